Background: an optimization exercise with open tools, aiming at small area and few clock cycles. Do not read the settings as production practice.
RTL that was checked went through simulation tests only; none was proved equivalent to the original.
Runs are listed by start time; runs that overlapped did not see each other's results, and the first one shown may already differ from the original design.
Some runs may be left out. An edit can pass the tests and still lose a function that they never use.
Function not checked in runs 3 to 6 and 10 to 14: the RTL went through the layout flow alone.
The flow treats the clock pin as an ideal source, which a real chip does not have.
No activity file was given, so power comes from the tool's default toggle rates.

[flow/design.v]
package spd_pkg;
    localparam int PAYLOAD_DEPTH = 32;
    localparam int HALF_DEPTH = (PAYLOAD_DEPTH + 1) / 2;
    localparam int HALF_AW    = $clog2(HALF_DEPTH);
    localparam int RAM_AW     = HALF_AW + 1;
    localparam int RAM_DEPTH  = 1 << RAM_AW;
    localparam int END_BIT = 7;
    localparam logic [1:0] ST_OK        = 2'd0;
    localparam logic [1:0] ST_CHECKSUM  = 2'd1;
    localparam logic [1:0] ST_HEADER    = 2'd2;
    localparam logic [1:0] ST_LENGTH    = 2'd3;
    localparam logic KIND_INERTIAL   = 1'b0;
    localparam logic KIND_QUATERNION = 1'b1;
    localparam logic [7:0] INERTIAL_LEN   = 8'd20;
    localparam logic [7:0] QUATERNION_LEN = 8'd10;
    localparam logic [3:0] INERTIAL_WORDS   = 4'd9;
    localparam logic [3:0] QUATERNION_WORDS = 4'd4;
    localparam logic [3:0] GYRO_WORDS       = 4'd3;
    localparam logic [3:0] FRAC_GYRO      = 4'd4;
    localparam logic [3:0] FRAC_ACCEL_MAG = 4'd11;
    localparam logic [3:0] FRAC_QUAT      = 4'd15;
    localparam logic CFG_INERTIAL_CODE   = 1'b0;
    localparam logic CFG_QUATERNION_CODE = 1'b1;
    typedef struct packed {
        logic [1:0] status;
        logic       kind;
        logic       bank;
    } t_job;
    typedef struct packed {
        logic              en;
        logic [RAM_AW-1:0] addr_odd;
        logic [RAM_AW-1:0] addr_even;
    } t_rd_req;
endpackage
module spd_ram #(
    parameter int WIDTH = 8,
    parameter int DEPTH = 32
) (
    input  logic                     i_clk,
    input  logic                     i_we,
    input  logic [$clog2(DEPTH)-1:0] i_waddr,
    input  logic [WIDTH-1:0]         i_wdata,
    input  logic                     i_re,
    input  logic [$clog2(DEPTH)-1:0] i_raddr,
    output logic [WIDTH-1:0]         o_rdata
);
    logic [WIDTH-1:0] r_mem [DEPTH];
    logic [WIDTH-1:0] r_rdata;
    always_ff @(posedge i_clk) begin
        if (i_we) begin
            r_mem[i_waddr] <= i_wdata;
        end
        if (i_re) begin
            r_rdata <= r_mem[i_raddr];
        end
    end
    assign o_rdata = r_rdata;
endmodule
module spd_emit (
    input  logic                 i_clk,
    input  logic                 i_rst_n,
    input  logic                 i_job_valid,
    input  spd_pkg::t_job        i_job,
    output logic                 o_pend_full,
    output spd_pkg::t_rd_req     o_rd,
    input  logic [7:0]           i_rd_odd,
    input  logic [7:0]           i_rd_even,
    output logic                 o_out_valid,
    input  logic                 i_out_ready,
    output logic [1:0]           o_status,
    output logic                 o_packet_kind,
    output logic [3:0]           o_word_index,
    output logic signed [15:0]   o_word_value,
    output logic [3:0]           o_fraction_bits,
    output logic                 o_last_flag
);
    typedef struct packed {
        logic [1:0] status;
        logic       kind;
        logic [3:0] idx;
        logic [3:0] frac;
        logic       last;
    } t_meta;
    logic          r_busy, n_busy;
    spd_pkg::t_job r_act, n_act;
    logic          r_pend_v, n_pend_v;
    spd_pkg::t_job r_pend, n_pend;
    logic [3:0]    r_k, n_k;
    logic          r_s1_v, n_s1_v;
    t_meta         r_s1, n_s1;
    logic          r_out_v, n_out_v;
    t_meta         r_out, n_out;
    logic [15:0]   r_word, n_word;
    logic          w_adv_out, w_mv_s1, w_issue, w_last, w_ok, w_done, w_free;
    logic [3:0]    w_words, w_k_next;
    t_meta         w_meta;
    always_comb begin
        w_ok      = (r_act.status == spd_pkg::ST_OK);
        w_words   = (r_act.kind == spd_pkg::KIND_QUATERNION) ? spd_pkg::QUATERNION_WORDS
                                                             : spd_pkg::INERTIAL_WORDS;
        w_last    = !w_ok || (r_k == w_words - 4'd1);
        w_adv_out = !r_out_v || i_out_ready;
        w_mv_s1   = r_s1_v && w_adv_out;
        w_issue   = r_busy && (!r_s1_v || w_adv_out);
        w_done    = w_issue && w_last;
        w_free    = !r_busy || w_done;
        w_k_next  = r_k + 4'd1;
        w_meta.status = r_act.status;
        w_meta.kind   = w_ok ? r_act.kind : spd_pkg::KIND_INERTIAL;
        w_meta.idx    = w_ok ? r_k : 4'd0;
        w_meta.last   = w_last;
        if (!w_ok) begin
            w_meta.frac = 4'd0;
        end else if (r_act.kind == spd_pkg::KIND_QUATERNION) begin
            w_meta.frac = spd_pkg::FRAC_QUAT;
        end else if (r_k < spd_pkg::GYRO_WORDS) begin
            w_meta.frac = spd_pkg::FRAC_GYRO;
        end else begin
            w_meta.frac = spd_pkg::FRAC_ACCEL_MAG;
        end
        o_rd.en        = w_issue && w_ok;
        o_rd.addr_odd  = {r_act.bank, spd_pkg::HALF_AW'(r_k)};
        o_rd.addr_even = {r_act.bank, spd_pkg::HALF_AW'(w_k_next)};
    end
    always_comb begin
        n_busy   = r_busy;
        n_act    = r_act;
        n_pend_v = r_pend_v;
        n_pend   = r_pend;
        n_k      = r_k;
        if (w_issue) begin
            n_k = w_last ? 4'd0 : w_k_next;
        end
        if (w_free) begin
            if (r_pend_v) begin
                n_busy   = 1'b1;
                n_act    = r_pend;
                n_pend_v = i_job_valid;
                n_pend   = i_job;
            end else if (i_job_valid) begin
                n_busy = 1'b1;
                n_act  = i_job;
            end else begin
                n_busy = 1'b0;
            end
        end else if (i_job_valid) begin
            n_pend_v = 1'b1;
            n_pend   = i_job;
        end
    end
    always_comb begin
        n_s1_v  = r_s1_v;
        n_s1    = r_s1;
        n_out_v = r_out_v;
        n_out   = r_out;
        n_word  = r_word;
        if (w_issue) begin
            n_s1_v = 1'b1;
            n_s1   = w_meta;
        end else if (w_mv_s1) begin
            n_s1_v = 1'b0;
        end
        if (w_mv_s1) begin
            n_out_v = 1'b1;
            n_out   = r_s1;
            n_word  = (r_s1.status == spd_pkg::ST_OK) ? {i_rd_odd, i_rd_even} : 16'd0;
        end else if (i_out_ready) begin
            n_out_v = 1'b0;
        end
    end
    always_ff @(posedge i_clk) begin
        if (!i_rst_n) begin
            r_busy   <= 1'b0;
            r_pend_v <= 1'b0;
            r_k      <= 4'd0;
            r_s1_v   <= 1'b0;
            r_out_v  <= 1'b0;
        end else begin
            r_busy   <= n_busy;
            r_pend_v <= n_pend_v;
            r_k      <= n_k;
            r_s1_v   <= n_s1_v;
            r_out_v  <= n_out_v;
        end
    end
    always_ff @(posedge i_clk) begin
        r_act  <= n_act;
        r_pend <= n_pend;
        r_s1   <= n_s1;
        r_out  <= n_out;
        r_word <= n_word;
    end
    assign o_pend_full     = r_pend_v;
    assign o_out_valid     = r_out_v;
    assign o_status        = r_out.status;
    assign o_packet_kind   = r_out.kind;
    assign o_word_index    = r_out.idx;
    assign o_word_value    = signed'(r_word);
    assign o_fraction_bits = r_out.frac;
    assign o_last_flag     = r_out.last;
endmodule
module seven_bit_framed_sensor_packet_decoder (
    input  logic                i_clk,
    input  logic                i_rst_n,
    input  logic                i_cfg_we,
    input  logic [0:0]          i_cfg_addr,
    input  logic [7:0]          i_cfg_data,
    input  logic                i_in_valid,
    output logic                o_in_ready,
    input  logic [7:0]          i_rx_byte,
    output logic                o_out_valid,
    input  logic                i_out_ready,
    output logic [1:0]          o_status,
    output logic                o_packet_kind,
    output logic [3:0]          o_word_index,
    output logic signed [15:0]  o_word_value,
    output logic [3:0]          o_fraction_bits,
    output logic                o_last_flag
);
    logic [7:0] r_inert_code, r_quat_code;
    logic [6:0] r_acc, n_acc;
    logic [2:0] r_pcnt, n_pcnt;
    logic [7:0] r_count, n_count;
    logic [7:0] r_sum, n_sum;
    logic [7:0] r_prev, n_prev;
    logic [7:0] r_header, n_header;
    logic       r_bank;
    logic              w_accept, w_has_dec, w_end, w_pend_full;
    logic              w_wr_en;
    logic [13:0]       w_wide;
    logic [2:0]        w_sh;
    logic [7:0]        w_dec;
    logic [6:0]        w_mask;
    logic [spd_pkg::RAM_AW-1:0] w_wr_addr;
    spd_pkg::t_job     w_job;
    spd_pkg::t_rd_req  w_rd;
    logic [7:0]        w_rd_odd, w_rd_even;
    always_ff @(posedge i_clk) begin
        if (!i_rst_n) begin
            r_inert_code <= 8'd9;
            r_quat_code  <= 8'd10;
        end else if (i_cfg_we) begin
            unique case (i_cfg_addr)
                spd_pkg::CFG_INERTIAL_CODE:   r_inert_code <= i_cfg_data;
                spd_pkg::CFG_QUATERNION_CODE: r_quat_code  <= i_cfg_data;
                default: ;
            endcase
        end
    end
    assign o_in_ready = !w_pend_full;
    assign w_accept   = i_in_valid && o_in_ready;
    assign w_end      = w_accept && i_rx_byte[spd_pkg::END_BIT];
    always_comb begin
        w_wide    = {r_acc, i_rx_byte[6:0]};
        w_has_dec = (r_pcnt != 3'd0);
        w_sh      = r_pcnt - 3'd1;
        w_dec     = 8'(w_wide >> w_sh);
        w_mask    = (7'd1 << w_sh) - 7'd1;
        n_acc    = w_has_dec ? (w_wide[6:0] & w_mask) : i_rx_byte[6:0];
        n_pcnt   = w_has_dec ? w_sh : 3'd7;
        n_count  = r_count;
        n_sum    = r_sum;
        n_prev   = r_prev;
        n_header = r_header;
        if (w_has_dec) begin
            if (r_count != 8'hFF) begin
                n_count = r_count + 8'd1;
            end
            if (r_count != 8'd0) begin
                n_sum = r_sum + r_prev;
            end
            n_prev = w_dec;
            if (r_count == 8'd0) begin
                n_header = w_dec;
            end
        end
        w_wr_en   = w_accept && w_has_dec && (32'(r_count) < spd_pkg::PAYLOAD_DEPTH);
        w_wr_addr = {r_bank, r_count[spd_pkg::HALF_AW:1]};
    end
    always_comb begin
        w_job.bank = r_bank;
        w_job.kind = spd_pkg::KIND_INERTIAL;
        if (n_count == 8'd0 || n_sum != n_prev) begin
            w_job.status = spd_pkg::ST_CHECKSUM;
        end else if (n_header == r_inert_code) begin
            w_job.status = (n_count == spd_pkg::INERTIAL_LEN) ? spd_pkg::ST_OK
                                                              : spd_pkg::ST_LENGTH;
        end else if (n_header == r_quat_code) begin
            if (n_count == spd_pkg::QUATERNION_LEN) begin
                w_job.status = spd_pkg::ST_OK;
                w_job.kind   = spd_pkg::KIND_QUATERNION;
            end else begin
                w_job.status = spd_pkg::ST_LENGTH;
            end
        end else begin
            w_job.status = spd_pkg::ST_HEADER;
        end
    end
    always_ff @(posedge i_clk) begin
        if (!i_rst_n) begin
            r_acc   <= 7'd0;
            r_pcnt  <= 3'd0;
            r_count <= 8'd0;
            r_sum   <= 8'd0;
            r_prev  <= 8'd0;
            r_bank  <= 1'b0;
        end else if (w_end) begin
            r_acc   <= 7'd0;
            r_pcnt  <= 3'd0;
            r_count <= 8'd0;
            r_sum   <= 8'd0;
            r_prev  <= 8'd0;
            r_bank  <= !r_bank;
        end else if (w_accept) begin
            r_acc   <= n_acc;
            r_pcnt  <= n_pcnt;
            r_count <= n_count;
            r_sum   <= n_sum;
            r_prev  <= n_prev;
        end
    end
    always_ff @(posedge i_clk) begin
        if (w_accept) begin
            r_header <= n_header;
        end
    end
    spd_ram #(
        .WIDTH(8),
        .DEPTH(spd_pkg::RAM_DEPTH)
    ) u_ram_even (
        .i_clk  (i_clk),
        .i_we   (w_wr_en && !r_count[0]),
        .i_waddr(w_wr_addr),
        .i_wdata(w_dec),
        .i_re   (w_rd.en),
        .i_raddr(w_rd.addr_even),
        .o_rdata(w_rd_even)
    );
    spd_ram #(
        .WIDTH(8),
        .DEPTH(spd_pkg::RAM_DEPTH)
    ) u_ram_odd (
        .i_clk  (i_clk),
        .i_we   (w_wr_en && r_count[0]),
        .i_waddr(w_wr_addr),
        .i_wdata(w_dec),
        .i_re   (w_rd.en),
        .i_raddr(w_rd.addr_odd),
        .o_rdata(w_rd_odd)
    );
    spd_emit u_emit (
        .i_clk          (i_clk),
        .i_rst_n        (i_rst_n),
        .i_job_valid    (w_end),
        .i_job          (w_job),
        .o_pend_full    (w_pend_full),
        .o_rd           (w_rd),
        .i_rd_odd       (w_rd_odd),
        .i_rd_even      (w_rd_even),
        .o_out_valid    (o_out_valid),
        .i_out_ready    (i_out_ready),
        .o_status       (o_status),
        .o_packet_kind  (o_packet_kind),
        .o_word_index   (o_word_index),
        .o_word_value   (o_word_value),
        .o_fraction_bits(o_fraction_bits),
        .o_last_flag    (o_last_flag)
    );
endmodule
[flow/run.sh]
#!/bin/bash
# synth_recipe.tcl (not shown) runs the flow's synth.tcl, then flattens the netlist and writes it again
# the make line also repeats each setting of config.mk as NAME=value (left out here)
make -C /OpenROAD-flow-scripts/flow DESIGN_CONFIG=/design/flow/config.mk WORK_HOME=/design/flow/orfs CLKGATE_MAP_FILE= SYNTH_SCRIPT=/design/flow/synth_recipe.tcl finish
[flow/config.mk]
export PLATFORM = sky130hd
export DESIGN_NAME = seven_bit_framed_sensor_packet_decoder
export DESIGN_NICKNAME = seven_bit_framed_sensor_packet_decoder
export VERILOG_FILES = /design/flow/design.v
export SDC_FILE = /design/flow/constraint.sdc
export NUM_CORES = 4
export LEC_CHECK = 0
export CAP_MARGIN = 20
export CORE_MARGIN = 2
export CORE_UTILIZATION = 40
export SLEW_MARGIN = 20
[flow/constraint.sdc]
create_clock -name core_clock -period 5.0 [get_ports {i_clk}]
set_input_delay 1.0000 -clock core_clock [delete_from_list [all_inputs] [get_ports {i_clk}]]
set_output_delay 1.0000 -clock core_clock [all_outputs]
set_load 0.01 [all_outputs]
==> results of run 1 <==
## sequential cells by signal, indices dropped and copies added (netlist names), 3 cells and up
signal              count
r_acc                   7
u_ram_odd.r_rdata       8
r_count                 8
u_emit.r_s1            10
r_sum                   8
u_emit.r_k              4
r_prev                  8
u_emit.r_pend           4
u_emit.r_out           10
u_ram_even.r_mem      256
u_emit.r_act            4
r_inert_code            8
u_ram_even.r_rdata      8
r_pcnt                  3
r_header                8
u_ram_odd.r_mem       256
r_quat_code             8
u_emit.r_word          16
## cell usage after synthesis (21+ instances only)
cell	n
clkbuf_1	55
nand2_1	84
dfxtp_1	59
edfxtp_1	580
mux2_2	21
o21ai_0	22
nand3_1	32
nor3_1	23
mux2i_1	22
mux4_2	167
a21oi_1	28
nor2_1	118
xnor2_1	30
inv_1	22
and2_1	27
## final timing paths
check                              endpoint  slack [ps]  depth (start not counted)
setup / recovery  u_emit.r_act[2]$_DFFE_PP_         590                         10
hold / removal    u_emit.r_out[9]$_DFFE_PP_         410                          0
setup reg to reg  u_emit.r_act[2]$_DFFE_PP_         590                         10
hold reg to reg   u_emit.r_out[9]$_DFFE_PP_         410                          0
## critical path, cell delays in order, from the launching register on
cell and delay (ps):
dfxtp_1 510, inv_2 200, ha_1 800, mux2i_1 290
mux4_2 620, o21ai_1 200, a21oi_1 60, or4_4 540
nor4_4 250, nand4_2 210, o41a_1 450
## stage by stage
stage,instance area [um2],worst slack (ps),instances
6_report,30600,593,2518
4_1_cts,30600,587,2518
2_1_floorplan,26400,923,1490
3_5_place_dp,28300,584,2396
5_1_grt,30600,191,2518
3_3_place_gp,28300,694,2396
## cell families (layout without fill, tap and decap cells)
family / after synthesis / after routing / synth area share (%)
AOI/OAI and AO/OA: 129 / 129 / 3.31
xor gates and xnor gates: 51 / 51 / 1.76
adders and majority gates: 17 / 17 / 0.833
buffers and inverters: 105 / 269 / 1.64
DFF: 639 / 639 / 70.3
muxes: 210 / 210 / 16.0
and+or+nand+nor: 339 / 339 / 6.16
## cells in the final DEF (no fill, tap or decap), types with 5 or more instances in the layout
master | netlist | final
nor2_1 | 118 | 117
a31oi_1 | 7 | 7
ha_1 | 16 | 15
edfxtp_1 | 580 | 580
xor2_1 | 20 | 19
inv_1 | 22 | 14
clkinv_2 | 0 | 15
a21oi_1 | 28 | 28
buf_4 | 4 | 71
clkdlybuf4s50_1 | 0 | 51
clkbuf_16 | 0 | 71
clkbuf_1 | 55 | 7
mux4_2 | 167 | 167
mux2_2 | 21 | 21
mux2i_1 | 22 | 22
a21boi_0 | 14 | 14
nand2_1 | 84 | 84
xnor2_1 | 30 | 29
nand3_1 | 32 | 32
o21ai_0 | 22 | 22
and2_1 | 27 | 27
clkinv_1 | 0 | 13
dfxtp_1 | 59 | 57
bufinv_16 | 0 | 8
inv_2 | 1 | 7
clkbuf_8 | 0 | 5
nor2b_1 | 7 | 6
nand2b_1 | 7 | 7
a211oi_1 | 14 | 14
nor3_1 | 23 | 22
## cell type report
class / count / area (um2) / area share, %
repair buffers: 124 / 1080 / 3.55
multi-input cells: 746 / 7430 / 24.3
inverters: 23 / 88.8 / 0.291
clock buffers: 83 / 1870 / 6.13
well taps: 864 / 1080 / 3.54
clock inverters: 39 / 395 / 1.29
flip-flops and latches: 639 / 18600 / 60.9
## power groups by stage
stage          combinational, mW  clock [mW]  sequential (mW)
6_report                   0.847        5.07             6.14
5_1_grt                    0.929        5.40             6.14
4_1_cts                    0.852        5.20             6.13
3_5_place_dp               0.852           0             6.25
3_3_place_gp               0.822           0             6.24
2_1_floorplan              0.549           0             6.23
## routing by layer
metal  routed length [um]  GRT usage, %
met4                 1160          5.38
met2                27400          27.4
met3                 3100          2.82
met1                25600          24.6
met5                    0             0
==> out/qor.csv, run 1 <==
metric,value,unit
synth_warnings,3,
viasPerCell,5.48,
grt_pass1_vias,13900,
die_area,0.0682,mm2
synth_async_sr_flop_share,0,%
rows,94,
post_cts_buffers,0,
outcome,no timing/DRC/antenna violations,
p_int,9.42,mW
grt_max_degree,66,
cts_tree,done,
tightest_slew,978,ps
total_power,12.1,mW
final.setup.tns,0,ps
seq_area_frac_synth,70.3,%
p_leak,9.69,nW
core_area,0.0656,mm2
initial_core_util,40.3,%
fin_nets,1642,
portBuffers,51,
synth_top_area_share,65.9,%
grt_pass1_wl,87.6,mm
seq_power_share,50.9,%
synth_nets,1529,
ys_top_cells_by_area,"edfxtp_1 (66%), mux4_2 (14%), dfxtp_1 (4.5%)",
cp-start-kind,register,
grtUsageTotal,17.3,%
finClkSkew,30.1,ps
swShare,21.9,%
ys_seq_elements,639,
cts_root_buf,clkbuf_16,
grt_overflow,0,
final_max_slew_viol_count,0,
htreeDepth,3,
numCtsBuffers,69,
synth.largest_area_cell,edfxtp_1,
die_w,261,um
place.gp.congestion,0.827,
worstPathRequired,5330,ps
rsz0062_at_grt,no,
fin_crit,4410,ps
wirelength,57.3,mm
max_slew_margin,34.8,%
hold_viol,0,
maxCapViolations,0,
nFillCells,5534,
power_density,394,mW/mm2
dieHeight,261,um
min_from,u_emit.r_s1[9]$_SDFFCE_PN0P_,
holdWs,413,ps
finish.utilization,46.6,%
vdd_ir_drop_max,0.200,mV
fmax,0.227,GHz
synth_ff_type,edfxtp_1,
hold_path.class,register to register,
postRouteAntennaNets,0,
via_count,13800,
avgRoutedWirePerCell,22.8,um
dr.first_iter.drc_count,1100,
drc,0,
crit_fanout,16,
io_pins,52,
antenna_cells,0,
postCtsResizedCells,0,
clockPowerShare,42.1,%
synth_edf_count,580,
cts_hold_buf,0,
syn_avg_cell_area,17.7,um2
setup_violations,0,
power_switching,2.64,mW
syn_inst,1490,
synth_cell_types,72,
drive_gt1_share,24.1,%
finalCritPeriodShare,88.1,%
clockBufferDepth,3,
crit_type,register to register,
path_clk_slew,60,ps
synthesis.area,0.0264,mm2
antenna_found_initial,2,
first_pass_iters,5,
cp.arrival,4740,ps
place_hpwl,35.8,mm
clock_sinks,639,
reg2reg_from,r_pcnt[0]$_SDFFE_PP0P_,
clock_latency,590,ps
syn_to_final_growth,15.6,%
combPwrFrac,7.0,%
cp-startpoint,r_pcnt[0]$_SDFFE_PP0P_,
cp-end-kind,register,
Testbench counts, summed over its fixed seeds: cycles 7,311.
==> inputs of run 2 (changes only) <==
==> flow/design.v (replaced) <==
package spd_pkg;
    localparam int STORE_WORDS = 9;
    localparam int STORE_BYTES = 2 * STORE_WORDS;
    localparam int END_BIT = 7;
    localparam logic [1:0] ST_OK        = 2'd0;
    localparam logic [1:0] ST_CHECKSUM  = 2'd1;
    localparam logic [1:0] ST_HEADER    = 2'd2;
    localparam logic [1:0] ST_LENGTH    = 2'd3;
    localparam logic KIND_INERTIAL   = 1'b0;
    localparam logic KIND_QUATERNION = 1'b1;
    localparam logic [4:0] INERTIAL_LEN   = 5'd20;
    localparam logic [4:0] QUATERNION_LEN = 5'd10;
    localparam logic [3:0] INERTIAL_WORDS   = 4'd9;
    localparam logic [3:0] QUATERNION_WORDS = 4'd4;
    localparam logic [3:0] GYRO_WORDS       = 4'd3;
    localparam logic [3:0] FRAC_GYRO      = 4'd4;
    localparam logic [3:0] FRAC_ACCEL_MAG = 4'd11;
    localparam logic [3:0] FRAC_QUAT      = 4'd15;
    localparam logic CFG_INERTIAL_CODE   = 1'b0;
    localparam logic CFG_QUATERNION_CODE = 1'b1;
    typedef struct packed {
        logic [1:0] status;
        logic       kind;
    } t_job;
endpackage
module spd_ram (
    input  logic        i_clk,
    input  logic        i_we,
    input  logic [4:0]  i_waddr,    
    input  logic [7:0]  i_wdata,
    input  logic [3:0]  i_rword,    
    output logic [15:0] o_rdata
);
    logic [7:0] r_hi [spd_pkg::STORE_WORDS];   
    logic [7:0] r_lo [spd_pkg::STORE_WORDS];   
    always_ff @(posedge i_clk) begin
        for (int k = 0; k < spd_pkg::STORE_WORDS; k++) begin
            if (i_we && i_waddr == 5'(1 + 2 * k)) begin
                r_hi[k] <= i_wdata;
            end
            if (i_we && i_waddr == 5'(2 + 2 * k)) begin
                r_lo[k] <= i_wdata;
            end
        end
    end
    always_comb begin
        o_rdata = 16'd0;
        for (int k = 0; k < spd_pkg::STORE_WORDS; k++) begin
            if (i_rword == 4'(k)) begin
                o_rdata = {r_hi[k], r_lo[k]};
            end
        end
    end
endmodule
module spd_emit (
    input  logic                 i_clk,
    input  logic                 i_rst_n,
    input  logic                 i_job_valid,
    input  spd_pkg::t_job        i_job,
    output logic                 o_pend_full,
    output logic                 o_act_ok,
    output logic                 o_act_kind,
    output logic [3:0]           o_rword,
    input  logic [15:0]          i_rdata,
    output logic                 o_out_valid,
    input  logic                 i_out_ready,
    output logic [1:0]           o_status,
    output logic                 o_packet_kind,
    output logic [3:0]           o_word_index,
    output logic signed [15:0]   o_word_value,
    output logic [3:0]           o_fraction_bits,
    output logic                 o_last_flag
);
    logic          r_act_v;
    spd_pkg::t_job r_act;
    logic          r_pend_v;
    spd_pkg::t_job r_pend;
    logic [3:0]    r_k;
    logic          w_ok, w_last, w_take, w_free;
    logic [3:0]    w_last_k;
    always_comb begin
        w_ok     = (r_act.status == spd_pkg::ST_OK);
        w_last_k = (r_act.kind == spd_pkg::KIND_QUATERNION) ? spd_pkg::QUATERNION_WORDS - 4'd1
                                                            : spd_pkg::INERTIAL_WORDS - 4'd1;
        w_last   = !w_ok || (r_k == w_last_k);
        w_take   = r_act_v && i_out_ready;
        w_free   = !r_act_v || (i_out_ready && w_last);
    end
    always_ff @(posedge i_clk) begin
        if (!i_rst_n) begin
            r_act_v  <= 1'b0;
            r_pend_v <= 1'b0;
            r_k      <= 4'd0;
        end else begin
            if (w_free) begin
                r_k <= 4'd0;
                if (r_pend_v) begin
                    r_act_v  <= 1'b1;
                    r_pend_v <= i_job_valid;
                end else begin
                    r_act_v  <= i_job_valid;
                end
            end else begin
                if (w_take) begin
                    r_k <= r_k + 4'd1;
                end
                if (i_job_valid) begin
                    r_pend_v <= 1'b1;
                end
            end
        end
    end
    always_ff @(posedge i_clk) begin
        if (w_free) begin
            if (r_pend_v) begin
                r_act  <= r_pend;
                r_pend <= i_job;
            end else begin
                r_act  <= i_job;
            end
        end else if (i_job_valid) begin
            r_pend <= i_job;
        end
    end
    assign o_pend_full = r_pend_v;
    assign o_act_ok    = r_act_v && w_ok;
    assign o_act_kind  = r_act.kind;
    assign o_rword     = r_k;
    always_comb begin
        o_out_valid   = r_act_v;
        o_status      = r_act.status;
        o_packet_kind = r_act.kind;
        o_word_index  = r_k;
        o_word_value  = w_ok ? signed'(i_rdata) : 16'sd0;
        o_last_flag   = w_last;
        if (!w_ok) begin
            o_fraction_bits = 4'd0;
        end else if (r_act.kind == spd_pkg::KIND_QUATERNION) begin
            o_fraction_bits = spd_pkg::FRAC_QUAT;
        end else if (r_k < spd_pkg::GYRO_WORDS) begin
            o_fraction_bits = spd_pkg::FRAC_GYRO;
        end else begin
            o_fraction_bits = spd_pkg::FRAC_ACCEL_MAG;
        end
    end
endmodule
module seven_bit_framed_sensor_packet_decoder (
    input  logic                i_clk,
    input  logic                i_rst_n,
    input  logic                i_cfg_we,
    input  logic [0:0]          i_cfg_addr,
    input  logic [7:0]          i_cfg_data,
    input  logic                i_in_valid,
    output logic                o_in_ready,
    input  logic [7:0]          i_rx_byte,
    output logic                o_out_valid,
    input  logic                i_out_ready,
    output logic [1:0]          o_status,
    output logic                o_packet_kind,
    output logic [3:0]          o_word_index,
    output logic signed [15:0]  o_word_value,
    output logic [3:0]          o_fraction_bits,
    output logic                o_last_flag
);
    logic [7:0] r_inert_code, r_quat_code;
    logic [6:0] r_acc;       
    logic [2:0] r_pcnt;      
    logic [4:0] r_cnt;       
    logic [7:0] r_sum;       
    logic [7:0] r_prev;      
    logic       r_hdr_i;     
    logic       r_hdr_q;     
    logic          w_accept, w_end, w_has_dec, w_first, w_pend_full, w_hold;
    logic          w_act_ok, w_act_kind;
    logic [2:0]    w_sh;
    logic [7:0]    w_dec, w_sum_dec, w_sum_n, w_prev_n;
    logic [4:0]    w_cnt_n;
    logic          w_hdr_i_n, w_hdr_q_n;
    logic [3:0]    w_rword;
    logic [15:0]   w_rdata;
    spd_pkg::t_job w_job;
    always_ff @(posedge i_clk) begin
        if (!i_rst_n) begin
            r_inert_code <= 8'd9;
            r_quat_code  <= 8'd10;
        end else if (i_cfg_we) begin
            unique case (i_cfg_addr)
                spd_pkg::CFG_INERTIAL_CODE:   r_inert_code <= i_cfg_data;
                spd_pkg::CFG_QUATERNION_CODE: r_quat_code  <= i_cfg_data;
                default: ;
            endcase
        end
    end
    always_comb begin
        w_has_dec = (r_pcnt != 3'd0);
        w_first   = w_has_dec && (r_cnt == 5'd0);
        w_sh      = r_pcnt - 3'd1;
        w_dec     = 8'({r_acc, i_rx_byte[6:0]} >> w_sh);
        w_sum_dec = (r_cnt == 5'd0) ? 8'd0 : r_sum + r_prev;
        w_cnt_n   = r_cnt;
        w_sum_n   = r_sum;
        w_prev_n  = r_prev;
        w_hdr_i_n = r_hdr_i;
        w_hdr_q_n = r_hdr_q;
        if (w_has_dec) begin
            if (r_cnt != 5'd31) begin
                w_cnt_n = r_cnt + 5'd1;
            end
            w_sum_n  = w_sum_dec;
            w_prev_n = w_dec;
        end
        if (w_first) begin
            w_hdr_i_n = (w_dec == r_inert_code);
            w_hdr_q_n = (w_dec == r_quat_code);
        end
    end
    always_comb begin
        w_hold = w_act_ok && w_has_dec && (r_cnt > {w_rword, 1'b0})
              && (r_cnt <= ((w_act_kind == spd_pkg::KIND_QUATERNION) ? 5'(2 * spd_pkg::QUATERNION_WORDS)
                                                                     : 5'(2 * spd_pkg::INERTIAL_WORDS)));
    end
    assign o_in_ready = !w_pend_full && !w_hold;
    assign w_accept   = i_in_valid && o_in_ready;
    assign w_end      = w_accept && i_rx_byte[spd_pkg::END_BIT];
    always_comb begin
        w_job.kind = spd_pkg::KIND_INERTIAL;
        if (w_cnt_n == 5'd0 || w_sum_n != w_prev_n) begin
            w_job.status = spd_pkg::ST_CHECKSUM;
        end else if (w_hdr_i_n) begin
            w_job.status = (w_cnt_n == spd_pkg::INERTIAL_LEN) ? spd_pkg::ST_OK
                                                              : spd_pkg::ST_LENGTH;
        end else if (w_hdr_q_n) begin
            if (w_cnt_n == spd_pkg::QUATERNION_LEN) begin
                w_job.status = spd_pkg::ST_OK;
                w_job.kind   = spd_pkg::KIND_QUATERNION;
            end else begin
                w_job.status = spd_pkg::ST_LENGTH;
            end
        end else begin
            w_job.status = spd_pkg::ST_HEADER;
        end
    end
    always_ff @(posedge i_clk) begin
        if (!i_rst_n) begin
            r_pcnt <= 3'd0;
            r_cnt  <= 5'd0;
        end else if (w_end) begin
            r_pcnt <= 3'd0;
            r_cnt  <= 5'd0;
        end else if (w_accept) begin
            r_pcnt <= w_has_dec ? w_sh : 3'd7;
            r_cnt  <= w_cnt_n;
        end
    end
    always_ff @(posedge i_clk) begin
        if (w_accept) begin
            r_acc   <= i_rx_byte[6:0];
            r_sum   <= w_sum_n;
            r_prev  <= w_prev_n;
            r_hdr_i <= w_hdr_i_n;
            r_hdr_q <= w_hdr_q_n;
        end
    end
    spd_ram u_ram (
        .i_clk  (i_clk),
        .i_we   (w_accept && w_has_dec),
        .i_waddr(r_cnt),
        .i_wdata(w_dec),
        .i_rword(w_rword),
        .o_rdata(w_rdata)
    );
    spd_emit u_emit (
        .i_clk          (i_clk),
        .i_rst_n        (i_rst_n),
        .i_job_valid    (w_end),
        .i_job          (w_job),
        .o_pend_full    (w_pend_full),
        .o_act_ok       (w_act_ok),
        .o_act_kind     (w_act_kind),
        .o_rword        (w_rword),
        .i_rdata        (w_rdata),
        .o_out_valid    (o_out_valid),
        .i_out_ready    (i_out_ready),
        .o_status       (o_status),
        .o_packet_kind  (o_packet_kind),
        .o_word_index   (o_word_index),
        .o_word_value   (o_word_value),
        .o_fraction_bits(o_fraction_bits),
        .o_last_flag    (o_last_flag)
    );
endmodule
==> run 2 against run 1 <==
Global-route usage rose by 0.12 points; synthesized cell count fell by 44%; clock-buffer cell count fell by 51; clock skew fell by 15 ps; largest cell class unchanged; largest power group unchanged.
==> out/qor.csv, run 2 <==
metric,value,unit,change
outcome,no timing/DRC/antenna violations,,unchanged
postCtsResizedCells,0,,unchanged
fin_nets,928,,was 1642
maxCapViolations,0,,unchanged
dr.first_iter.drc_count,548,,was 1100
synthesis.area,0.0100,mm2,was 0.0264 mm2
cts_hold_buf,0,,unchanged
die_area,0.0263,mm2,was 0.0682 mm2
place.gp.congestion,0.846,,was 0.827
ys_top_cells_by_area,"edfxtp_1 (52%), dfxtp_1 (6.0%), nand2_1 (3.5%)",,"was edfxtp_1 (66%), mux4_2 (14%), dfxtp_1 (4.5%)"
grt_overflow,0,,unchanged
final_max_slew_viol_count,0,,unchanged
cts_tree,done,,unchanged
power_density,353,mW/mm2,was 394 mW/mm2
swShare,24.8,%,was 21.9%
post-place-ws,769,ps,was 584 ps
cp-start-kind,register,,unchanged
r2r_cells,11,,was 10
worstPathRequired,4000,ps,was 5330 ps
crit_type,register to output port,,was register to register
dieHeight,162,um,was 261 um
grt_max_degree,33,,was 66
die_w,162,um,was 261 um
viasPerCell,5.50,,was 5.48
via_count,6718,,was 13800
hold_viol,0,,unchanged
synth_nets,883,,was 1529
setup_violations,0,,unchanged
cp.arrival,3580,ps,was 4740 ps
rows,57,,was 94
ys_seq_elements,205,,was 639
synth.most_common_cell,edfxtp_1,,unchanged
rsz0062_at_grt,no,,unchanged
seq_power_share,48.8,%,was 50.9%
io_pins,52,,unchanged
drc,0,,unchanged
seq_area_frac_synth,58.4,%,was 70.3%
synth_async_sr_flop_share,0,%,unchanged
grtUsageTotal,17.4,%,was 17.3%
largest_registers,"u_ram.r_hi x72, u_ram.r_lo x72",,"was u_ram_even.r_mem x256, u_ram_odd.r_mem x256, u_emit.r_word x16"
postRouteAntennaNets,0,,unchanged
finClkSkew,15.0,ps,was 30.1 ps
clockBufferDepth,3,,unchanged
fin_crit,4580,ps,was 4410 ps
numCtsBuffers,22,,was 69
wirelength,22.8,mm,was 57.3 mm
core_area,0.0245,mm2,was 0.0656 mm2
combPwrFrac,13.4,%,was 7.0%
power_switching,1.01,mW,was 2.64 mW
final_common_cell,edfxtp_1,,unchanged
synth_cell_types,65,,was 72
min_path_cells,2,,was 0
synth_top_area_share,52.4,%,was 65.9%
crit_fanout,32,,was 16
final.setup.tns,0,ps,unchanged
synth.largest_area_cell,edfxtp_1,,unchanged
layout_common_cells,"edfxtp_1 (175), nand2_1 (94), nor2_1 (62)",,"was edfxtp_1 (580), mux4_2 (167), nor2_1 (117)"
clockPowerShare,37.8,%,was 42.1%
worst_slack,424,ps,was 593 ps
cts_root_buf,clkbuf_16,,unchanged
clock_sinks,205,,was 639
avgRoutedWirePerCell,18.7,um,was 22.8 um
synth_edf_count,175,,was 580
hold_path.class,register to register,,unchanged
htreeDepth,1,,was 3
initial_core_util,41.0,%,was 40.3%
fmax,0.219,GHz,was 0.227 GHz
synth_ff_type,edfxtp_1,,unchanged
syn_to_final_growth,15.4,%,was 15.6%
syn_inst,836,,was 1490
vdd_ir_drop_max,0.231,mV,was 0.200 mV
post_cts_buffers,0,,unchanged
max_slew_margin,29.1,%,was 34.8%
cp-end-kind,output port,,was register
first_pass_iters,5,,unchanged
drive_gt1_share,9.48,%,was 24.1%
grt_pass1_wl,36.2,mm,was 87.6 mm
finalCritPeriodShare,91.5,%,was 88.1%
tightest_slew,1060,ps,was 978 ps
synth_common_cells,"edfxtp_1 (175), nand2_1 (94), nor2_1 (62), a21oi_1 (47), clkbuf_1 (35)",,"was edfxtp_1 (580), mux4_2 (167), nor2_1 (118), nand2_1 (84), dfxtp_1 (59)"
portBuffers,51,,unchanged
grt_pass1_vias,6462,,was 13900
synth_warnings,5,,was 3
place_hpwl,15.5,mm,was 35.8 mm
antenna_found_initial,0,,was 2
clock_latency,510,ps,was 590 ps
antenna_cells,0,,unchanged
path_clk_slew,60,ps,about the same
syn_avg_cell_area,12.0,um2,was 17.7 um2
p_leak,4.08,nW,was 9.69 nW
p_int,3.07,mW,was 9.42 mW
run 2: per-stage QoR:
step / hold slack (ps) / power, mW / util (%) / cell area [um2] / instances
3_5_place_dp: 463 / 2.58 / 44.5 / 10900 / 1181
4_1_cts: 472 / 4.12 / 47.3 / 11600 / 1221
3_3_place_gp: 462 / 2.57 / 44.5 / 10900 / 1181
6_report: 472 / 4.09 / 47.3 / 11600 / 1221
2_1_floorplan: 441 / 2.40 / - / 10000 / 836
5_1_grt: 497 / 4.26 / 47.3 / 11600 / 1221
run 2: worst max-delay path: stages, from the launching register on:
cell	delay, ps
dfxtp_1	410
inv_1	150
ha_1	240
nand2_1	770
o211ai_1	170
a311oi_1	420
a21oi_1	70
a21oi_1	170
a21o_1	110
clkdlybuf4s50_1	530
run 2: cell families after synthesis:
logic type               after synthesis  synth area share, %
AND/OR/NAND/NOR                      228                 10.2
multiplexers                          44                 6.05
adder cells (fa/ha/maj)               25                 3.19
buffers and inverters                 72                 3.14
flip-flops                           205                 58.4
AO/OA/AOI/OAI                        225                 15.6
XOR/XNOR                              37                 3.42
run 2: power groups by stage:
stage               clock [mW]  sequential [mW]  combinational, mW
floorplan                    0             2.02              0.387
global placement             0             2.03              0.543
detailed placement           0             2.03              0.547
CTS                       1.58             1.99              0.550
global route              1.65             2.00              0.606
finish                    1.55             1.99              0.547
run 2: worst paths after layout:
| path | from | slack [ps] | endpoint |
|---|---|---|---|
| max | u_emit.r_k[0]$_SDFFE_PP0P_ | 420 | o_word_value[15] |
| max reg2reg | r_pcnt[1]$_SDFFE_PP0N_ | 990 | u_emit.r_pend[1]$_DFFE_PP_ |
| min reg2reg | r_pcnt[1]$_SDFFE_PP0N_ | 470 | r_pcnt[1]$_SDFFE_PP0N_ |
| min | r_pcnt[1]$_SDFFE_PP0N_ | 470 | r_pcnt[1]$_SDFFE_PP0N_ |
run 2: area by class of cell:
cell class | instances | area [um2]
fillers | 2207 | 12900
flip-flops and latches | 205 | 5860
multi-input cells | 559 | 3870
repair buffers | 71 | 661
clock buffers | 32 | 648
well taps | 324 | 405
inverters | 22 | 82.6
clock inverters | 8 | 47.5
run 2: layer usage:
| metal | vias up | GRT usage, % | wire, um |
|---|---|---|---|
| li1 | 3255 | - | - |
| met1 | 3301 | 24.8 | 10700 |
| met2 | 140 | 28.8 | 10800 |
| met3 | 22 | 2.22 | 1010 |
| met4 | 0 | 3.42 | 330 |
| met5 | - | 0 | 0 |
Testbench counts for the RTL of run 2, summed over its fixed seeds: cycles 7,295.
==> inputs of run 3 (changes only) <==
--- a/flow/design.v
+++ b/flow/design.v
@@ -28,6 +28,7 @@
     input  logic        i_we,
     input  logic [4:0]  i_waddr,    
     input  logic [7:0]  i_wdata,
+    input  logic        i_re,       
     input  logic [3:0]  i_rword,    
     output logic [15:0] o_rdata
 );
@@ -43,12 +44,14 @@
             end
         end
     end
-    always_comb begin
+    logic [spd_pkg::STORE_WORDS-1:0] w_sel;
+    always_comb begin
+        for (int k = 0; k < spd_pkg::STORE_WORDS; k++) begin
+            w_sel[k] = i_re && (i_rword == 4'(k));
+        end
         o_rdata = 16'd0;
         for (int k = 0; k < spd_pkg::STORE_WORDS; k++) begin
-            if (i_rword == 4'(k)) begin
-                o_rdata = {r_hi[k], r_lo[k]};
-            end
+            o_rdata = o_rdata | ({16{w_sel[k]}} & {r_hi[k], r_lo[k]});
         end
     end
 endmodule
@@ -131,7 +134,7 @@
         o_status      = r_act.status;
         o_packet_kind = r_act.kind;
         o_word_index  = r_k;
-        o_word_value  = w_ok ? signed'(i_rdata) : 16'sd0;
+        o_word_value  = signed'(i_rdata);
         o_last_flag   = w_last;
         if (!w_ok) begin
             o_fraction_bits = 4'd0;
@@ -167,13 +170,14 @@
     logic [2:0] r_pcnt;      
     logic [4:0] r_cnt;       
     logic [7:0] r_sum;       
-    logic [7:0] r_prev;      
+    logic       r_chk;       
     logic       r_hdr_i;     
     logic       r_hdr_q;     
     logic          w_accept, w_end, w_has_dec, w_first, w_pend_full, w_hold;
     logic          w_act_ok, w_act_kind;
     logic [2:0]    w_sh;
-    logic [7:0]    w_dec, w_sum_dec, w_sum_n, w_prev_n;
+    logic [7:0]    w_dec, w_sum_old;
+    logic          w_chk_dec, w_chk_n;
     logic [4:0]    w_cnt_n;
     logic          w_hdr_i_n, w_hdr_q_n;
     logic [3:0]    w_rword;
@@ -196,18 +200,17 @@
         w_first   = w_has_dec && (r_cnt == 5'd0);
         w_sh      = r_pcnt - 3'd1;
         w_dec     = 8'({r_acc, i_rx_byte[6:0]} >> w_sh);
-        w_sum_dec = (r_cnt == 5'd0) ? 8'd0 : r_sum + r_prev;
+        w_sum_old = (r_cnt == 5'd0) ? 8'd0 : r_sum;
+        w_chk_dec = (w_sum_old == w_dec);
         w_cnt_n   = r_cnt;
-        w_sum_n   = r_sum;
-        w_prev_n  = r_prev;
+        w_chk_n   = r_chk;
         w_hdr_i_n = r_hdr_i;
         w_hdr_q_n = r_hdr_q;
         if (w_has_dec) begin
             if (r_cnt != 5'd31) begin
                 w_cnt_n = r_cnt + 5'd1;
             end
-            w_sum_n  = w_sum_dec;
-            w_prev_n = w_dec;
+            w_chk_n  = w_chk_dec;
         end
         if (w_first) begin
             w_hdr_i_n = (w_dec == r_inert_code);
@@ -224,7 +227,7 @@
     assign w_end      = w_accept && i_rx_byte[spd_pkg::END_BIT];
     always_comb begin
         w_job.kind = spd_pkg::KIND_INERTIAL;
-        if (w_cnt_n == 5'd0 || w_sum_n != w_prev_n) begin
+        if (w_cnt_n == 5'd0 || !w_chk_n) begin
             w_job.status = spd_pkg::ST_CHECKSUM;
         end else if (w_hdr_i_n) begin
             w_job.status = (w_cnt_n == spd_pkg::INERTIAL_LEN) ? spd_pkg::ST_OK
@@ -255,8 +258,10 @@
     always_ff @(posedge i_clk) begin
         if (w_accept) begin
             r_acc   <= i_rx_byte[6:0];
-            r_sum   <= w_sum_n;
-            r_prev  <= w_prev_n;
+            r_chk   <= w_chk_n;
+            if (w_has_dec) begin
+                r_sum <= w_sum_old + w_dec;
+            end
             r_hdr_i <= w_hdr_i_n;
             r_hdr_q <= w_hdr_q_n;
         end
@@ -266,6 +271,7 @@
         .i_we   (w_accept && w_has_dec),
         .i_waddr(r_cnt),
         .i_wdata(w_dec),
+        .i_re   (w_act_ok),
         .i_rword(w_rword),
         .o_rdata(w_rdata)
     );
--- a/flow/config.mk
+++ b/flow/config.mk
@@ -5,6 +5,7 @@
 export SDC_FILE = /design/flow/constraint.sdc
 export NUM_CORES = 4
 export LEC_CHECK = 0
+export ABC_AREA = 1
 export CAP_MARGIN = 20
 export CORE_MARGIN = 2
 export CORE_UTILIZATION = 40
==> run 3 against run 2 <==
Highest routed layer unchanged; clock skew shrank 4.5 ps; still clean; area after synthesis is 10% lower; sequential share of layout area grew 2.9 points; critical path type unchanged; power is 4.7% lower; synthesized cell count is 1.1% lower; final cell count fell by 2.4%; register-to-register slack worse by 100 ps; largest power group unchanged.
==> out/qor.csv, run 3 <==
metric,value,unit,change
outcome,no timing/DRC/antenna violations,,unchanged
min_path_cells,2,,unchanged
fmax,0.233,GHz,was 0.219 GHz
die_w,154,um,was 162 um
crit_fanout,9,,was 32
holdPathEnd,r_inert_code[5]$_SDFFE_PN0P_,,was r_pcnt[1]$_SDFFE_PP0N_
place.gp.congestion,0.912,,was 0.846
final_common_cell,edfxtp_1,,unchanged
avgRoutedWirePerCell,18.1,um,was 18.7 um
p_leak,4.00,nW,was 4.08 nW
clockBufferDepth,2,,was 3
die_area,0.0237,mm2,was 0.0263 mm2
synth_cell_types,37,,was 65
cts_hold_buf,0,,unchanged
synth.most_common_cell,edfxtp_1,,unchanged
cp_top_family,simple AND/OR/NAND/NOR gates,,was compound AO/OA/AOI/OAI gates
syn_inst,827,,was 836
postCtsResizedCells,0,,unchanged
drc,0,,unchanged
finalCritPeriodShare,85.9,%,was 91.5%
grt_pass1_vias,5903,,was 6462
rsz0062_at_grt,no,,unchanged
holdWs,475,ps,was 472 ps
finClkSkew,10.5,ps,was 15.0 ps
rows,54,,was 57
hold_path.class,register to register,,unchanged
wirelength,21.6,mm,was 22.8 mm
place_hpwl,14.6,mm,was 15.5 mm
drive_gt1_share,11.7,%,was 9.48%
setup_violations,0,,unchanged
cp.arrival,3290,ps,was 3580 ps
tightest_slew,1040,ps,was 1060 ps
portBuffers,51,,unchanged
cp-start-kind,register,,unchanged
ys_seq_elements,198,,was 205
final_max_slew_viol_count,0,,unchanged
dieHeight,154,um,was 162 um
placed_area,0.00993,mm2,was 0.0109 mm2
synth_common_cells,"edfxtp_1 (168), nand2_1 (161), inv_1 (87), nor2_1 (68), nand3_1 (66)",,"was edfxtp_1 (175), nand2_1 (94), nor2_1 (62), a21oi_1 (47), clkbuf_1 (35)"
fin_nets,946,,was 928
grtUsageTotal,18.9,%,was 17.4%
nFillCells,2012,,was 2207
postRouteAntennaNets,0,,unchanged
power_density,369,mW/mm2,was 353 mW/mm2
r2r-end,r_sum[6]$_DFFE_PP_,,was u_emit.r_pend[1]$_DFFE_PP_
hold_viol,0,,unchanged
cts_tree,done,,unchanged
crit_type,register to output port,,unchanged
slowest_stage,nor3_2,,was nand2_1
cp-end-kind,output port,,unchanged
stdcell_area,0.0106,mm2,was 0.0116 mm2
htreeDepth,4,,was 1
layout_common_cells,"edfxtp_1 (168), nand2_1 (161), inv_1 (87)",,"was edfxtp_1 (175), nand2_1 (94), nor2_1 (62)"
min_from,r_inert_code[5]$_SDFFE_PN0P_,,was r_pcnt[1]$_SDFFE_PP0N_
grt_max_degree,23,,was 33
viasPerCell,5.18,,was 5.50
antenna_found_initial,0,,unchanged
path_clk_slew,80,ps,was 60 ps
synth_async_sr_flop_share,0,%,unchanged
numCtsBuffers,17,,was 22
via_count,6177,,was 6718
crit_top_cell,inv_2,,was a21oi_1
syn_avg_cell_area,10.9,um2,was 12.0 um2
synth_warnings,5,,unchanged
core_area,0.0220,mm2,was 0.0245 mm2
crit_path_max_incr_delay,680,ps,was 770 ps
initial_core_util,41.0,%,about the same
worst-path-buf-inv,4,,was 2
grt_overflow,0,,unchanged
r2r_slack,890,ps,was 990 ps
post_cts_buffers,0,,unchanged
first_pass_iters,5,,unchanged
synth_ff_type,edfxtp_1,,unchanged
ys_top_cells_by_area,"edfxtp_1 (56%), nand2_1 (6.7%), dfxtp_1 (6.7%)",,"was edfxtp_1 (52%), dfxtp_1 (6.0%), nand2_1 (3.5%)"
syn_to_final_growth,17.3,%,was 15.4%
clock_sinks,198,,was 205
crit_path_cell_trace,nor2_1 > inv_2 > nor2_2 > inv_2 > nor3_2 > buf_4 > nand2_1 > o2111ai_1 > a221oi_1 > nand4_1 > clkdlybuf4s50_1,,was inv_1 > ha_1 > nand2_1 > o211ai_1 > a311oi_1 > a21oi_1 > a21oi_1 > a21o_1 > clkdlybuf4s50_1
final.setup.tns,0,ps,unchanged
worstPathRequired,4000,ps,about the same
reg2reg_from,r_pcnt[0]$_SDFFE_PP0N_,,was r_pcnt[1]$_SDFFE_PP0N_
multiInputGateArea,0.00289,mm2,was 0.00387 mm2
fin_crit,4290,ps,was 4580 ps
largest_registers,"u_ram.r_hi x72, u_ram.r_lo x72",,unchanged
synth_edf_count,168,,was 175
maxCapViolations,0,,unchanged
synth_top_area_share,56.1,%,was 52.4%
dr.first_iter.drc_count,514,,was 548
max_slew_margin,30.3,%,was 29.1%
vdd_ir_drop_max,0.208,mV,was 0.231 mV
r2r_cells,13,,was 11
grt_pass1_wl,33.8,mm,was 36.2 mm
seq_area_frac_synth,62.7,%,was 58.4%
antenna_cells,0,,unchanged
regArea,0.00565,mm2,was 0.00586 mm2
synth_nets,874,,was 883
io_pins,52,,unchanged
clock_latency,440,ps,was 510 ps
synth.largest_area_cell,edfxtp_1,,unchanged
synthesis.area,0.00900,mm2,was 0.0100 mm2
cts_root_buf,clkbuf_16,,unchanged
[run 3: kinds of logic after synthesis]
kind of cell    after synthesis  share of synthesized area [%]
simple gates                361                           18.7
flops                       198                           62.7
buf+inv                     117                           5.44
compound gates              113                           8.25
fa+ha+maj                    25                           3.56
xor+xnor                     13                           1.35
[run 3: per-layer routing]
layer	wire (um)	vias up	GRT usage [%]
li1	-	3054	-
met1	9920	2925	26.3
met2	10200	178	30.9
met3	1180	20	3.49
met4	244	0	4.94
met5	0	-	0
[run 3: per-stage QoR]
| stage | power (mW) | cells | utilization (%) | setup slack, ps |
|---|---|---|---|---|
| detailed placement | 2.50 | 1160 | 45.2 | 914 |
| CTS | 3.92 | 1192 | 48.1 | 648 |
| floorplan | 2.32 | 827 | - | 1860 |
| global placement | 2.50 | 1160 | 45.2 | 978 |
| global route | 4.06 | 1192 | 48.1 | 483 |
| finish | 3.90 | 1192 | 48.1 | 707 |
[run 3: power breakdown]
part	total [mW]	switching [mW]	leakage [nW]	internal, mW
Combinational	0.517	0.366	1.93	0.151
Clock	1.43	0.702	0.297	0.731
Sequential	1.95	0.0202	1.78	1.93
Total	3.90	1.09	4.00	2.81
[run 3: final cells by class]
class | instances | share of cell area (%)
flip-flops and latches | 198 | 53.5
inverters | 96 | 3.41
repair buffers | 74 | 6.47
multi-input cells | 512 | 27.4
clock buffers | 17 | 4.03
well taps | 280 | 3.32
clock inverters | 15 | 1.92
[run 3: how the worst max path moves through the flow]
stage,end,depth (start not counted),startpoint
after floorplan,u_emit.r_act[1]$_DFFE_PP_,17,r_pcnt[0]$_SDFFE_PP0N_
after global placement,u_emit.r_act[1]$_DFFE_PP_,17,r_pcnt[0]$_SDFFE_PP0N_
after detailed placement,u_emit.r_act[1]$_DFFE_PP_,17,r_pcnt[0]$_SDFFE_PP0N_
after CTS,o_word_value[13],7,u_emit.r_k[1]$_SDFFE_PP0P_
after global routing,u_emit.r_act[1]$_DFFE_PP_,17,r_pcnt[0]$_SDFFE_PP0N_
final,o_word_value[14],11,u_emit.r_act[2]$_DFFE_PP_
[run 3: tightest hold or removal path, delay by kind of cell (launching register included)]
kind | cells | cell delay (ps)
flops | 1 | 310
buf+inv | 1 | 70
compound gates | 1 | 50
==> inputs of run 4 (changes only) <==
--- a/flow/design.v
+++ b/flow/design.v
@@ -167,8 +167,7 @@
 );
     logic [7:0] r_inert_code, r_quat_code;
     logic [6:0] r_acc;       
-    logic [2:0] r_pcnt;      
-    logic [4:0] r_cnt;       
+    logic [4:0] r_raw;       
     logic [7:0] r_sum;       
     logic       r_chk;       
     logic       r_hdr_i;     
@@ -177,9 +176,9 @@
     logic          w_act_ok, w_act_kind;
     logic [2:0]    w_sh;
     logic [7:0]    w_dec, w_sum_old;
-    logic          w_chk_dec, w_chk_n;
-    logic [4:0]    w_cnt_n;
+    logic          w_chk_dec, w_chk_n, w_any;
     logic          w_hdr_i_n, w_hdr_q_n;
+    logic [4:0]    w_wslot, w_hold_lo, w_hold_hi;
     logic [3:0]    w_rword;
     logic [15:0]   w_rdata;
     spd_pkg::t_job w_job;
@@ -196,44 +195,66 @@
         end
     end
     always_comb begin
-        w_has_dec = (r_pcnt != 3'd0);
-        w_first   = w_has_dec && (r_cnt == 5'd0);
-        w_sh      = r_pcnt - 3'd1;
+        w_has_dec = (r_raw[2:0] != 3'd0);
+        w_first   = (r_raw == 5'd1);
+        w_sh      = ~r_raw[2:0];                  
         w_dec     = 8'({r_acc, i_rx_byte[6:0]} >> w_sh);
-        w_sum_old = (r_cnt == 5'd0) ? 8'd0 : r_sum;
+        w_sum_old = w_first ? 8'd0 : r_sum;
         w_chk_dec = (w_sum_old == w_dec);
-        w_cnt_n   = r_cnt;
-        w_chk_n   = r_chk;
-        w_hdr_i_n = r_hdr_i;
-        w_hdr_q_n = r_hdr_q;
-        if (w_has_dec) begin
-            if (r_cnt != 5'd31) begin
-                w_cnt_n = r_cnt + 5'd1;
-            end
-            w_chk_n  = w_chk_dec;
-        end
-        if (w_first) begin
-            w_hdr_i_n = (w_dec == r_inert_code);
-            w_hdr_q_n = (w_dec == r_quat_code);
-        end
+        w_chk_n   = w_has_dec ? w_chk_dec : r_chk;
+        w_any     = (r_raw != 5'd0);              
+        w_hdr_i_n = w_first ? ({r_acc, i_rx_byte[6]} == r_inert_code) : r_hdr_i;
+        w_hdr_q_n = w_first ? ({r_acc, i_rx_byte[6]} == r_quat_code)  : r_hdr_q;
+    end
+    always_comb begin
+        unique case (r_raw)
+            5'd2:  w_wslot = 5'd1;
+            5'd3:  w_wslot = 5'd2;
+            5'd4:  w_wslot = 5'd3;
+            5'd5:  w_wslot = 5'd4;
+            5'd6:  w_wslot = 5'd5;
+            5'd7:  w_wslot = 5'd6;
+            5'd9:  w_wslot = 5'd7;
+            5'd10: w_wslot = 5'd8;
+            5'd11: w_wslot = 5'd9;
+            5'd12: w_wslot = 5'd10;
+            5'd13: w_wslot = 5'd11;
+            5'd14: w_wslot = 5'd12;
+            5'd15: w_wslot = 5'd13;
+            5'd17: w_wslot = 5'd14;
+            5'd18: w_wslot = 5'd15;
+            5'd19: w_wslot = 5'd16;
+            5'd20: w_wslot = 5'd17;
+            5'd21: w_wslot = 5'd18;
+            default: w_wslot = 5'd0;
+        endcase
     end
     always_comb begin
-        w_hold = w_act_ok && w_has_dec && (r_cnt > {w_rword, 1'b0})
-              && (r_cnt <= ((w_act_kind == spd_pkg::KIND_QUATERNION) ? 5'(2 * spd_pkg::QUATERNION_WORDS)
-                                                                     : 5'(2 * spd_pkg::INERTIAL_WORDS)));
+        unique case (w_rword)
+            4'd0:    w_hold_lo = 5'd2;
+            4'd1:    w_hold_lo = 5'd4;
+            4'd2:    w_hold_lo = 5'd6;
+            4'd3:    w_hold_lo = 5'd9;
+            4'd4:    w_hold_lo = 5'd11;
+            4'd5:    w_hold_lo = 5'd13;
+            4'd6:    w_hold_lo = 5'd15;
+            4'd7:    w_hold_lo = 5'd18;
+            default: w_hold_lo = 5'd20;
+        endcase
+        w_hold_hi = (w_act_kind == spd_pkg::KIND_QUATERNION) ? 5'd10 : 5'd21;
+        w_hold = w_act_ok && (r_raw >= w_hold_lo) && (r_raw <= w_hold_hi);
     end
     assign o_in_ready = !w_pend_full && !w_hold;
     assign w_accept   = i_in_valid && o_in_ready;
     assign w_end      = w_accept && i_rx_byte[spd_pkg::END_BIT];
     always_comb begin
         w_job.kind = spd_pkg::KIND_INERTIAL;
-        if (w_cnt_n == 5'd0 || !w_chk_n) begin
+        if (!w_any || !w_chk_n) begin
             w_job.status = spd_pkg::ST_CHECKSUM;
         end else if (w_hdr_i_n) begin
-            w_job.status = (w_cnt_n == spd_pkg::INERTIAL_LEN) ? spd_pkg::ST_OK
-                                                              : spd_pkg::ST_LENGTH;
+            w_job.status = (r_raw == 5'd22) ? spd_pkg::ST_OK : spd_pkg::ST_LENGTH;
         end else if (w_hdr_q_n) begin
-            if (w_cnt_n == spd_pkg::QUATERNION_LEN) begin
+            if (r_raw == 5'd11) begin
                 w_job.status = spd_pkg::ST_OK;
                 w_job.kind   = spd_pkg::KIND_QUATERNION;
             end else begin
@@ -245,31 +266,31 @@
     end
     always_ff @(posedge i_clk) begin
         if (!i_rst_n) begin
-            r_pcnt <= 3'd0;
-            r_cnt  <= 5'd0;
+            r_raw <= 5'd0;
         end else if (w_end) begin
-            r_pcnt <= 3'd0;
-            r_cnt  <= 5'd0;
+            r_raw <= 5'd0;
         end else if (w_accept) begin
-            r_pcnt <= w_has_dec ? w_sh : 3'd7;
-            r_cnt  <= w_cnt_n;
+            r_raw[2:0] <= r_raw[2:0] + 3'd1;
+            if (r_raw[2:0] == 3'd7 && r_raw[4:3] != 2'd3) begin
+                r_raw[4:3] <= r_raw[4:3] + 2'd1;
+            end
         end
     end
     always_ff @(posedge i_clk) begin
         if (w_accept) begin
             r_acc   <= i_rx_byte[6:0];
             r_chk   <= w_chk_n;
+            r_hdr_i <= w_hdr_i_n;
+            r_hdr_q <= w_hdr_q_n;
             if (w_has_dec) begin
                 r_sum <= w_sum_old + w_dec;
             end
-            r_hdr_i <= w_hdr_i_n;
-            r_hdr_q <= w_hdr_q_n;
         end
     end
     spd_ram u_ram (
         .i_clk  (i_clk),
-        .i_we   (w_accept && w_has_dec),
-        .i_waddr(r_cnt),
+        .i_we   (w_accept),
+        .i_waddr(w_wslot),
         .i_wdata(w_dec),
         .i_re   (w_act_ok),
         .i_rword(w_rword),
--- a/flow/config.mk
+++ b/flow/config.mk
@@ -5,8 +5,10 @@
 export SDC_FILE = /design/flow/constraint.sdc
 export NUM_CORES = 4
 export LEC_CHECK = 0
-export ABC_AREA = 1
 export CAP_MARGIN = 20
 export CORE_MARGIN = 2
-export CORE_UTILIZATION = 40
+export CORE_UTILIZATION = 60
+export CTS_BUF_LIST = sky130_fd_sc_hd__clkbuf_4 sky130_fd_sc_hd__clkbuf_8
+export CTS_CLUSTER_DIAMETER = 40
+export CTS_CLUSTER_SIZE = 12
 export SLEW_MARGIN = 20
==> run 4 against run 3 <==
Clock-buffer cell count grew 2; design area shrank 2.5%; non-clock buffer count grew 13; area after synthesis grew 1.5%; largest power group unchanged; global-route usage grew 7.1 points; die area shrank 32%; setup slack lost 360 ps; highest routed layer unchanged; sequential power shrank 4%; combinational power shrank 42%; worst hold slack lost 0.75 ps; register-to-register slack gained 50 ps.
==> out/qor.csv, run 4 <==
metric,value,unit,change
outcome,no timing/DRC/antenna violations,,unchanged
io_pins,52,,unchanged
fin_nets,846,,was 946
final_max_slew_viol_count,0,,unchanged
p_leak,3.56,nW,was 4.00 nW
largest_registers,"u_ram.r_hi x72, u_ram.r_lo x72",,unchanged
antenna_found_initial,0,,unchanged
grt_busiest_layer,met2,,unchanged
cts_hold_buf,0,,unchanged
crit_fanout,14,,was 9
postRouteAntennaNets,0,,unchanged
dr.first_iter.drc_count,612,,was 514
final.setup.tns,0,ps,unchanged
antenna_cells,0,,unchanged
max_slew_margin,40.6,%,was 30.3%
clock_sinks,199,,was 198
syn_inst,723,,was 827
setup_violations,0,,unchanged
cp.arrival,3650,ps,was 3290 ps
seq_area_frac_synth,62.0,%,was 62.7%
path_clk_slew,100,ps,was 80 ps
layout_common_cells,"edfxtp_1 (168), nand2_1 (75), clkdlybuf4s50_1 (51)",,"was edfxtp_1 (168), nand2_1 (161), inv_1 (87)"
synth_nets,777,,was 874
fin_crit,4650,ps,was 4290 ps
die_area,0.0162,mm2,was 0.0237 mm2
synth_warnings,5,,unchanged
hold_path.class,register to register,,unchanged
final_cells,991,,was 1192
tightest_slew,890,ps,was 1040 ps
ys_seq_elements,199,,was 198
postCtsResizedCells,0,,unchanged
cts_tree,done,,unchanged
dieHeight,127,um,was 154 um
finalCritPeriodShare,93.0,%,was 85.9%
post-place-ws,321,ps,was 914 ps
syn_to_final_growth,12.7,%,was 17.3%
via_count,6073,,was 6177
drive_gt1_share,12.0,%,was 11.7%
wirelength,20.2,mm,was 21.6 mm
grt_max_degree,25,,was 23
synth.largest_area_cell,edfxtp_1,,unchanged
rows,45,,was 54
die_w,127,um,was 154 um
power_density,304,mW/mm2,was 369 mW/mm2
htreeDepth,4,,unchanged
grt_pass1_wl,32.0,mm,was 33.8 mm
initial_core_util,60.8,%,was 41.0%
finClkSkew,12.5,ps,was 10.5 ps
synth_ff_type,edfxtp_1,,unchanged
maxCapViolations,0,,unchanged
grt_pass1_vias,5955,,was 5903
grt_use_met3,4.56,%,was 3.49%
clock_latency,470,ps,was 440 ps
worstPathRequired,4000,ps,about the same
vdd_ir_drop_max,0.167,mV,was 0.208 mV
numCtsBuffers,17,,unchanged
synthesis.area,0.00914,mm2,was 0.00900 mm2
worst_slack,349,ps,was 707 ps
p_int,2.38,mW,was 2.81 mW
portBuffers,51,,unchanged
place_hpwl,14.0,mm,was 14.6 mm
synth_async_sr_flop_share,0,%,unchanged
hold_viol,0,,unchanged
ys_top_cells_by_area,"edfxtp_1 (55%), dfxtp_1 (6.8%), ha_1 (4.2%)",,"was edfxtp_1 (56%), nand2_1 (6.7%), dfxtp_1 (6.7%)"
total_power,3.13,mW,was 3.90 mW
synth_edf_count,168,,unchanged
synth_cell_types,70,,was 37
cts_root_buf,clkbuf_8,,was clkbuf_16
cp-end-kind,output port,,unchanged
crit_type,register to output port,,unchanged
grt_overflow,0,,unchanged
post_cts_buffers,0,,unchanged
avgRoutedWirePerCell,20.4,um,was 18.1 um
use_met1,35.9,%,was 26.3%
combPwrFrac,9.5,%,was 13.3%
synth_common_cells,"edfxtp_1 (168), nand2_1 (75), a22oi_1 (44), nor2_1 (38)",,"was edfxtp_1 (168), nand2_1 (161), inv_1 (87), nor2_1 (68), nand3_1 (66)"
grtUsageTotal,26.0,%,was 18.9%
cp-start-kind,register,,unchanged
crit_path_cell_trace,or4b_1 > nor3b_4 > a22oi_1 > nand2_1 > a221oi_1 > nand3_1 > clkdlybuf4s50_1,,was nor2_1 > inv_2 > nor2_2 > inv_2 > nor3_2 > buf_4 > nand2_1 > o2111ai_1 > a221oi_1 > nand4_1 > clkdlybuf4s50_1
fmax,0.215,GHz,was 0.233 GHz
crit_path_max_incr_delay,790,ps,was 680 ps
clockBufferDepth,2,,unchanged
finish.utilization,68.5,%,was 48.1%
nFillCells,1116,,was 2012
slowest_stage,or4b_1,,was nor3_2
syn_avg_cell_area,12.6,um2,was 10.9 um2
synth_top_area_share,55.2,%,was 56.1%
first_pass_iters,7,,was 5
seq_power_share,60.1,%,was 50.0%
viasPerCell,6.13,,was 5.18
dpl.cell_count,961,,was 1160
grt_use_met2,42.7,%,was 30.9%
clockPowerShare,30.4,%,was 36.8%
swShare,24.1,%,was 27.9%
drc,0,,unchanged
rsz0062_at_grt,no,,unchanged
final_common_cell,edfxtp_1,,unchanged
place.gp.congestion,0.883,,was 0.912
power_switching,0.755,mW,was 1.09 mW
core_area,0.0150,mm2,was 0.0220 mm2
synth.most_common_cell,edfxtp_1,,unchanged
-- run 4: cell types whose count changed after synthesis, moves of 25 or more --
cell     before  now
xnor2_1       0   25
a22oi_1       0   44
nor2_1       68   38
nand3_1      66   29
nand2_1     161   75
inv_1        87   21
-- run 4: final timing paths --
kind                                                  start                     endpoint  slack, ps  depth (start not counted)
worst min register to register  r_quat_code[7]$_SDFFE_PN0P_  r_quat_code[7]$_SDFFE_PN0P_        470                          2
worst max register to register        r_raw[1]$_SDFFE_PP0P_    u_emit.r_act[1]$_DFFE_PP_        940                         10
worst min-delay path            r_quat_code[7]$_SDFFE_PN0P_  r_quat_code[7]$_SDFFE_PN0P_        470                          2
worst max-delay path              u_emit.r_act[2]$_DFFE_PP_              o_word_value[3]        350                          7
-- run 4: kinds of logic after synthesis --
kind of cell             count (synthesis)  synth area share, %
buffers and inverters                   60                 3.23
AND/OR/NAND/NOR                        226                 12.6
AO/OA/AOI/OAI                          162                 12.8
flip-flops                             199                 62.0
XOR/XNOR                                25                 2.40
multiplexers                            19                 2.47
adder cells (fa/ha/maj)                 32                 4.46
-- run 4: layout make-up --
class,count,area (um2),area share [%]
inverter,23,86.3,0.839
timing repair buffer,87,781,7.58
clock inverter,11,100,0.972
clock buffer,19,249,2.42
sequential,199,5670,55.0
tap,188,235,2.28
multi-input combinational,464,3180,30.9
-- run 4: critical path, delay by kind of cell (launching register included) --
| kind | cells | cell delay [ps] |
|---|---|---|
| AOI/OAI and AO/OA | 2 | 300 |
| and+or+nand+nor | 4 | 1890 |
| buffers and inverters | 1 | 540 |
| DFF | 1 | 460 |
-- run 4: power groups by stage --
stage / clock network [mW] / registers [mW] / logic, mW
after floorplan: 0 / 1.91 / 0.195
after global placement: 0 / 1.92 / 0.286
after detailed placement: 0 / 1.92 / 0.296
after CTS: 0.967 / 1.88 / 0.298
after global routing: 1.02 / 1.89 / 0.330
final: 0.954 / 1.88 / 0.298
-- run 4: metrics by stage --
step	instance area [um2]	hold slack (ps)
6_report	10300	474
5_1_grt	10300	495
4_1_cts	10300	475
3_5_place_dp	9950	462
3_3_place_gp	9940	456
2_1_floorplan	9140	449
-- run 4: per-layer routing --
layer	up-vias	wire (um)
li1	2873	-
met1	2968	8900
met2	202	9610
met3	30	1320
met4	0	394
met5	-	0
==> inputs of run 5 (changes only) <==
--- a/flow/config.mk
+++ b/flow/config.mk
@@ -8,7 +8,7 @@
 export CAP_MARGIN = 20
 export CORE_MARGIN = 2
 export CORE_UTILIZATION = 60
-export CTS_BUF_LIST = sky130_fd_sc_hd__clkbuf_4 sky130_fd_sc_hd__clkbuf_8
-export CTS_CLUSTER_DIAMETER = 40
-export CTS_CLUSTER_SIZE = 12
+export CTS_BUF_LIST = sky130_fd_sc_hd__clkbuf_8
+export CTS_CLUSTER_DIAMETER = 60
+export CTS_CLUSTER_SIZE = 20
 export SLEW_MARGIN = 20
==> run 5 against run 4 <==
Combinational power about the same; wire length about the same; via count up 0.44%; critical endpoint unchanged; still clean; die area stayed put; sequential share of layout area hardly changed.
==> out/qor.csv, run 5 <==
metric,value,unit,change
grt_pass1_vias,5969,,was 5955
finalCritPeriodShare,92.2,%,was 93.0%
setup_violations,0,,unchanged
portBuffers,51,,unchanged
path_clk_slew,90,ps,was 100 ps
synthesis.area,0.00914,mm2,unchanged
die_area,0.0162,mm2,unchanged
synthSimpleGateAreaFrac,12.6,%,unchanged
post_cts_buffers,0,,unchanged
fmax,0.217,GHz,was 0.215 GHz
grt_pass1_wl,32.0,mm,about the same
outcome,no timing/DRC/antenna violations,,unchanged
postRouteAntennaNets,0,,unchanged
avgRoutedWirePerCell,20.4,um,about the same
via_count,6100,,was 6073
drc,0,,unchanged
final_max_slew_viol_count,0,,unchanged
synth-compound-area-share,12.8,%,unchanged
final.setup.tns,0,ps,unchanged
place.gp.congestion,0.883,,unchanged
cts_hold_buf,0,,unchanged
dr.first_iter.drc_count,636,,was 612
synth.most_common_cell,edfxtp_1,,unchanged
r2r_cells,10,,unchanged
cp-startpoint,u_emit.r_act[2]$_DFFE_PP_,,unchanged
rsz0062_at_grt,no,,unchanged
synth_async_sr_flop_share,0,%,unchanged
post-place-ws,321,ps,unchanged
numCtsBuffers,17,,unchanged
fin_crit,4610,ps,was 4650 ps
grt_max_degree,25,,unchanged
hold_path.class,register to register,,unchanged
wirelength,20.2,mm,about the same
worst_slack,388,ps,was 349 ps
power_density,303,mW/mm2,was 304 mW/mm2
synth_nets,777,,unchanged
place_hpwl,14.0,mm,unchanged
synth_ff_type,edfxtp_1,,unchanged
synth_xor_area_share,2.40,%,unchanged
postCtsResizedCells,0,,unchanged
grtUsageTotal,26.1,%,was 26.0%
ys_top_cells_by_area,"edfxtp_1 (55%), dfxtp_1 (6.8%), ha_1 (4.2%)",,unchanged
synthMuxAreaShare,2.47,%,unchanged
rows,45,,unchanged
antenna_cells,0,,unchanged
first_pass_iters,5,,was 7
fin_nets,846,,unchanged
clockBufferDepth,2,,unchanged
synth_comb_area_leader,compound AO/OA/AOI/OAI gates,,unchanged
htreeDepth,4,,unchanged
seq_area_frac_synth,62.0,%,unchanged
synth_top_area_share,55.2,%,unchanged
ys_seq_elements,199,,unchanged
synthAdderAreaFrac,4.46,%,unchanged
syn_to_final_growth,12.6,%,was 12.7%
cp-endpoint,o_word_value[3],,unchanged
placed_area,0.00995,mm2,unchanged
cp-end-kind,output port,,unchanged
die_w,127,um,unchanged
syn_inst,723,,unchanged
cp-start-kind,register,,unchanged
crit_path_max_incr_delay,790,ps,about the same
initial_core_util,60.8,%,unchanged
core_area,0.0150,mm2,unchanged
drive_gt1_share,11.7,%,was 12.0%
finClkSkew,15.8,ps,was 12.5 ps
syn_avg_cell_area,12.6,um2,unchanged
cp.arrival,3610,ps,was 3650 ps
cts_tree,done,,unchanged
clock_latency,470,ps,about the same
tightest_slew,867,ps,was 890 ps
synth_cell_types,70,,unchanged
io_pins,52,,unchanged
worstPathRequired,4000,ps,about the same
r2r_slack,950,ps,was 940 ps
crit_fanout,14,,unchanged
crit_path_cell_trace,or4b_1 > nor3b_4 > a22oi_1 > nand2_1 > a221oi_1 > nand3_1 > clkdlybuf4s50_1,,unchanged
max_slew_margin,42.2,%,was 40.6%
layout_common_cells,"edfxtp_1 (168), nand2_1 (75), clkdlybuf4s50_1 (51)",,unchanged
stdcell_area,0.0103,mm2,about the same
cts_root_buf,clkbuf_8,,unchanged
final_common_cell,edfxtp_1,,unchanged
slowest_stage,or4b_1,,unchanged
antenna_found_initial,0,,unchanged
dieHeight,127,um,unchanged
hold_viol,0,,unchanged
r2r-end,u_emit.r_act[1]$_DFFE_PP_,,unchanged
synth.largest_area_cell,edfxtp_1,,unchanged
synth_common_cells,"edfxtp_1 (168), nand2_1 (75), a22oi_1 (44), nor2_1 (38)",,unchanged
p_leak,3.56,nW,about the same
synth_warnings,5,,unchanged
clock_sinks,199,,unchanged
vdd_ir_drop_max,0.167,mV,about the same
grt_overflow,0,,unchanged
crit_type,register to output port,,unchanged
maxCapViolations,0,,unchanged
synth_edf_count,168,,unchanged
reg2reg_from,r_raw[1]$_SDFFE_PP0P_,,unchanged
viasPerCell,6.16,,was 6.13
largest_registers,"u_ram.r_hi x72, u_ram.r_lo x72",,unchanged
==> run 5: cell types whose count changed in the layout (fill, tap and decap cells not counted), sizes merged <==
cell	previous run	this run
clkbuf	19	17
inv	24	26
==> run 5: cell families after synthesis <==
family / count (synthesis)
and+or+nand+nor: 226
DFF: 199
AOI/OAI and AO/OA: 162
buffers and inverters: 60
adders and majority gates: 32
xor gates and xnor gates: 25
muxes: 19
==> run 5: how the worst min path moves through the flow <==
stage	cells after the start	to	slack, ps	start
2_1_floorplan	2	r_inert_code[1]$_SDFFE_PN0P_	450	r_inert_code[1]$_SDFFE_PN0P_
3_3_place_gp	2	r_quat_code[7]$_SDFFE_PN0P_	460	r_quat_code[7]$_SDFFE_PN0P_
3_5_place_dp	2	r_inert_code[6]$_SDFFE_PN0P_	460	r_inert_code[6]$_SDFFE_PN0P_
4_1_cts	2	r_inert_code[6]$_SDFFE_PN0P_	480	r_inert_code[6]$_SDFFE_PN0P_
5_1_grt	2	r_inert_code[2]$_SDFFE_PN0P_	500	r_inert_code[2]$_SDFFE_PN0P_
6_report	2	r_quat_code[7]$_SDFFE_PN0P_	470	r_quat_code[7]$_SDFFE_PN0P_
==> run 5: power by group <==
part,internal [mW],switching (mW)
clock network,0.386,0.546
logic,0.118,0.179
registers,1.86,0.0223
==> run 5: layer usage <==
| layer | share of wire, % | GRT usage (%) |
|---|---|---|
| met5 | 0 | 0 |
| met4 | 1.8 | 8.21 |
| met3 | 6.6 | 4.56 |
| met2 | 48 | 43.0 |
| met1 | 44 | 35.7 |
==> run 5: layout make-up <==
class | instances | area, um2
Fill cell | 1118 | 4750
Timing Repair Buffer | 87 | 781
Tap cell | 188 | 235
Sequential cell | 199 | 5670
Clock buffer | 17 | 234
Clock inverter | 13 | 108
Inverter | 23 | 86.3
Multi-Input combinational cell | 464 | 3180
==> run 5: per-stage QoR <==
| step | total power [mW] | hold slack [ps] | cells | util, % |
|---|---|---|---|---|
| 3_5_place_dp | 2.22 | 462 | 961 | 66.2 |
| 5_1_grt | 3.22 | 495 | 991 | 68.4 |
| 4_1_cts | 3.13 | 475 | 991 | 68.4 |
| 6_report | 3.11 | 472 | 991 | 68.4 |
| 3_3_place_gp | 2.21 | 456 | 961 | 66.1 |
| 2_1_floorplan | 2.11 | 449 | 723 | - |
==> run 5: worst max-delay path: cells and delay by family (launching register included) <==
| family | cells | cell delay (ps) |
|---|---|---|
| compound gates | 2 | 290 |
| flops | 1 | 450 |
| buf+inv | 1 | 540 |
| simple gates | 4 | 1870 |
==> inputs of run 6 (changes only) <==
==> flow/flow/run.sh (new file) <==
#!/bin/bash
# Standard layout, unchanged.
bash standard.sh > standard.log 2>&1
==> flow/standard.sh (new file) <==
#!/bin/bash
# synth_recipe.tcl (not shown) runs the flow's synth.tcl, then flattens the netlist and writes it again
# the make line also repeats each setting of config.mk as NAME=value (left out here)
make -C /OpenROAD-flow-scripts/flow DESIGN_CONFIG=/design/flow/config.mk WORK_HOME=/design/flow/orfs CLKGATE_MAP_FILE= SYNTH_SCRIPT=/design/flow/synth_recipe.tcl "${@:-finish}"
--- a/flow/config.mk
+++ b/flow/config.mk
@@ -7,8 +7,5 @@
 export LEC_CHECK = 0
 export CAP_MARGIN = 20
 export CORE_MARGIN = 2
-export CORE_UTILIZATION = 60
-export CTS_BUF_LIST = sky130_fd_sc_hd__clkbuf_8
-export CTS_CLUSTER_DIAMETER = 60
-export CTS_CLUSTER_SIZE = 20
+export CORE_UTILIZATION = 40
 export SLEW_MARGIN = 20
removed: flow/run.sh
==> run 6 against run 5 <==
Sequential share of layout area down 2.0 points; still clean on timing, DRC and antenna; critical path type unchanged; area after synthesis is the same; power rose by 15%; wire length up 5.5%; critical endpoint is now o_word_value[13]; final cell count is 10% higher; first-iteration DRC count fell by 26%; utilization is 21 points lower; clock power rose by 49%.
==> out/qor.csv, run 6 <==
metric,value,unit,change
outcome,no timing/DRC/antenna violations,,unchanged
seq_area_frac_synth,62.0,%,unchanged
via_count,6136,,was 6100
cp-startpoint,u_emit.r_act[2]$_DFFE_PP_,,unchanged
dieHeight,155,um,was 127 um
vdd_ir_drop_max,0.208,mV,was 0.167 mV
power_switching,0.873,mW,was 0.748 mW
crit_path_max_incr_delay,800,ps,was 790 ps
clockPowerShare,38.9,%,was 30.0%
post-place-ws,249,ps,was 321 ps
cp.arrival,3660,ps,was 3610 ps
antenna_found_initial,0,,unchanged
syn_inst,723,,unchanged
r2r_cells,10,,unchanged
syn_to_final_growth,16.9,%,was 12.6%
cts_tree,done,,unchanged
cts_root_buf,clkbuf_16,,was clkbuf_8
worstPathRequired,4000,ps,about the same
postCtsResizedCells,0,,unchanged
final_common_cell,edfxtp_1,,unchanged
fmax,0.215,GHz,was 0.217 GHz
reg2reg_from,r_raw[1]$_SDFFE_PP0P_,,unchanged
fin_crit,4660,ps,was 4610 ps
cp-endpoint,o_word_value[13],,was o_word_value[3]
final_max_slew_viol_count,0,,unchanged
htreeDepth,4,,unchanged
synth_ff_type,edfxtp_1,,unchanged
synth_top_area_share,55.2,%,unchanged
final_cells,1091,,was 991
worst_slack,345,ps,was 388 ps
clockBufferDepth,2,,unchanged
tightest_slew,859,ps,was 867 ps
seq_power_share,52.7,%,was 60.5%
r2r-end,u_emit.r_act[1]$_DFFE_PP_,,unchanged
drc,0,,unchanged
p_int,2.70,mW,was 2.36 mW
total_power,3.57,mW,was 3.11 mW
largest_registers,"u_ram.r_hi x72, u_ram.r_lo x72",,unchanged
cts_hold_buf,0,,unchanged
numCtsBuffers,17,,unchanged
viasPerCell,5.62,,was 6.16
finalCritPeriodShare,93.1,%,was 92.2%
portBuffers,51,,unchanged
combPwrFrac,8.4,%,was 9.6%
min_path_cells,2,,unchanged
wirelength,21.4,mm,was 20.2 mm
antenna_cells,0,,unchanged
die_area,0.0241,mm2,was 0.0162 mm2
initial_core_util,40.6,%,was 60.8%
power_density,335,mW/mm2,was 303 mW/mm2
fin_nets,847,,was 846
place.gp.congestion,0.797,,was 0.883
synth_edf_count,168,,unchanged
layout_common_cells,"edfxtp_1 (168), nand2_1 (75), clkdlybuf4s50_1 (51)",,unchanged
die_w,155,um,was 127 um
maxCapViolations,0,,unchanged
clock_sinks,199,,unchanged
drive_gt1_share,12.2,%,was 11.7%
first_pass_iters,4,,was 5
io_pins,52,,unchanged
dr.first_iter.drc_count,471,,was 636
finClkSkew,15.8,ps,about the same
ys_top_cells_by_area,"edfxtp_1 (55%), dfxtp_1 (6.8%), ha_1 (4.2%)",,unchanged
avgRoutedWirePerCell,19.6,um,was 20.4 um
synth_common_cells,"edfxtp_1 (168), nand2_1 (75), a22oi_1 (44), nor2_1 (38)",,unchanged
post_cts_buffers,0,,unchanged
final.setup.tns,0,ps,unchanged
hold_path.class,register to register,,unchanged
nFillCells,1985,,was 1118
grt_max_degree,28,,was 25
dpl.cell_count,1059,,was 961
path_clk_slew,70,ps,was 90 ps
rsz0062_at_grt,no,,unchanged
syn_avg_cell_area,12.6,um2,unchanged
p_leak,3.69,nW,was 3.56 nW
grt_overflow,0,,unchanged
regArea,0.00567,mm2,unchanged
synth.largest_area_cell,edfxtp_1,,unchanged
max_slew_margin,42.7,%,was 42.2%
r2r_slack,920,ps,was 950 ps
postRouteAntennaNets,0,,unchanged
crit_path_cell_trace,or4b_1 > nor2_2 > and2_1 > a222oi_1 > nand3_1 > a221o_1 > clkdlybuf4s50_1,,was or4b_1 > nor3b_4 > a22oi_1 > nand2_1 > a221oi_1 > nand3_1 > clkdlybuf4s50_1
crit_fanout,13,,was 14
synth.most_common_cell,edfxtp_1,,unchanged
synth_nets,777,,unchanged
crit_type,register to output port,,unchanged
swShare,24.4,%,was 24.0%
multiInputGateArea,0.00318,mm2,about the same
place_hpwl,14.6,mm,was 14.0 mm
synthesis.area,0.00914,mm2,unchanged
setup_violations,0,,unchanged
rows,55,,was 45
cp-end-kind,output port,,unchanged
core_area,0.0225,mm2,was 0.0150 mm2
ys_seq_elements,199,,unchanged
grt_pass1_vias,6320,,was 5969
slowest_stage,or4b_1,,unchanged
synth_async_sr_flop_share,0,%,unchanged
grtUsageTotal,18.7,%,was 26.1%
synth_warnings,5,,unchanged
cp-start-kind,register,,unchanged
grt_pass1_wl,34.5,mm,was 32.0 mm
hold_viol,0,,unchanged
clock_latency,440,ps,was 470 ps
synth_cell_types,70,,unchanged
==> run 6: cell count changes in the layout (fill, tap and decap cells not counted), moves of 2 or more <==
cell	previous run	this run
clkinv_8	0	4
clkinvlp_4	3	1
inv_1	23	21
inv_8	1	4
clkbuf_16	0	17
clkbuf_8	17	0
==> run 6: worst min path at each step <==
stage,startpoint,to,slack (ps)
after floorplan,r_inert_code[1]$_SDFFE_PN0P_,r_inert_code[1]$_SDFFE_PN0P_,450
after global placement,r_quat_code[7]$_SDFFE_PN0P_,r_quat_code[7]$_SDFFE_PN0P_,460
after detailed placement,r_quat_code[2]$_SDFFE_PN0P_,r_quat_code[2]$_SDFFE_PN0P_,460
after CTS,r_quat_code[2]$_SDFFE_PN0P_,r_quat_code[2]$_SDFFE_PN0P_,470
after global routing,r_quat_code[2]$_SDFFE_PN0P_,r_quat_code[2]$_SDFFE_PN0P_,480
final,r_quat_code[2]$_SDFFE_PN0P_,r_quat_code[2]$_SDFFE_PN0P_,470
==> run 6: metrics by stage <==
step / hold slack, ps / utilization (%) / instance area, um2
5_1_grt: 485 / 47.5 / 10700
4_1_cts: 472 / 47.5 / 10700
2_1_floorplan: 449 / - / 9140
3_5_place_dp: 462 / 44.8 / 10100
6_report: 469 / 47.5 / 10700
3_3_place_gp: 459 / 44.8 / 10100
==> run 6: logic make-up after synthesis <==
family / share of synthesized area [%]
xor+xnor: 2.40
buf+inv: 3.23
flops: 62.0
mux: 2.47
fa+ha+maj: 4.46
compound gates: 12.8
simple gates: 12.6
==> run 6: power by group through the flow <==
stage / Combinational (mW) / Clock (mW) / Sequential, mW
finish: 0.299 / 1.39 / 1.88
global route: 0.335 / 1.48 / 1.89
CTS: 0.300 / 1.41 / 1.88
detailed placement: 0.299 / 0 / 1.92
global placement: 0.285 / 0 / 1.92
floorplan: 0.195 / 0 / 1.91
==> run 6: metal layers <==
layer / vias up / share of wire [%] / GRT usage, % / wire [um]
met3: 21 / 5.2 / 4.29 / 1110
li1: 2895 / - / - / -
met1: 3052 / 45 / 24.5 / 9510
met2: 168 / 49 / 31.6 / 10500
met4: 0 / 1.2 / 4.67 / 258
met5: - / 0 / 0 / 0
==> run 6: critical path: cells and delay by family (launching register included) <==
family	cells	cell delay (ps)
AND/OR/NAND/NOR	4	1790
flip-flops	1	460
AO/OA/AOI/OAI	2	420
buffers and inverters	1	550
==> run 6: area by class of cell <==
type                    count  share of cell area (%)
clock buffers              18                    4.02
well taps                 285                    3.34
flip-flops and latches    199                    53.0
multi-input cells         464                    29.7
inverters                  23                   0.808
repair buffers             88                    7.38
clock inverters            14                    1.68
==> inputs of run 7 (changes only) <==
--- a/flow/design.v
+++ b/flow/design.v
@@ -178,7 +178,8 @@
     logic [7:0]    w_dec, w_sum_old;
     logic          w_chk_dec, w_chk_n, w_any;
     logic          w_hdr_i_n, w_hdr_q_n;
-    logic [4:0]    w_wslot, w_hold_lo, w_hold_hi;
+    logic [4:0]    w_wslot;
+    logic          w_wstore;
     logic [3:0]    w_rword;
     logic [15:0]   w_rdata;
     spd_pkg::t_job w_job;
@@ -207,42 +208,13 @@
         w_hdr_q_n = w_first ? ({r_acc, i_rx_byte[6]} == r_quat_code)  : r_hdr_q;
     end
     always_comb begin
-        unique case (r_raw)
-            5'd2:  w_wslot = 5'd1;
-            5'd3:  w_wslot = 5'd2;
-            5'd4:  w_wslot = 5'd3;
-            5'd5:  w_wslot = 5'd4;
-            5'd6:  w_wslot = 5'd5;
-            5'd7:  w_wslot = 5'd6;
-            5'd9:  w_wslot = 5'd7;
-            5'd10: w_wslot = 5'd8;
-            5'd11: w_wslot = 5'd9;
-            5'd12: w_wslot = 5'd10;
-            5'd13: w_wslot = 5'd11;
-            5'd14: w_wslot = 5'd12;
-            5'd15: w_wslot = 5'd13;
-            5'd17: w_wslot = 5'd14;
-            5'd18: w_wslot = 5'd15;
-            5'd19: w_wslot = 5'd16;
-            5'd20: w_wslot = 5'd17;
-            5'd21: w_wslot = 5'd18;
-            default: w_wslot = 5'd0;
-        endcase
+        w_wslot  = r_raw - 5'd1 - {3'd0, r_raw[4:3]};
+        w_wstore = w_has_dec && (w_wslot != 5'd0) && (w_wslot <= 5'(spd_pkg::STORE_BYTES));
     end
     always_comb begin
-        unique case (w_rword)
-            4'd0:    w_hold_lo = 5'd2;
-            4'd1:    w_hold_lo = 5'd4;
-            4'd2:    w_hold_lo = 5'd6;
-            4'd3:    w_hold_lo = 5'd9;
-            4'd4:    w_hold_lo = 5'd11;
-            4'd5:    w_hold_lo = 5'd13;
-            4'd6:    w_hold_lo = 5'd15;
-            4'd7:    w_hold_lo = 5'd18;
-            default: w_hold_lo = 5'd20;
-        endcase
-        w_hold_hi = (w_act_kind == spd_pkg::KIND_QUATERNION) ? 5'd10 : 5'd21;
-        w_hold = w_act_ok && (r_raw >= w_hold_lo) && (r_raw <= w_hold_hi);
+        w_hold = w_act_ok && w_has_dec && (w_wslot > {w_rword, 1'b0})
+              && (w_wslot <= ((w_act_kind == spd_pkg::KIND_QUATERNION) ? 5'(2 * spd_pkg::QUATERNION_WORDS)
+                                                                       : 5'(2 * spd_pkg::INERTIAL_WORDS)));
     end
     assign o_in_ready = !w_pend_full && !w_hold;
     assign w_accept   = i_in_valid && o_in_ready;
@@ -289,7 +261,7 @@
     end
     spd_ram u_ram (
         .i_clk  (i_clk),
-        .i_we   (w_accept),
+        .i_we   (w_accept && w_wstore),
         .i_waddr(w_wslot),
         .i_wdata(w_dec),
         .i_re   (w_act_ok),
==> flow/flow/run.sh (replaced) <==
#!/bin/bash
# Layout flow: the standard flow (standard.sh) with
#  - synthesis mapping the logic through a stronger ABC area script, without
#    ORFS's hard adder cells (flip-flops are mapped before ABC, as in the standard flow's);
#  - port buffers of the smallest buffer cell;
#  - a clock tree of clkbuf_8 leaves without dummy loads.
set -euo pipefail
here=$PWD
export BUFFER_PORTS_ARGS="-buffer_cell sky130_fd_sc_hd__buf_1"
export CTS_ARGS="-sink_clustering_enable -repair_clock_nets -dont_use_dummy_load -buf_list sky130_fd_sc_hd__clkbuf_8 -sink_clustering_size 20 -sink_clustering_max_diameter 60"
sed -e "s#SYNTH_SCRIPT=[^ ]*#SYNTH_SCRIPT=$here/flow/area_synth.tcl ADDER_MAP_FILE=#" standard.sh > area_standard.sh
bash area_standard.sh > area_standard.log 2>&1
==> flow/flow/abc_area.script (new file) <==
strash
&get -n
&fraig -x
&put
dc2
strash
&get -n
&dch -f
&nf -R 1000
&put
buffer -c
topo
stime -c
upsize -c
dnsize -c
==> flow/flow/area_synth.tcl (new file) <==
# The standard flow's synthesis script (synth_recipe.tcl), with ABC run on a stronger area script;
# flip-flops are mapped before ABC runs, so they are the same as the standard flow's.
proc synth {args} { yosys synth -nofsm -noshare {*}$args }
set ::area_abc_script [file join [file dirname [file normalize [info script]]] abc_area.script]

proc abc {args} {
  set i [lsearch -exact $args -script]
  if { $i >= 0 } {
    lset args [expr {$i + 1}] $::area_abc_script
  }
  set i [lsearch -exact $args -D]
  if { $i >= 0 } {
    set args [lreplace $args $i [expr {$i + 1}]]
  }
  yosys abc {*}$args
}
source $::env(SCRIPTS_DIR)/synth.tcl
# left out here: clear keep_hierarchy, flatten, clean up, hide names made inside functions, write 1_2_yosys.v
--- a/flow/config.mk
+++ b/flow/config.mk
@@ -7,5 +7,5 @@
 export LEC_CHECK = 0
 export CAP_MARGIN = 20
 export CORE_MARGIN = 2
-export CORE_UTILIZATION = 40
+export CORE_UTILIZATION = 60
 export SLEW_MARGIN = 20
==> run 7 against run 6 <==
Setup slack gained 540 ps; critical path depth up 6; sequential power down 3%; non-clock buffer count fell by 10; global-route usage grew 6.6 points; largest cell class unchanged.
==> out/qor.csv, run 7 <==
metric,value,unit,change
synthAdderAreaFrac,0.400,%,was 4.46%
synth_top_area_share,62.0,%,was 55.2%
grt_max_degree,31,,was 28
initial_core_util,61.4,%,was 40.6%
synthMuxAreaShare,1.45,%,was 2.47%
rsz0062_at_grt,no,,unchanged
cp-end-kind,register,,was output port
cp_top_family,simple AND/OR/NAND/NOR gates,,unchanged
regArea,0.00559,mm2,was 0.00567 mm2
crit_fanout,12,,was 13
hold_path.class,register to register,,unchanged
place_hpwl,11.7,mm,was 14.6 mm
cts_root_buf,clkbuf_8,,was clkbuf_16
clock_latency,460,ps,was 440 ps
cp-start-kind,register,,unchanged
syn_to_final_growth,9.18,%,was 16.9%
wirelength,17.4,mm,was 21.4 mm
drive_gt1_share,11.0,%,was 12.2%
synth_common_cells,"edfxtp_1 (168), nor2_1 (80), a222oi_1 (48), nand2_1 (39), dfxtp_1 (27)",,"was edfxtp_1 (168), nand2_1 (75), a22oi_1 (44), nor2_1 (38)"
io_pins,52,,unchanged
clock_sinks,195,,was 199
finClkSkew,36.2,ps,was 15.8 ps
postRouteAntennaNets,0,,unchanged
synth_edf_count,168,,unchanged
synth_ff_type,edfxtp_1,,unchanged
grt_pass1_vias,4957,,was 6320
synth_warnings,5,,unchanged
synth.most_common_cell,edfxtp_1,,unchanged
first_pass_iters,7,,was 4
path_clk_slew,90,ps,was 70 ps
worstPathRequired,5060,ps,was 4000 ps
synthesis.area,0.00814,mm2,was 0.00914 mm2
grt_overflow,0,,unchanged
ys_top_cells_by_area,"edfxtp_1 (62%), dfxtp_1 (6.6%), a222oi_1 (5.9%)",,"was edfxtp_1 (55%), dfxtp_1 (6.8%), ha_1 (4.2%)"
p_leak,2.93,nW,was 3.69 nW
rows,42,,was 55
multiInputGateArea,0.00241,mm2,was 0.00318 mm2
final.setup.tns,0,ps,unchanged
crit_path_max_incr_delay,550,ps,was 800 ps
dieHeight,120,um,was 155 um
maxCapViolations,0,,unchanged
holdWs,483,ps,was 469 ps
seq_area_frac_synth,68.6,%,was 62.0%
post_cts_buffers,0,,unchanged
worst-path-buf-inv,0,,was 1
hold_viol,0,,unchanged
max_slew_margin,39.8,%,was 42.7%
final_max_slew_viol_count,0,,unchanged
clockBufferDepth,2,,unchanged
outcome,no timing/DRC/antenna violations,,unchanged
drc,0,,unchanged
synth_xor_area_share,2.92,%,was 2.40%
portBuffers,51,,unchanged
numCtsBuffers,17,,unchanged
layout_common_cells,"edfxtp_1 (168), nor2_1 (80), buf_1 (51)",,"was edfxtp_1 (168), nand2_1 (75), clkdlybuf4s50_1 (51)"
cts_tree,done,,unchanged
htreeDepth,4,,unchanged
synth_nets,631,,was 777
synth_async_sr_flop_share,0,%,unchanged
avgRoutedWirePerCell,20.4,um,was 19.6 um
power_density,318,mW/mm2,was 335 mW/mm2
setup_violations,0,,unchanged
ys_seq_elements,195,,was 199
antenna_cells,0,,unchanged
fmax,0.243,GHz,was 0.215 GHz
synthSimpleGateAreaFrac,12.9,%,was 12.6%
crit_type,register to register,,was register to output port
vdd_ir_drop_max,0.155,mV,was 0.208 mV
nFillCells,1010,,was 1985
dr.first_iter.drc_count,639,,was 471
syn_avg_cell_area,13.4,um2,was 12.6 um2
grtUsageTotal,25.3,%,was 18.7%
place.gp.congestion,0.894,,was 0.797
cts_hold_buf,0,,unchanged
synth-compound-area-share,11.6,%,was 12.8%
viasPerCell,6.23,,was 5.62
grt_pass1_wl,27.2,mm,was 34.5 mm
largest_registers,"u_ram.r_hi x72, u_ram.r_lo x72",,unchanged
synth_comb_area_leader,simple AND/OR/NAND/NOR gates,,was compound AO/OA/AOI/OAI gates
tightest_slew,902,ps,was 859 ps
syn_inst,609,,was 723
fin_nets,698,,was 847
antenna_found_initial,0,,unchanged
via_count,5296,,was 6136
slowest_stage,nor2_1,,was or4b_1
die_w,120,um,was 155 um
cp.arrival,4180,ps,was 3660 ps
synth_cell_types,59,,was 70
final_common_cell,edfxtp_1,,unchanged
synth.largest_area_cell,edfxtp_1,,unchanged
die_area,0.0145,mm2,was 0.0241 mm2
fin_crit,4110,ps,was 4660 ps
crit_path_cell_trace,xor2_1 > or3_4 > and2b_4 > xnor2_4 > maj3_2 > maj3_2 > o21ai_2 > a31oi_4 > and2_4 > and2b_4 > nand3_4 > or3_1 > nor2_1,,was or4b_1 > nor2_2 > and2_1 > a222oi_1 > nand3_1 > a221o_1 > clkdlybuf4s50_1
postCtsResizedCells,0,,unchanged
finalCritPeriodShare,82.3,%,was 93.1%
core_area,0.0132,mm2,was 0.0225 mm2
[run 7: logic make-up after synthesis]
| family | after synthesis |
|---|---|
| multiplexers | 10 |
| adder cells (fa/ha/maj) | 3 |
| AND/OR/NAND/NOR | 212 |
| buffers and inverters | 41 |
| AO/OA/AOI/OAI | 123 |
| flip-flops | 195 |
| XOR/XNOR | 25 |
[run 7: report_power, final]
group	switching (mW)	internal, mW
Combinational	0.162	0.0829
Clock	0.450	0.301
Sequential	0.0163	1.82
Total	0.628	2.20
[run 7: path summary, 6_finish.rpt]
check / end / depth (start not counted) / slack, ps / start
max: u_ram.r_lo[2][3]$_DFFE_PP_ / 13 / 890 / r_raw[4]$_SDFFE_PP0P_
min: r_quat_code[6]$_SDFFE_PN0P_ / 2 / 480 / r_quat_code[6]$_SDFFE_PN0P_
max reg2reg: u_ram.r_lo[2][3]$_DFFE_PP_ / 13 / 890 / r_raw[4]$_SDFFE_PP0P_
min reg2reg: r_quat_code[6]$_SDFFE_PN0P_ / 2 / 480 / r_quat_code[6]$_SDFFE_PN0P_
[run 7: through the flow]
| stage | worst slack (ps) | power [mW] | area, um2 | cells | util (%) |
|---|---|---|---|---|---|
| 3_3_place_gp | 984 | 2.11 | 8650 | 833 | 65.3 |
| 5_1_grt | 558 | 2.94 | 8880 | 850 | 67.1 |
| 2_1_floorplan | 1190 | 2.04 | 8140 | 609 | - |
| 3_5_place_dp | 883 | 2.12 | 8650 | 833 | 65.3 |
| 6_report | 885 | 2.83 | 8880 | 850 | 67.1 |
| 4_1_cts | 841 | 2.84 | 8880 | 850 | 67.1 |
[run 7: cell type report]
class                           instances  area share, %
Sequential cell                       195           62.9
Multi-Input combinational cell        373           27.1
Timing Repair Buffer                   78           4.44
Clock buffer                           17           2.63
Tap cell                              176           2.48
Inverter                               11          0.465
[run 7: worst register-to-register path: cells and delay by family (launching register included)]
family,cells,cell delay [ps]
and+or+nand+nor,7,2240
DFF,1,430
adders and majority gates,2,420
xor gates and xnor gates,2,360
AOI/OAI and AO/OA,2,280
[run 7: per-layer routing]
metal	wire length (um)	GRT usage (%)
met5	0	0
met1	7360	34.2
met2	8740	42.5
met3	1130	5.05
met4	123	6.18
Testbench counts for the RTL of run 7, summed over its fixed seeds: cycles 7,295.
==> inputs of run 8 (changes only) <==
--- a/flow/flow/run.sh
+++ b/flow/flow/run.sh
@@ -7,6 +7,6 @@
 set -euo pipefail
 here=$PWD
 export BUFFER_PORTS_ARGS="-buffer_cell sky130_fd_sc_hd__buf_1"
-export CTS_ARGS="-sink_clustering_enable -repair_clock_nets -dont_use_dummy_load -buf_list sky130_fd_sc_hd__clkbuf_8 -sink_clustering_size 20 -sink_clustering_max_diameter 60"
+export CTS_ARGS="-sink_clustering_enable -repair_clock_nets -dont_use_dummy_load -buf_list sky130_fd_sc_hd__clkbuf_8 -sink_clustering_size 25 -sink_clustering_max_diameter 80"
 sed -e "s#SYNTH_SCRIPT=[^ ]*#SYNTH_SCRIPT=$here/flow/area_synth.tcl ADDER_MAP_FILE=#" standard.sh > area_standard.sh
 bash area_standard.sh > area_standard.log 2>&1
==> flow/flow/abc_area.script (replaced) <==
strash
dc2
strash
&get -n
&fraig -x
&put
strash
dch -f
amap
topo
buffer -c
upsize -c
dnsize -c
--- a/flow/config.mk
+++ b/flow/config.mk
@@ -7,5 +7,5 @@
 export LEC_CHECK = 0
 export CAP_MARGIN = 20
 export CORE_MARGIN = 2
-export CORE_UTILIZATION = 60
+export CORE_UTILIZATION = 70
 export SLEW_MARGIN = 20
==> run 8 against run 7 <==
Combinational power rose by 7%; sequential share of layout area rose by 1.0 points; clock skew rose by 2.2 ps; critical path type unchanged; largest cell class unchanged; highest routed layer unchanged.
==> out/qor.csv, run 8 <==
metric,value,unit,change
crit_path_cell_trace,inv_4 > nor2_4 > a21oi_2 > inv_2 > nor2_4 > nor2_4 > a21oi_1 > nor2_4 > inv_2 > o221ai_1 > o221ai_2 > a31oi_4 > nand2_4 > nor2_4 > nand4_1 > nor2_2 > nor2_1 > or3_4 > nor2_1,,was xor2_1 > or3_4 > and2b_4 > xnor2_4 > maj3_2 > maj3_2 > o21ai_2 > a31oi_4 > and2_4 > and2b_4 > nand3_4 > or3_1 > nor2_1
post_cts_buffers,0,,unchanged
io_pins,52,,unchanged
cts_hold_buf,0,,unchanged
r2r_slack,420,ps,was 890 ps
synthesis.area,0.00801,mm2,was 0.00814 mm2
r2r_cells,19,,was 13
layout_common_cells,"edfxtp_1 (168), nor2_1 (74), buf_1 (51)",,"was edfxtp_1 (168), nor2_1 (80), buf_1 (51)"
outcome,no timing/DRC/antenna violations,,unchanged
cp-endpoint,u_ram.r_hi[5][7]$_DFFE_PP_,,was u_ram.r_lo[2][3]$_DFFE_PP_
grt_pass1_wl,29.4,mm,was 27.2 mm
antenna_cells,0,,unchanged
power_density,327,mW/mm2,was 318 mW/mm2
clock_latency,460,ps,about the same
initial_core_util,71.1,%,was 61.4%
via_count,5601,,was 5296
htreeDepth,4,,unchanged
place_hpwl,12.8,mm,was 11.7 mm
synth_nets,623,,was 631
grt_pass1_vias,5543,,was 4957
place.gp.congestion,0.897,,was 0.894
synth_edf_count,168,,unchanged
cp-end-kind,register,,unchanged
first_pass_iters,6,,was 7
finClkSkew,38.4,ps,was 36.2 ps
postCtsResizedCells,0,,unchanged
syn_avg_cell_area,13.3,um2,was 13.4 um2
largest_registers,"u_ram.r_hi x72, u_ram.r_lo x72",,unchanged
grt_overflow,0,,unchanged
slowest_stage,dfxtp_1,,was nor2_1
p_leak,2.87,nW,was 2.93 nW
syn_inst,601,,was 609
hold_path.class,register to register,,unchanged
fin_nets,695,,was 698
synth.largest_area_cell,edfxtp_1,,unchanged
finish.utilization,77.6,%,was 67.1%
clock_sinks,195,,unchanged
drc,0,,unchanged
cp-startpoint,r_raw[1]$_SDFFE_PP0N_,,was r_raw[4]$_SDFFE_PP0P_
antenna_found_initial,0,,unchanged
cp.arrival,4660,ps,was 4180 ps
synth.most_common_cell,edfxtp_1,,unchanged
die_area,0.0123,mm2,was 0.0145 mm2
cts_root_buf,clkbuf_8,,unchanged
syn_to_final_growth,9.12,%,was 9.18%
grtUsageTotal,31.8,%,was 25.3%
worst_slack,424,ps,was 885 ps
worstPathRequired,5080,ps,was 5060 ps
clockBufferDepth,2,,unchanged
die_w,111,um,was 120 um
synth_ff_type,edfxtp_1,,unchanged
dr.first_iter.drc_count,733,,was 639
setup_violations,0,,unchanged
maxCapViolations,0,,unchanged
grt_max_degree,22,,was 31
max_slew_margin,39.6,%,was 39.8%
final_common_cell,edfxtp_1,,unchanged
post-place-ws,477,ps,was 883 ps
rsz0062_at_grt,no,,unchanged
seq_area_frac_synth,69.7,%,was 68.6%
numCtsBuffers,17,,unchanged
crit_type,register to register,,unchanged
avgRoutedWirePerCell,23.3,um,was 20.4 um
final_max_slew_viol_count,0,,unchanged
crit_path_max_incr_delay,730,ps,was 550 ps
synth_top_area_share,63.0,%,was 62.0%
tightest_slew,903,ps,was 902 ps
cp-start-kind,register,,unchanged
hold_viol,0,,unchanged
crit_fanout,18,,was 12
cts_tree,done,,unchanged
viasPerCell,6.88,,was 6.23
fmax,0.219,GHz,was 0.243 GHz
finalCritPeriodShare,91.5,%,was 82.3%
nFillCells,674,,was 1010
path_clk_slew,80,ps,was 90 ps
reg2reg_from,r_raw[1]$_SDFFE_PP0N_,,was r_raw[4]$_SDFFE_PP0P_
final.setup.tns,0,ps,unchanged
r2r-end,u_ram.r_hi[5][7]$_DFFE_PP_,,was u_ram.r_lo[2][3]$_DFFE_PP_
vdd_ir_drop_max,0.185,mV,was 0.155 mV
crit_top_cell,nor2_4,,
fin_crit,4580,ps,was 4110 ps
synth_cell_types,51,,was 59
ys_seq_elements,195,,unchanged
synth_warnings,5,,unchanged
portBuffers,51,,unchanged
holdWs,487,ps,was 483 ps
dieHeight,111,um,was 120 um
synth_async_sr_flop_share,0,%,unchanged
core_area,0.0113,mm2,was 0.0132 mm2
wirelength,19.0,mm,was 17.4 mm
rows,39,,was 42
postRouteAntennaNets,0,,unchanged
drive_gt1_share,12.1,%,was 11.0%
synth_common_cells,"edfxtp_1 (168), nor2_1 (74), a222oi_1 (47), nand2_1 (33), inv_1 (31)",,"was edfxtp_1 (168), nor2_1 (80), a222oi_1 (48), nand2_1 (39), dfxtp_1 (27)"
ys_top_cells_by_area,"edfxtp_1 (63%), dfxtp_1 (6.7%), a222oi_1 (5.9%)",,"was edfxtp_1 (62%), dfxtp_1 (6.6%), a222oi_1 (5.9%)"
-- run 8: worst min-delay path by stage --
stage	start	to	slack [ps]	cells after the start
2_1_floorplan	r_quat_code[5]$_SDFFE_PN0P_	r_quat_code[5]$_SDFFE_PN0P_	440	2
3_3_place_gp	r_quat_code[6]$_SDFFE_PN0P_	r_quat_code[6]$_SDFFE_PN0P_	460	2
3_5_place_dp	r_quat_code[5]$_SDFFE_PN0P_	r_quat_code[5]$_SDFFE_PN0P_	470	2
4_1_cts	r_quat_code[5]$_SDFFE_PN0P_	r_quat_code[5]$_SDFFE_PN0P_	480	2
5_1_grt	r_quat_code[5]$_SDFFE_PN0P_	r_quat_code[5]$_SDFFE_PN0P_	540	2
6_report	r_quat_code[5]$_SDFFE_PN0P_	r_quat_code[5]$_SDFFE_PN0P_	490	2
-- run 8: critical path: cells and delay by family (launching register included) --
kind | cells | cell delay, ps
simple gates | 11 | 2350
flops | 1 | 730
compound gates | 5 | 780
buf+inv | 3 | 350
-- run 8: logic make-up after synthesis --
group | share of synthesized area [%]
AO/OA/AOI/OAI | 16.2
AND/OR/NAND/NOR | 10.9
flip-flops | 69.7
buffers and inverters | 3.12
-- run 8: layout make-up --
| cell class | instances | area (um2) | area share, % |
|---|---|---|---|
| clock buffers | 17 | 234 | 2.68 |
| inverters | 39 | 149 | 1.70 |
| flip-flops and latches | 195 | 5590 | 63.9 |
| well taps | 143 | 179 | 2.05 |
| multi-input cells | 345 | 2220 | 25.4 |
| repair buffers | 75 | 372 | 4.25 |
-- run 8: through the flow --
stage               instances  cell area [um2]  total power [mW]
floorplan                 601             8010              2.04
global placement          797             8510              2.12
detailed placement        797             8510              2.13
CTS                       814             8740              2.86
global route              814             8740              2.94
finish                    814             8740              2.85
-- run 8: per-layer routing --
metal	up-vias	part of all wire, %	global-route usage (%)
met5	-	0	0
met4	0	2.5	14.0
met3	40	9.9	7.93
met2	350	50	53.0
met1	2679	37	39.8
li1	2532	-	-
-- run 8: where the power goes --
group / internal [mW] / total [mW] / switching (mW)
logic: 0.0810 / 0.261 / 0.180
clock network: 0.301 / 0.753 / 0.452
registers: 1.82 / 1.84 / 0.0192
total: 2.20 / 2.85 / 0.651
==> inputs of run 9 (changes only) <==
==> flow/flow/abc_area.script (replaced) <==
strash
&get -n
&fraig -x
&put
dc2
strash
&get -n
&dch -f
&nf -R 1000
&put
buffer -c
topo
stime -c
dnsize -c
--- a/flow/config.mk
+++ b/flow/config.mk
@@ -5,7 +5,7 @@
 export SDC_FILE = /design/flow/constraint.sdc
 export NUM_CORES = 4
 export LEC_CHECK = 0
-export CAP_MARGIN = 20
+export CAP_MARGIN = 10
 export CORE_MARGIN = 2
-export CORE_UTILIZATION = 70
-export SLEW_MARGIN = 20
+export CORE_UTILIZATION = 75
+export SLEW_MARGIN = 10
==> run 9 against run 8 <==
Maximum frequency is 4.9% lower; critical path type unchanged; worst hold slack better by 17 ps; utilization grew 6.3 points; combinational power fell by 6%; die area down 6.3%; synthesized cell count increased by 1.3%; design area shrank 0.56%; global-route usage is 1.8 points higher; clock-buffer cell count unchanged; largest power group unchanged; via count increased by 0.41%; clock power down 1%; sequential power barely moved.
==> out/qor.csv, run 9 <==
metric,value,unit,change
grt_max_degree,31,,was 22
cts_tree,done,,unchanged
clockBufferDepth,2,,unchanged
cts_hold_buf,0,,unchanged
ys_top_cells_by_area,"edfxtp_1 (63%), dfxtp_1 (6.7%), a222oi_1 (6.0%)",,"was edfxtp_1 (63%), dfxtp_1 (6.7%), a222oi_1 (5.9%)"
portBuffers,51,,unchanged
cp.arrival,4880,ps,was 4660 ps
power_density,325,mW/mm2,was 327 mW/mm2
place_hpwl,12.2,mm,was 12.8 mm
grt_busiest_layer,met2,,unchanged
die_area,0.0115,mm2,was 0.0123 mm2
final_max_slew_viol_count,0,,unchanged
synth_cell_types,47,,was 51
outcome,no timing/DRC/antenna violations,,unchanged
antenna_cells,0,,unchanged
grtUsageTotal,33.6,%,was 31.8%
dieHeight,107,um,was 111 um
core_area,0.0104,mm2,was 0.0113 mm2
via_count,5624,,was 5601
p_leak,2.87,nW,about the same
die_w,107,um,was 111 um
grt_use_met2,55.7,%,was 53.0%
htreeDepth,4,,unchanged
numCtsBuffers,17,,unchanged
synth.largest_area_cell,edfxtp_1,,unchanged
dpl.cell_count,787,,was 797
postRouteAntennaNets,0,,unchanged
finish.utilization,83.8,%,was 77.6%
fmax,0.208,GHz,was 0.219 GHz
antenna_found_initial,0,,unchanged
hold_viol,0,,unchanged
crit_fanout,9,,was 18
syn_to_final_growth,8.34,%,was 9.12%
synth_async_sr_flop_share,0,%,unchanged
rows,37,,was 39
grt_overflow,0,,unchanged
dr.first_iter.drc_count,966,,was 733
layout_common_cells,"edfxtp_1 (168), nor2_1 (74), buf_1 (51)",,unchanged
synth_nets,631,,was 623
final_common_cell,edfxtp_1,,unchanged
place.gp.congestion,0.875,,was 0.897
rsz0062_at_grt,yes,,was no
syn_avg_cell_area,13.2,um2,was 13.3 um2
synth_common_cells,"edfxtp_1 (168), nor2_1 (80), a222oi_1 (48), nand2_1 (41)",,"was edfxtp_1 (168), nor2_1 (74), a222oi_1 (47), nand2_1 (33), inv_1 (31)"
tightest_slew,1260,ps,was 903 ps
drc,0,,unchanged
finalCritPeriodShare,96.2,%,was 91.5%
worstPathRequired,5070,ps,was 5080 ps
final_cells,804,,was 814
slowest_stage,nor2_1,,was dfxtp_1
worst_slack,190,ps,was 424 ps
drive_gt1_share,8.08,%,was 12.1%
clock_sinks,195,,unchanged
clock_latency,450,ps,was 460 ps
fin_nets,692,,was 695
vdd_ir_drop_max,0.183,mV,was 0.185 mV
total_power,2.82,mW,was 2.85 mW
ys_seq_elements,195,,unchanged
synth_warnings,5,,unchanged
first_pass_iters,8,,was 6
io_pins,52,,unchanged
syn_inst,609,,was 601
cts_root_buf,clkbuf_8,,unchanged
post-place-ws,388,ps,was 477 ps
seq_area_frac_synth,69.6,%,was 69.7%
synth_edf_count,168,,unchanged
max_slew_margin,15.4,%,was 39.6%
grt_pass1_wl,28.4,mm,was 29.4 mm
synth_top_area_share,62.9,%,was 63.0%
crit_path_max_incr_delay,770,ps,was 730 ps
synth.most_common_cell,edfxtp_1,,unchanged
setup_violations,0,,unchanged
synthesis.area,0.00802,mm2,was 0.00801 mm2
crit_type,register to register,,unchanged
initial_core_util,77.4,%,was 71.1%
crit_path_cell_trace,xor2_1 > o21ai_0 > a21boi_0 > nor2_1 > nor2_1 > maj3_1 > maj3_1 > o21ai_0 > a31oi_1 > and2_1 > nor2b_1 > buf_4 > nand3_1 > inv_1 > nand2_1 > nor2_1,,was inv_4 > nor2_4 > a21oi_2 > inv_2 > nor2_4 > nor2_4 > a21oi_1 > nor2_4 > inv_2 > o221ai_1 > o221ai_2 > a31oi_4 > nand2_4 > nor2_4 > nand4_1 > nor2_2 > nor2_1 > or3_4 > nor2_1
fin_crit,4810,ps,was 4580 ps
grt_pass1_vias,5297,,was 5543
crit_top_cell,nor2_1,,was nor2_4
final.setup.tns,0,ps,unchanged
wirelength,18.5,mm,was 19.0 mm
avgRoutedWirePerCell,23.0,um,was 23.3 um
grt_use_met3,6.96,%,was 7.93%
use_met1,44.7,%,was 39.8%
synth_ff_type,edfxtp_1,,unchanged
path_clk_slew,70,ps,was 80 ps
nFillCells,541,,was 674
maxCapViolations,0,,unchanged
finClkSkew,18.2,ps,was 38.4 ps
viasPerCell,7.00,,was 6.88
cp-start-kind,register,,unchanged
largest_registers,"u_ram.r_hi x72, u_ram.r_lo x72",,unchanged
hold_path.class,register to register,,unchanged
cp-end-kind,register,,unchanged
-- run 9: cell types whose count changed after synthesis, sizes merged, moves of 6 or more --
cell and delta:
inv -27, xor2 +15, a21oi -10, o221a -10, xnor2 +10, clkbuf +9
o22ai -9, and2 +8, nand2 +7, o21ai +7, and3 +6
-- run 9: final cells by class --
type | instances | area (um2) | area share (%)
flip-flops and latches | 195 | 5590 | 64.2
multi-input cells | 373 | 2310 | 26.6
repair buffers | 72 | 349 | 4.02
clock buffers | 17 | 234 | 2.69
well taps | 136 | 170 | 1.96
inverters | 11 | 41.3 | 0.475
-- run 9: stage by stage --
| stage | cell area, um2 | hold WS (ps) |
|---|---|---|
| 3_5_place_dp | 8440 | 497 |
| 2_1_floorplan | 8020 | 439 |
| 3_3_place_gp | 8440 | 464 |
| 4_1_cts | 8680 | 506 |
| 6_report | 8690 | 504 |
| 5_1_grt | 8690 | 552 |
-- run 9: layer usage --
| metal | up-vias | share of wire [%] |
|---|---|---|
| met3 | 42 | 11 |
| met1 | 2649 | 36 |
| met5 | - | 0 |
| met4 | 0 | 2.2 |
| met2 | 451 | 51 |
| li1 | 2482 | - |
-- run 9: power breakdown --
| part | switching [mW] | total [mW] | internal, mW |
|---|---|---|---|
| Combinational | 0.167 | 0.245 | 0.0782 |
| Clock | 0.441 | 0.742 | 0.301 |
| Sequential | 0.0166 | 1.83 | 1.82 |
| Total | 0.625 | 2.82 | 2.20 |
-- run 9: worst max-delay path: cells and delay by family, from the launching register on --
family	cells	cell delay [ps]
simple gates	7	1650
compound gates	4	1280
flops	1	440
xor+xnor	1	280
buf+inv	2	380
fa+ha+maj	2	380
-- run 9: cell families (layout without fill, tap and decap cells) --
logic type / after synthesis / in the layout / share of synthesized area (%)
XOR/XNOR: 25 / 25 / 2.73
adder cells (fa/ha/maj): 3 / 3 / 0.374
flip-flops: 195 / 195 / 69.6
buffers and inverters: 41 / 100 / 2.03
AO/OA/AOI/OAI: 123 / 123 / 11.5
AND/OR/NAND/NOR: 212 / 212 / 12.3
multiplexers: 10 / 10 / 1.47
-- run 9: timing repair --
action                     in CTS  in global routing
resized for setup               0                  6
setup buffers                   0                  0
setup endpoints to repair       0                 64
-- run 9: path summary, 6_finish.rpt --
kind / startpoint / to / slack, ps / cells after the start
max: r_raw[4]$_SDFFE_PP0P_ / u_ram.r_lo[7][1]$_DFFE_PP_ / 190 / 16
min: r_quat_code[2]$_SDFFE_PN0P_ / r_quat_code[2]$_SDFFE_PN0P_ / 500 / 2
min reg2reg: r_quat_code[2]$_SDFFE_PN0P_ / r_quat_code[2]$_SDFFE_PN0P_ / 500 / 2
max reg2reg: r_raw[4]$_SDFFE_PP0P_ / u_ram.r_lo[7][1]$_DFFE_PP_ / 190 / 16
==> inputs of run 10 (changes only) <==
--- a/flow/design.v
+++ b/flow/design.v
@@ -60,7 +60,7 @@
     input  logic                 i_rst_n,
     input  logic                 i_job_valid,
     input  spd_pkg::t_job        i_job,
-    output logic                 o_pend_full,
+    output logic                 o_busy,
     output logic                 o_act_ok,
     output logic                 o_act_kind,
     output logic [3:0]           o_rword,
@@ -76,10 +76,8 @@
 );
     logic          r_act_v;
     spd_pkg::t_job r_act;
-    logic          r_pend_v;
-    spd_pkg::t_job r_pend;
     logic [3:0]    r_k;
-    logic          w_ok, w_last, w_take, w_free;
+    logic          w_ok, w_last, w_take;
     logic [3:0]    w_last_k;
     always_comb begin
         w_ok     = (r_act.status == spd_pkg::ST_OK);
@@ -87,48 +85,29 @@
                                                             : spd_pkg::INERTIAL_WORDS - 4'd1;
         w_last   = !w_ok || (r_k == w_last_k);
         w_take   = r_act_v && i_out_ready;
-        w_free   = !r_act_v || (i_out_ready && w_last);
     end
     always_ff @(posedge i_clk) begin
         if (!i_rst_n) begin
-            r_act_v  <= 1'b0;
-            r_pend_v <= 1'b0;
-            r_k      <= 4'd0;
+            r_act_v <= 1'b0;
+            r_k     <= 4'd0;
+        end else if (r_act_v) begin
+            if (w_take) begin
+                r_act_v <= !w_last;
+                r_k     <= w_last ? 4'd0 : r_k + 4'd1;
+            end
         end else begin
-            if (w_free) begin
-                r_k <= 4'd0;
-                if (r_pend_v) begin
-                    r_act_v  <= 1'b1;
-                    r_pend_v <= i_job_valid;
-                end else begin
-                    r_act_v  <= i_job_valid;
-                end
-            end else begin
-                if (w_take) begin
-                    r_k <= r_k + 4'd1;
-                end
-                if (i_job_valid) begin
-                    r_pend_v <= 1'b1;
-                end
-            end
-        end
-    end
-    always_ff @(posedge i_clk) begin
-        if (w_free) begin
-            if (r_pend_v) begin
-                r_act  <= r_pend;
-                r_pend <= i_job;
-            end else begin
-                r_act  <= i_job;
-            end
-        end else if (i_job_valid) begin
-            r_pend <= i_job;
-        end
-    end
-    assign o_pend_full = r_pend_v;
-    assign o_act_ok    = r_act_v && w_ok;
-    assign o_act_kind  = r_act.kind;
-    assign o_rword     = r_k;
+            r_act_v <= i_job_valid;
+        end
+    end
+    always_ff @(posedge i_clk) begin
+        if (!r_act_v) begin
+            r_act <= i_job;
+        end
+    end
+    assign o_busy     = r_act_v;
+    assign o_act_ok   = r_act_v && w_ok;
+    assign o_act_kind = r_act.kind;
+    assign o_rword    = r_k;
     always_comb begin
         o_out_valid   = r_act_v;
         o_status      = r_act.status;
@@ -172,7 +151,7 @@
     logic       r_chk;       
     logic       r_hdr_i;     
     logic       r_hdr_q;     
-    logic          w_accept, w_end, w_has_dec, w_first, w_pend_full, w_hold;
+    logic          w_accept, w_end, w_has_dec, w_first, w_busy, w_hold;
     logic          w_act_ok, w_act_kind;
     logic [2:0]    w_sh;
     logic [7:0]    w_dec, w_sum_old;
@@ -216,7 +195,7 @@
               && (w_wslot <= ((w_act_kind == spd_pkg::KIND_QUATERNION) ? 5'(2 * spd_pkg::QUATERNION_WORDS)
                                                                        : 5'(2 * spd_pkg::INERTIAL_WORDS)));
     end
-    assign o_in_ready = !w_pend_full && !w_hold;
+    assign o_in_ready = !(w_busy && i_rx_byte[spd_pkg::END_BIT]) && !w_hold;
     assign w_accept   = i_in_valid && o_in_ready;
     assign w_end      = w_accept && i_rx_byte[spd_pkg::END_BIT];
     always_comb begin
@@ -273,7 +252,7 @@
         .i_rst_n        (i_rst_n),
         .i_job_valid    (w_end),
         .i_job          (w_job),
-        .o_pend_full    (w_pend_full),
+        .o_busy         (w_busy),
         .o_act_ok       (w_act_ok),
         .o_act_kind     (w_act_kind),
         .o_rword        (w_rword),
--- a/flow/flow/run.sh
+++ b/flow/flow/run.sh
@@ -7,6 +7,6 @@
 set -euo pipefail
 here=$PWD
 export BUFFER_PORTS_ARGS="-buffer_cell sky130_fd_sc_hd__buf_1"
-export CTS_ARGS="-sink_clustering_enable -repair_clock_nets -dont_use_dummy_load -buf_list sky130_fd_sc_hd__clkbuf_8 -sink_clustering_size 25 -sink_clustering_max_diameter 80"
+export CTS_ARGS="-sink_clustering_enable -repair_clock_nets -dont_use_dummy_load -buf_list sky130_fd_sc_hd__clkbuf_16 -sink_clustering_size 40 -sink_clustering_max_diameter 120"
 sed -e "s#SYNTH_SCRIPT=[^ ]*#SYNTH_SCRIPT=$here/flow/area_synth.tcl ADDER_MAP_FILE=#" standard.sh > area_standard.sh
 bash area_standard.sh > area_standard.log 2>&1
==> flow/flow/abc_area.script (replaced) <==
strash
dc2
strash
&get -n
&fraig -x
&put
strash
dch -f
amap
topo
buffer -c
upsize -c
dnsize -c
--- a/flow/config.mk
+++ b/flow/config.mk
@@ -5,7 +5,7 @@
 export SDC_FILE = /design/flow/constraint.sdc
 export NUM_CORES = 4
 export LEC_CHECK = 0
-export CAP_MARGIN = 10
+export CAP_MARGIN = 20
 export CORE_MARGIN = 2
-export CORE_UTILIZATION = 75
-export SLEW_MARGIN = 10
+export CORE_UTILIZATION = 70
+export SLEW_MARGIN = 20
==> run 10 against run 9 <==
Worst hold slack about the same; die area increased by 5.2%; wire length increased by 2.6%; largest cell class unchanged; final cell count increased by 0.50%; via count decreased by 0.80%; combinational power increased by 11%; still clean; synthesized cell count decreased by 1.6%; register-to-register slack improved by 370 ps; non-clock buffer count increased by 4.
==> out/qor.csv, run 10 <==
metric,value,unit,change
r2r_cells,18,,was 16
die_w,110,um,was 107 um
final_common_cell,edfxtp_1,,unchanged
ys_top_cells_by_area,"edfxtp_1 (63%), dfxtp_1 (6.6%), a222oi_1 (4.3%)",,"was edfxtp_1 (63%), dfxtp_1 (6.7%), a222oi_1 (6.0%)"
final_cells,808,,was 804
place.gp.congestion,0.955,,was 0.875
synth.largest_area_cell,edfxtp_1,,unchanged
synth_edf_count,165,,was 168
stdcell_area,0.00882,mm2,was 0.00869 mm2
synth_common_cells,"edfxtp_1 (165), nor2_1 (62), inv_1 (43), nand2_1 (39), a222oi_1 (34)",,"was edfxtp_1 (168), nor2_1 (80), a222oi_1 (48), nand2_1 (41)"
syn_inst,599,,was 609
p_int,2.47,mW,was 2.20 mW
rsz0062_at_grt,no,,was yes
wirelength,19.0,mm,was 18.5 mm
place_hpwl,12.5,mm,was 12.2 mm
post_cts_buffers,0,,unchanged
clock_sinks,191,,was 195
outcome,no timing/DRC/antenna violations,,unchanged
antenna_found_initial,0,,unchanged
synth_cell_types,52,,was 47
path_clk_slew,60,ps,was 70 ps
hold_viol,0,,unchanged
grt_overflow,0,,unchanged
syn_avg_cell_area,13.2,um2,about the same
finClkSkew,28.6,ps,was 18.2 ps
rows,38,,was 37
drc,0,,unchanged
postRouteAntennaNets,0,,unchanged
clockBufferDepth,2,,unchanged
dieHeight,110,um,was 107 um
grt_pass1_wl,29.5,mm,was 28.4 mm
initial_core_util,72.2,%,was 77.4%
power_switching,0.701,mW,was 0.625 mW
synth_comb_area_leader,compound AO/OA/AOI/OAI gates,,was simple AND/OR/NAND/NOR gates
synth_ff_type,edfxtp_1,,unchanged
first_pass_iters,6,,was 8
swShare,22.1,%,about the same
viasPerCell,6.90,,was 7.00
synth_xor_area_share,0,%,was 2.73%
combPwrFrac,8.6,%,was 8.7%
io_pins,52,,unchanged
synth-compound-area-share,16.8,%,was 11.5%
clock_latency,430,ps,was 450 ps
min_path_cells,1,,was 2
core_area,0.0109,mm2,was 0.0104 mm2
max_slew_margin,27.1,%,was 15.4%
avgRoutedWirePerCell,23.5,um,was 23.0 um
grt_pass1_vias,5592,,was 5297
finalCritPeriodShare,88.8,%,was 96.2%
power_density,359,mW/mm2,was 325 mW/mm2
maxCapViolations,0,,unchanged
antenna_cells,0,,unchanged
dpl.cell_count,791,,was 787
clockPowerShare,34.1,%,was 26.3%
portBuffers,51,,unchanged
synth_async_sr_flop_share,0,%,unchanged
largest_registers,"u_ram.r_hi x72, u_ram.r_lo x72",,unchanged
layout_common_cells,"edfxtp_1 (165), nor2_1 (62), buf_1 (51)",,"was edfxtp_1 (168), nor2_1 (74), buf_1 (51)"
final.setup.tns,0,ps,unchanged
setup_violations,0,,unchanged
cts_root_buf,clkbuf_16,,was clkbuf_8
fin_crit,4440,ps,was 4810 ps
p_leak,2.94,nW,was 2.87 nW
synthMuxAreaShare,0,%,was 1.47%
syn_to_final_growth,11.7,%,was 8.34%
seq_power_share,57.3,%,was 65.0%
synthSimpleGateAreaFrac,10.2,%,was 12.3%
cts_hold_buf,0,,unchanged
finish.utilization,80.7,%,was 83.8%
die_area,0.0121,mm2,was 0.0115 mm2
seq_area_frac_synth,69.3,%,was 69.6%
drive_gt1_share,12.6,%,was 8.08%
synth.most_common_cell,edfxtp_1,,unchanged
worstPathRequired,5040,ps,was 5070 ps
synth_top_area_share,62.7,%,was 62.9%
synthAdderAreaFrac,0,%,was 0.374%
ys_seq_elements,191,,was 195
synth_nets,621,,was 631
crit_fanout,17,,was 9
via_count,5579,,was 5624
fmax,0.225,GHz,was 0.208 GHz
crit_type,register to register,,unchanged
placed_area,0.00840,mm2,was 0.00844 mm2
postCtsResizedCells,0,,unchanged
cp-end-kind,register,,unchanged
hold_path.class,register to register,,unchanged
synth_warnings,5,,unchanged
synthesis.area,0.00790,mm2,was 0.00802 mm2
grtUsageTotal,33.4,%,was 33.6%
fin_nets,692,,unchanged
numCtsBuffers,17,,unchanged
cts_tree,done,,unchanged
grt_max_degree,21,,was 31
tightest_slew,1090,ps,was 1260 ps
cp.arrival,4480,ps,was 4880 ps
dr.first_iter.drc_count,835,,was 966
nFillCells,646,,was 541
htreeDepth,4,,unchanged
vdd_ir_drop_max,0.214,mV,was 0.183 mV
cp-start-kind,register,,unchanged
final_max_slew_viol_count,0,,unchanged
run 10: cell types whose count changed after synthesis, sizes merged, moves of 10 or more:
| cell | previous run | this run |
|---|---|---|
| o22ai | 5 | 19 |
| nand3 | 25 | 13 |
| a22oi | 0 | 12 |
| o221a | 0 | 12 |
| nor2 | 80 | 68 |
| xor2 | 15 | 0 |
| inv | 11 | 49 |
| a222oi | 48 | 34 |
| o21ai | 27 | 15 |
| xnor2 | 10 | 0 |
run 10: path summary, 6_finish.rpt:
path | endpoint | slack (ps) | startpoint
worst max-delay path | u_ram.r_lo[6][6]$_DFFE_PP_ | 560 | r_raw[1]$_SDFFE_PP0P_
worst min-delay path | r_quat_code[1]$_SDFFE_PN1P_ | 500 | r_quat_code[1]$_SDFFE_PN1P_
worst max register to register | u_ram.r_lo[6][6]$_DFFE_PP_ | 560 | r_raw[1]$_SDFFE_PP0P_
worst min register to register | r_quat_code[1]$_SDFFE_PN1P_ | 500 | r_quat_code[1]$_SDFFE_PN1P_
run 10: cells by family (layout without fill, tap and decap cells):
group	Yosys count	after routing
buffers and inverters	74	143
AO/OA/AOI/OAI	165	165
flip-flops	191	191
AND/OR/NAND/NOR	169	169
run 10: final cells by class:
class                      instances  area, um2  share of cell area, %
multi-input combinational        334       2180                   24.7
tap                              140        175                   1.99
sequential                       191       5480                   62.1
inverter                          50        188                   2.13
timing repair buffer              76        379                   4.30
clock buffer                      17        425                   4.82
run 10: per-layer routing:
layer  vias up  global-route usage (%)  share of wire, %
met5         -                       0                 0
met4         0                    11.9               2.3
met3        44                    9.52               9.5
met2       358                    58.0                52
met1      2670                    40.1                36
li1       2507                       -                 -
run 10: worst max-delay path, stage by stage, from the launching register on:
cell and delay [ps]:
dfxtp_1 680, inv_2 240, o22ai_2 320, nor2_2 100, nor2_4 110, nand2_2 100
nor2_4 160, inv_2 60, o22ai_2 260, nor2_2 60, a21oi_1 120, o22a_1 150
nor3_2 50, a21oi_4 160, nand2_4 110, nor2_8 210, o21ai_2 120, or3_1 380
nor2_1 650
run 10: power groups by stage:
| stage | Combinational [mW] | Sequential, mW | Clock (mW) |
|---|---|---|---|
| after floorplan | 0.182 | 1.84 | 0 |
| after global placement | 0.254 | 1.85 | 0 |
| after detailed placement | 0.266 | 1.85 | 0 |
| after CTS | 0.268 | 1.82 | 1.08 |
| after global routing | 0.301 | 1.82 | 1.15 |
| final | 0.272 | 1.82 | 1.08 |
run 10: metrics by stage:
stage / power (mW) / setup WS [ps] / hold WS [ps]
global route: 3.27 / 210 / 533
floorplan: 2.02 / 1060 / 456
finish: 3.17 / 559 / 505
global placement: 2.10 / 859 / 479
detailed placement: 2.12 / 660 / 489
CTS: 3.17 / 623 / 503
==> inputs of run 11 (changes only) <==
--- a/flow/flow/run.sh
+++ b/flow/flow/run.sh
@@ -7,6 +7,6 @@
 set -euo pipefail
 here=$PWD
 export BUFFER_PORTS_ARGS="-buffer_cell sky130_fd_sc_hd__buf_1"
-export CTS_ARGS="-sink_clustering_enable -repair_clock_nets -dont_use_dummy_load -buf_list sky130_fd_sc_hd__clkbuf_16 -sink_clustering_size 40 -sink_clustering_max_diameter 120"
+export CTS_ARGS="-sink_clustering_enable -repair_clock_nets -dont_use_dummy_load -buf_list sky130_fd_sc_hd__clkbuf_8 -sink_clustering_size 25 -sink_clustering_max_diameter 80"
 sed -e "s#SYNTH_SCRIPT=[^ ]*#SYNTH_SCRIPT=$here/flow/area_synth.tcl ADDER_MAP_FILE=#" standard.sh > area_standard.sh
 bash area_standard.sh > area_standard.log 2>&1
==> flow/flow/abc_area.script (replaced) <==
strash
&get -n
&fraig -x
&put
balance
rewrite
refactor
balance
rewrite
rewrite -z
balance
refactor -z
rewrite -z
balance
dc2
strash
dch -f
amap
topo
dnsize -c
--- a/flow/config.mk
+++ b/flow/config.mk
@@ -7,5 +7,5 @@
 export LEC_CHECK = 0
 export CAP_MARGIN = 20
 export CORE_MARGIN = 2
-export CORE_UTILIZATION = 70
+export CORE_UTILIZATION = 65
 export SLEW_MARGIN = 20
==> run 11 against run 10 <==
Final cell count increased by 0.74%; combinational power fell by 1%; sequential power about the same; critical path depth is 1 lower; clock power decreased by 31%; setup slack worse by 180 ps; flip-flop and latch count unchanged; design area down 3.2%; area after synthesis shrank 3.1%; critical path type unchanged; largest power group unchanged; global-route usage is 3.3 points lower; via count fell by 1.1%.
==> out/qor.csv, run 11 <==
metric,value,unit,change
outcome,no timing/DRC/antenna violations,,unchanged
swShare,23.1,%,was 22.1%
synth_nets,599,,was 621
fin_nets,695,,was 692
vdd_ir_drop_max,0.224,mV,was 0.214 mV
p_leak,2.68,nW,was 2.94 nW
clock_latency,450,ps,was 430 ps
io_pins,52,,unchanged
synth_top_area_share,64.7,%,was 62.7%
synth_warnings,5,,unchanged
synth_edf_count,165,,unchanged
path_clk_slew,70,ps,was 60 ps
syn_inst,577,,was 599
synth_async_sr_flop_share,0,%,unchanged
synth_cell_types,35,,was 52
p_int,2.17,mW,was 2.47 mW
seq_area_frac_synth,71.5,%,was 69.3%
cp.arrival,4690,ps,was 4480 ps
cp-start-kind,register,,unchanged
rsz0062_at_grt,yes,,was no
clockBufferDepth,2,,unchanged
cts_hold_buf,0,,unchanged
postCtsResizedCells,0,,unchanged
nFillCells,778,,was 646
numCtsBuffers,17,,unchanged
combPwrFrac,9.5,%,was 8.6%
worstPathRequired,5070,ps,was 5040 ps
die_w,113,um,was 110 um
finish.utilization,74.5,%,was 80.7%
wirelength,18.0,mm,was 19.0 mm
crit_type,register to register,,unchanged
drc,0,,unchanged
max_slew_margin,42.1,%,was 27.1%
largest_registers,"u_ram.r_hi x72, u_ram.r_lo x72",,unchanged
seq_power_share,64.2,%,was 57.3%
cp-end-kind,register,,unchanged
core_area,0.0115,mm2,was 0.0109 mm2
via_count,5516,,was 5579
grtUsageTotal,30.1,%,was 33.4%
rows,39,,was 38
drive_gt1_share,8.94,%,was 12.6%
dieHeight,113,um,was 110 um
regArea,0.00548,mm2,about the same
crit_path_max_incr_delay,610,ps,was 680 ps
worst-path-buf-inv,2,,unchanged
synth.largest_area_cell,edfxtp_1,,unchanged
final_common_cell,edfxtp_1,,unchanged
dpl.cell_count,796,,was 791
htreeDepth,4,,unchanged
postRouteAntennaNets,0,,unchanged
power_density,330,mW/mm2,was 359 mW/mm2
layout_common_cells,"edfxtp_1 (165), nor2_1 (72), buf_1 (51)",,"was edfxtp_1 (165), nor2_1 (62), buf_1 (51)"
finalCritPeriodShare,92.4,%,was 88.8%
clockPowerShare,26.3,%,was 34.1%
final_cells,814,,was 808
grt_max_degree,22,,was 21
setup_violations,0,,unchanged
first_pass_iters,8,,was 6
tightest_slew,865,ps,was 1090 ps
grt_pass1_vias,5308,,was 5592
syn_avg_cell_area,13.3,um2,was 13.2 um2
finClkSkew,19.0,ps,was 28.6 ps
hold_path.class,register to register,,unchanged
cp_top_family,simple AND/OR/NAND/NOR gates,,unchanged
syn_to_final_growth,11.6,%,was 11.7%
post_cts_buffers,0,,unchanged
crit_path_cell_trace,clkinv_1 > o22ai_1 > or3_1 > o21ai_0 > nor2_1 > nand2_1 > a22oi_1 > clkinv_1 > a221oi_1 > nor3_1 > a21oi_1 > nand2_1 > nor2_2 > o211ai_1 > nor2_1 > nand2_1 > nor2_1,,was inv_2 > o22ai_2 > nor2_2 > nor2_4 > nand2_2 > nor2_4 > inv_2 > o22ai_2 > nor2_2 > a21oi_1 > o22a_1 > nor3_2 > a21oi_4 > nand2_4 > nor2_8 > o21ai_2 > or3_1 > nor2_1
synth_common_cells,"edfxtp_1 (165), nor2_1 (74), a222oi_1 (49), nand2_1 (44), clkinv_1 (40)",,"was edfxtp_1 (165), nor2_1 (62), inv_1 (43), nand2_1 (39), a222oi_1 (34)"
dr.first_iter.drc_count,819,,was 835
hold_viol,0,,unchanged
avgRoutedWirePerCell,22.1,um,was 23.5 um
ys_top_cells_by_area,"edfxtp_1 (65%), dfxtp_1 (6.8%), a222oi_1 (6.4%)",,"was edfxtp_1 (63%), dfxtp_1 (6.6%), a222oi_1 (4.3%)"
synth.most_common_cell,edfxtp_1,,unchanged
fmax,0.216,GHz,was 0.225 GHz
portBuffers,51,,unchanged
slowest_stage,nor2_1,,was dfxtp_1
antenna_found_initial,0,,unchanged
place.gp.congestion,0.913,,was 0.955
antenna_cells,0,,unchanged
die_area,0.0127,mm2,was 0.0121 mm2
r2r_slack,380,ps,was 560 ps
cts_tree,done,,unchanged
final_max_slew_viol_count,0,,unchanged
initial_core_util,66.7,%,was 72.2%
ys_seq_elements,191,,unchanged
cts_root_buf,clkbuf_8,,was clkbuf_16
clock_sinks,191,,unchanged
viasPerCell,6.78,,was 6.90
place_hpwl,12.2,mm,was 12.5 mm
crit_fanout,19,,was 17
grt_pass1_wl,28.8,mm,was 29.5 mm
power_switching,0.649,mW,was 0.701 mW
synthesis.area,0.00765,mm2,was 0.00790 mm2
fin_crit,4620,ps,was 4440 ps
multiInputGateArea,0.00210,mm2,was 0.00218 mm2
synth_ff_type,edfxtp_1,,unchanged
maxCapViolations,0,,unchanged
grt_overflow,0,,unchanged
-- run 11: power by group through the flow --
stage,logic (mW),clock network [mW],registers [mW]
after CTS,0.264,0.752,1.81
after detailed placement,0.263,0,1.84
after global routing,0.300,0.807,1.81
final,0.268,0.740,1.81
after global placement,0.255,0,1.84
after floorplan,0.164,0,1.84
-- run 11: kinds of logic (layout without fill, tap and decap cells) --
kind of cell	after synthesis	count (layout)	share of synthesized area [%]
AO/OA/AOI/OAI	168	168	16.4
buffers and inverters	42	136	2.16
flip-flops	191	191	71.5
AND/OR/NAND/NOR	176	176	9.87
-- run 11: stage by stage --
stage	area [um2]	setup TNS [ps]	hold WS [ps]	total power, mW	setup WS [ps]
after floorplan	7680	0	432	2.00	78.1
after global placement	8300	0	457	2.10	463
after detailed placement	8300	0	460	2.11	251
after CTS	8530	0	472	2.82	230
after global routing	8540	-379	496	2.92	-40.2
final	8540	0	473	2.82	380
-- run 11: cell type report --
class                           instances  area share (%)
Inverter                               40            1.76
Clock buffer                           17            2.74
Multi-Input combinational cell        344            24.6
Timing Repair Buffer                   79            4.70
Sequential cell                       191            64.1
Tap cell                              143            2.09
-- run 11: final timing paths --
kind | start | end | cells past startpoint
min reg2reg | r_inert_code[6]$_SDFFE_PN0P_ | r_inert_code[6]$_SDFFE_PN0P_ | 2
min | r_inert_code[6]$_SDFFE_PN0P_ | r_inert_code[6]$_SDFFE_PN0P_ | 2
max reg2reg | r_raw[1]$_SDFFE_PP0P_ | u_ram.r_hi[5][3]$_DFFE_PP_ | 17
max | r_raw[1]$_SDFFE_PP0P_ | u_ram.r_hi[5][3]$_DFFE_PP_ | 17
-- run 11: metal layers --
layer | vias to the layer above | track usage [%] | wire length [um]
met5 | - | 0 | 0
met4 | 0 | 9.27 | 232
met3 | 23 | 4.81 | 1520
met2 | 308 | 50.0 | 8980
met1 | 2660 | 41.8 | 7240
li1 | 2525 | - | -
-- run 11: tightest hold or removal path, cell delays in order, from the launching register on --
cell and delay [ps]:
dfxtp_1 300, clkinv_1 70, a21oi_1 60
==> inputs of run 12 (changes only) <==
==> flow/flow/abc_area.script (replaced) <==
strash
dc2
strash
&get -n
&fraig -x
&put
strash
dch -f
amap
topo
buffer -c
upsize -c
dnsize -c
--- a/flow/config.mk
+++ b/flow/config.mk
@@ -8,4 +8,5 @@
 export CAP_MARGIN = 20
 export CORE_MARGIN = 2
 export CORE_UTILIZATION = 65
+export GPL_TIMING_DRIVEN = 0
 export SLEW_MARGIN = 20
==> run 12 against run 11 <==
Synthesized cell count increased by 3.8%; worst hold slack improved by 26 ps; die area increased by 3.1%; critical endpoint is now o_word_value[10].
==> out/qor.csv, run 12 <==
metric,value,unit,change
crit_fanout,10,,was 19
initial_core_util,66.3,%,was 66.7%
clock_latency,470,ps,was 450 ps
hold_viol,0,,unchanged
synth_xor_area_share,0,%,unchanged
path_clk_slew,70,ps,about the same
synth.largest_area_cell,edfxtp_1,,unchanged
crit_path_max_incr_delay,760,ps,was 610 ps
die_area,0.0130,mm2,was 0.0127 mm2
seq_power_share,63.9,%,was 64.2%
crit_type,register to output port,,was register to register
seq_area_frac_synth,69.3,%,was 71.5%
synth_warnings,5,,unchanged
fin_nets,696,,was 695
viasPerCell,6.72,,was 6.78
clock_sinks,191,,unchanged
finalCritPeriodShare,93.3,%,was 92.4%
post_cts_buffers,0,,unchanged
avgRoutedWirePerCell,23.4,um,was 22.1 um
ys_top_cells_by_area,"edfxtp_1 (63%), dfxtp_1 (6.6%), a222oi_1 (4.3%)",,"was edfxtp_1 (65%), dfxtp_1 (6.8%), a222oi_1 (6.4%)"
synth_async_sr_flop_share,0,%,unchanged
syn_inst,599,,was 577
wirelength,19.2,mm,was 18.0 mm
finClkSkew,29.6,ps,was 19.0 ps
final_common_cell,edfxtp_1,,unchanged
die_w,114,um,was 113 um
antenna_found_initial,0,,unchanged
worstPathRequired,4000,ps,was 5070 ps
synthesis.area,0.00790,mm2,was 0.00765 mm2
outcome,no timing/DRC/antenna violations,,unchanged
cp.arrival,3670,ps,was 4690 ps
setup_violations,0,,unchanged
cts_root_buf,clkbuf_8,,unchanged
clockPowerShare,26.3,%,about the same
dieHeight,114,um,was 113 um
power_switching,0.657,mW,was 0.649 mW
grt_pass1_wl,29.2,mm,was 28.8 mm
io_pins,52,,unchanged
ys_seq_elements,191,,unchanged
syn_avg_cell_area,13.2,um2,was 13.3 um2
crit_path_cell_trace,nor2_1 > nand4_1 > nor3_1 > buf_2 > clkbuf_1 > a222oi_1 > nand3_1 > buf_1,,was clkinv_1 > o22ai_1 > or3_1 > o21ai_0 > nor2_1 > nand2_1 > a22oi_1 > clkinv_1 > a221oi_1 > nor3_1 > a21oi_1 > nand2_1 > nor2_2 > o211ai_1 > nor2_1 > nand2_1 > nor2_1
vdd_ir_drop_max,0.165,mV,was 0.224 mV
tightest_slew,1130,ps,was 865 ps
post-place-ws,772,ps,was 251 ps
htreeDepth,4,,unchanged
cp_top_family,simple AND/OR/NAND/NOR gates,,unchanged
maxCapViolations,0,,unchanged
place.gp.congestion,0.968,,was 0.913
grtUsageTotal,30.9,%,was 30.1%
synth_top_area_share,62.7,%,was 64.7%
dr.first_iter.drc_count,808,,was 819
dpl.cell_count,802,,was 796
synth_comb_area_leader,compound AO/OA/AOI/OAI gates,,unchanged
grt_pass1_vias,5369,,was 5308
synth_edf_count,165,,unchanged
synth_nets,621,,was 599
final_cells,819,,was 814
synth-compound-area-share,16.8,%,was 16.4%
cts_hold_buf,0,,unchanged
via_count,5500,,was 5516
synth.most_common_cell,edfxtp_1,,unchanged
final_max_slew_viol_count,0,,unchanged
synth_common_cells,"edfxtp_1 (165), nor2_1 (62), inv_1 (43), nand2_1 (39), a222oi_1 (34)",,"was edfxtp_1 (165), nor2_1 (74), a222oi_1 (49), nand2_1 (44), clkinv_1 (40)"
postRouteAntennaNets,0,,unchanged
combPwrFrac,9.9,%,was 9.5%
total_power,2.83,mW,was 2.82 mW
place_hpwl,13.2,mm,was 12.2 mm
core_area,0.0119,mm2,was 0.0115 mm2
antenna_cells,0,,unchanged
largest_registers,"u_ram.r_hi x72, u_ram.r_lo x72",,unchanged
rsz0062_at_grt,no,,was yes
swShare,23.2,%,was 23.1%
syn_to_final_growth,9.70,%,was 11.6%
cts_tree,done,,unchanged
slowest_stage,nor3_1,,was nor2_1
cp-start-kind,register,,unchanged
drive_gt1_share,11.2,%,was 8.94%
fmax,0.214,GHz,was 0.216 GHz
rows,40,,was 39
grt_max_degree,21,,was 22
synth_ff_type,edfxtp_1,,unchanged
hold_path.class,register to register,,unchanged
first_pass_iters,6,,was 8
worst-path-buf-inv,3,,was 2
max_slew_margin,24.1,%,was 42.1%
cp-end-kind,output port,,was register
postCtsResizedCells,0,,unchanged
p_leak,2.81,nW,was 2.68 nW
worst_slack,335,ps,was 380 ps
fin_crit,4670,ps,was 4620 ps
finish.utilization,72.7,%,was 74.5%
portBuffers,50,,was 51
synthAdderAreaFrac,0,%,unchanged
synthSimpleGateAreaFrac,10.2,%,was 9.87%
layout_common_cells,"edfxtp_1 (165), nor2_1 (62), buf_1 (50)",,"was edfxtp_1 (165), nor2_1 (72), buf_1 (51)"
synth_cell_types,52,,was 35
grt_overflow,0,,unchanged
drc,0,,unchanged
numCtsBuffers,17,,unchanged
power_density,327,mW/mm2,was 330 mW/mm2
p_int,2.18,mW,was 2.17 mW
clockBufferDepth,2,,unchanged
synthMuxAreaShare,0,%,unchanged
-- run 12: logic make-up (layout without fill, tap and decap cells) --
family                 count (synthesis)  after routing
AOI/OAI and AO/OA                    165            165
DFF                                  191            191
buffers and inverters                 74            147
and+or+nand+nor                      169            169
-- run 12: final timing paths --
kind / slack (ps) / startpoint / cells past startpoint / end
max: 330 / u_emit.r_act[1]$_SDFFCE_PP1N_ / 8 / o_word_value[10]
min: 500 / r_quat_code[1]$_SDFFE_PN1P_ / 1 / r_quat_code[1]$_SDFFE_PN1P_
max reg2reg: 750 / r_raw[1]$_SDFFE_PP0P_ / 19 / u_ram.r_hi[7][7]$_DFFE_PP_
min reg2reg: 500 / r_quat_code[1]$_SDFFE_PN1P_ / 1 / r_quat_code[1]$_SDFFE_PN1P_
-- run 12: area by class of cell --
class,instances,area (um2)
buffer,24,105
clock buffer,17,234
fill,839,3250
inverter,50,188
multi-input combinational,334,2250
sequential,191,5480
tap,147,184
timing repair buffer,56,231
-- run 12: power by group through the flow --
stage               Sequential, mW  Combinational, mW  Clock [mW]
CTS                           1.81              0.277       0.749
finish                        1.81              0.280       0.744
floorplan                     1.84              0.182           0
detailed placement            1.85              0.277           0
global route                  1.81              0.307       0.801
global placement              1.85              0.248           0
-- run 12: per-layer routing --
| metal | wire length (um) | global-route usage, % | share of wire [%] | up-vias |
|---|---|---|---|---|
| li1 | - | - | - | 2512 |
| met1 | 7380 | 38.9 | 38 | 2654 |
| met2 | 9600 | 52.1 | 50 | 278 |
| met3 | 1480 | 5.40 | 7.7 | 56 |
| met4 | 714 | 15.2 | 3.7 | 0 |
| met5 | 0 | 0 | 0 | - |
-- run 12: metrics by stage --
stage          hold slack, ps  setup TNS, ps  cell area (um2)
2_1_floorplan             456              0             7900
4_1_cts                   499              0             8660
3_5_place_dp              482              0             8420
3_3_place_gp              474           -257             8270
6_report                  499              0             8660
5_1_grt                   525              0             8660
==> inputs of run 13 (changes only) <==
==> flow/flow/abc_area.script (replaced) <==
strash
&get -n
&fraig -x
&put
balance
rewrite
refactor
balance
rewrite
rewrite -z
balance
refactor -z
rewrite -z
balance
dc2
strash
dch -f
amap
topo
dnsize -c
--- a/flow/config.mk
+++ b/flow/config.mk
@@ -5,8 +5,7 @@
 export SDC_FILE = /design/flow/constraint.sdc
 export NUM_CORES = 4
 export LEC_CHECK = 0
-export CAP_MARGIN = 20
+export CAP_MARGIN = 0
 export CORE_MARGIN = 2
 export CORE_UTILIZATION = 65
-export GPL_TIMING_DRIVEN = 0
-export SLEW_MARGIN = 20
+export SLEW_MARGIN = 0
==> run 13 against run 12 <==
Largest power group unchanged; still clean; area after synthesis shrank 3.1%; critical path type is now register to register; critical path depth grew 9; wire length shrank 6.4%; utilization grew 1.7 points; combinational power shrank 5%; sequential power is essentially flat; die area shrank 3.0%; non-clock buffer count shrank 2.
==> out/qor.csv, run 13 <==
metric,value,unit,change
outcome,no timing/DRC/antenna violations,,unchanged
place_hpwl,12.2,mm,was 13.2 mm
finish.utilization,74.4,%,was 72.7%
finalCritPeriodShare,93.4,%,was 93.3%
syn_avg_cell_area,13.3,um2,was 13.2 um2
maxCapViolations,0,,unchanged
cp-end-kind,register,,was output port
max_slew_margin,25.8,%,was 24.1%
fin_nets,694,,was 696
nFillCells,778,,was 839
reg2reg_from,r_raw[1]$_SDFFE_PP0P_,,unchanged
grt_pass1_wl,28.8,mm,was 29.2 mm
fin_crit,4670,ps,about the same
dr.first_iter.drc_count,721,,was 808
power_density,330,mW/mm2,was 327 mW/mm2
postRouteAntennaNets,0,,unchanged
numCtsBuffers,17,,unchanged
min_from,r_inert_code[6]$_SDFFE_PN0P_,,was r_quat_code[1]$_SDFFE_PN1P_
total_power,2.82,mW,was 2.83 mW
synth.most_common_cell,edfxtp_1,,unchanged
holdPathEnd,r_inert_code[6]$_SDFFE_PN0P_,,was r_quat_code[1]$_SDFFE_PN1P_
synth_ff_type,edfxtp_1,,unchanged
grt_pass1_vias,5308,,was 5369
fmax,0.214,GHz,about the same
clock_latency,460,ps,was 470 ps
finClkSkew,19.0,ps,was 29.6 ps
r2r_slack,330,ps,was 750 ps
crit_type,register to register,,was register to output port
final_common_cell,edfxtp_1,,unchanged
antenna_cells,0,,unchanged
wirelength,18.0,mm,was 19.2 mm
cts_hold_buf,0,,unchanged
antenna_found_initial,0,,unchanged
largest_registers,"u_ram.r_hi x72, u_ram.r_lo x72",,unchanged
place.gp.congestion,0.913,,was 0.968
crit_fanout,19,,was 10
first_pass_iters,6,,unchanged
clock_sinks,191,,unchanged
slowest_stage,nor2_1,,was nor3_1
r2r-end,u_ram.r_hi[5][3]$_DFFE_PP_,,was u_ram.r_hi[7][7]$_DFFE_PP_
ys_top_cells_by_area,"edfxtp_1 (65%), dfxtp_1 (6.8%), a222oi_1 (6.4%)",,"was edfxtp_1 (63%), dfxtp_1 (6.6%), a222oi_1 (4.3%)"
die_w,113,um,was 114 um
path_clk_slew,70,ps,about the same
setup_violations,0,,unchanged
hold_viol,0,,unchanged
die_area,0.0127,mm2,was 0.0130 mm2
r2r_cells,17,,was 19
tightest_slew,1110,ps,was 1130 ps
crit_path_max_incr_delay,630,ps,was 760 ps
vdd_ir_drop_max,0.225,mV,was 0.165 mV
synth_nets,599,,was 621
cts_tree,done,,unchanged
drive_gt1_share,8.81,%,was 11.2%
initial_core_util,66.7,%,was 66.3%
synth_cell_types,35,,was 52
htreeDepth,4,,unchanged
cp-start-kind,register,,unchanged
final_cells,813,,was 819
synth_edf_count,165,,unchanged
portBuffers,51,,was 50
via_count,5478,,was 5500
dpl.cell_count,796,,was 802
dieHeight,113,um,was 114 um
rows,39,,was 40
min_path_cells,2,,was 1
drc,0,,unchanged
synth_warnings,5,,unchanged
syn_inst,577,,was 599
layout_common_cells,"edfxtp_1 (165), nor2_1 (72), buf_1 (51)",,"was edfxtp_1 (165), nor2_1 (62), buf_1 (50)"
syn_to_final_growth,11.5,%,was 9.70%
seq_area_frac_synth,71.5,%,was 69.3%
viasPerCell,6.74,,was 6.72
io_pins,52,,unchanged
synth_top_area_share,64.7,%,was 62.7%
synth.largest_area_cell,edfxtp_1,,unchanged
cp_top_family,simple AND/OR/NAND/NOR gates,,unchanged
grt_max_degree,22,,was 21
rsz0062_at_grt,yes,,was no
grt_overflow,0,,unchanged
core_area,0.0115,mm2,was 0.0119 mm2
worstPathRequired,5080,ps,was 4000 ps
synthesis.area,0.00765,mm2,was 0.00790 mm2
p_leak,2.68,nW,was 2.81 nW
cp.arrival,4750,ps,was 3670 ps
grtUsageTotal,30.1,%,was 30.9%
synth_async_sr_flop_share,0,%,unchanged
synth_common_cells,"edfxtp_1 (165), nor2_1 (74), a222oi_1 (49), nand2_1 (44), clkinv_1 (40)",,"was edfxtp_1 (165), nor2_1 (62), inv_1 (43), nand2_1 (39), a222oi_1 (34)"
ys_seq_elements,191,,unchanged
crit_path_cell_trace,clkinv_1 > o22ai_1 > or3_1 > o21ai_0 > nor2_1 > nand2_1 > a22oi_1 > clkinv_1 > a221oi_1 > nor3_1 > a21oi_1 > nand2_1 > nor2_2 > o211ai_1 > nor2_1 > nand2_1 > nor2_1,,was nor2_1 > nand4_1 > nor3_1 > buf_2 > clkbuf_1 > a222oi_1 > nand3_1 > buf_1
worst-path-buf-inv,2,,was 3
clockBufferDepth,2,,unchanged
cts_root_buf,clkbuf_8,,unchanged
avgRoutedWirePerCell,22.1,um,was 23.4 um
hold_path.class,register to register,,unchanged
final_max_slew_viol_count,0,,unchanged
==> run 13: changes by cell type after synthesis, moves of 6 or more <==
cell       change
a222oi_1      +15
inv_1         -43
o21ai_0       +18
nand3_1       +10
nand4_1        -7
o2111ai_1      -6
inv_2          -6
clkinv_1      +39
o221a_2       -12
clkbuf_1      -18
nor2_1        +12
==> run 13: worst max-delay path by stage <==
| stage | cells after the start | to | slack (ps) | start |
|---|---|---|---|---|
| 2_1_floorplan | 15 | u_ram.r_lo[7][0]$_DFFE_PP_ | 80 | r_raw[1]$_SDFFE_PP0P_ |
| 3_3_place_gp | 16 | u_ram.r_hi[2][0]$_DFFE_PP_ | 460 | r_raw[1]$_SDFFE_PP0P_ |
| 3_5_place_dp | 16 | u_ram.r_hi[2][6]$_DFFE_PP_ | 250 | r_raw[1]$_SDFFE_PP0P_ |
| 4_1_cts | 16 | u_ram.r_hi[2][2]$_DFFE_PP_ | 230 | r_raw[1]$_SDFFE_PP0P_ |
| 5_1_grt | 17 | u_ram.r_hi[5][3]$_DFFE_PP_ | -40 | r_raw[1]$_SDFFE_PP0P_ |
| 6_report | 17 | u_ram.r_hi[5][3]$_DFFE_PP_ | 330 | r_raw[1]$_SDFFE_PP0P_ |
==> run 13: cell families after synthesis <==
| group | after synthesis | synth area share, % |
|---|---|---|
| buf+inv | 42 | 2.16 |
| compound gates | 168 | 16.4 |
| simple gates | 176 | 9.87 |
| flops | 191 | 71.5 |
==> run 13: final cells by class <==
| class | count | area (um2) | area share [%] |
|---|---|---|---|
| inverters | 40 | 150 | 1.76 |
| flip-flops and latches | 191 | 5480 | 64.2 |
| multi-input cells | 344 | 2100 | 24.6 |
| repair buffers | 78 | 394 | 4.62 |
| well taps | 143 | 179 | 2.10 |
| clock buffers | 17 | 234 | 2.74 |
==> run 13: report_power, final <==
| group | total, mW | leakage (nW) | internal [mW] | switching, mW |
|---|---|---|---|---|
| clock | 0.744 | 0.122 | 0.301 | 0.443 |
| combinational | 0.267 | 0.842 | 0.0741 | 0.193 |
| sequential | 1.81 | 1.71 | 1.79 | 0.0170 |
==> run 13: routing by layer <==
| metal | vias up | wire [um] | global-route usage [%] |
|---|---|---|---|
| met5 | - | 0 | 0 |
| met4 | 0 | 258 | 9.27 |
| met3 | 24 | 1690 | 4.81 |
| met2 | 319 | 8890 | 50.0 |
| met1 | 2610 | 7120 | 41.8 |
| li1 | 2525 | - | - |
==> run 13: repair_timing <==
action	4_1_cts	5_1_grt
resized for setup	0	2
setup endpoints to repair	0	89
setup buffers	0	0
endpoints found under the hold margin	0	0
==> run 13: worst register-to-register path: cells and delay by family, from the launching register on <==
kind / cells / cell delay, ps
AOI/OAI and AO/OA: 6 / 1450
buffers and inverters: 2 / 450
and+or+nand+nor: 9 / 1870
DFF: 1 / 540
==> run 13: through the flow <==
step	setup TNS, ps	setup WS (ps)	hold slack (ps)	cell area, um2
after floorplan	0	78.1	432	7680
after global placement	0	463	457	8300
after detailed placement	0	251	460	8300
after CTS	0	230	472	8530
after global routing	-378	-40.2	496	8530
final	0	330	473	8530
==> inputs of run 14 (changes only) <==
==> flow/flow/abc_area.script (replaced) <==
strash
dc2
strash
&get -n
&fraig -x
&put
strash
dch -f
amap
topo
dnsize -c
==> run 14 against run 13 <==
Synthesized cell count unchanged; final cell count decreased by 0.62%; global-route usage decreased by 0.45 points; critical path type unchanged; die area increased by 0.79%; clock power decreased by 0.8%; clock-buffer cell count unchanged; via count decreased by 0.71%; area after synthesis increased by 0.82%; design area increased by 0.26%; wire length increased by 0.43%; register-to-register slack improved by 50 ps.
==> out/qor.csv, run 14 <==
metric,value,unit,change
regArea,0.00548,mm2,unchanged
hold_path.class,register to register,,unchanged
fin_crit,4620,ps,was 4670 ps
synthesis.area,0.00772,mm2,was 0.00765 mm2
die_area,0.0128,mm2,was 0.0127 mm2
synth_ff_type,edfxtp_1,,unchanged
outcome,no timing/DRC/antenna violations,,unchanged
final_cells,808,,was 813
r2r_slack,380,ps,was 330 ps
rows,39,,unchanged
viasPerCell,6.73,,was 6.74
clockBufferDepth,2,,unchanged
dr.first_iter.drc_count,962,,was 721
initial_core_util,67.0,%,was 66.7%
power_density,329,mW/mm2,was 330 mW/mm2
largest_registers,"u_ram.r_hi x72, u_ram.r_lo x72",,unchanged
synthMuxAreaShare,0,%,unchanged
r2r_cells,17,,unchanged
top_layer_used,met4,,unchanged
crit_type,register to register,,unchanged
final_max_slew_viol_count,0,,unchanged
grt_pass1_wl,28.3,mm,was 28.8 mm
final.setup.tns,0,ps,unchanged
wirelength,18.0,mm,about the same
final_common_cell,edfxtp_1,,unchanged
syn_inst,577,,unchanged
vdd_ir_drop_max,0.173,mV,was 0.225 mV
p_leak,2.65,nW,was 2.68 nW
reg2reg_from,r_raw[0]$_SDFFE_PP0P_,,was r_raw[1]$_SDFFE_PP0P_
holdPathEnd,r_quat_code[1]$_SDFFE_PN1P_,,was r_inert_code[6]$_SDFFE_PN0P_
power_switching,0.642,mW,was 0.653 mW
antenna_cells,0,,unchanged
synth_edf_count,165,,unchanged
layout_common_cells,"edfxtp_1 (165), nor2_1 (61), buf_1 (51)",,"was edfxtp_1 (165), nor2_1 (72), buf_1 (51)"
m1WireLength,7.21,mm,was 7.12 mm
io_pins,52,,unchanged
avgRoutedWirePerCell,22.3,um,was 22.1 um
nFillCells,767,,was 778
synth_common_cells,"edfxtp_1 (165), nor2_1 (68), clkinv_1 (50), nand2_1 (41), a222oi_1 (34)",,"was edfxtp_1 (165), nor2_1 (74), a222oi_1 (49), nand2_1 (44), clkinv_1 (40)"
first_pass_iters,5,,was 6
path_clk_slew,70,ps,about the same
seq_area_frac_synth,71.0,%,was 71.5%
clock_sinks,191,,unchanged
multiInputGateArea,0.00212,mm2,was 0.00210 mm2
drc,0,,unchanged
clock_latency,450,ps,was 460 ps
synth_top_area_share,64.2,%,was 64.7%
grt_overflow,0,,unchanged
ys_top_cells_by_area,"edfxtp_1 (64%), dfxtp_1 (6.7%), a222oi_1 (4.4%)",,"was edfxtp_1 (65%), dfxtp_1 (6.8%), a222oi_1 (6.4%)"
synth-compound-area-share,16.8,%,was 16.4%
holdWs,507,ps,was 473 ps
total_power,2.82,mW,about the same
via_count,5439,,was 5478
place.gp.congestion,0.997,,was 0.913
tightest_slew,1220,ps,was 1110 ps
synth_xor_area_share,0,%,unchanged
grtUsageTotal,29.7,%,was 30.1%
post_cts_buffers,0,,unchanged
grt_max_degree,21,,was 22
syn_to_final_growth,10.9,%,was 11.5%
grt_pass1_vias,5268,,was 5308
cp.arrival,4690,ps,was 4750 ps
antenna_found_initial,0,,unchanged
synth_warnings,5,,unchanged
r2r-end,u_ram.r_lo[2][5]$_DFFE_PP_,,was u_ram.r_hi[5][3]$_DFFE_PP_
worstPathRequired,5070,ps,was 5080 ps
combPwrFrac,9.4,%,was 9.5%
synth_async_sr_flop_share,0,%,unchanged
cp-start-kind,register,,unchanged
p_int,2.17,mW,about the same
postRouteAntennaNets,0,,unchanged
synth_nets,599,,unchanged
placed_area,0.00830,mm2,about the same
htreeDepth,4,,unchanged
die_w,113,um,about the same
finalCritPeriodShare,92.4,%,was 93.4%
numCtsBuffers,17,,unchanged
synth_comb_area_leader,compound AO/OA/AOI/OAI gates,,unchanged
min_path_cells,1,,was 2
crit_fanout,15,,was 19
synth_cell_types,36,,was 35
synthAdderAreaFrac,0,%,unchanged
setup_violations,0,,unchanged
cts_tree,done,,unchanged
postCtsResizedCells,0,,unchanged
fmax,0.217,GHz,was 0.214 GHz
synth.largest_area_cell,edfxtp_1,,unchanged
core_area,0.0115,mm2,about the same
wl_met2,9.19,mm,was 8.89 mm
clockPowerShare,26.2,%,was 26.4%
rsz0062_at_grt,yes,,unchanged
synthSimpleGateAreaFrac,9.66,%,was 9.87%
ys_seq_elements,191,,unchanged
hold_viol,0,,unchanged
fin_nets,689,,was 694
cp-end-kind,register,,unchanged
maxCapViolations,0,,unchanged
place_hpwl,12.5,mm,was 12.2 mm
max_slew_margin,17.8,%,was 25.8%
wl_met3,1.46,mm,was 1.69 mm
stdcell_area,0.00856,mm2,was 0.00853 mm2
syn_avg_cell_area,13.4,um2,was 13.3 um2
cts_root_buf,clkbuf_8,,unchanged
drive_gt1_share,8.72,%,was 8.81%
cts_hold_buf,0,,unchanged
seq_power_share,64.4,%,was 64.1%
finClkSkew,25.6,ps,was 19.0 ps
synth.most_common_cell,edfxtp_1,,unchanged
portBuffers,51,,unchanged
dpl.cell_count,791,,was 796
min_from,r_quat_code[1]$_SDFFE_PN1P_,,was r_inert_code[6]$_SDFFE_PN0P_
dieHeight,113,um,about the same
swShare,22.8,%,was 23.2%
run 14: cell count changes after synthesis, sizes merged, moves of 4 or more:
| cell | previous run | this run |
|---|---|---|
| nor4 | 2 | 6 |
| nor2 | 74 | 68 |
| nor2b | 2 | 7 |
| a22o | 0 | 4 |
| o21a | 3 | 7 |
| a2111oi | 7 | 2 |
| a211oi | 2 | 6 |
| clkinv | 40 | 50 |
| nand3 | 23 | 13 |
| a222oi | 49 | 34 |
| o21ai | 30 | 15 |
| o221a | 0 | 12 |
| nand4 | 3 | 10 |
| o2111ai | 0 | 6 |
run 14: critical path: stages (launching register included):
cell      delay (ps)
dfxtp_1          640
clkinv_1         160
nor2_1           150
clkinv_1         130
nor2_1           200
nor2_1            80
nand2_1          100
nor2_1            90
a21oi_1          450
o22ai_1          160
a31oi_1          230
nor3_1            90
a21oi_1          190
nand2_1          140
nor2_1           230
o21ai_0          220
or2_0            350
nor2_1           620
run 14: layout make-up:
cell class / count / area share, %
clock buffer: 17 / 2.73
multi-input combinational: 334 / 24.8
inverter: 50 / 2.19
sequential: 191 / 64.0
tap: 143 / 2.09
timing repair buffer: 73 / 4.17
run 14: kinds of logic after synthesis:
logic type	Yosys count
buf+inv	52
flops	191
simple gates	169
compound gates	165
run 14: through the flow:
| stage | utilization, % | worst slack, ps |
|---|---|---|
| detailed placement | 72.1 | 417 |
| global route | 74.3 | -78.3 |
| global placement | 72.1 | 736 |
| CTS | 74.1 | 387 |
| finish | 74.3 | 382 |
| floorplan | - | 210 |
run 14: worst max-delay path by stage:
stage                                      from                    endpoint  cells past startpoint
after floorplan           r_raw[1]$_SDFFE_PP0P_  u_ram.r_lo[4][0]$_DFFE_PP_                     18
after global placement    r_raw[1]$_SDFFE_PP0P_  u_ram.r_lo[3][5]$_DFFE_PP_                     18
after detailed placement  r_raw[1]$_SDFFE_PP0P_  u_ram.r_lo[0][1]$_DFFE_PP_                     18
after CTS                 r_raw[1]$_SDFFE_PP0P_  u_ram.r_lo[0][7]$_DFFE_PP_                     18
after global routing      r_raw[0]$_SDFFE_PP0P_  u_ram.r_hi[3][0]$_DFFE_PP_                     17
final                     r_raw[0]$_SDFFE_PP0P_  u_ram.r_lo[2][5]$_DFFE_PP_                     17
run 14: power groups by stage:
stage | clock network [mW] | logic, mW | registers (mW)
after global routing | 0.803 | 0.291 | 1.82
after detailed placement | 0 | 0.260 | 1.85
after CTS | 0.748 | 0.261 | 1.81
after floorplan | 0 | 0.163 | 1.84
final | 0.738 | 0.264 | 1.81
after global placement | 0 | 0.254 | 1.85
run 14: per-layer routing:
| layer | GRT usage (%) | vias to the layer above |
|---|---|---|
| met2 | 49.7 | 273 |
| li1 | - | 2505 |
| met1 | 40.3 | 2645 |
| met5 | 0 | - |
| met3 | 5.36 | 16 |
| met4 | 9.35 | 0 |
==> inputs of run 15 (changes only) <==
--- a/flow/design.v
+++ b/flow/design.v
@@ -26,7 +26,7 @@
 module spd_ram (
     input  logic        i_clk,
     input  logic        i_we,
-    input  logic [4:0]  i_waddr,    
+    input  logic [4:0]  i_raw,      
     input  logic [7:0]  i_wdata,
     input  logic        i_re,       
     input  logic [3:0]  i_rword,    
@@ -36,10 +36,10 @@
     logic [7:0] r_lo [spd_pkg::STORE_WORDS];   
     always_ff @(posedge i_clk) begin
         for (int k = 0; k < spd_pkg::STORE_WORDS; k++) begin
-            if (i_we && i_waddr == 5'(1 + 2 * k)) begin
+            if (i_we && i_raw == 5'((8 * (2 * k + 2) + 6) / 7 - 1)) begin
                 r_hi[k] <= i_wdata;
             end
-            if (i_we && i_waddr == 5'(2 + 2 * k)) begin
+            if (i_we && i_raw == 5'((8 * (2 * k + 3) + 6) / 7 - 1)) begin
                 r_lo[k] <= i_wdata;
             end
         end
@@ -157,8 +157,7 @@
     logic [7:0]    w_dec, w_sum_old;
     logic          w_chk_dec, w_chk_n, w_any;
     logic          w_hdr_i_n, w_hdr_q_n;
-    logic [4:0]    w_wslot;
-    logic          w_wstore;
+    logic [4:0]    w_hold_lo, w_hold_hi;
     logic [3:0]    w_rword;
     logic [15:0]   w_rdata;
     spd_pkg::t_job w_job;
@@ -187,13 +186,9 @@
         w_hdr_q_n = w_first ? ({r_acc, i_rx_byte[6]} == r_quat_code)  : r_hdr_q;
     end
     always_comb begin
-        w_wslot  = r_raw - 5'd1 - {3'd0, r_raw[4:3]};
-        w_wstore = w_has_dec && (w_wslot != 5'd0) && (w_wslot <= 5'(spd_pkg::STORE_BYTES));
-    end
-    always_comb begin
-        w_hold = w_act_ok && w_has_dec && (w_wslot > {w_rword, 1'b0})
-              && (w_wslot <= ((w_act_kind == spd_pkg::KIND_QUATERNION) ? 5'(2 * spd_pkg::QUATERNION_WORDS)
-                                                                       : 5'(2 * spd_pkg::INERTIAL_WORDS)));
+        w_hold_lo = {w_rword, 1'b0} + 5'd2 + 5'(w_rword >= 4'd3) + 5'(w_rword >= 4'd7);
+        w_hold_hi = (w_act_kind == spd_pkg::KIND_QUATERNION) ? 5'd10 : 5'd21;
+        w_hold    = w_act_ok && w_has_dec && (r_raw >= w_hold_lo) && (r_raw <= w_hold_hi);
     end
     assign o_in_ready = !(w_busy && i_rx_byte[spd_pkg::END_BIT]) && !w_hold;
     assign w_accept   = i_in_valid && o_in_ready;
@@ -240,8 +235,8 @@
     end
     spd_ram u_ram (
         .i_clk  (i_clk),
-        .i_we   (w_accept && w_wstore),
-        .i_waddr(w_wslot),
+        .i_we   (w_accept),
+        .i_raw  (r_raw),
         .i_wdata(w_dec),
         .i_re   (w_act_ok),
         .i_rword(w_rword),
==> flow/flow/abc_area.script (replaced) <==
strash
&get -n
&fraig -x
&put
balance
rewrite
refactor
balance
rewrite
rewrite -z
balance
refactor -z
rewrite -z
balance
dc2
strash
dch -f
amap
topo
dnsize -c
--- a/flow/config.mk
+++ b/flow/config.mk
@@ -5,7 +5,7 @@
 export SDC_FILE = /design/flow/constraint.sdc
 export NUM_CORES = 4
 export LEC_CHECK = 0
-export CAP_MARGIN = 0
+export CAP_MARGIN = 20
 export CORE_MARGIN = 2
 export CORE_UTILIZATION = 65
-export SLEW_MARGIN = 0
+export SLEW_MARGIN = 20
==> run 15 against run 14 <==
First-iteration DRC count down 7.0%; non-clock buffer count down 5; worst hold slack worse by 40 ps; critical path depth down 2; power down 1.2%; area after synthesis down 1.2%; register-to-register slack better by 170 ps; synthesized cell count up 0.17%; maximum frequency up 3.9%; setup slack better by 170 ps; sequential share of layout area up 1.2 points; highest routed layer unchanged.
==> out/qor.csv, run 15 <==
metric,value,unit,change
r2r_slack,560,ps,was 380 ps
syn_avg_cell_area,13.2,um2,was 13.4 um2
dieHeight,112,um,was 113 um
die_area,0.0126,mm2,was 0.0128 mm2
tightest_slew,1000,ps,was 1220 ps
reg2reg_from,r_raw[0]$_SDFFE_PP0P_,,unchanged
slowest_stage,dfxtp_1,,unchanged
wirelength,18.8,mm,was 18.0 mm
synth_top_area_share,65.0,%,was 64.2%
cp-startpoint,r_raw[0]$_SDFFE_PP0P_,,unchanged
total_power,2.78,mW,was 2.82 mW
vdd_ir_drop_max,0.207,mV,was 0.173 mV
finish.utilization,73.5,%,was 74.3%
crit_path_cell_trace,clkinv_1 > o22ai_1 > nor2_1 > a21oi_1 > o22ai_1 > a21oi_1 > clkinv_1 > a21oi_1 > a31oi_1 > nor3_1 > nand3_1 > nor4b_1 > a22o_1 > o21ai_0 > o21bai_1,,was clkinv_1 > nor2_1 > clkinv_1 > nor2_1 > nor2_1 > nand2_1 > nor2_1 > a21oi_1 > o22ai_1 > a31oi_1 > nor3_1 > a21oi_1 > nand2_1 > nor2_1 > o21ai_0 > or2_0 > nor2_1
cts_tree,done,,unchanged
p_int,2.16,mW,was 2.17 mW
grt_pass1_vias,5332,,was 5268
synth_async_sr_flop_share,0,%,unchanged
grtUsageTotal,30.9,%,was 29.7%
final_common_cell,edfxtp_1,,unchanged
first_pass_iters,7,,was 5
worstPathRequired,5160,ps,was 5070 ps
htreeDepth,4,,unchanged
finalCritPeriodShare,88.9,%,was 92.4%
final_max_slew_viol_count,0,,unchanged
path_clk_slew,60,ps,was 70 ps
syn_inst,578,,was 577
cp-end-kind,register,,unchanged
core_area,0.0114,mm2,was 0.0115 mm2
numCtsBuffers,17,,unchanged
finClkSkew,32.8,ps,was 25.6 ps
synthAdderAreaFrac,0,%,unchanged
outcome,no timing/DRC/antenna violations,,unchanged
post_cts_buffers,0,,unchanged
synth-compound-area-share,15.9,%,was 16.8%
synth_nets,600,,was 599
max_slew_margin,33.0,%,was 17.8%
antenna_cells,0,,unchanged
synthMuxAreaShare,0,%,unchanged
setup_violations,0,,unchanged
seq_power_share,65.1,%,was 64.4%
fin_nets,685,,was 689
p_leak,2.63,nW,was 2.65 nW
syn_to_final_growth,10.2,%,was 10.9%
drc,0,,unchanged
initial_core_util,66.8,%,was 67.0%
grt_overflow,0,,unchanged
synth_cell_types,33,,was 36
cp-start-kind,register,,unchanged
synth.largest_area_cell,edfxtp_1,,unchanged
hold_viol,0,,unchanged
antenna_found_initial,0,,unchanged
r2r-end,u_emit.r_act[1]$_SDFFCE_PP1N_,,was u_ram.r_lo[2][5]$_DFFE_PP_
die_w,112,um,was 113 um
combPwrFrac,8.5,%,was 9.4%
cp-endpoint,u_emit.r_act[1]$_SDFFCE_PP1N_,,was u_ram.r_lo[2][5]$_DFFE_PP_
drive_gt1_share,6.66,%,was 8.72%
holdWs,466,ps,was 507 ps
synthSimpleGateAreaFrac,9.88,%,was 9.66%
synth_warnings,5,,unchanged
layout_common_cells,"edfxtp_1 (165), nor2_1 (75), buf_1 (51)",,"was edfxtp_1 (165), nor2_1 (61), buf_1 (51)"
seq_area_frac_synth,71.8,%,was 71.0%
maxCapViolations,0,,unchanged
crit_top_cell,a21oi_1,,was nor2_1
via_count,5530,,was 5439
synth_xor_area_share,0,%,unchanged
grt_max_degree,21,,unchanged
io_pins,52,,unchanged
worst_slack,557,ps,was 382 ps
synth_common_cells,"edfxtp_1 (165), nor2_1 (76), nand2_1 (48), clkinv_1 (44), a222oi_1 (39)",,"was edfxtp_1 (165), nor2_1 (68), clkinv_1 (50), nand2_1 (41), a222oi_1 (34)"
final.setup.tns,0,ps,unchanged
fin_crit,4440,ps,was 4620 ps
postCtsResizedCells,0,,unchanged
synth_edf_count,165,,unchanged
post-place-ws,682,ps,was 417 ps
ys_top_cells_by_area,"edfxtp_1 (65%), dfxtp_1 (6.8%), a222oi_1 (5.1%)",,"was edfxtp_1 (64%), dfxtp_1 (6.7%), a222oi_1 (4.4%)"
viasPerCell,6.88,,was 6.73
place_hpwl,12.5,mm,about the same
swShare,22.5,%,was 22.8%
fmax,0.225,GHz,was 0.217 GHz
r2r_cells,15,,was 17
clock_latency,450,ps,about the same
clockPowerShare,26.4,%,was 26.2%
synth.most_common_cell,edfxtp_1,,unchanged
place.gp.congestion,0.919,,was 0.997
synth_comb_area_leader,compound AO/OA/AOI/OAI gates,,unchanged
largest_registers,"u_ram.r_hi x72, u_ram.r_lo x72",,unchanged
crit_type,register to register,,unchanged
power_switching,0.627,mW,was 0.642 mW
crit_path_max_incr_delay,690,ps,was 640 ps
clock_sinks,191,,unchanged
ys_seq_elements,191,,unchanged
cts_root_buf,clkbuf_8,,unchanged
portBuffers,51,,unchanged
power_density,332,mW/mm2,was 329 mW/mm2
cts_hold_buf,0,,unchanged
dr.first_iter.drc_count,895,,was 962
crit_fanout,20,,was 15
rsz0062_at_grt,no,,was yes
avgRoutedWirePerCell,23.4,um,was 22.3 um
synthesis.area,0.00762,mm2,was 0.00772 mm2
synth_ff_type,edfxtp_1,,unchanged
grt_pass1_wl,28.8,mm,was 28.3 mm
cp.arrival,4610,ps,was 4690 ps
rows,39,,unchanged
clockBufferDepth,2,,unchanged
postRouteAntennaNets,0,,unchanged
hold_path.class,register to register,,unchanged
## run 15: cell count changes after synthesis, moves of 7 or more
cell | previous run | this run
nand2_1 | 41 | 48
o21ai_0 | 15 | 24
nand3_1 | 13 | 23
nor2_1 | 68 | 76
o22a_1 | 7 | 0
o221a_1 | 12 | 1
nor3_1 | 18 | 10
## run 15: stage by stage
stage               cells  cell area, um2
floorplan             578            7620
global placement      786            8160
detailed placement    786            8160
CTS                   803            8390
global route          804            8400
finish                804            8400
## run 15: logic make-up after synthesis
group                  after synthesis
AO/OA/AOI/OAI                      165
buffers and inverters               46
flip-flops                         191
AND/OR/NAND/NOR                    176
## run 15: worst max-delay path, delay by kind of cell, from the launching register on
family / cells / cell delay [ps]
AOI/OAI and AO/OA: 9 / 1920
buffers and inverters: 2 / 920
and+or+nand+nor: 4 / 650
DFF: 1 / 690
## run 15: worst min path at each step
stage	from	end	slack [ps]	cells past startpoint
after detailed placement	r_quat_code[7]$_SDFFE_PN0P_	r_quat_code[7]$_SDFFE_PN0P_	460	2
final	r_quat_code[7]$_SDFFE_PN0P_	r_quat_code[7]$_SDFFE_PN0P_	470	2
after floorplan	r_quat_code[5]$_SDFFE_PN0P_	r_quat_code[5]$_SDFFE_PN0P_	430	2
after global placement	r_quat_code[7]$_SDFFE_PN0P_	r_quat_code[7]$_SDFFE_PN0P_	460	2
after CTS	r_quat_code[7]$_SDFFE_PN0P_	r_quat_code[7]$_SDFFE_PN0P_	470	2
after global routing	r_quat_code[7]$_SDFFE_PN0P_	r_quat_code[7]$_SDFFE_PN0P_	490	2
## run 15: layer usage
| metal | global-route usage (%) | up-vias | routed length (um) |
|---|---|---|---|
| met1 | 40.8 | 2674 | 6870 |
| met4 | 13.3 | 0 | 491 |
| met5 | 0 | - | 0 |
| li1 | - | 2479 | - |
| met2 | 50.8 | 337 | 9420 |
| met3 | 6.26 | 40 | 2030 |
## run 15: final cells by class
class / instances / area [um2]
clock buffers: 17 / 234
inverters: 44 / 165
well taps: 143 / 179
flip-flops and latches: 191 / 5480
multi-input cells: 341 / 2020
fillers: 786 / 3020
repair buffers: 68 / 319
## run 15: power groups by stage
stage	clock (mW)	combinational (mW)	sequential, mW
after floorplan	0	0.144	1.84
after global placement	0	0.224	1.85
after CTS	0.739	0.231	1.81
after detailed placement	0	0.231	1.85
after global routing	0.797	0.262	1.81
final	0.735	0.236	1.81
Testbench counts for the RTL of run 15, summed over its fixed seeds: cycles 7,298.
==> inputs of run 16 (changes only) <==
==> flow/flow/abc_area.script (replaced) <==
strash
dc2
strash
&get -n
&fraig -x
&put
strash
dch -f
amap
topo
dnsize -c
==> run 16 against run 15 <==
Utilization is 0.088 points lower; largest power group unchanged; maximum frequency down 1.3%; combinational power hardly changed; sequential power about the same; flip-flop and latch count unchanged; area after synthesis is 0.31% lower; power increased by 0.14%; non-clock buffer count increased by 2; critical path depth up 1; first-iteration DRC count is 3.7% higher; via count decreased by 0.61%.
==> out/qor.csv, run 16 <==
metric,value,unit,change
outcome,no timing/DRC/antenna violations,,unchanged
viasPerCell,7.03,,was 6.88
total_power,2.79,mW,was 2.78 mW
fin_crit,4500,ps,was 4440 ps
rsz0062_at_grt,no,,unchanged
holdPathEnd,r_quat_code[2]$_SDFFE_PN0P_,,was r_quat_code[7]$_SDFFE_PN0P_
synth.most_common_cell,edfxtp_1,,unchanged
ys_seq_elements,191,,unchanged
synth_cell_types,33,,unchanged
core_area,0.0114,mm2,unchanged
final.setup.tns,0,ps,unchanged
nFillCells,785,,was 786
first_pass_iters,7,,unchanged
antenna_found_initial,0,,unchanged
synth_ff_type,edfxtp_1,,unchanged
synth_async_sr_flop_share,0,%,unchanged
synth.largest_area_cell,edfxtp_1,,unchanged
worst-path-buf-inv,4,,was 2
rows,39,,unchanged
synth_edf_count,165,,unchanged
synth_top_area_share,65.2,%,was 65.0%
largest_registers,"u_ram.r_hi x72, u_ram.r_lo x72",,unchanged
synth_warnings,5,,unchanged
finish.utilization,73.4,%,was 73.5%
htreeDepth,4,,unchanged
dpl.cell_count,765,,was 786
setup_violations,0,,unchanged
die_w,112,um,about the same
grt_max_degree,24,,was 21
worstPathRequired,5070,ps,was 5160 ps
dr.first_iter.drc_count,928,,was 895
clock_sinks,191,,unchanged
slowest_stage,nor2_1,,was dfxtp_1
drc,0,,unchanged
postCtsResizedCells,0,,unchanged
grt_overflow,0,,unchanged
power_density,332,mW/mm2,about the same
hold_path.class,register to register,,unchanged
grt_pass1_wl,28.8,mm,about the same
crit_type,register to register,,unchanged
r2r_slack,500,ps,was 560 ps
seq_area_frac_synth,72.1,%,was 71.8%
final_max_slew_viol_count,0,,unchanged
syn_to_final_growth,10.4,%,was 10.2%
reg2reg_from,u_emit.r_k[0]$_SDFFE_PN0P_,,was r_raw[0]$_SDFFE_PP0P_
r2r-end,u_ram.r_hi[3][1]$_DFFE_PP_,,was u_emit.r_act[1]$_SDFFCE_PP1N_
cp_top_family,simple AND/OR/NAND/NOR gates,,was compound AO/OA/AOI/OAI gates
antenna_cells,0,,unchanged
grt_pass1_vias,5294,,was 5332
finClkSkew,24.3,ps,was 32.8 ps
tightest_slew,938,ps,was 1000 ps
crit_fanout,16,,was 20
hold_viol,0,,unchanged
r2r_cells,16,,was 15
die_area,0.0126,mm2,about the same
final_common_cell,edfxtp_1,,unchanged
crit_top_cell,clkinv_1,,was a21oi_1
crit_path_cell_trace,clkinv_1 > nor2_1 > clkinv_1 > o21ai_0 > o21ai_0 > clkinv_1 > o21ai_0 > o22ai_1 > a21oi_1 > a221oi_1 > nor3_1 > a21oi_1 > nand2_1 > clkinv_1 > nand4_1 > nor2_1,,was clkinv_1 > o22ai_1 > nor2_1 > a21oi_1 > o22ai_1 > a21oi_1 > clkinv_1 > a21oi_1 > a31oi_1 > nor3_1 > nand3_1 > nor4b_1 > a22o_1 > o21ai_0 > o21bai_1
regArea,0.00548,mm2,unchanged
wirelength,18.4,mm,was 18.8 mm
cts_tree,done,,unchanged
maxCapViolations,0,,unchanged
syn_avg_cell_area,13.7,um2,was 13.2 um2
fmax,0.222,GHz,was 0.225 GHz
clockBufferDepth,2,,unchanged
p_leak,2.63,nW,about the same
cp-start-kind,register,,unchanged
grtUsageTotal,30.2,%,was 30.9%
min_from,r_quat_code[2]$_SDFFE_PN0P_,,was r_quat_code[7]$_SDFFE_PN0P_
place.gp.congestion,0.938,,was 0.919
cts_root_buf,clkbuf_8,,unchanged
final_cells,782,,was 804
io_pins,52,,unchanged
synth_common_cells,"edfxtp_1 (165), nor2_1 (57), a222oi_1 (45), clkinv_1 (42), nand2_1 (41)",,"was edfxtp_1 (165), nor2_1 (76), nand2_1 (48), clkinv_1 (44), a222oi_1 (39)"
synthesis.area,0.00760,mm2,was 0.00762 mm2
crit_path_max_incr_delay,780,ps,was 690 ps
initial_core_util,66.5,%,was 66.8%
holdWs,479,ps,was 466 ps
multiInputGateArea,0.00201,mm2,was 0.00202 mm2
portBuffers,51,,unchanged
cp.arrival,4570,ps,was 4610 ps
layout_common_cells,"edfxtp_1 (165), nor2_1 (57), buf_1 (51)",,"was edfxtp_1 (165), nor2_1 (75), buf_1 (51)"
postRouteAntennaNets,0,,unchanged
vdd_ir_drop_max,0.204,mV,was 0.207 mV
cts_hold_buf,0,,unchanged
syn_inst,554,,was 578
place_hpwl,12.3,mm,was 12.5 mm
drive_gt1_share,7.04,%,was 6.66%
max_slew_margin,37.2,%,was 33.0%
min_path_cells,2,,unchanged
dieHeight,112,um,about the same
synth_nets,576,,was 600
path_clk_slew,70,ps,was 60 ps
via_count,5496,,was 5530
cp-end-kind,register,,unchanged
post_cts_buffers,0,,unchanged
fin_nets,663,,was 685
clock_latency,450,ps,about the same
ys_top_cells_by_area,"edfxtp_1 (65%), dfxtp_1 (6.8%), a222oi_1 (5.9%)",,"was edfxtp_1 (65%), dfxtp_1 (6.8%), a222oi_1 (5.1%)"
numCtsBuffers,17,,unchanged
finalCritPeriodShare,90.0,%,was 88.9%
avgRoutedWirePerCell,23.5,um,was 23.4 um
-- run 16: cell types whose count changed in the layout (fill, tap and decap cells not counted), moves of 4 or more --
cell       previous run  this run
nor3_1                6        15
a22oi_1              17         5
a2111oi_0             6         0
a222oi_1             39        45
nand2_1              48        41
o221a_1               1        12
o22a_1                0         4
nor2_1               75        57
nand3_1              23        17
-- run 16: how the worst max path moves through the flow --
stage / start / end / slack, ps / depth (start not counted)
after global placement: u_emit.r_k[0]$_SDFFE_PN0P_ / u_ram.r_lo[6][0]$_DFFE_PP_ / 1050 / 16
after CTS: u_emit.r_k[0]$_SDFFE_PN0P_ / u_ram.r_hi[3][1]$_DFFE_PP_ / 650 / 16
after detailed placement: u_emit.r_k[0]$_SDFFE_PN0P_ / u_ram.r_hi[3][6]$_DFFE_PP_ / 700 / 16
final: u_emit.r_k[0]$_SDFFE_PN0P_ / u_ram.r_hi[3][1]$_DFFE_PP_ / 500 / 16
after floorplan: i_rx_byte[2] / r_sum[7]$_DFFE_PP_ / 1130 / 15
after global routing: u_emit.r_k[0]$_SDFFE_PN0P_ / u_ram.r_hi[3][2]$_DFFE_PP_ / 160 / 16
-- run 16: worst register-to-register path: stages, from the launching register on --
cell and delay [ps]:
dfxtp_1 430, clkinv_1 190, nor2_1 190, clkinv_1 210
o21ai_0 430, o21ai_0 200, clkinv_1 100, o21ai_0 110
o22ai_1 160, a21oi_1 60, a221oi_1 240, nor3_1 110
a21oi_1 170, nand2_1 200, clkinv_1 350, nand4_1 220
nor2_1 780
-- run 16: report_power, final --
part           total (mW)  internal, mW  switching [mW]
Sequential           1.81          1.79          0.0202
Clock               0.738         0.301           0.437
Combinational       0.238        0.0709           0.167
-- run 16: metrics by stage --
stage | instance area (um2) | worst slack [ps]
2_1_floorplan | 7600 | 1130
3_3_place_gp | 8150 | 1050
3_5_place_dp | 8150 | 701
4_1_cts | 8390 | 649
5_1_grt | 8390 | 156
6_report | 8390 | 498
-- run 16: area by class of cell --
cell class                 instances  share of cell area, %
clock buffer                      17                   2.79
inverter                          42                   1.88
multi-input combinational        319                   23.9
sequential                       191                   65.3
tap                              143                   2.13
timing repair buffer              70                   3.98
-- run 16: logic make-up after synthesis --
| logic type | Yosys count | synth area share [%] |
|---|---|---|
| flip-flops | 191 | 72.1 |
| AO/OA/AOI/OAI | 162 | 16.6 |
| AND/OR/NAND/NOR | 157 | 9.11 |
| buffers and inverters | 44 | 2.27 |
-- run 16: metal layers --
layer  vias up  track usage [%]  wire length (um)
met5         -                0                 0
met4         0             10.7               388
met3        35             5.51              1950
met2       370             48.6              8870
met1      2653             42.4              7200
li1       2438                -                 -
==> inputs of run 17 (changes only) <==
--- a/flow/flow/run.sh
+++ b/flow/flow/run.sh
@@ -8,5 +8,6 @@
 here=$PWD
 export BUFFER_PORTS_ARGS="-buffer_cell sky130_fd_sc_hd__buf_1"
 export CTS_ARGS="-sink_clustering_enable -repair_clock_nets -dont_use_dummy_load -buf_list sky130_fd_sc_hd__clkbuf_8 -sink_clustering_size 25 -sink_clustering_max_diameter 80"
+export PRE_CTS_TCL="$here/flow/pre_cts.tcl"
 sed -e "s#SYNTH_SCRIPT=[^ ]*#SYNTH_SCRIPT=$here/flow/area_synth.tcl ADDER_MAP_FILE=#" standard.sh > area_standard.sh
 bash area_standard.sh > area_standard.log 2>&1
==> flow/flow/pre_cts.tcl (new file) <==
# Let the clock tree's leaf buffers each drive up to 25 flip-flops.
set_max_fanout 25 [current_design]
==> run 17 against run 16 <==
Design area unchanged; synthesized cell count stayed put; power unchanged; utilization unchanged; largest power group unchanged; still clean on timing, DRC and antenna; clock skew unchanged; register-to-register slack about the same; sequential share of layout area is the same; final cell count did not move; maximum frequency is the same; non-clock buffer count unchanged; clock power hardly changed.
==> out/qor.csv, run 17 <==
metric,value,unit,change
r2r_cells,16,,unchanged
regArea,0.00548,mm2,unchanged
path_clk_slew,70,ps,about the same
outcome,no timing/DRC/antenna violations,,unchanged
grtUsageTotal,30.2,%,unchanged
tightest_slew,938,ps,unchanged
hold_path.class,register to register,,unchanged
synth_warnings,5,,unchanged
core_area,0.0114,mm2,unchanged
nFillCells,785,,unchanged
ys_seq_elements,191,,unchanged
dieHeight,112,um,unchanged
place_hpwl,12.3,mm,unchanged
post_cts_buffers,0,,unchanged
cp-startpoint,u_emit.r_k[0]$_SDFFE_PN0P_,,unchanged
fmax,0.222,GHz,unchanged
p_leak,2.63,nW,unchanged
reg2reg_from,u_emit.r_k[0]$_SDFFE_PN0P_,,unchanged
grt_busiest_layer,met2,,unchanged
io_pins,52,,unchanged
grt_pass1_wl,28.8,mm,unchanged
maxCapViolations,0,,unchanged
synth.largest_area_cell,edfxtp_1,,unchanged
final_max_slew_viol_count,0,,unchanged
synth_edf_count,165,,unchanged
cts_hold_buf,0,,unchanged
holdWs,479,ps,unchanged
place.gp.congestion,0.938,,unchanged
cp-end-kind,register,,unchanged
synth_async_sr_flop_share,0,%,unchanged
finalCritPeriodShare,90.0,%,unchanged
grt_pass1_vias,5294,,unchanged
clock_sinks,191,,unchanged
wirelength,18.4,mm,unchanged
cp-start-kind,register,,unchanged
largest_registers,"u_ram.r_hi x72, u_ram.r_lo x72",,unchanged
portBuffers,51,,unchanged
power_density,332,mW/mm2,unchanged
layout_common_cells,"edfxtp_1 (165), nor2_1 (57), buf_1 (51)",,unchanged
rsz0062_at_grt,no,,unchanged
grt_max_degree,24,,unchanged
drive_gt1_share,7.04,%,unchanged
syn_inst,554,,unchanged
antenna_found_initial,0,,unchanged
synth_ff_type,edfxtp_1,,unchanged
cp.arrival,4570,ps,about the same
syn_to_final_growth,10.4,%,unchanged
r2r-end,u_ram.r_hi[3][1]$_DFFE_PP_,,unchanged
cp-endpoint,u_ram.r_hi[3][1]$_DFFE_PP_,,unchanged
viasPerCell,7.03,,unchanged
synth_top_area_share,65.2,%,unchanged
hold_viol,0,,unchanged
final_common_cell,edfxtp_1,,unchanged
crit_fanout,16,,unchanged
antenna_cells,0,,unchanged
die_area,0.0126,mm2,unchanged
crit_type,register to register,,unchanged
synthesis.area,0.00760,mm2,unchanged
ys_top_cells_by_area,"edfxtp_1 (65%), dfxtp_1 (6.8%), a222oi_1 (5.9%)",,unchanged
first_pass_iters,7,,unchanged
postRouteAntennaNets,0,,unchanged
avgRoutedWirePerCell,23.5,um,unchanged
worstPathRequired,5070,ps,about the same
multiInputGateArea,0.00201,mm2,unchanged
dr.first_iter.drc_count,928,,unchanged
synth_common_cells,"edfxtp_1 (165), nor2_1 (57), a222oi_1 (45), clkinv_1 (42), nand2_1 (41)",,unchanged
syn_avg_cell_area,13.7,um2,unchanged
clock_latency,450,ps,about the same
use_met1,42.4,%,unchanged
numCtsBuffers,17,,unchanged
fin_nets,663,,unchanged
finClkSkew,24.3,ps,unchanged
vdd_ir_drop_max,0.204,mV,unchanged
cts_tree,done,,unchanged
grt_use_met3,5.51,%,unchanged
fin_crit,4500,ps,unchanged
grt_use_met2,48.6,%,unchanged
final.setup.tns,0,ps,unchanged
synth.most_common_cell,edfxtp_1,,unchanged
r2r_slack,500,ps,about the same
max_slew_margin,37.2,%,unchanged
seq_area_frac_synth,72.1,%,unchanged
via_count,5496,,unchanged
die_w,112,um,unchanged
postCtsResizedCells,0,,unchanged
rows,39,,unchanged
drc,0,,unchanged
initial_core_util,66.5,%,unchanged
synth_nets,576,,unchanged
setup_violations,0,,unchanged
synth_cell_types,33,,unchanged
grt_overflow,0,,unchanged
## run 17: final cells by class
| cell class | instances | share of cell area, % |
|---|---|---|
| sequential | 191 | 65.3 |
| multi-input combinational | 319 | 23.9 |
| timing repair buffer | 70 | 3.98 |
| clock buffer | 17 | 2.79 |
| tap | 143 | 2.13 |
| inverter | 42 | 1.88 |
## run 17: logic make-up (layout without fill, tap and decap cells)
| family | after synthesis | in the layout | share of synthesized area [%] |
|---|---|---|---|
| flops | 191 | 191 | 72.1 |
| compound gates | 162 | 162 | 16.6 |
| simple gates | 157 | 157 | 9.11 |
| buf+inv | 44 | 129 | 2.27 |
## run 17: critical path, cell delays in order, from the launching register on
cell,delay (ps)
dfxtp_1,430
clkinv_1,190
nor2_1,190
clkinv_1,210
o21ai_0,430
o21ai_0,200
clkinv_1,100
o21ai_0,110
o22ai_1,160
a21oi_1,60
a221oi_1,240
nor3_1,110
a21oi_1,170
nand2_1,200
clkinv_1,350
nand4_1,220
nor2_1,780
## run 17: where the power goes
| part | internal [mW] | switching [mW] |
|---|---|---|
| registers | 1.79 | 0.0202 |
| clock network | 0.301 | 0.437 |
| logic | 0.0709 | 0.167 |
| total | 2.16 | 0.624 |
## run 17: routing by layer
metal	wire [um]	vias to the layer above
met3	1950	35
met4	388	0
met5	0	-
met2	8870	370
li1	-	2438
met1	7200	2653
## run 17: worst min-delay path by stage
stage | startpoint | endpoint | slack (ps) | cells after the start
final | r_quat_code[2]$_SDFFE_PN0P_ | r_quat_code[2]$_SDFFE_PN0P_ | 480 | 2
after global routing | r_quat_code[2]$_SDFFE_PN0P_ | r_quat_code[2]$_SDFFE_PN0P_ | 530 | 2
after CTS | r_quat_code[2]$_SDFFE_PN0P_ | r_quat_code[2]$_SDFFE_PN0P_ | 480 | 2
after detailed placement | r_quat_code[2]$_SDFFE_PN0P_ | r_quat_code[2]$_SDFFE_PN0P_ | 470 | 2
after global placement | r_quat_code[2]$_SDFFE_PN0P_ | r_quat_code[2]$_SDFFE_PN0P_ | 460 | 2
after floorplan | r_quat_code[2]$_SDFFE_PN0P_ | r_quat_code[2]$_SDFFE_PN0P_ | 430 | 2
## run 17: through the flow
stage	power [mW]	area [um2]	std cells	utilization (%)	worst slack (ps)
CTS	2.79	8390	782	73.4	649
global placement	2.07	8150	765	71.3	1050
detailed placement	2.08	8150	765	71.4	701
floorplan	1.99	7600	554	-	1130
finish	2.79	8390	782	73.4	498
global route	2.87	8390	782	73.4	156
==> inputs of run 18 (changes only) <==
--- a/flow/flow/run.sh
+++ b/flow/flow/run.sh
@@ -8,6 +8,5 @@
 here=$PWD
 export BUFFER_PORTS_ARGS="-buffer_cell sky130_fd_sc_hd__buf_1"
 export CTS_ARGS="-sink_clustering_enable -repair_clock_nets -dont_use_dummy_load -buf_list sky130_fd_sc_hd__clkbuf_8 -sink_clustering_size 25 -sink_clustering_max_diameter 80"
-export PRE_CTS_TCL="$here/flow/pre_cts.tcl"
 sed -e "s#SYNTH_SCRIPT=[^ ]*#SYNTH_SCRIPT=$here/flow/area_synth.tcl ADDER_MAP_FILE=#" standard.sh > area_standard.sh
 bash area_standard.sh > area_standard.log 2>&1
==> flow/flow/abc_area.script (replaced) <==
strash
dc2
strash
&get -n
&fraig -x
&put
strash
dch -f
amap
strash
dch -f
amap
topo
dnsize -c
--- a/flow/config.mk
+++ b/flow/config.mk
@@ -7,5 +7,5 @@
 export LEC_CHECK = 0
 export CAP_MARGIN = 20
 export CORE_MARGIN = 2
-export CORE_UTILIZATION = 65
+export CORE_UTILIZATION = 72
 export SLEW_MARGIN = 20
removed: flow/flow/pre_cts.tcl
==> run 18 against run 17 <==
Synthesized cell count is 1.1% higher; largest power group unchanged; power is 0.48% higher; area after synthesis is 0.26% lower; critical endpoint is now u_ram.r_hi[6][6]$_DFFE_PP_.
==> out/qor.csv, run 18 <==
metric,value,unit,change
cts_hold_buf,0,,unchanged
largest_registers,"u_ram.r_hi x72, u_ram.r_lo x72",,unchanged
ys_seq_elements,191,,unchanged
synth.largest_area_cell,edfxtp_1,,unchanged
io_pins,52,,unchanged
synth_nets,582,,was 576
cts_root_buf,clkbuf_8,,
slowest_stage,nor2_1,,unchanged
wirelength,18.0,mm,was 18.4 mm
combPwrFrac,8.7,%,was 8.5%
r2r-end,u_ram.r_hi[6][6]$_DFFE_PP_,,was u_ram.r_hi[3][1]$_DFFE_PP_
min_path_cells,1,,was 2
cp-endpoint,u_ram.r_hi[6][6]$_DFFE_PP_,,was u_ram.r_hi[3][1]$_DFFE_PP_
cp-startpoint,u_emit.r_k[0]$_SDFFE_PN0P_,,unchanged
numCtsBuffers,17,,unchanged
dieHeight,107,um,was 112 um
holdWs,524,ps,was 479 ps
synth_cell_types,32,,was 33
fmax,0.232,GHz,was 0.222 GHz
cp-end-kind,register,,unchanged
die_area,0.0114,mm2,was 0.0126 mm2
synth_common_cells,"edfxtp_1 (165), nor2_1 (64), a222oi_1 (48), clkinv_1 (44), nand2_1 (41)",,"was edfxtp_1 (165), nor2_1 (57), a222oi_1 (45), clkinv_1 (42), nand2_1 (41)"
synth_top_area_share,65.4,%,was 65.2%
vdd_ir_drop_max,0.229,mV,was 0.204 mV
setup_violations,0,,unchanged
drive_gt1_share,7.13,%,was 7.04%
final_common_cell,edfxtp_1,,unchanged
power_switching,0.632,mW,was 0.624 mW
core_area,0.0103,mm2,was 0.0114 mm2
worstPathRequired,5060,ps,was 5070 ps
antenna_found_initial,0,,unchanged
p_int,2.17,mW,was 2.16 mW
fin_nets,669,,was 663
place.gp.congestion,0.999,,was 0.938
cp.arrival,4370,ps,was 4570 ps
synth.most_common_cell,edfxtp_1,,unchanged
path_clk_slew,80,ps,was 70 ps
synth_edf_count,165,,unchanged
rows,37,,was 39
initial_core_util,73.7,%,was 66.5%
power_density,335,mW/mm2,was 332 mW/mm2
grt_overflow,0,,unchanged
die_w,107,um,was 112 um
final_max_slew_viol_count,0,,unchanged
seq_power_share,64.8,%,was 65.0%
rsz0062_at_grt,no,,unchanged
clock_sinks,191,,unchanged
seq_area_frac_synth,72.2,%,was 72.1%
max_slew_margin,39.5,%,was 37.2%
avgRoutedWirePerCell,23.0,um,was 23.5 um
clockBufferDepth,2,,
tightest_slew,904,ps,was 938 ps
swShare,22.6,%,was 22.4%
first_pass_iters,8,,was 7
crit_fanout,9,,was 16
postRouteAntennaNets,0,,unchanged
grtUsageTotal,33.1,%,was 30.2%
grt_pass1_vias,5269,,was 5294
final.setup.tns,0,ps,unchanged
p_leak,2.63,nW,about the same
synthesis.area,0.00758,mm2,was 0.00760 mm2
hold_path.class,register to register,,unchanged
maxCapViolations,0,,unchanged
crit_path_max_incr_delay,700,ps,was 780 ps
antenna_cells,0,,unchanged
viasPerCell,6.99,,was 7.03
crit_path_cell_trace,clkinv_1 > nor2_1 > clkinv_1 > o21ai_0 > o21ai_0 > a222oi_1 > nor3_1 > a221oi_1 > nor3_1 > a21oi_1 > nand2_1 > nor2_1 > nand2_1 > clkinv_1 > nand2_1 > nor2_1,,was clkinv_1 > nor2_1 > clkinv_1 > o21ai_0 > o21ai_0 > clkinv_1 > o21ai_0 > o22ai_1 > a21oi_1 > a221oi_1 > nor3_1 > a21oi_1 > nand2_1 > clkinv_1 > nand4_1 > nor2_1
postCtsResizedCells,0,,unchanged
via_count,5456,,was 5496
drc,0,,unchanged
fin_crit,4320,ps,was 4500 ps
dr.first_iter.drc_count,912,,was 928
layout_common_cells,"edfxtp_1 (165), nor2_1 (64), buf_1 (51)",,"was edfxtp_1 (165), nor2_1 (57), buf_1 (51)"
portBuffers,51,,unchanged
reg2reg_from,u_emit.r_k[0]$_SDFFE_PN0P_,,unchanged
synth_async_sr_flop_share,0,%,unchanged
finalCritPeriodShare,86.3,%,was 90.0%
place_hpwl,12.1,mm,was 12.3 mm
post_cts_buffers,0,,unchanged
r2r_slack,680,ps,was 500 ps
synth_ff_type,edfxtp_1,,unchanged
ys_top_cells_by_area,"edfxtp_1 (65%), dfxtp_1 (6.9%), a222oi_1 (6.3%)",,"was edfxtp_1 (65%), dfxtp_1 (6.8%), a222oi_1 (5.9%)"
cp-start-kind,register,,unchanged
crit_type,register to register,,unchanged
clockPowerShare,26.5,%,about the same
synth_warnings,5,,unchanged
finClkSkew,30.6,ps,was 24.3 ps
clock_latency,460,ps,was 450 ps
syn_inst,560,,was 554
outcome,no timing/DRC/antenna violations,,unchanged
hold_viol,0,,unchanged
r2r_cells,16,,unchanged
syn_avg_cell_area,13.5,um2,was 13.7 um2
syn_to_final_growth,10.3,%,was 10.4%
htreeDepth,4,,
cts_tree,done,,unchanged
grt_pass1_wl,27.6,mm,was 28.8 mm
grt_max_degree,21,,was 24
[run 18: stage by stage]
stage	instances	utilization, %	area (um2)	setup slack (ps)	total power [mW]
floorplan	560	-	7580	959	2.00
global placement	764	79.0	8120	1030	2.08
detailed placement	764	79.0	8120	747	2.09
CTS	781	81.3	8360	716	2.80
global route	781	81.3	8360	293	2.88
finish	781	81.3	8360	684	2.80
[run 18: routing by layer]
layer | wire length, um | GRT usage, % | vias to the layer above | part of all wire [%]
met5 | 0 | 0 | - | 0
met4 | 409 | 13.3 | 0 | 2.3
met3 | 2020 | 7.48 | 44 | 11
met2 | 8950 | 54.1 | 371 | 50
met1 | 6610 | 43.8 | 2597 | 37
li1 | - | - | 2444 | -
[run 18: cell type report]
type                            instances  area [um2]
Timing Repair Buffer                   70         334
Clock buffer                           17         234
Multi-Input combinational cell        323        1980
Fill cell                             614        1920
Inverter                               44         165
Sequential cell                       191        5480
Tap cell                              136         170
[run 18: how the worst min path moves through the flow]
stage / startpoint / end / slack, ps
floorplan: r_quat_code[1]$_SDFFE_PN1P_ / r_quat_code[1]$_SDFFE_PN1P_ / 470
global placement: r_quat_code[1]$_SDFFE_PN1P_ / r_quat_code[1]$_SDFFE_PN1P_ / 480
detailed placement: r_quat_code[1]$_SDFFE_PN1P_ / r_quat_code[1]$_SDFFE_PN1P_ / 500
CTS: r_quat_code[1]$_SDFFE_PN1P_ / r_quat_code[1]$_SDFFE_PN1P_ / 520
global route: r_quat_code[1]$_SDFFE_PN1P_ / r_quat_code[1]$_SDFFE_PN1P_ / 540
finish: r_quat_code[1]$_SDFFE_PN1P_ / r_quat_code[1]$_SDFFE_PN1P_ / 520
[run 18: critical path: cells and delay by family, from the launching register on]
family / cells / cell delay [ps]
buffers and inverters: 3 / 490
AOI/OAI and AO/OA: 5 / 1200
and+or+nand+nor: 8 / 1800
DFF: 1 / 430
[run 18: power groups by stage]
stage	Combinational [mW]	Clock, mW	Sequential (mW)
global placement	0.228	0	1.85
global route	0.268	0.792	1.82
CTS	0.239	0.745	1.81
detailed placement	0.239	0	1.85
floorplan	0.154	0	1.84
finish	0.243	0.742	1.82
[run 18: logic make-up (layout without fill, tap and decap cells)]
logic type	Yosys count	after routing	synth area share [%]
DFF	191	191	72.2
and+or+nand+nor	163	163	9.30
AOI/OAI and AO/OA	160	160	16.1
buffers and inverters	46	131	2.38
==> inputs of run 19 (changes only) <==
--- a/flow/config.mk
+++ b/flow/config.mk
@@ -7,5 +7,5 @@
 export LEC_CHECK = 0
 export CAP_MARGIN = 20
 export CORE_MARGIN = 2
-export CORE_UTILIZATION = 72
+export CORE_UTILIZATION = 65
 export SLEW_MARGIN = 20
==> run 19 against run 18 <==
Worst hold slack improved by 4.2 ps; maximum frequency shrank 2.9%; clock skew shrank 4.2 ps; power is 0.21% higher; sequential power about the same; critical path depth shrank 2; final cell count is 0.90% higher; combinational power about the same; register-to-register slack lost 130 ps; setup slack worse by 130 ps.
==> out/qor.csv, run 19 <==
metric,value,unit,change
first_pass_iters,6,,was 8
wirelength,18.5,mm,was 18.0 mm
rows,39,,was 37
outcome,no timing/DRC/antenna violations,,unchanged
htreeDepth,4,,unchanged
clock_sinks,191,,unchanged
worstPathRequired,5070,ps,was 5060 ps
place_hpwl,12.3,mm,was 12.1 mm
antenna_found_initial,0,,unchanged
setup_violations,0,,unchanged
avgRoutedWirePerCell,23.5,um,was 23.0 um
post_cts_buffers,0,,unchanged
p_leak,2.63,nW,unchanged
antenna_cells,0,,unchanged
grtUsageTotal,30.4,%,was 33.1%
r2r_cells,14,,was 16
drc,0,,unchanged
viasPerCell,6.91,,was 6.99
synth.most_common_cell,edfxtp_1,,unchanged
ys_seq_elements,191,,unchanged
synth_warnings,5,,unchanged
drive_gt1_share,7.13,%,unchanged
place.gp.congestion,0.912,,was 0.999
final.setup.tns,0,ps,unchanged
vdd_ir_drop_max,0.314,mV,was 0.229 mV
synth_nets,582,,unchanged
crit_type,register to register,,unchanged
dieHeight,112,um,was 107 um
io_pins,52,,unchanged
cp-start-kind,register,,unchanged
layout_common_cells,"edfxtp_1 (165), nor2_1 (64), buf_1 (51)",,unchanged
postCtsResizedCells,0,,unchanged
grt_pass1_vias,5430,,was 5269
synth_async_sr_flop_share,0,%,unchanged
portBuffers,51,,unchanged
synth_edf_count,165,,unchanged
tightest_slew,1020,ps,was 904 ps
synth.largest_area_cell,edfxtp_1,,unchanged
dpl.cell_count,771,,was 764
numCtsBuffers,17,,unchanged
stdcell_area,0.00837,mm2,was 0.00836 mm2
grt_overflow,0,,unchanged
cp.arrival,4510,ps,was 4370 ps
clockBufferDepth,2,,unchanged
initial_core_util,66.4,%,was 73.7%
hold_path.class,register to register,,unchanged
fmax,0.225,GHz,was 0.232 GHz
fin_crit,4440,ps,was 4320 ps
final_max_slew_viol_count,0,,unchanged
max_slew_margin,31.8,%,was 39.5%
die_area,0.0125,mm2,was 0.0114 mm2
synth_common_cells,"edfxtp_1 (165), nor2_1 (64), a222oi_1 (48), clkinv_1 (44), nand2_1 (41)",,unchanged
ys_top_cells_by_area,"edfxtp_1 (65%), dfxtp_1 (6.9%), a222oi_1 (6.3%)",,unchanged
dr.first_iter.drc_count,759,,was 912
syn_to_final_growth,10.4,%,was 10.3%
cts_hold_buf,0,,unchanged
finClkSkew,26.4,ps,was 30.6 ps
cp-end-kind,register,,unchanged
synth_top_area_share,65.4,%,unchanged
syn_avg_cell_area,13.5,um2,unchanged
finish.utilization,73.3,%,was 81.3%
grt_pass1_wl,28.5,mm,was 27.6 mm
syn_inst,560,,unchanged
finalCritPeriodShare,88.9,%,was 86.3%
final_common_cell,edfxtp_1,,unchanged
cts_tree,done,,unchanged
final_cells,788,,was 781
path_clk_slew,80,ps,about the same
seq_area_frac_synth,72.2,%,unchanged
rsz0062_at_grt,no,,unchanged
hold_viol,0,,unchanged
largest_registers,"u_ram.r_hi x72, u_ram.r_lo x72",,unchanged
power_density,335,mW/mm2,about the same
die_w,112,um,was 107 um
synth_ff_type,edfxtp_1,,unchanged
via_count,5446,,was 5456
cts_root_buf,clkbuf_8,,unchanged
postRouteAntennaNets,0,,unchanged
fin_nets,669,,unchanged
crit_fanout,15,,was 9
synth_cell_types,32,,unchanged
clock_latency,470,ps,was 460 ps
min_path_cells,1,,unchanged
maxCapViolations,0,,unchanged
grt_max_degree,21,,unchanged
core_area,0.0114,mm2,was 0.0103 mm2
placed_area,0.00813,mm2,was 0.00812 mm2
synthesis.area,0.00758,mm2,unchanged
## run 19: final cells by class
cell class / instances / area [um2]
clock buffer: 17 / 234
multi-input combinational: 323 / 1980
inverter: 44 / 165
tap: 143 / 179
sequential: 191 / 5480
fill: 786 / 3050
timing repair buffer: 70 / 334
## run 19: through the flow
step / setup WS, ps / hold slack, ps / total power, mW
final: 556 / 528 / 2.81
after CTS: 649 / 528 / 2.81
after floorplan: 959 / 465 / 2.00
after detailed placement: 703 / 509 / 2.09
after global placement: 790 / 508 / 2.08
after global routing: 60.7 / 546 / 2.89
## run 19: where the power goes
group,switching (mW),internal (mW),total [mW]
Clock,0.445,0.301,0.746
Combinational,0.170,0.0752,0.245
Sequential,0.0230,1.79,1.82
Total,0.638,2.17,2.81
## run 19: final timing paths
path                          startpoint                     endpoint  slack [ps]
max           u_emit.r_k[0]$_SDFFE_PN0P_   u_ram.r_hi[3][0]$_DFFE_PP_         560
max reg2reg   u_emit.r_k[0]$_SDFFE_PN0P_   u_ram.r_hi[3][0]$_DFFE_PP_         560
min          r_quat_code[1]$_SDFFE_PN1P_  r_quat_code[1]$_SDFFE_PN1P_         530
min reg2reg  r_quat_code[1]$_SDFFE_PN1P_  r_quat_code[1]$_SDFFE_PN1P_         530
## run 19: layer usage
layer	wire (um)	track usage (%)	vias up	part of all wire [%]
met1	6940	39.6	2597	38
met5	0	0	-	0
li1	-	-	2446	-
met3	1920	6.26	40	10
met2	9180	50.3	363	50
met4	461	13.0	0	2.5
## run 19: critical path, cell delays in order, from the launching register on
cell	delay [ps]
dfxtp_1	420
clkinv_1	170
nor2_1	220
clkinv_1	200
o21ai_0	320
o21ai_0	160
a222oi_1	370
nor3_1	100
a221oi_1	230
nor3_1	90
a21oi_1	180
nand2_1	240
clkinv_1	370
nand3_1	220
nor2_1	760
## run 19: kinds of logic (layout without fill, tap and decap cells)
group,count (synthesis),after routing,synth area share [%]
flip-flops,191,191,72.2
AO/OA/AOI/OAI,160,160,16.1
buffers and inverters,46,131,2.38
AND/OR/NAND/NOR,163,163,9.30
==> inputs of run 20 (changes only) <==
--- a/flow/flow/run.sh
+++ b/flow/flow/run.sh
@@ -8,5 +8,6 @@
 here=$PWD
 export BUFFER_PORTS_ARGS="-buffer_cell sky130_fd_sc_hd__buf_1"
 export CTS_ARGS="-sink_clustering_enable -repair_clock_nets -dont_use_dummy_load -buf_list sky130_fd_sc_hd__clkbuf_8 -sink_clustering_size 25 -sink_clustering_max_diameter 80"
+export DONT_USE_CELLS="sky130_fd_sc_hd__buf_4 sky130_fd_sc_hd__buf_6 sky130_fd_sc_hd__buf_8 sky130_fd_sc_hd__buf_12 sky130_fd_sc_hd__buf_16"
 sed -e "s#SYNTH_SCRIPT=[^ ]*#SYNTH_SCRIPT=$here/flow/area_synth.tcl ADDER_MAP_FILE=#" standard.sh > area_standard.sh
 bash area_standard.sh > area_standard.log 2>&1
==> run 20 against run 19 <==
Combinational power about the same; design area unchanged; global-route usage is the same; still clean on timing, DRC and antenna; clock-buffer cell count is the same; worst hold slack is the same; largest cell class unchanged.
==> out/qor.csv, run 20 <==
metric,value,unit,change
synth_nets,582,,unchanged
ys_top_cells_by_area,"edfxtp_1 (65%), dfxtp_1 (6.9%), a222oi_1 (6.3%)",,unchanged
first_pass_iters,6,,unchanged
grtUsageTotal,30.4,%,unchanged
grt_max_degree,21,,unchanged
clock_latency,470,ps,about the same
path_clk_slew,80,ps,about the same
synth_ff_type,edfxtp_1,,unchanged
rows,39,,unchanged
post_cts_buffers,0,,unchanged
vdd_ir_drop_max,0.314,mV,unchanged
synth.most_common_cell,edfxtp_1,,unchanged
dieHeight,112,um,unchanged
rsz0062_at_grt,no,,unchanged
finClkSkew,26.4,ps,unchanged
total_power,2.81,mW,unchanged
crit_top_cell,clkinv_1,,unchanged
place.gp.congestion,0.912,,unchanged
cp_top_family,simple AND/OR/NAND/NOR gates,,unchanged
crit_path_max_incr_delay,760,ps,about the same
fmax,0.225,GHz,unchanged
wirelength,18.5,mm,unchanged
synth_top_area_share,65.4,%,unchanged
maxCapViolations,0,,unchanged
io_pins,52,,unchanged
crit_type,register to register,,unchanged
via_count,5446,,unchanged
crit_fanout,15,,unchanged
synth_common_cells,"edfxtp_1 (165), nor2_1 (64), a222oi_1 (48), clkinv_1 (44), nand2_1 (41)",,unchanged
tightest_slew,1020,ps,unchanged
syn_to_final_growth,10.4,%,unchanged
grt_pass1_wl,28.5,mm,unchanged
cp.arrival,4510,ps,about the same
final.setup.tns,0,ps,unchanged
avgRoutedWirePerCell,23.5,um,unchanged
worst-path-buf-inv,3,,unchanged
core_area,0.0114,mm2,unchanged
multiInputGateArea,0.00198,mm2,unchanged
layout_common_cells,"edfxtp_1 (165), nor2_1 (64), buf_1 (51)",,unchanged
htreeDepth,4,,unchanged
synth.largest_area_cell,edfxtp_1,,unchanged
fin_crit,4440,ps,unchanged
die_w,112,um,unchanged
synth_cell_types,32,,unchanged
postCtsResizedCells,0,,unchanged
clockBufferDepth,2,,unchanged
synth_async_sr_flop_share,0,%,unchanged
numCtsBuffers,17,,unchanged
power_density,335,mW/mm2,unchanged
setup_violations,0,,unchanged
worstPathRequired,5070,ps,about the same
cp-start-kind,register,,unchanged
die_area,0.0125,mm2,unchanged
seq_area_frac_synth,72.2,%,unchanged
final_common_cell,edfxtp_1,,unchanged
nFillCells,786,,unchanged
antenna_cells,0,,unchanged
initial_core_util,66.4,%,unchanged
synthesis.area,0.00758,mm2,unchanged
r2r_slack,560,ps,about the same
final_max_slew_viol_count,0,,unchanged
grt_pass1_vias,5430,,unchanged
cts_root_buf,clkbuf_8,,unchanged
hold_viol,0,,unchanged
synth_edf_count,165,,unchanged
synth_warnings,5,,unchanged
syn_avg_cell_area,13.5,um2,unchanged
place_hpwl,12.3,mm,unchanged
syn_inst,560,,unchanged
clock_sinks,191,,unchanged
hold_path.class,register to register,,unchanged
fin_nets,669,,unchanged
dr.first_iter.drc_count,759,,unchanged
largest_registers,"u_ram.r_hi x72, u_ram.r_lo x72",,unchanged
antenna_found_initial,0,,unchanged
cts_tree,done,,unchanged
ys_seq_elements,191,,unchanged
portBuffers,51,,unchanged
finalCritPeriodShare,88.9,%,unchanged
slowest_stage,nor2_1,,unchanged
p_leak,2.63,nW,unchanged
viasPerCell,6.91,,unchanged
max_slew_margin,31.8,%,unchanged
drc,0,,unchanged
drive_gt1_share,7.13,%,unchanged
crit_path_cell_trace,clkinv_1 > nor2_1 > clkinv_1 > o21ai_0 > o21ai_0 > a222oi_1 > nor3_1 > a221oi_1 > nor3_1 > a21oi_1 > nand2_1 > clkinv_1 > nand3_1 > nor2_1,,unchanged
postRouteAntennaNets,0,,unchanged
grt_overflow,0,,unchanged
regArea,0.00548,mm2,unchanged
cp-end-kind,register,,unchanged
outcome,no timing/DRC/antenna violations,,unchanged
cts_hold_buf,0,,unchanged
[run 20: cell counts after synthesis]
No cell type changed its count.
[run 20: layout make-up]
cell class	count	share of cell area (%)
well taps	143	2.14
multi-input cells	323	23.7
inverters	44	1.97
clock buffers	17	2.80
repair buffers	70	3.99
flip-flops and latches	191	65.4
[run 20: worst paths after layout]
path,end,start,cells past startpoint
worst max-delay path,u_ram.r_hi[3][0]$_DFFE_PP_,u_emit.r_k[0]$_SDFFE_PN0P_,14
worst max register to register,u_ram.r_hi[3][0]$_DFFE_PP_,u_emit.r_k[0]$_SDFFE_PN0P_,14
worst min register to register,r_quat_code[1]$_SDFFE_PN1P_,r_quat_code[1]$_SDFFE_PN1P_,1
worst min-delay path,r_quat_code[1]$_SDFFE_PN1P_,r_quat_code[1]$_SDFFE_PN1P_,1
[run 20: stage by stage]
| step | util [%] | worst slack [ps] | hold WS (ps) | std cells | area (um2) |
|---|---|---|---|---|---|
| floorplan | - | 959 | 465 | 560 | 7580 |
| global placement | 71.2 | 790 | 508 | 771 | 8130 |
| detailed placement | 71.2 | 703 | 509 | 771 | 8130 |
| CTS | 73.3 | 649 | 528 | 788 | 8370 |
| global route | 73.3 | 60.7 | 546 | 788 | 8370 |
| finish | 73.3 | 556 | 528 | 788 | 8370 |
[run 20: worst register-to-register path, stage by stage (launching register included)]
cell,delay [ps]
dfxtp_1,420
clkinv_1,170
nor2_1,220
clkinv_1,200
o21ai_0,320
o21ai_0,160
a222oi_1,370
nor3_1,100
a221oi_1,230
nor3_1,90
a21oi_1,180
nand2_1,240
clkinv_1,380
nand3_1,220
nor2_1,770
[run 20: logic make-up after synthesis]
family | synth area share, %
AO/OA/AOI/OAI | 16.1
buffers and inverters | 2.38
flip-flops | 72.2
AND/OR/NAND/NOR | 9.30
[run 20: power by group]
group | total [mW] | switching, mW | internal [mW] | leakage (nW)
clock | 0.746 | 0.445 | 0.301 | 0.122
sequential | 1.82 | 0.0230 | 1.79 | 1.71
combinational | 0.245 | 0.170 | 0.0752 | 0.798
total | 2.81 | 0.638 | 2.17 | 2.63
[run 20: metal layers]
layer,part of all wire [%],GRT usage (%)
met1,38,39.6
met2,50,50.3
met3,10,6.26
met4,2.5,13.0
met5,0,0
==> inputs of run 21 (changes only) <==
--- a/flow/design.v
+++ b/flow/design.v
@@ -1,6 +1,5 @@
 package spd_pkg;
     localparam int STORE_WORDS = 9;
-    localparam int STORE_BYTES = 2 * STORE_WORDS;
     localparam int END_BIT = 7;
     localparam logic [1:0] ST_OK        = 2'd0;
     localparam logic [1:0] ST_CHECKSUM  = 2'd1;
@@ -8,8 +7,8 @@
     localparam logic [1:0] ST_LENGTH    = 2'd3;
     localparam logic KIND_INERTIAL   = 1'b0;
     localparam logic KIND_QUATERNION = 1'b1;
-    localparam logic [4:0] INERTIAL_LEN   = 5'd20;
-    localparam logic [4:0] QUATERNION_LEN = 5'd10;
+    localparam logic [4:0] INERTIAL_RAW_BEFORE_END   = 5'd22;
+    localparam logic [4:0] QUATERNION_RAW_BEFORE_END = 5'd11;
     localparam logic [3:0] INERTIAL_WORDS   = 4'd9;
     localparam logic [3:0] QUATERNION_WORDS = 4'd4;
     localparam logic [3:0] GYRO_WORDS       = 4'd3;
@@ -198,9 +197,9 @@
         if (!w_any || !w_chk_n) begin
             w_job.status = spd_pkg::ST_CHECKSUM;
         end else if (w_hdr_i_n) begin
-            w_job.status = (r_raw == 5'd22) ? spd_pkg::ST_OK : spd_pkg::ST_LENGTH;
+            w_job.status = (r_raw == spd_pkg::INERTIAL_RAW_BEFORE_END) ? spd_pkg::ST_OK : spd_pkg::ST_LENGTH;
         end else if (w_hdr_q_n) begin
-            if (r_raw == 5'd11) begin
+            if (r_raw == spd_pkg::QUATERNION_RAW_BEFORE_END) begin
                 w_job.status = spd_pkg::ST_OK;
                 w_job.kind   = spd_pkg::KIND_QUATERNION;
             end else begin
==> flow/flow/run.sh (replaced) <==
#!/bin/bash
# Layout flow: the standard flow (standard.sh, run whole) with
#  - synthesis mapping the logic through an ABC area script (abc_area.script)
#    and without ORFS's hard adder cells; the flip-flops are mapped before ABC
#    runs, so they are the same cells with the same names as in the standard flow's own
#    synthesis (area_synth.tcl is synth_recipe.tcl with that one change);
#  - port buffers of the smallest buffer cell;
#  - a clock tree of clkbuf_8 buffers without dummy loads.
# Each tool's log is under orfs/logs/; make's output is in area_standard.log.
set -euo pipefail
here=$PWD
export BUFFER_PORTS_ARGS="-buffer_cell sky130_fd_sc_hd__buf_1"
export CTS_ARGS="-sink_clustering_enable -repair_clock_nets -dont_use_dummy_load -buf_list sky130_fd_sc_hd__clkbuf_8 -sink_clustering_size 25 -sink_clustering_max_diameter 80"
sed -e "s#SYNTH_SCRIPT=[^ ]*#SYNTH_SCRIPT=$here/flow/area_synth.tcl ADDER_MAP_FILE=#" standard.sh > area_standard.sh
bash area_standard.sh > area_standard.log 2>&1
==> run 21 against run 20 <==
Clock power about the same; sequential power about the same; setup slack unchanged; design area unchanged; critical path depth unchanged; final cell count unchanged; area after synthesis unchanged; worst hold slack unchanged; clock-buffer cell count unchanged; global-route usage unchanged; critical path type unchanged; largest cell class unchanged.
==> out/qor.csv, run 21 <==
metric,value,unit,change
outcome,no timing/DRC/antenna violations,,unchanged
synth.most_common_cell,edfxtp_1,,unchanged
synth_warnings,5,,unchanged
hold_viol,0,,unchanged
grt_overflow,0,,unchanged
numCtsBuffers,17,,unchanged
antenna_cells,0,,unchanged
wl_met3,1.92,mm,unchanged
viasPerCell,6.91,,unchanged
finClkSkew,26.4,ps,unchanged
synth_cell_types,32,,unchanged
crit_type,register to register,,unchanged
rsz0062_at_grt,no,,unchanged
die_w,112,um,unchanged
cts_root_buf,clkbuf_8,,unchanged
tightest_slew,1020,ps,unchanged
ys_seq_elements,191,,unchanged
place.gp.congestion,0.912,,unchanged
synth_ff_type,edfxtp_1,,unchanged
grt_max_degree,21,,unchanged
final_common_cell,edfxtp_1,,unchanged
final_max_slew_viol_count,0,,unchanged
htreeDepth,4,,unchanged
io_pins,52,,unchanged
synthesis.area,0.00758,mm2,unchanged
clockBufferDepth,2,,unchanged
die_area,0.0125,mm2,unchanged
crit_path_cell_trace,clkinv_1 > nor2_1 > clkinv_1 > o21ai_0 > o21ai_0 > a222oi_1 > nor3_1 > a221oi_1 > nor3_1 > a21oi_1 > nand2_1 > clkinv_1 > nand3_1 > nor2_1,,unchanged
clock_sinks,191,,unchanged
via_count,5446,,unchanged
m1WireLength,6.94,mm,unchanged
fmax,0.225,GHz,unchanged
synth_async_sr_flop_share,0,%,unchanged
wirelength,18.5,mm,unchanged
drive_gt1_share,7.13,%,unchanged
synth_common_cells,"edfxtp_1 (165), nor2_1 (64), a222oi_1 (48), clkinv_1 (44), nand2_1 (41)",,unchanged
seq_area_frac_synth,72.2,%,unchanged
cp-end-kind,register,,unchanged
grt_pass1_vias,5430,,unchanged
cts_tree,done,,unchanged
synth_top_area_share,65.4,%,unchanged
synth.largest_area_cell,edfxtp_1,,unchanged
ys_top_cells_by_area,"edfxtp_1 (65%), dfxtp_1 (6.9%), a222oi_1 (6.3%)",,unchanged
drc,0,,unchanged
syn_inst,560,,unchanged
grt_pass1_wl,28.5,mm,unchanged
total_power,2.81,mW,unchanged
syn_to_final_growth,10.4,%,unchanged
grtUsageTotal,30.4,%,unchanged
max_slew_margin,31.8,%,unchanged
vdd_ir_drop_max,0.314,mV,unchanged
fin_crit,4440,ps,unchanged
fin_nets,669,,unchanged
first_pass_iters,6,,unchanged
avgRoutedWirePerCell,23.5,um,unchanged
final.setup.tns,0,ps,unchanged
postRouteAntennaNets,0,,unchanged
dr.first_iter.drc_count,759,,unchanged
p_leak,2.63,nW,unchanged
syn_avg_cell_area,13.5,um2,unchanged
synth_nets,582,,unchanged
synth_edf_count,165,,unchanged
portBuffers,51,,unchanged
largest_registers,"u_ram.r_hi x72, u_ram.r_lo x72",,unchanged
crit_fanout,15,,unchanged
slowest_stage,nor2_1,,unchanged
finalCritPeriodShare,88.9,%,unchanged
setup_violations,0,,unchanged
power_density,335,mW/mm2,unchanged
layout_common_cells,"edfxtp_1 (165), nor2_1 (64), buf_1 (51)",,unchanged
initial_core_util,66.4,%,unchanged
worstPathRequired,5070,ps,about the same
dieHeight,112,um,unchanged
cp.arrival,4510,ps,about the same
hold_path.class,register to register,,unchanged
cp-start-kind,register,,unchanged
crit_path_max_incr_delay,760,ps,about the same
place_hpwl,12.3,mm,unchanged
crit_top_cell,clkinv_1,,unchanged
rows,39,,unchanged
maxCapViolations,0,,unchanged
antenna_found_initial,0,,unchanged
wl_met2,9.18,mm,unchanged
clock_latency,470,ps,about the same
cts_hold_buf,0,,unchanged
postCtsResizedCells,0,,unchanged
top_layer_used,met4,,unchanged
core_area,0.0114,mm2,unchanged
path_clk_slew,80,ps,about the same
post_cts_buffers,0,,unchanged
[run 21: cell counts in the layout (fill, tap and decap cells not counted)]
Identical to the previous run, type by type.
[run 21: stage by stage]
stage,instance area [um2],hold slack (ps),utilization (%),instances,worst slack (ps)
after floorplan,7580,465,-,560,959
after global placement,8130,508,71.2,771,790
after detailed placement,8130,509,71.2,771,703
after CTS,8370,528,73.3,788,649
after global routing,8370,546,73.3,788,60.7
final,8370,528,73.3,788,556
[run 21: kinds of logic (layout without fill, tap and decap cells)]
logic type	count (synthesis)	count (layout)	synth area share [%]
flops	191	191	72.2
simple gates	163	163	9.30
compound gates	160	160	16.1
buf+inv	46	131	2.38
[run 21: report_power, final]
group | total [mW] | switching, mW | internal (mW)
sequential | 1.82 | 0.0230 | 1.79
combinational | 0.245 | 0.170 | 0.0752
clock | 0.746 | 0.445 | 0.301
[run 21: path summary, 6_finish.rpt]
check	startpoint	to	slack, ps	depth (start not counted)
worst max register to register	u_emit.r_k[0]$_SDFFE_PN0P_	u_ram.r_hi[3][0]$_DFFE_PP_	560	14
worst min register to register	r_quat_code[1]$_SDFFE_PN1P_	r_quat_code[1]$_SDFFE_PN1P_	530	1
worst min-delay path	r_quat_code[1]$_SDFFE_PN1P_	r_quat_code[1]$_SDFFE_PN1P_	530	1
worst max-delay path	u_emit.r_k[0]$_SDFFE_PN0P_	u_ram.r_hi[3][0]$_DFFE_PP_	560	14
[run 21: routing by layer]
metal  global-route usage (%)  up-vias
met5                        0        -
met4                     13.0        0
met3                     6.26       40
met2                     50.3      363
met1                     39.6     2597
li1                         -     2446
[run 21: worst max-delay path: cells and delay by family (launching register included)]
kind	cells	cell delay [ps]
and+or+nand+nor	6	1630
AOI/OAI and AO/OA	5	1260
buffers and inverters	3	740
DFF	1	420
[run 21: area by class of cell]
class                   count  area (um2)
inverters                  44         165
clock buffers              17         234
well taps                 143         179
multi-input cells         323        1980
fillers                   786        3050
flip-flops and latches    191        5480
repair buffers             70         334
Testbench counts for the RTL of run 21, summed over its fixed seeds: cycles 7,298.
==> inputs of run 22 (changes only) <==
--- a/flow/flow/run.sh
+++ b/flow/flow/run.sh
@@ -11,5 +11,6 @@
 here=$PWD
 export BUFFER_PORTS_ARGS="-buffer_cell sky130_fd_sc_hd__buf_1"
 export CTS_ARGS="-sink_clustering_enable -repair_clock_nets -dont_use_dummy_load -buf_list sky130_fd_sc_hd__clkbuf_8 -sink_clustering_size 25 -sink_clustering_max_diameter 80"
+export POST_CTS_TCL="$here/flow/post_cts.tcl"
 sed -e "s#SYNTH_SCRIPT=[^ ]*#SYNTH_SCRIPT=$here/flow/area_synth.tcl ADDER_MAP_FILE=#" standard.sh > area_standard.sh
 bash area_standard.sh > area_standard.log 2>&1
==> flow/flow/post_cts.tcl (new file) <==
# Downsize cells off the critical paths (area follows power here).
estimate_parasitics -placement
repair_timing -recover_power 100 -verbose
detailed_placement
check_placement -verbose
==> run 22 against run 21 <==
Still clean on timing, DRC and antenna; global-route usage is 0.060 points higher; sequential power is essentially flat; register-to-register slack got worse by 70 ps; sequential share of layout area grew 0.43 points; first-iteration DRC count fell by 3.4%; clock-buffer cell count stayed put; clock skew decreased by 6.7 ps; final cell count did not move; critical path depth increased by 4; power is 0.36% lower; combinational power shrank 3%; synthesized cell count stayed put; critical path type unchanged; critical endpoint is now r_sum[7]$_DFFE_PP_; highest routed layer unchanged.
==> out/qor.csv, run 22 <==
metric,value,unit,change
syn_to_final_growth,9.67,%,was 10.4%
fmax,0.222,GHz,was 0.225 GHz
die_w,112,um,unchanged
drive_gt1_share,5.12,%,was 7.13%
grt_max_degree,21,,unchanged
fin_crit,4510,ps,was 4440 ps
final_common_cell,edfxtp_1,,unchanged
synth_nets,582,,unchanged
synth_edf_count,165,,unchanged
r2r-end,r_sum[7]$_DFFE_PP_,,was u_ram.r_hi[3][0]$_DFFE_PP_
grt_overflow,0,,unchanged
synth_ff_type,edfxtp_1,,unchanged
layout_common_cells,"edfxtp_1 (165), nor2_1 (64), buf_1 (51)",,unchanged
first_pass_iters,7,,was 6
place_hpwl,12.3,mm,unchanged
synth_common_cells,"edfxtp_1 (165), nor2_1 (64), a222oi_1 (48), clkinv_1 (44), nand2_1 (41)",,unchanged
avgRoutedWirePerCell,23.5,um,about the same
path_clk_slew,80,ps,about the same
finalCritPeriodShare,90.2,%,was 88.9%
wirelength,18.5,mm,about the same
outcome,no timing/DRC/antenna violations,,unchanged
portBuffers,51,,unchanged
postRouteAntennaNets,0,,unchanged
max_slew_margin,25.8,%,was 31.8%
r2r_slack,490,ps,was 560 ps
m1WireLength,7.03,mm,was 6.94 mm
finClkSkew,19.7,ps,was 26.4 ps
io_pins,52,,unchanged
worstPathRequired,5210,ps,was 5070 ps
synth.most_common_cell,edfxtp_1,,unchanged
nFillCells,803,,was 786
top_layer_used,met4,,unchanged
cp-endpoint,r_sum[7]$_DFFE_PP_,,was u_ram.r_hi[3][0]$_DFFE_PP_
grt_pass1_wl,28.5,mm,about the same
synthesis.area,0.00758,mm2,unchanged
crit_fanout,20,,was 15
initial_core_util,66.4,%,unchanged
clock_latency,460,ps,was 470 ps
cp.arrival,4720,ps,was 4510 ps
vdd_ir_drop_max,0.313,mV,was 0.314 mV
grtUsageTotal,30.4,%,about the same
synth_top_area_share,65.4,%,unchanged
drc,0,,unchanged
ys_top_cells_by_area,"edfxtp_1 (65%), dfxtp_1 (6.9%), a222oi_1 (6.3%)",,unchanged
syn_avg_cell_area,13.5,um2,unchanged
synth.largest_area_cell,edfxtp_1,,unchanged
syn_inst,560,,unchanged
viasPerCell,6.92,,was 6.91
hold_viol,0,,unchanged
cp-end-kind,register,,unchanged
crit_type,register to register,,unchanged
ys_seq_elements,191,,unchanged
antenna_cells,0,,unchanged
stdcell_area,0.00831,mm2,was 0.00837 mm2
power_density,336,mW/mm2,was 335 mW/mm2
placed_area,0.00813,mm2,unchanged
wl_met3,1.91,mm,was 1.92 mm
final.setup.tns,0,ps,unchanged
synth_cell_types,32,,unchanged
setup_violations,0,,unchanged
p_leak,2.59,nW,was 2.63 nW
cp-start-kind,register,,unchanged
reg2reg_from,r_raw[0]$_SDFFE_PP0P_,,was u_emit.r_k[0]$_SDFFE_PN0P_
cp-startpoint,r_raw[0]$_SDFFE_PP0P_,,was u_emit.r_k[0]$_SDFFE_PN0P_
synth_warnings,5,,unchanged
clock_sinks,191,,unchanged
die_area,0.0125,mm2,unchanged
hold_path.class,register to register,,unchanged
rsz0062_at_grt,no,,unchanged
seq_area_frac_synth,72.2,%,unchanged
r2r_cells,18,,was 14
regArea,0.00548,mm2,unchanged
core_area,0.0114,mm2,unchanged
dieHeight,112,um,unchanged
fin_nets,669,,unchanged
place.gp.congestion,0.912,,unchanged
holdWs,526,ps,was 528 ps
final_max_slew_viol_count,0,,unchanged
dr.first_iter.drc_count,733,,was 759
multiInputGateArea,0.00197,mm2,was 0.00198 mm2
synth_async_sr_flop_share,0,%,unchanged
rows,39,,unchanged
cts_tree,done,,unchanged
wl_met2,9.08,mm,was 9.18 mm
largest_registers,"u_ram.r_hi x72, u_ram.r_lo x72",,unchanged
maxCapViolations,0,,unchanged
grt_pass1_vias,5441,,was 5430
antenna_found_initial,0,,unchanged
via_count,5452,,was 5446
tightest_slew,1110,ps,was 1020 ps
## run 22: cell counts after synthesis
No cell type changed its count.
## run 22: power by group
part           leakage (nW)  total, mW  internal (mW)  switching [mW]
sequential             1.71       1.82           1.79          0.0232
combinational         0.752      0.237         0.0685           0.168
clock                 0.122      0.742          0.301           0.441
## run 22: through the flow
step	std cells	setup slack, ps	utilization (%)	total power [mW]
2_1_floorplan	560	959	-	2.00
3_3_place_gp	771	790	71.2	2.08
3_5_place_dp	771	703	71.2	2.09
5_1_grt	788	41.3	72.8	2.89
6_report	788	488	72.8	2.80
## run 22: logic make-up after synthesis
group | after synthesis | synth area share (%)
flip-flops | 191 | 72.2
buffers and inverters | 46 | 2.38
AO/OA/AOI/OAI | 160 | 16.1
AND/OR/NAND/NOR | 163 | 9.30
## run 22: cell type report
| cell class | instances | share of cell area [%] |
|---|---|---|
| clock buffer | 17 | 2.81 |
| inverter | 44 | 1.99 |
| timing repair buffer | 70 | 3.52 |
| tap | 143 | 2.15 |
| sequential | 191 | 65.9 |
| multi-input combinational | 323 | 23.6 |
## run 22: routing by layer
| metal | up-vias | track usage, % |
|---|---|---|
| met1 | 2600 | 39.7 |
| met2 | 358 | 50.2 |
| met3 | 40 | 6.31 |
| li1 | 2454 | - |
| met4 | 0 | 13.3 |
| met5 | - | 0 |
## run 22: worst max-delay path: stages (launching register included)
cell,delay (ps)
dfxtp_1,610
clkinv_1,500
o22ai_1,360
nor2_1,90
o32ai_1,350
clkbuf_1,690
o21ai_0,320
o21ai_0,300
nand2_1,110
o21ai_0,120
nand2_1,110
nand2_1,100
nand2_1,70
nand2_1,90
nand2_1,70
nand2_1,90
nand2_1,70
o21ai_0,120
a21oi_1,100
## run 22: how the worst min path moves through the flow
stage / startpoint / end / slack (ps) / cells after the start
global route: r_quat_code[1]$_SDFFE_PN1P_ / r_quat_code[1]$_SDFFE_PN1P_ / 550 / 1
floorplan: r_quat_code[1]$_SDFFE_PN1P_ / r_quat_code[1]$_SDFFE_PN1P_ / 470 / 1
finish: r_quat_code[1]$_SDFFE_PN1P_ / r_quat_code[1]$_SDFFE_PN1P_ / 530 / 1
global placement: r_quat_code[1]$_SDFFE_PN1P_ / r_quat_code[1]$_SDFFE_PN1P_ / 510 / 1
detailed placement: r_quat_code[1]$_SDFFE_PN1P_ / r_quat_code[1]$_SDFFE_PN1P_ / 510 / 1
==> inputs of run 23 (changes only) <==
--- a/flow/flow/run.sh
+++ b/flow/flow/run.sh
@@ -11,6 +11,7 @@
 here=$PWD
 export BUFFER_PORTS_ARGS="-buffer_cell sky130_fd_sc_hd__buf_1"
 export CTS_ARGS="-sink_clustering_enable -repair_clock_nets -dont_use_dummy_load -buf_list sky130_fd_sc_hd__clkbuf_8 -sink_clustering_size 25 -sink_clustering_max_diameter 80"
+export RECOVER_POWER=100
 export POST_CTS_TCL="$here/flow/post_cts.tcl"
 sed -e "s#SYNTH_SCRIPT=[^ ]*#SYNTH_SCRIPT=$here/flow/area_synth.tcl ADDER_MAP_FILE=#" standard.sh > area_standard.sh
 bash area_standard.sh > area_standard.log 2>&1
==> run 23 against run 22 <==
Die area stayed put; wire length fell by 0.21%; flip-flop and latch count stayed put; clock power is essentially flat; clock skew about the same; sequential power is essentially flat; combinational power hardly changed; design area down 0.15%; critical path type unchanged.
==> out/qor.csv, run 23 <==
metric,value,unit,change
seq_area_frac_synth,72.2,%,unchanged
crit_type,register to register,,unchanged
finClkSkew,19.5,ps,was 19.7 ps
cp.arrival,4720,ps,about the same
power_density,337,mW/mm2,was 336 mW/mm2
place.gp.congestion,0.912,,unchanged
die_area,0.0125,mm2,unchanged
crit_fanout,20,,unchanged
nFillCells,804,,was 803
crit_path_cell_trace,clkinv_1 > o22ai_1 > nor2_1 > o32ai_1 > clkbuf_1 > o21ai_0 > o21ai_0 > nand2_1 > o21ai_0 > nand2_1 > nand2_1 > nand2_1 > nand2_1 > nand2_1 > nand2_1 > nand2_1 > o21ai_0 > a21oi_1,,unchanged
antenna_cells,0,,unchanged
layout_common_cells,"edfxtp_1 (165), nor2_1 (64), buf_1 (51)",,unchanged
crit_path_max_incr_delay,690,ps,about the same
synthesis.area,0.00758,mm2,unchanged
wirelength,18.5,mm,about the same
final_max_slew_viol_count,0,,unchanged
synth_edf_count,165,,unchanged
synth_common_cells,"edfxtp_1 (165), nor2_1 (64), a222oi_1 (48), clkinv_1 (44), nand2_1 (41)",,unchanged
fin_crit,4510,ps,about the same
final.setup.tns,0,ps,unchanged
cp-start-kind,register,,unchanged
hold_path.class,register to register,,unchanged
dieHeight,112,um,unchanged
worstPathRequired,5210,ps,about the same
viasPerCell,6.94,,was 6.92
grt_max_degree,21,,unchanged
fin_nets,669,,unchanged
synthSimpleGateAreaFrac,9.30,%,unchanged
clock_sinks,191,,unchanged
dr.first_iter.drc_count,727,,was 733
ys_top_cells_by_area,"edfxtp_1 (65%), dfxtp_1 (6.9%), a222oi_1 (6.3%)",,unchanged
p_int,2.16,mW,about the same
rsz0062_at_grt,no,,unchanged
rows,39,,unchanged
synth_top_area_share,65.4,%,unchanged
max_slew_margin,14.2,%,was 25.8%
antenna_found_initial,0,,unchanged
largest_registers,"u_ram.r_hi x72, u_ram.r_lo x72",,unchanged
final_common_cell,edfxtp_1,,unchanged
initial_core_util,66.4,%,unchanged
grtUsageTotal,30.4,%,unchanged
setup_violations,0,,unchanged
portBuffers,51,,unchanged
slowest_stage,clkbuf_1,,unchanged
swShare,22.6,%,about the same
holdWs,526,ps,about the same
fmax,0.222,GHz,about the same
clockPowerShare,26.5,%,about the same
synth_nets,582,,unchanged
synth_xor_area_share,0,%,unchanged
synthMuxAreaShare,0,%,unchanged
synth-compound-area-share,16.1,%,unchanged
syn_avg_cell_area,13.5,um2,unchanged
synth_warnings,5,,unchanged
combPwrFrac,8.4,%,was 8.5%
syn_inst,560,,unchanged
vdd_ir_drop_max,0.312,mV,was 0.313 mV
synth.largest_area_cell,edfxtp_1,,unchanged
tightest_slew,1280,ps,was 1110 ps
synth.most_common_cell,edfxtp_1,,unchanged
via_count,5471,,was 5452
postRouteAntennaNets,0,,unchanged
path_clk_slew,80,ps,about the same
crit_top_cell,nand2_1,,unchanged
power_switching,0.632,mW,was 0.633 mW
seq_power_share,65.0,%,about the same
synth_async_sr_flop_share,0,%,unchanged
die_w,112,um,unchanged
p_leak,2.58,nW,was 2.59 nW
avgRoutedWirePerCell,23.4,um,was 23.5 um
core_area,0.0114,mm2,unchanged
synth_ff_type,edfxtp_1,,unchanged
drive_gt1_share,4.81,%,was 5.12%
grt_pass1_wl,28.5,mm,unchanged
maxCapViolations,0,,unchanged
outcome,no timing/DRC/antenna violations,,unchanged
syn_to_final_growth,9.51,%,was 9.67%
cts_tree,done,,unchanged
ys_seq_elements,191,,unchanged
drc,0,,unchanged
finalCritPeriodShare,90.2,%,about the same
cp_top_family,compound AO/OA/AOI/OAI gates,,unchanged
hold_viol,0,,unchanged
cp-end-kind,register,,unchanged
grt_pass1_vias,5441,,unchanged
first_pass_iters,5,,was 7
clock_latency,460,ps,about the same
synth_comb_area_leader,compound AO/OA/AOI/OAI gates,,unchanged
grt_overflow,0,,unchanged
synth_cell_types,32,,unchanged
io_pins,52,,unchanged
worst-path-buf-inv,2,,unchanged
place_hpwl,12.3,mm,unchanged
synthAdderAreaFrac,0,%,unchanged
==> run 23: path summary, 6_finish.rpt <==
| path | start | end | slack (ps) | cells past startpoint |
|---|---|---|---|---|
| min | r_quat_code[1]$_SDFFE_PN1P_ | r_quat_code[1]$_SDFFE_PN1P_ | 530 | 1 |
| min reg2reg | r_quat_code[1]$_SDFFE_PN1P_ | r_quat_code[1]$_SDFFE_PN1P_ | 530 | 1 |
| max reg2reg | r_raw[0]$_SDFFE_PP0P_ | r_sum[7]$_DFFE_PP_ | 490 | 18 |
| max | r_raw[0]$_SDFFE_PP0P_ | r_sum[7]$_DFFE_PP_ | 490 | 18 |
==> run 23: per-layer routing <==
layer / vias up / part of all wire, % / global-route usage, %
met5: - / 0 / 0
li1: 2447 / - / -
met1: 2630 / 38 / 39.7
met3: 41 / 9.6 / 6.31
met2: 353 / 49 / 50.2
met4: 0 / 2.7 / 13.3
==> run 23: layout make-up <==
type                    instances  area, um2  share of cell area (%)
multi-input cells             323       1950                    23.5
flip-flops and latches        191       5480                    66.0
inverters                      44        165                    1.99
repair buffers                 70        293                    3.53
well taps                     143        179                    2.16
clock buffers                  17        234                    2.82
==> run 23: cells by family after synthesis <==
kind of cell,Yosys count
flip-flops,191
buffers and inverters,46
AO/OA/AOI/OAI,160
AND/OR/NAND/NOR,163
==> run 23: power groups by stage <==
stage | Clock [mW] | Combinational [mW] | Sequential (mW)
floorplan | 0 | 0.154 | 1.84
global placement | 0 | 0.232 | 1.85
detailed placement | 0 | 0.239 | 1.85
global route | 0.807 | 0.261 | 1.82
finish | 0.742 | 0.236 | 1.82
==> run 23: through the flow <==
stage	setup WS (ps)	cells	util, %	power (mW)	cell area (um2)
3_5_place_dp	703	771	71.2	2.09	8130
6_report	492	788	72.7	2.80	8300
2_1_floorplan	959	560	-	2.00	7580
3_3_place_gp	790	771	71.2	2.08	8130
5_1_grt	41.4	788	72.7	2.89	8300
==> inputs of run 24 (changes only) <==
--- a/flow/flow/run.sh
+++ b/flow/flow/run.sh
@@ -5,13 +5,15 @@
 #    runs, so they are the same cells with the same names as in the standard flow's own
 #    synthesis (area_synth.tcl is synth_recipe.tcl with that one change);
 #  - port buffers of the smallest buffer cell;
-#  - a clock tree of clkbuf_8 buffers without dummy loads.
+#  - a clock tree of clkbuf_8 buffers without dummy loads;
+#  - cells off the critical paths downsized after clock tree synthesis
+#    (post_cts.tcl) and after global routing (RECOVER_POWER).
 # Each tool's log is under orfs/logs/; make's output is in area_standard.log.
 set -euo pipefail
 here=$PWD
 export BUFFER_PORTS_ARGS="-buffer_cell sky130_fd_sc_hd__buf_1"
 export CTS_ARGS="-sink_clustering_enable -repair_clock_nets -dont_use_dummy_load -buf_list sky130_fd_sc_hd__clkbuf_8 -sink_clustering_size 25 -sink_clustering_max_diameter 80"
+export POST_CTS_TCL="$here/flow/post_cts.tcl"
 export RECOVER_POWER=100
-export POST_CTS_TCL="$here/flow/post_cts.tcl"
 sed -e "s#SYNTH_SCRIPT=[^ ]*#SYNTH_SCRIPT=$here/flow/area_synth.tcl ADDER_MAP_FILE=#" standard.sh > area_standard.sh
 bash area_standard.sh > area_standard.log 2>&1
==> run 24 against run 23 <==
Final cell count stayed put; still clean; sequential share of layout area stayed put; maximum frequency stayed put; first-iteration DRC count stayed put; register-to-register slack hardly changed; largest cell class unchanged; wire length stayed put; critical path depth stayed put; worst hold slack stayed put; clock skew stayed put; die area stayed put; area after synthesis stayed put; global-route usage stayed put.
==> out/qor.csv, run 24 <==
metric,value,unit,change
outcome,no timing/DRC/antenna violations,,unchanged
crit_fanout,20,,unchanged
r2r-end,r_sum[7]$_DFFE_PP_,,unchanged
dieHeight,112,um,unchanged
final.setup.tns,0,ps,unchanged
path_clk_slew,80,ps,about the same
vdd_ir_drop_max,0.312,mV,unchanged
place.gp.congestion,0.912,,unchanged
fin_crit,4510,ps,unchanged
worst_slack,492,ps,unchanged
hold_path.class,register to register,,unchanged
synth_async_sr_flop_share,0,%,unchanged
syn_inst,560,,unchanged
die_w,112,um,unchanged
synth_ff_type,edfxtp_1,,unchanged
synth_warnings,5,,unchanged
synth.largest_area_cell,edfxtp_1,,unchanged
synth_common_cells,"edfxtp_1 (165), nor2_1 (64), a222oi_1 (48), clkinv_1 (44), nand2_1 (41)",,unchanged
core_area,0.0114,mm2,unchanged
synthesis.area,0.00758,mm2,unchanged
max_slew_margin,14.2,%,unchanged
finalCritPeriodShare,90.2,%,unchanged
fmax,0.222,GHz,unchanged
via_count,5471,,unchanged
crit_top_cell,nand2_1,,unchanged
viasPerCell,6.94,,unchanged
slowest_stage,clkbuf_1,,unchanged
cp.arrival,4720,ps,about the same
grt_pass1_wl,28.5,mm,unchanged
cts_tree,done,,unchanged
grt_pass1_vias,5441,,unchanged
avgRoutedWirePerCell,23.4,um,unchanged
dr.first_iter.drc_count,727,,unchanged
cp-end-kind,register,,unchanged
ys_top_cells_by_area,"edfxtp_1 (65%), dfxtp_1 (6.9%), a222oi_1 (6.3%)",,unchanged
ys_seq_elements,191,,unchanged
layout_common_cells,"edfxtp_1 (165), nor2_1 (64), buf_1 (51)",,unchanged
holdPathEnd,r_quat_code[1]$_SDFFE_PN1P_,,unchanged
antenna_cells,0,,unchanged
postRouteAntennaNets,0,,unchanged
finish.utilization,72.7,%,unchanged
setup_violations,0,,unchanged
antenna_found_initial,0,,unchanged
grtUsageTotal,30.4,%,unchanged
synth_top_area_share,65.4,%,unchanged
finClkSkew,19.5,ps,unchanged
crit_path_max_incr_delay,690,ps,about the same
portBuffers,51,,unchanged
synth.most_common_cell,edfxtp_1,,unchanged
grt_max_degree,21,,unchanged
initial_core_util,66.4,%,unchanged
syn_avg_cell_area,13.5,um2,unchanged
worstPathRequired,5210,ps,about the same
cp-start-kind,register,,unchanged
crit_type,register to register,,unchanged
drc,0,,unchanged
synth_edf_count,165,,unchanged
place_hpwl,12.3,mm,unchanged
tightest_slew,1280,ps,unchanged
clock_sinks,191,,unchanged
reg2reg_from,r_raw[0]$_SDFFE_PP0P_,,unchanged
drive_gt1_share,4.81,%,unchanged
io_pins,52,,unchanged
die_area,0.0125,mm2,unchanged
fin_nets,669,,unchanged
grt_overflow,0,,unchanged
power_density,337,mW/mm2,unchanged
syn_to_final_growth,9.51,%,unchanged
p_leak,2.58,nW,unchanged
min_from,r_quat_code[1]$_SDFFE_PN1P_,,unchanged
final_max_slew_viol_count,0,,unchanged
hold_viol,0,,unchanged
clock_latency,460,ps,about the same
rsz0062_at_grt,no,,unchanged
crit_path_cell_trace,clkinv_1 > o22ai_1 > nor2_1 > o32ai_1 > clkbuf_1 > o21ai_0 > o21ai_0 > nand2_1 > o21ai_0 > nand2_1 > nand2_1 > nand2_1 > nand2_1 > nand2_1 > nand2_1 > nand2_1 > o21ai_0 > a21oi_1,,unchanged
min_path_cells,1,,unchanged
r2r_slack,490,ps,about the same
post-place-ws,703,ps,unchanged
wirelength,18.5,mm,unchanged
maxCapViolations,0,,unchanged
largest_registers,"u_ram.r_hi x72, u_ram.r_lo x72",,unchanged
final_common_cell,edfxtp_1,,unchanged
r2r_cells,18,,unchanged
rows,39,,unchanged
synth_cell_types,32,,unchanged
first_pass_iters,5,,unchanged
seq_area_frac_synth,72.2,%,unchanged
synth_nets,582,,unchanged
[run 24: cell counts in the layout (fill, tap and decap cells not counted)]
No cell type changed its count.
[run 24: kinds of logic after synthesis]
family,share of synthesized area [%]
AND/OR/NAND/NOR,9.30
flip-flops,72.2
AO/OA/AOI/OAI,16.1
buffers and inverters,2.38
[run 24: layout make-up]
cell class / instances / area [um2]
inverter: 44 / 165
fill: 804 / 3120
tap: 143 / 179
sequential: 191 / 5480
clock buffer: 17 / 234
multi-input combinational: 323 / 1950
timing repair buffer: 70 / 293
[run 24: critical path, delay by kind of cell, from the launching register on]
family,cells,cell delay [ps]
simple gates,9,810
compound gates,7,1670
buf+inv,2,1190
flops,1,610
[run 24: where the power goes]
group	internal, mW	switching, mW	total [mW]
logic	0.0682	0.168	0.236
registers	1.79	0.0231	1.82
clock network	0.301	0.441	0.742
total	2.16	0.632	2.80
[run 24: worst max path at each step]
stage / start / endpoint / slack [ps] / cells past startpoint
3_5_place_dp: u_emit.r_k[0]$_SDFFE_PN0P_ / u_ram.r_hi[0][5]$_DFFE_PP_ / 700 / 14
6_report: r_raw[0]$_SDFFE_PP0P_ / r_sum[7]$_DFFE_PP_ / 490 / 18
5_1_grt: r_raw[0]$_SDFFE_PP0P_ / r_sum[7]$_DFFE_PP_ / 40 / 18
3_3_place_gp: u_emit.r_k[0]$_SDFFE_PN0P_ / u_ram.r_hi[0][0]$_DFFE_PP_ / 790 / 14
2_1_floorplan: i_rx_byte[3] / r_sum[7]$_DFFE_PP_ / 960 / 17
[run 24: per-stage QoR]
stage	total power, mW	area (um2)	hold slack (ps)	std cells
floorplan	2.00	7580	465	560
global placement	2.08	8130	508	771
detailed placement	2.09	8130	509	771
global route	2.89	8300	546	788
finish	2.80	8300	526	788
[run 24: routing by layer]
layer | track usage (%) | part of all wire, % | up-vias
met1 | 39.7 | 38 | 2630
met5 | 0 | 0 | -
li1 | - | - | 2447
met3 | 6.31 | 9.6 | 41
met2 | 50.2 | 49 | 353
met4 | 13.3 | 2.7 | 0

[afterwards: timing with drivers on the ports]
How much do the figures lean on ideal ports? The routed layouts below were timed once more, with nothing changed but the port constraints. Step 1 sets driving cells, clkbuf_16 on the clock port and buf_2 on the other inputs (assumed; they add their load-dependent delay and slew). Step 2 adds t to the input delays and takes it off the output delays; t is the mean of the earliest and latest rising clock arrival at the registers after step 1. Input paths then give back, and output paths get back, about the clock's delay inside the block. Slacks: ideal ports / drivers / drivers and shift; pairs: ideal ports / drivers.
run	t (ns)	slack for setup (ns)	worst setup path at the end
run 1	0.643	0.593 / 0.593 / 0.593	register to register
run 2	0.549	0.424 / 0.375 / 0.719	input to register
run 3	0.472	0.707 / 0.668 / 0.891	register to register
run 4	0.498	0.349 / 0.309 / 0.328	input to register
run 5	0.498	0.388 / 0.347 / 0.322	input to register
run 6	0.480	0.345 / 0.298 / 0.240	input to register
run 7	0.480	0.885 / 0.885 / 0.885	register to register
run 8	0.483	0.424 / 0.424 / 0.424	register to register
run 9	0.476	0.190 / 0.190 / 0.190	register to register
run 10	0.450	0.559 / 0.559 / 0.559	register to register
run 11	0.475	0.380 / 0.380 / 0.380	register to register
run 12	0.491	0.335 / 0.297 / 0.749	register to register
run 13	0.482	0.330 / 0.330 / 0.330	register to register
run 14	0.474	0.382 / 0.382 / 0.382	register to register
run 15	0.477	0.557 / 0.557 / 0.557	register to register
run 16	0.474	0.498 / 0.498 / 0.498	register to register
run 17	0.474	0.498 / 0.498 / 0.498	register to register
run 18	0.476	0.684 / 0.684 / 0.684	register to register
run 19	0.488	0.556 / 0.556 / 0.556	register to register
run 20	0.488	0.556 / 0.556 / 0.556	register to register
run 21	0.488	0.556 / 0.556 / 0.556	register to register
run 22	0.483	0.488 / 0.488 / 0.488	register to register
run 23	0.484	0.492 / 0.492 / 0.461	input to register
run 24	0.484	0.492 / 0.492 / 0.461	input to register
After both steps setup and hold are still met in every run listed. For run 6, which loses most, drivers alone change the setup slack by -0.047 ns; drivers and shift together by -0.105 ns.
